Background: an optimization exercise with open tools, aiming at small area, a short achievable clock period and few clock cycles per item. Do not read the settings as production practice. At most, simulation tests tie the RTL to the original design; equivalence was not proved. Runs are listed by start time; runs that overlapped did not see each other's results, and the first one shown may already differ from the original design. Some runs may be left out. An edit can pass the tests and still lose a function that they never use. Function not checked in runs 3 and 4: the RTL went through the layout flow alone.

==> design/flow/design.v <==
`timescale 1ns / 1ps
package lz77_pkg;
  localparam int SEARCH_SIZE_DEF    = 256;
  localparam int LOOKAHEAD_SIZE_DEF = 16;
  localparam int SL_W  = 9;    
  localparam int ML_W  = 4;    
  localparam int OFF_W = 9;
  localparam int LEN_W = 4;
  localparam logic [SL_W-1:0] SEARCH_LIMIT_RST = 9'd5;
  localparam logic [ML_W-1:0] MATCH_LIMIT_RST  = 4'd15;
  localparam logic [1:0] CFG_SEARCH_LIMIT = 2'd0;
  localparam logic [1:0] CFG_MATCH_LIMIT  = 2'd1;
  localparam int ITEM_W = 9;
  localparam int TOK_W = OFF_W + LEN_W + 8 + 1 + 1;
endpackage
`timescale 1ns / 1ps
module lz77_front (
  input  logic              clk,
  input  logic              rst_n,
  input  logic              in_valid,
  output logic              in_ready,
  input  logic [lz77_pkg::ITEM_W-1:0] in_item,
  output logic              q_valid,
  input  logic              q_ready,
  output logic [lz77_pkg::ITEM_W-1:0] q_item
);
  logic [lz77_pkg::ITEM_W-1:0] mem_r [2];
  logic       wp_r, wp_nxt;
  logic       rp_r, rp_nxt;
  logic [1:0] cnt_r, cnt_nxt;
  logic       push, pop;
  assign in_ready = (cnt_r != 2'd2);
  assign q_valid  = (cnt_r != 2'd0);
  assign q_item   = mem_r[rp_r];
  assign push     = in_valid && in_ready;
  assign pop      = q_valid && q_ready;
  always_comb begin
    wp_nxt  = push ? ~wp_r : wp_r;
    rp_nxt  = pop ? ~rp_r : rp_r;
    cnt_nxt = cnt_r + {1'b0, push} - {1'b0, pop};
  end
  always_ff @(posedge clk) begin
    if (!rst_n) begin
      wp_r  <= 1'b0;
      rp_r  <= 1'b0;
      cnt_r <= 2'd0;
    end else begin
      wp_r  <= wp_nxt;
      rp_r  <= rp_nxt;
      cnt_r <= cnt_nxt;
    end
  end
  always_ff @(posedge clk) begin
    if (push) begin
      mem_r[wp_r] <= in_item;
    end
  end
endmodule
`timescale 1ns / 1ps
module lz77_engine #(
  parameter int SEARCH_SIZE    = lz77_pkg::SEARCH_SIZE_DEF,
  parameter int LOOKAHEAD_SIZE = lz77_pkg::LOOKAHEAD_SIZE_DEF
) (
  input  logic                        clk,
  input  logic                        rst_n,
  input  logic [lz77_pkg::SL_W-1:0]   search_limit,
  input  logic [lz77_pkg::ML_W-1:0]   match_limit,
  input  logic                        q_valid,
  output logic                        q_ready,
  input  logic [lz77_pkg::ITEM_W-1:0] q_item,
  output logic                        tok_valid,
  input  logic                        tok_ready,
  output logic [lz77_pkg::TOK_W-1:0]  tok
);
  localparam int SW  = (SEARCH_SIZE > 2) ? $clog2(SEARCH_SIZE) : 1;
  localparam int FW  = $clog2(SEARCH_SIZE + 1);
  localparam int WW  = (FW > lz77_pkg::SL_W) ? FW : lz77_pkg::SL_W;
  localparam int CW  = $clog2(LOOKAHEAD_SIZE + 1);
  localparam int PAW = (LOOKAHEAD_SIZE > 2) ? $clog2(LOOKAHEAD_SIZE) : 1;
  localparam int LW  = lz77_pkg::LEN_W;
  localparam int MMAX_I = (LOOKAHEAD_SIZE - 1 < 15) ? (LOOKAHEAD_SIZE - 1) : 15;
  localparam logic [LW-1:0] MMAX = LW'(MMAX_I);
  localparam logic [3:0] ST_IDLE  = 4'd0;
  localparam logic [3:0] ST_CHECK = 4'd1;
  localparam logic [3:0] ST_REF   = 4'd2;
  localparam logic [3:0] ST_CAND  = 4'd3;
  localparam logic [3:0] ST_CMP   = 4'd4;
  localparam logic [3:0] ST_NEXT  = 4'd5;
  localparam logic [3:0] ST_EMIT  = 4'd6;
  localparam logic [3:0] ST_SHIFT = 4'd7;
  logic [3:0]    st_r, st_nxt;
  logic [7:0]    pend_r [LOOKAHEAD_SIZE];
  logic [CW-1:0] cnt_r;
  logic          flush_r;
  logic [SW-1:0] head_r;
  logic [FW-1:0] fill_r;
  logic [FW-1:0] win_r, d_r, boff_r;
  logic [LW-1:0] lim_r, len_r, best_r;
  logic [CW-1:0] sh_r;
  logic [7:0]    ref_r, rd_q, hist_q;
  logic [7:0]    hist_mem [SEARCH_SIZE];
  logic [lz77_pkg::OFF_W-1:0] tok_off_r;
  logic [lz77_pkg::LEN_W-1:0] tok_len_r;
  logic [7:0]    tok_nb_r;
  logic          tok_has_r, tok_last_r;
  logic          tok_valid_r;
  logic [PAW-1:0] p_addr;
  logic [SW-1:0]  h_addr;
  logic [FW:0]    h_sum;
  logic [FW-1:0]  back;
  logic [WW-1:0]  s1, s_eff;
  logic [FW-1:0]  window;
  logic [LW-1:0]  em, lim;
  logic [7:0]     cand;
  logic           has;
  logic [CW-1:0]  used;
  logic           tok_free;
  assign q_ready   = (st_r == ST_IDLE);
  assign tok_valid = tok_valid_r;
  assign tok       = {tok_off_r, tok_len_r, tok_nb_r, tok_has_r, tok_last_r};
  assign tok_free  = !tok_valid_r || tok_ready;
  always_comb begin
    s1 = (search_limit == '0) ? WW'(1) : WW'(search_limit);
    s_eff = (s1 > WW'(SEARCH_SIZE)) ? WW'(SEARCH_SIZE) : s1;
    window = (s_eff > WW'(fill_r)) ? fill_r : FW'(s_eff);
    em = (match_limit == '0) ? LW'(1) : match_limit;
    if (em > MMAX) em = MMAX;
    lim = (CW'(em) > cnt_r) ? LW'(cnt_r) : em;
  end
  always_comb begin
    back  = d_r - FW'(len_r);
    h_sum = (FW+1)'(head_r) + (FW+1)'(SEARCH_SIZE) - (FW+1)'(back);
    if (h_sum >= (FW+1)'(SEARCH_SIZE)) h_sum = h_sum - (FW+1)'(SEARCH_SIZE);
    h_addr = SW'(h_sum);
  end
  always_comb begin
    case (st_r)
      ST_REF:  p_addr = PAW'(len_r);
      ST_CAND: p_addr = PAW'(len_r - LW'(d_r));
      default: p_addr = PAW'(best_r);
    endcase
  end
  assign cand = (FW'(len_r) < d_r) ? hist_q : rd_q;
  assign has  = (CW'(best_r) < cnt_r);
  assign used = CW'(best_r) + CW'(has);
  always_comb begin
    st_nxt = st_r;
    case (st_r)
      ST_IDLE:  if (q_valid) st_nxt = ST_CHECK;
      ST_CHECK: begin
        if (flush_r ? (cnt_r != '0) : (cnt_r >= CW'(em) + CW'(1))) begin
          st_nxt = (window == '0) ? ST_NEXT : ST_REF;
        end else begin
          st_nxt = ST_IDLE;
        end
      end
      ST_REF:   st_nxt = (len_r < lim_r) ? ST_CAND : ST_CMP;
      ST_CAND:  st_nxt = ST_CMP;
      ST_CMP:   begin
        if (len_r < lim_r && cand == ref_r && len_r + LW'(1) < lim_r) st_nxt = ST_REF;
        else if (d_r == win_r) st_nxt = ST_NEXT;
        else st_nxt = ST_REF;
      end
      ST_NEXT:  st_nxt = ST_EMIT;
      ST_EMIT:  if (tok_free) st_nxt = ST_SHIFT;
      ST_SHIFT: if (sh_r == CW'(1)) st_nxt = ST_CHECK;
      default:  st_nxt = ST_IDLE;
    endcase
  end
  always_ff @(posedge clk) begin
    if (!rst_n) begin
      st_r        <= ST_IDLE;
      cnt_r       <= '0;
      head_r      <= '0;
      fill_r      <= '0;
      flush_r     <= 1'b0;
      tok_valid_r <= 1'b0;
    end else begin
      st_r <= st_nxt;
      if (tok_valid_r && tok_ready && st_r != ST_EMIT) tok_valid_r <= 1'b0;
      case (st_r)
        ST_IDLE: begin
          if (q_valid) begin
            if (cnt_r < CW'(LOOKAHEAD_SIZE)) begin
              pend_r[PAW'(cnt_r)] <= q_item[7:0];
              cnt_r <= cnt_r + CW'(1);
            end
            flush_r <= q_item[8];
          end
        end
        ST_CHECK: begin
          win_r  <= window;
          lim_r  <= lim;
          d_r    <= FW'(1);
          len_r  <= '0;
          best_r <= '0;
          boff_r <= '0;
          if (flush_r && cnt_r == '0) begin
            head_r  <= '0;
            fill_r  <= '0;
            flush_r <= 1'b0;
          end
        end
        ST_CAND: begin
          ref_r <= rd_q;
        end
        ST_CMP: begin
          if (len_r < lim_r && cand == ref_r && len_r + LW'(1) < lim_r) begin
            len_r <= len_r + LW'(1);
          end else begin
            if (len_r < lim_r && cand == ref_r) begin
              if (len_r + LW'(1) > best_r) begin
                best_r <= len_r + LW'(1);
                boff_r <= d_r;
              end
            end else if (len_r > best_r) begin
              best_r <= len_r;
              boff_r <= d_r;
            end
            len_r <= '0;
            if (d_r != win_r) d_r <= d_r + FW'(1);
          end
        end
        ST_EMIT: begin
          if (tok_free) begin
            tok_valid_r        <= 1'b1;
            tok_off_r          <= lz77_pkg::OFF_W'(boff_r);
            tok_len_r          <= best_r;
            tok_nb_r           <= has ? rd_q : 8'd0;
            tok_has_r          <= has;
            tok_last_r         <= flush_r && (used == cnt_r);
            sh_r               <= used;
          end
        end
        ST_SHIFT: begin
          for (int i = 0; i < LOOKAHEAD_SIZE - 1; i++) pend_r[i] <= pend_r[i+1];
          cnt_r  <= cnt_r - CW'(1);
          sh_r   <= sh_r - CW'(1);
          head_r <= (head_r == SW'(SEARCH_SIZE - 1)) ? '0 : head_r + SW'(1);
          if (fill_r != FW'(SEARCH_SIZE)) fill_r <= fill_r + FW'(1);
        end
        default: ;
      endcase
    end
  end
  always_ff @(posedge clk) begin
    rd_q <= pend_r[p_addr];
    if (st_r == ST_SHIFT) begin
      hist_mem[head_r] <= pend_r[0];
    end
    hist_q <= hist_mem[h_addr];
  end
endmodule
`timescale 1ns / 1ps
module lz77_token_encoder_unit #(
  parameter int SEARCH_SIZE    = lz77_pkg::SEARCH_SIZE_DEF,
  parameter int LOOKAHEAD_SIZE = lz77_pkg::LOOKAHEAD_SIZE_DEF
) (
  input  logic        clk,
  input  logic        rst_n,
  input  logic        in_tvalid,
  output logic        in_tready,
  input  logic [7:0]  in_tdata,    
  input  logic        in_tlast,    
  output logic        out_tvalid,
  input  logic        out_tready,
  output logic [23:0] out_tdata,   
  output logic        out_tlast,   
  input  logic        cfg_valid,
  output logic        cfg_ready,
  input  logic [1:0]  cfg_index,
  input  logic [8:0]  cfg_data
);
  logic [lz77_pkg::SL_W-1:0] search_limit_r;
  logic [lz77_pkg::ML_W-1:0] match_limit_r;
  logic [lz77_pkg::ITEM_W-1:0] in_item, q_item;
  logic [lz77_pkg::TOK_W-1:0]  tok;
  logic q_valid, q_ready;
  assign cfg_ready = 1'b1;
  always_ff @(posedge clk) begin
    if (!rst_n) begin
      search_limit_r <= lz77_pkg::SEARCH_LIMIT_RST;
      match_limit_r  <= lz77_pkg::MATCH_LIMIT_RST;
    end else if (cfg_valid) begin
      case (cfg_index)
        lz77_pkg::CFG_SEARCH_LIMIT: search_limit_r <= cfg_data;
        lz77_pkg::CFG_MATCH_LIMIT:  match_limit_r  <= cfg_data[3:0];
        default: ;
      endcase
    end
  end
  assign in_item = {in_tlast, in_tdata};
  lz77_front u_front (
    .clk      (clk),
    .rst_n    (rst_n),
    .in_valid (in_tvalid),
    .in_ready (in_tready),
    .in_item  (in_item),
    .q_valid  (q_valid),
    .q_ready  (q_ready),
    .q_item   (q_item)
  );
  lz77_engine #(
    .SEARCH_SIZE    (SEARCH_SIZE),
    .LOOKAHEAD_SIZE (LOOKAHEAD_SIZE)
  ) u_engine (
    .clk          (clk),
    .rst_n        (rst_n),
    .search_limit (search_limit_r),
    .match_limit  (match_limit_r),
    .q_valid      (q_valid),
    .q_ready      (q_ready),
    .q_item       (q_item),
    .tok_valid    (out_tvalid),
    .tok_ready    (out_tready),
    .tok          (tok)
  );
  assign out_tdata = {2'b00, tok[1], tok[9:2], tok[13:10], tok[22:14]};
  assign out_tlast = tok[0];
endmodule
==> design/flow/run.sh <==
#!/bin/bash
# synth_recipe.tcl (not shown) runs the flow's synth.tcl, then flattens the netlist and writes it again
# the make line also repeats each setting of config.mk as NAME=value (left out here)
make -C /OpenROAD-flow-scripts/flow DESIGN_CONFIG=/design/flow/config.mk WORK_HOME=/design/flow/orfs CLKGATE_MAP_FILE= SYNTH_SCRIPT=/design/flow/synth_recipe.tcl finish
==> design/flow/config.mk <==
export PLATFORM = sky130hd
export DESIGN_NAME = lz77_token_encoder_unit
export DESIGN_NICKNAME = lz77_token_encoder_unit
export VERILOG_FILES = /design/flow/design.v
export SDC_FILE = /design/flow/constraint.sdc
export NUM_CORES = 4
export LEC_CHECK = 0
export CAP_MARGIN = 20
export CORE_MARGIN = 2
export CORE_UTILIZATION = 40
export SLEW_MARGIN = 20
==> design/flow/constraint.sdc <==
create_clock -name core_clock -period 6.0 [get_ports {clk}]
set_input_delay 1.2000 -clock core_clock [delete_from_list [all_inputs] [get_ports {clk}]]
set_output_delay 1.2000 -clock core_clock [all_outputs]
set_load 0.01 [all_outputs]
==> metrics.cfg, run 1 <==
[synthesis]
yosys_warnings=3
syn_area_per_cell_um2=18.1
synth_edf_count=2269
ys_seq_area_share_pct=73.2
synth-seq-cells=2330
synth_cell_type_count=77
ys.flop_type=edfxtp_1
synth-async-reset-ratio_pct=0
synth_area_um2=94700
synth_cells=5233

[floorplanning]
dieArea_um2=241000
io_pins=53
die_w_um=491
core_um2=235000
die_h_um=491
start_util_pct=40.2
rows=178

[cts]
cts_tree=done
ctsHtreeMaxLevel=4
ctsHoldBuffers=0
cts_made_buffers=226
root_buffer=clkbuf_16
clk_pin_slew_ns=0.06
insertion_delay_ns=0.87
clk_path_buf_depth=3
postCtsResizedCells=0
cts_setup_buffers=0
clkSinkCount=2330

[finish]
drive_above_1_share_pct=19.8
nFillCells=19966
synthToLayoutAreaGrowth_pct=12.9
multi_input_area_um2=23700
layout.nets=5434
fin_cells=8682
final_core_util_pct=45.4
regArea_um2=69400

[outcome]
outcome=complete, no violations

[placement]
port_buffers=49
place_congestion=0.826
dp_cells=8258
dp_hpwl_um=142000

[setup_path]
path_cells=inv_1 > ha_1 > inv_1 > fa_1 > inv_1 > fa_4 > buf_12 > buf_12 > buf_4 > mux4_2 > and2_1 > a221oi_1 > a311oi_1 > a311oi_1 > o21bai_1 > nor4b_2
crit_path_top_delay_cell=fa_4
crit_top_cell=inv_1
rrSetupSlack_ns=0.58
cp_num_buf_inv=6
cp-start-kind=flop
path_max_fanout=23
cpLargestDelayFamily=adder cells
slowest_delay_ns=0.87
crit_arrival_ns=6.13
worstSetupEndpointType=flop
path_class=flop to flop
cp_data_required_time_ns=6.70

[timing]
skew_ns=0.0561
rsz0062_at_grt=false
slew_headroom_pct=18.1
setup_viol=0
whs_ns=0.422
hold_viol_final=0
min_period_over_period_pct=90.4
max_freq_ghz=0.184
post-route-min-period_ns=5.42
setup_tns_ns=0
tightestPinTransition_ns=1.23
final_max_slew_viol_count=0

[routing]
vias=49724
wl_per_cell_um=27.4
first_iter_violations=5608
drc_errors=0
viasPerCell=5.73
wirelength_um=238000
drt.antenna.violating_nets=0
first_pass_iters=5

[grt]
grtUsageTotal_pct=19.5
grt_pass1_wl_um=348000
grt_pass1_vias=49159
antenna_found_initial=6
gr-total-overflow=0
grt_start_max_net_pins=213

[flow_run]
drv_cap=0

[min_path]
hold_path.class=flop to flop

flip-flops by register name, indices dropped and copies added, names as in the netlist, 3 cells and up, named ones only:
register	cells
u_engine.pend_r	128
u_engine.head_r	8
u_engine.rd_q	8
u_engine.boff_r	9
u_engine.len_r	4
u_engine.tok_len_r	4
u_engine.tok_off_r	9
search_limit_r	9
match_limit_r	4
u_engine.fill_r	9
u_front.mem_r	18
u_engine.best_r	4
u_engine.tok_nb_r	8
u_engine.cnt_r	5
u_engine.lim_r	4
u_engine.ref_r	8
u_engine.hist_mem	2048
u_engine.st_r	3
u_engine.hist_q	8
u_engine.win_r	9
u_engine.d_r	9
u_engine.sh_r	5
final timing paths:
kind                                     end  cells after the start                        startpoint
min          u_engine.tok_off_r[4]$_DFFE_PP_                      0  u_engine.boff_r[4]$_SDFFCE_PP0P_
max               u_engine.hist_q[6]$_DFF_P_                     16     u_engine.d_r[0]$_SDFFCE_PP1P_
max reg2reg       u_engine.hist_q[6]$_DFF_P_                     16     u_engine.d_r[0]$_SDFFCE_PP1P_
min reg2reg  u_engine.tok_off_r[4]$_DFFE_PP_                      0  u_engine.boff_r[4]$_SDFFCE_PP0P_
synth_stat cells, drive strengths merged, types with 61 or more instances:
| cell type | number | area [µm²] |
|---|---|---|
| a21oi | 61 | 313 |
| a311oi | 88 | 771 |
| and2 | 85 | 532 |
| and3 | 67 | 419 |
| buf | 157 | 967 |
| clkbuf | 180 | 676 |
| dfxtp | 61 | 1220 |
| edfxtp | 2269 | 68100 |
| ha | 66 | 826 |
| mux4 | 520 | 11700 |
| nand2 | 543 | 2050 |
| nand3 | 68 | 340 |
| nor2 | 345 | 1300 |
| o21a | 130 | 976 |
| o21ai | 66 | 334 |
logic make-up after synthesis:
kind of cell,Yosys count,share of synthesized area [%]
adders and majority gates,70,0.957
and+or+nand+nor,1241,5.90
other,2,0.00793
xor gates and xnor gates,69,0.646
AOI/OAI and AO/OA,550,4.26
buffers and inverters,390,1.94
DFF,2330,73.2
muxes,581,13.0
layout make-up:
type                       instances  area share (%)
antenna                            2         0.00468
tap                             3150            3.69
sequential                      2330            64.9
clock inverter                   138            1.44
timing repair buffer             214            2.09
clock buffer                     281            5.59
inverter                          53           0.186
multi-input combinational       2514            22.1
metrics by stage:
step / setup WS, ns / area (µm²)
5_1_grt: 0.477 / 107000
3_3_place_gp: 0.689 / 99300
2_1_floorplan: 1.94 / 94700
4_1_cts: 0.609 / 107000
3_5_place_dp: 0.654 / 99300
6_report: 0.575 / 107000
cell usage in the layout (no fill, tap or decap), types with 27 or more instances in the layout:
master and count:
o21ai_0 59, a311oi_1 88, nand3_1 68, clkdlybuf4s50_1 49
a21oi_1 57, buf_4 126, nand4_1 29, a221oi_1 47
and3_1 67, o21a_1 129, and2_1 80, a211oi_1 39
clkinv_1 44, a31oi_1 33, mux4_2 520, clkbuf_1 47
dfxtp_1 61, nor2_1 343, xnor2_1 44, inv_1 52
nand2_1 525, buf_12 36, mux2i_1 38, clkinv_2 40
bufinv_16 27, clkbuf_16 229, edfxtp_1 2269, ha_1 65
per-layer routing:
metal	vias up	part of all wire [%]	track usage, %
met5	-	0	0
met2	1922	46	29.9
met1	26364	43	28.5
met3	330	7.6	3.40
met4	0	2.7	5.66
li1	21108	-	-
worst register-to-register path, delay by kind of cell (launching register included):
kind	cells	cell delay, ns
adder cells (fa/ha/maj)	3	1.63
AO/OA/AOI/OAI	4	1.39
buffers and inverters	6	1.10
flip-flops	1	0.47
AND/OR/NAND/NOR	2	0.39
multiplexers	1	0.32
Testbench counts, summed over its fixed seeds: cycles 774,584, bytes 7,200.
Power of run 1 is not shown: the default activity estimate is doubtful for this run.
==> run 2: changes to the inputs <==
==> design/flow/design.v (replaced) <==
`timescale 1ns / 1ps
package lz77_pkg;
  localparam int SEARCH_SIZE_DEF    = 256;
  localparam int LOOKAHEAD_SIZE_DEF = 16;
  localparam int SL_W  = 9;    
  localparam int ML_W  = 4;    
  localparam int OFF_W = 9;
  localparam int LEN_W = 4;
  localparam logic [SL_W-1:0] SEARCH_LIMIT_RST = 9'd5;
  localparam logic [ML_W-1:0] MATCH_LIMIT_RST  = 4'd15;
  localparam logic [1:0] CFG_SEARCH_LIMIT = 2'd0;
  localparam logic [1:0] CFG_MATCH_LIMIT  = 2'd1;
  localparam int ITEM_W = 9;
  localparam int TOK_W = OFF_W + LEN_W + 8 + 1 + 1;
endpackage
`timescale 1ns / 1ps
module lz77_front #(
  parameter int DEPTH = 17
) (
  input  logic       clk,
  input  logic       rst_n,
  input  logic       in_valid,
  output logic       in_ready,
  input  logic [7:0] in_byte,
  input  logic       in_last,
  input  logic       pop,
  output logic [7:0] head_byte,
  output logic       head_last,
  output logic [4:0] count,
  output logic       has_last,
  output logic       pushed
);
  logic [7:0] fb_r [DEPTH];
  logic       fl_r [DEPTH];
  logic [4:0] cnt_r, cnt_nxt;
  logic [4:0] nl_r;
  logic       rdy_r;
  logic       push;
  logic [4:0] wpos;
  assign push      = in_valid && rdy_r;
  assign in_ready  = rdy_r;
  assign head_byte = fb_r[0];
  assign head_last = fl_r[0];
  assign count     = cnt_r;
  assign has_last  = (nl_r != '0);
  assign pushed    = push;
  assign wpos      = pop ? cnt_r - 5'd1 : cnt_r;
  assign cnt_nxt   = cnt_r + {4'd0, push} - {4'd0, pop};
  always_ff @(posedge clk) begin
    if (!rst_n) begin
      cnt_r <= '0;
      nl_r  <= '0;
      rdy_r <= 1'b1;
    end else begin
      cnt_r <= cnt_nxt;
      nl_r  <= nl_r + {4'd0, push && in_last} - {4'd0, pop && fl_r[0]};
      rdy_r <= (cnt_nxt < 5'(DEPTH));
    end
  end
  always_ff @(posedge clk) begin
    for (int i = 0; i < DEPTH; i++) begin
      if (push && wpos == 5'(i)) begin
        fb_r[i] <= in_byte;
        fl_r[i] <= in_last;
      end else if (pop && i < DEPTH - 1) begin
        fb_r[i] <= fb_r[i+1];
        fl_r[i] <= fl_r[i+1];
      end
    end
  end
endmodule
`timescale 1ns / 1ps
module lz77_engine (
  input  logic        clk,
  input  logic        rst_n,
  input  logic [8:0]  window,      
  input  logic [3:0]  cap,         
  input  logic        cfg_write,
  input  logic [7:0]  q_byte,
  input  logic        q_last,
  input  logic [4:0]  q_count,
  input  logic        q_has_last,
  input  logic        q_pushed,
  output logic        q_pop,
  output logic        tok_valid,
  input  logic        tok_ready,
  output logic [21:0] tok_data,
  output logic        tok_last
);
  localparam int N = 256;
  logic [7:0]   sr_r [N];
  logic [N-1:0] m_r;
  logic         start_r;
  logic [3:0]   j_r;
  logic [8:0]   fill_r, fill_nxt;
  logic [8:0]   lim_r;
  logic         armed_r;
  logic         pend_r;
  logic [3:0]   pend_len_r;
  logic         h_v, s_v;
  logic [22:0]  h_d, s_d;
  logic         adv;
  logic [N-1:0] eq, vmask, meff, nvec;
  logic         any;
  logic [8:0]   pe_off;
  logic         capped;
  logic         push;
  logic [22:0]  push_d;
  logic [8:0] lim;
  assign lim = lim_r;
  always_comb begin
    logic [15:0] gt_hi, eq_hi, gt_lo;
    for (int a = 0; a < 16; a++) begin
      gt_hi[a] = (lim[7:4] > 4'(a));
      eq_hi[a] = (lim[7:4] == 4'(a));
      gt_lo[a] = (lim[3:0] > 4'(a));
    end
    for (int a = 0; a < 16; a++)
      for (int b = 0; b < 16; b++)
        vmask[16*a+b] = lim[8] | gt_hi[a] | (eq_hi[a] & gt_lo[b]);
  end
  always_comb begin
    for (int d = 0; d < N; d++) eq[d] = (sr_r[d] == q_byte);
  end
  assign meff = start_r ? vmask : m_r;
  assign nvec = meff & eq;
  assign any  = |nvec;
  always_comb begin
    logic [N-1:0]   v0;
    logic [127:0]   v1; logic [0:0] i1 [128];
    logic [63:0]    v2; logic [1:0] i2 [64];
    logic [31:0]    v3; logic [2:0] i3 [32];
    logic [15:0]    v4; logic [3:0] i4 [16];
    logic [7:0]     v5; logic [4:0] i5 [8];
    logic [3:0]     v6; logic [5:0] i6 [4];
    logic [1:0]     v7; logic [6:0] i7 [2];
    logic [7:0]     i8;
    v0 = m_r;
    for (int k = 0; k < 128; k++) begin
      v1[k] = v0[2*k] | v0[2*k+1];
      i1[k] = v0[2*k] ? 1'b0 : 1'b1;
    end
    for (int k = 0; k < 64; k++) begin
      v2[k] = v1[2*k] | v1[2*k+1];
      i2[k] = v1[2*k] ? {1'b0, i1[2*k]} : {1'b1, i1[2*k+1]};
    end
    for (int k = 0; k < 32; k++) begin
      v3[k] = v2[2*k] | v2[2*k+1];
      i3[k] = v2[2*k] ? {1'b0, i2[2*k]} : {1'b1, i2[2*k+1]};
    end
    for (int k = 0; k < 16; k++) begin
      v4[k] = v3[2*k] | v3[2*k+1];
      i4[k] = v3[2*k] ? {1'b0, i3[2*k]} : {1'b1, i3[2*k+1]};
    end
    for (int k = 0; k < 8; k++) begin
      v5[k] = v4[2*k] | v4[2*k+1];
      i5[k] = v4[2*k] ? {1'b0, i4[2*k]} : {1'b1, i4[2*k+1]};
    end
    for (int k = 0; k < 4; k++) begin
      v6[k] = v5[2*k] | v5[2*k+1];
      i6[k] = v5[2*k] ? {1'b0, i5[2*k]} : {1'b1, i5[2*k+1]};
    end
    for (int k = 0; k < 2; k++) begin
      v7[k] = v6[2*k] | v6[2*k+1];
      i7[k] = v6[2*k] ? {1'b0, i6[2*k]} : {1'b1, i6[2*k+1]};
    end
    i8 = v7[0] ? {1'b0, i7[0]} : {1'b1, i7[1]};
    pe_off = 9'(i8) + 9'd1;
  end
  assign adv = !start_r ||
               (armed_r && !pend_r && (q_count != '0) && !(h_v && s_v) &&
                (q_has_last || ({1'b0, q_count} >= {1'b0, cap} + 5'd1)));
  assign q_pop  = adv;
  assign capped = (j_r == cap);
  always_comb begin
    push   = 1'b0;
    push_d = '0;
    if (pend_r) begin
      push   = 1'b1;
      push_d = {pe_off, pend_len_r, 8'd0, 1'b0, 1'b1};
    end else if (adv) begin
      if (capped || !any) begin
        push   = 1'b1;
        push_d = {(start_r ? 9'd0 : pe_off), j_r, q_byte, 1'b1, q_last};
      end
    end
  end
  always_ff @(posedge clk) begin
    if (!rst_n) begin
      start_r    <= 1'b1;
      j_r        <= '0;
      fill_r     <= '0;
      lim_r      <= '0;
      armed_r    <= 1'b0;
      pend_r     <= 1'b0;
    end else begin
      if (q_pushed) armed_r <= 1'b1;
      else if (cfg_write) armed_r <= 1'b0;
      if (pend_r) pend_r <= 1'b0;
      if (adv) begin
        if (capped || !any) begin
          start_r <= 1'b1;
          j_r     <= '0;
        end else if (q_last) begin
          start_r    <= 1'b1;
          j_r        <= '0;
          pend_r     <= 1'b1;
        end else begin
          start_r <= 1'b0;
          j_r     <= j_r + 4'd1;
        end
      end
      fill_r <= fill_nxt;
      lim_r  <= (fill_nxt < window) ? fill_nxt : window;
    end
  end
  always_comb begin
    fill_nxt = fill_r;
    if (adv) begin
      if (q_last) fill_nxt = '0;
      else if (fill_r != 9'd256) fill_nxt = fill_r + 9'd1;
    end
  end
  always_ff @(posedge clk) begin
    m_r <= nvec;
    if (adv) begin
      pend_len_r <= j_r + 4'd1;
      sr_r[0] <= q_byte;
      for (int d = 1; d < N; d++) sr_r[d] <= sr_r[d-1];
    end
  end
  logic pop_out;
  assign pop_out = h_v && tok_ready;
  always_ff @(posedge clk) begin
    if (!rst_n) begin
      h_v <= 1'b0;
      s_v <= 1'b0;
    end else begin
      if (!h_v || pop_out) begin
        if (s_v) begin
          h_v <= 1'b1;
          s_v <= push;
        end else begin
          h_v <= push;
        end
      end else if (push) begin
        s_v <= 1'b1;
      end
    end
  end
  always_ff @(posedge clk) begin
    if (!h_v || pop_out) h_d <= s_v ? s_d : push_d;
    if (!s_v || !h_v || pop_out) s_d <= push_d;
  end
  assign tok_valid = h_v;
  assign tok_data  = h_d[22:1];
  assign tok_last  = h_d[0];
endmodule
`timescale 1ns / 1ps
module lz77_token_encoder_unit #(
  parameter int SEARCH_SIZE    = lz77_pkg::SEARCH_SIZE_DEF,
  parameter int LOOKAHEAD_SIZE = lz77_pkg::LOOKAHEAD_SIZE_DEF
) (
  input  logic        clk,
  input  logic        rst_n,
  input  logic        in_tvalid,
  output logic        in_tready,
  input  logic [7:0]  in_tdata,    
  input  logic        in_tlast,    
  output logic        out_tvalid,
  input  logic        out_tready,
  output logic [23:0] out_tdata,   
  output logic        out_tlast,   
  input  logic        cfg_valid,
  output logic        cfg_ready,
  input  logic [1:0]  cfg_index,
  input  logic [8:0]  cfg_data
);
  logic [8:0]  window;    
  logic [3:0]  cap;       
  logic [7:0]  q_byte;
  logic        q_last, q_has_last, q_pushed, q_pop;
  logic [4:0]  q_count;
  logic [21:0] tok_data;
  assign cfg_ready = 1'b1;
  always_ff @(posedge clk) begin
    if (!rst_n) begin
      window <= 9'(lz77_pkg::SEARCH_LIMIT_RST);
      cap    <= lz77_pkg::MATCH_LIMIT_RST;
    end else if (cfg_valid) begin
      case (cfg_index)
        lz77_pkg::CFG_SEARCH_LIMIT:
          window <= (cfg_data == '0) ? 9'd1 : (cfg_data > 9'd256) ? 9'd256 : cfg_data;
        lz77_pkg::CFG_MATCH_LIMIT:
          cap <= (cfg_data[3:0] == '0) ? 4'd1 : cfg_data[3:0];
        default: ;
      endcase
    end
  end
  lz77_front u_front (
    .clk       (clk),
    .rst_n     (rst_n),
    .in_valid  (in_tvalid),
    .in_ready  (in_tready),
    .in_byte   (in_tdata),
    .in_last   (in_tlast),
    .pop       (q_pop),
    .head_byte (q_byte),
    .head_last (q_last),
    .count     (q_count),
    .has_last  (q_has_last),
    .pushed    (q_pushed)
  );
  lz77_engine u_engine (
    .clk        (clk),
    .rst_n      (rst_n),
    .window     (window),
    .cap        (cap),
    .cfg_write  (cfg_valid),
    .q_byte     (q_byte),
    .q_last     (q_last),
    .q_count    (q_count),
    .q_has_last (q_has_last),
    .q_pushed   (q_pushed),
    .q_pop      (q_pop),
    .tok_valid  (out_tvalid),
    .tok_ready  (out_tready),
    .tok_data   (tok_data),
    .tok_last   (out_tlast)
  );
  assign out_tdata = {2'b00, tok_data[0], tok_data[8:1], tok_data[12:9], tok_data[21:13]};
endmodule
==> run 2 against run 1 <==
Effect of this change:
- the layout now fails its checks (negative setup slack)
- sequential cell count rose by 228
- non-clock buffer count rose by 179
- final cell count rose by 36%
- core utilization rose by 0.85 points
- hold slack improved by 0.025 ns
- register-to-register slack got worse by 0.64 ns
- critical endpoint is now u_engine.h_d[22]$_DFFE_PP_
==> metrics.cfg, run 2 <==
[timing]
rsz0062_at_grt=false
max_freq_ghz=0.165  ; -11%
final_max_slew_viol_count=0  ; unchanged
setup_viol=4  ; +4
min_period_over_period_pct=101  ; +11 points
post-route-min-period_ns=6.07  ; +0.642 ns
setup_slack_ns=-0.0669  ; -0.642 ns
tightestPinTransition_ns=1.31  ; +0.0839 ns
slew_headroom_pct=11.9  ; -6.3 points
hold_viol_final=0  ; unchanged
skew_ns=0.0547  ; -0.00134 ns

[synthesis]
synthTopCellsByArea=edfxtp_1, xnor2_1, xor2_1
synth_largest_area_cell=edfxtp_1
synth_area_um2=110000  ; +16%
synth-xor-area-share_pct=16.5  ; +16 points
synth_mux_area_share_pct=1.65  ; -11 points
synthSimpleGateAreaFrac_pct=7.82  ; +1.9 points
ys_seq_area_share_pct=67.0  ; -6.3 points
synth-seq-cells=2558  ; +9.8%
synth_cell_type_count=94  ; +22%
synthAdderAreaFrac_pct=0.420  ; -0.54 points
synth_cells=7648  ; +46%
syn_area_per_cell_um2=14.4  ; -20%
yosys-top-cells-count=edfxtp_1, xnor2_1, xor2_1
synth_comb_area_leader=XOR/XNOR gates
yosys.area.top_type_share_pct=61.4  ; -11 points
ys.flop_type=edfxtp_1
synth_edf_count=2251  ; -0.79%
synth.most_common_cell=edfxtp_1
synth_compound_area_share_pct=4.64  ; +0.39 points
synth-async-reset-ratio_pct=0  ; unchanged
yosys_warnings=13  ; +10

[cts]
cts_made_buffers=286  ; +27%
ctsHtreeMaxLevel=5  ; +1
cts_tree=done
clkSinkCount=2558  ; +9.8%
clk_path_buf_depth=4  ; +1
root_buffer=clkbuf_16
insertion_delay_ns=0.89  ; +0.02 ns
ctsHoldBuffers=0  ; unchanged
clk_pin_slew_ns=0.06  ; about the same

[outcome]
violations=negative setup slack
outcome=finished with violations

[floorplanning]
rows=192  ; +7.9%
core_um2=274000  ; +16%
io_pins=53  ; unchanged
dieArea_um2=280000  ; +16%
die_h_um=529  ; +7.8%
die_w_um=529  ; +7.8%
start_util_pct=40.2  ; about the same

[routing]
drc_errors=0  ; unchanged
wirelength_um=329000  ; +38%
vias=66820  ; +34%
first_iter_violations=8803  ; +57%
viasPerCell=5.68  ; -0.89%
wl_per_cell_um=27.9  ; +1.9%
first_pass_iters=6  ; +1
drt.antenna.violating_nets=0  ; unchanged

[grt]
grt_start_max_net_pins=203  ; -4.7%
grtUsageTotal_pct=22.9  ; +3.4 points
gr-total-overflow=0  ; unchanged
antenna_found_initial=22  ; +16
grt_pass1_wl_um=468000  ; +35%
grt_pass1_vias=65119  ; +32%

[setup_path]
cp-start-kind=flop
crit_top_cell=buf_4
timing.rr.start=u_engine.lim_r[3]$_SDFF_PN0_
slowest_delay_ns=0.68  ; -0.19 ns
path_cells=buf_4 > nor3_2 > buf_4 > o211a_1 > nor4_1 > or4_1 > nor4b_1 > nand4_1 > nor4b_2 > nand4_1 > buf_4 > a21oi_1 > nor2_1 > buf_12 > o41ai_2
crit_start=u_engine.lim_r[3]$_SDFF_PN0_
worstSetupEndpointType=flop
path_max_fanout=22  ; -4.3%
cp_data_required_time_ns=6.68  ; -0.02 ns
path_class=flop to flop
crit_path_top_delay_cell=nor3_2
crit_arrival_ns=6.75  ; +0.62 ns

[finish]
synthToLayoutAreaGrowth_pct=15.1
largest_reg_flops=2048  ; unchanged
final_core_util_pct=46.3  ; +0.85 points
nFillCells=23767  ; +19%
regArea_um2=73800  ; +6.3%
multi_input_area_um2=34900  ; +48%
layout_common_cells=edfxtp_1, xnor2_1, xor2_1, nor4_1, nor2_1
largest-register=u_engine.sr_r
layout.cells.most_common=edfxtp_1
reg_top3=u_engine.sr_r x2048, u_engine.m_r x256, u_front.fb_r x136
layout.nets=8011  ; +47%
drive_above_1_share_pct=12.3  ; -7.4 points

[placement]
dp_hpwl_um=231000  ; +63%
place_congestion=1.03  ; +24%
port_buffers=49  ; unchanged

[flow_run]
drv_cap=0  ; unchanged

[min_path]
min_from=u_engine.sr_r[78][2]$_DFFE_PN_
hold_path.class=flop to flop

run 2: cell type report:
cell class	instances	area share (%)
Tap cell	3589	3.54
Clock buffer	373	6.17
Multi-Input combinational cell	4605	27.6
Inverter	107	0.340
Antenna cell	5	0.00987
Timing Repair Buffer	393	3.06
Sequential cell	2558	58.2
Clock inverter	142	1.11
run 2: layer usage:
| metal | vias to the layer above | GRT usage [%] | share of wire (%) |
|---|---|---|---|
| met5 | - | 0 | 0.037 |
| met3 | 729 | 4.73 | 8.2 |
| met2 | 2919 | 35.4 | 45 |
| met4 | 16 | 8.78 | 4.4 |
| met1 | 34239 | 31.5 | 42 |
| li1 | 28917 | - | - |
run 2: worst max-delay path: cells and delay by family (launching register included):
family                 cells  cell delay, ns
buffers and inverters      4            1.23
AO/OA/AOI/OAI              3            0.78
flip-flops                 1            0.53
AND/OR/NAND/NOR            8            3.29
run 2: what timing repair did:
item / 4_1_cts / 5_1_grt
gates resized for setup: 3 / 1
setup buffers: 0 / 0
endpoints found under the setup margin: 43 / 3
run 2: final timing paths:
path / end / slack (ns) / cells after the start
worst max-delay path: u_engine.h_d[22]$_DFFE_PP_ / -0.07 / 15
worst min-delay path: u_engine.sr_r[79][2]$_DFFE_PN_ / 0.45 / 0
worst max register to register: u_engine.h_d[22]$_DFFE_PP_ / -0.07 / 15
worst min register to register: u_engine.sr_r[79][2]$_DFFE_PN_ / 0.45 / 0
run 2: cell families after synthesis:
logic type / count (synthesis)
simple gates: 1577
buf+inv: 486
flops: 2558
xor+xnor: 2077
other cells: 2
fa+ha+maj: 36
compound gates: 749
mux: 163
run 2: per-stage QoR:
stage | setup slack [ns] | instance area (µm²) | cells | TNS (ns) | hold slack (ns)
after floorplan | -2.65 | 111000 | 7649 | -1331.94 | 0.421
after detailed placement | -0.250 | 117000 | 11252 | -3.94 | 0.455
after CTS | 0.0622 | 127000 | 11767 | 0 | 0.447
final | -0.0669 | 127000 | 11772 | -0.101 | 0.448
after global routing | 0.0165 | 127000 | 11767 | 0 | 0.450
after global placement | -0.273 | 117000 | 11251 | -7.40 | 0.448
Testbench counts for the RTL of run 2, summed over its fixed seeds: cycles 7,333, bytes 7,200.
Power of run 2 is not shown: the default activity estimate is doubtful for this run.
==> run 3: changes to the inputs <==
--- a/design/flow/design.v
+++ b/design/flow/design.v
@@ -172,19 +172,9 @@
                 (q_has_last || ({1'b0, q_count} >= {1'b0, cap} + 5'd1)));
   assign q_pop  = adv;
   assign capped = (j_r == cap);
-  always_comb begin
-    push   = 1'b0;
-    push_d = '0;
-    if (pend_r) begin
-      push   = 1'b1;
-      push_d = {pe_off, pend_len_r, 8'd0, 1'b0, 1'b1};
-    end else if (adv) begin
-      if (capped || !any) begin
-        push   = 1'b1;
-        push_d = {(start_r ? 9'd0 : pe_off), j_r, q_byte, 1'b1, q_last};
-      end
-    end
-  end
+  assign push   = pend_r || (adv && (capped || !any));
+  assign push_d = pend_r ? {pe_off, pend_len_r, 8'd0, 1'b0, 1'b1}
+                         : {(start_r ? 9'd0 : pe_off), j_r, q_byte, 1'b1, q_last};
   always_ff @(posedge clk) begin
     if (!rst_n) begin
       start_r    <= 1'b1;
--- a/design/flow/config.mk
+++ b/design/flow/config.mk
@@ -5,7 +5,9 @@
 export SDC_FILE = /design/flow/constraint.sdc
 export NUM_CORES = 4
 export LEC_CHECK = 0
+export ABC_CLOCK_PERIOD_IN_PS = 2500
 export CAP_MARGIN = 20
 export CORE_MARGIN = 2
 export CORE_UTILIZATION = 40
+export SETUP_SLACK_MARGIN = 3.5
 export SLEW_MARGIN = 20
==> run 3 against run 2 <==
Effect of this change:
- the run now finishes clean
- sequential cell count did not move
- maximum frequency rose by 34%
- final cell count rose by 7.5%
- register-to-register slack improved by 1.5 ns
- die area rose by 0.27%
==> metrics.cfg, run 3 <==
[cts]
insertion_delay_ns=0.89  ; about the same
root_buffer=clkbuf_16
ctsHtreeMaxLevel=5  ; unchanged
ctsHoldBuffers=0  ; unchanged
cts_tree=done
clk_path_buf_depth=4  ; unchanged
cts_made_buffers=283  ; -1.0%
clkSinkCount=2558  ; unchanged
clk_pin_slew_ns=0.07  ; about the same

[grt]
grtUsageTotal_pct=26.7  ; +3.8 points
grt_start_max_net_pins=57  ; -72%
gr-total-overflow=0  ; unchanged
antenna_found_initial=12  ; -45%
grt_pass1_vias=71919  ; +10%
grt_pass1_wl_um=539000  ; +15%

[finish]
synthToLayoutAreaGrowth_pct=33.4
nFillCells=21502  ; -9.5%
largest-register=u_engine.sr_r
layout.nets=8803  ; +9.9%
reg_top3=u_engine.sr_r x2048, u_engine.m_r x256, u_front.fb_r x136
largest_reg_flops=2048  ; unchanged
drive_above_1_share_pct=24.9  ; +13 points
fin_cells=12656  ; +7.5%
layout.cells.most_common=edfxtp_1
layout_common_cells=edfxtp_1, xnor2_1, xor2_1, buf_16, buf_4

[placement]
dp_hpwl_um=223000  ; -3.7%
dp_cells=11237  ; -0.13%
place_congestion=0.965  ; -6.2%
port_buffers=49  ; unchanged

[timing]
rsz0062_at_grt=true
tightestPinTransition_ns=1.33  ; +0.0218 ns
hold_viol_final=0  ; unchanged
min_period_over_period_pct=75.3  ; -26 points
post-route-min-period_ns=4.52  ; -1.55 ns
final_max_slew_viol_count=0  ; unchanged
max_freq_ghz=0.221  ; +34%
skew_ns=0.0670  ; +0.0123 ns
slew_headroom_pct=9.68  ; -2.2 points
setup_viol=0  ; -4

[min_path]
min_from=u_engine.sr_r[43][6]$_DFFE_PN_
hold_path.class=flop to flop
hold_depth=0  ; unchanged
worstHoldEndpoint=u_engine.sr_r[44][6]$_DFFE_PN_

[floorplanning]
rows=192  ; unchanged
start_util_pct=40.3  ; +0.074 points
io_pins=53  ; unchanged
die_h_um=529  ; +0.13%
core_um2=274000  ; about the same
dieArea_um2=280000  ; +0.27%
die_w_um=529  ; +0.13%

[setup_path]
cp_num_buf_inv=3  ; -1
r2r.worst_path.cells=14  ; -1
rrSetupSlack_ns=1.48  ; +1.55 ns
worstSetupEndpointType=flop
crit_path_top_delay_cell=nand4_1
path_max_fanout=10  ; -55%
reg2reg_to=u_engine.j_r[3]$_SDFFE_PN0N_
cp_data_required_time_ns=6.73  ; +0.05 ns
crit_arrival_ns=5.25  ; -1.50 ns
path_cells=buf_8 > nor4b_4 > buf_12 > nand2_2 > a21oi_1 > nor4_1 > nor4_2 > nand3_4 > nor4_2 > nand4_1 > buf_6 > nand2_4 > nor2_4 > a32o_1
path_class=flop to flop
timing.rr.start=u_engine.start_r$_SDFFE_PN1N_
cp-start-kind=flop
cpLargestDelayFamily=simple AND/OR/NAND/NOR gates
slowest_delay_ns=0.65  ; -0.03 ns
crit_top_cell=nor4_2

[synthesis]
synth-seq-cells=2558  ; unchanged
synth-async-reset-ratio_pct=0  ; unchanged
yosys.area.top_type_share_pct=61.2  ; -0.17 points
synth_cell_type_count=109  ; +16%
synth_comb_area_leader=XOR/XNOR gates
synthAdderAreaFrac_pct=0.419  ; -0.0011 points
synth_area_um2=110000  ; +0.27%
synth_cells=7629  ; -0.25%
synth_compound_area_share_pct=4.64  ; about the same
ys_seq_area_share_pct=66.8  ; -0.18 points
yosys_warnings=13  ; unchanged
yosys-top-cells-count=edfxtp_1, xnor2_1, xor2_1
syn_area_per_cell_um2=14.5  ; +0.52%
ys.flop_type=edfxtp_1
synth_largest_area_cell=edfxtp_1
synthTopCellsByArea=edfxtp_1, xnor2_1, xor2_1
synth_edf_count=2251  ; unchanged
synth_mux_area_share_pct=1.79  ; +0.14 points
synth.most_common_cell=edfxtp_1
synthSimpleGateAreaFrac_pct=7.68  ; -0.14 points
synth-xor-area-share_pct=16.4  ; -0.11 points

[routing]
first_iter_violations=9909  ; +13%
first_pass_iters=6  ; unchanged
viasPerCell=5.81  ; +2.4%
vias=73539  ; +10%
drc_errors=0  ; unchanged
drt.antenna.violating_nets=0  ; unchanged
wl_per_cell_um=30.5  ; +9.1%
wirelength_um=385000  ; +17%

[outcome]
outcome=complete, no violations

[flow_run]
drv_cap=0  ; unchanged

[run 3: logic make-up after synthesis]
group | Yosys count
buf+inv | 489
fa+ha+maj | 36
flops | 2558
mux | 177
other cells | 2
compound gates | 787
xor+xnor | 2069
simple gates | 1511
[run 3: timing repair]
action | 4_1_cts | 5_1_grt
gates resized for setup | 1241 | 312
cloned | 390 | 20
setup buffers | 399 | 98
setup endpoints to repair | 2615 | 2481
pin swaps | 129 | 89
[run 3: through the flow]
step / worst slack [ns] / cell area (µm²) / TNS (ns) / hold slack (ns) / util, %
final: 1.48 / 147000 / 0 / 0.434 / 53.7
after global placement: 0.432 / 117000 / 0 / 0.448 / 42.6
after global routing: 1.48 / 147000 / 0 / 0.430 / 53.7
after detailed placement: 0.524 / 117000 / 0 / 0.454 / 42.6
after CTS: 1.73 / 145000 / 0 / 0.430 / 52.7
after floorplan: -2.41 / 111000 / -1223.42 / 0.421 / -
[run 3: metal layers]
layer	GRT usage, %	wire length, µm
met4	13.2	22600
met2	41.9	176000
met1	35.4	151000
met3	5.14	36500
met5	0	6
[run 3: cell type report]
cell class                      count  area (µm²)  share of cell area [%]
Tap cell                         3686        4610                    3.13
Timing Repair Buffer             1183       21100                    14.3
Clock buffer                      364        7680                    5.22
Inverter                          105         438                   0.297
Timing Repair inverter              3        41.3                  0.0280
Multi-Input combinational cell   4609       38100                    25.9
Clock inverter                    142        1470                    1.00
Sequential cell                  2558       73800                    50.1
Antenna cell                        6        15.0                  0.0102
[run 3: worst max-delay path by stage]
| stage | startpoint | slack (ns) | to | cells past startpoint |
|---|---|---|---|---|
| after floorplan | cap[0]$_SDFFE_PN1P_ | -2.41 | u_engine.lim_r[1]$_SDFF_PN0_ | 22 |
| after global placement | u_front.fb_r[0][3]$_DFFE_PP_ | 0.43 | u_engine.s_v$_SDFFE_PN0P_ | 14 |
| after detailed placement | u_front.fb_r[0][5]$_DFFE_PP_ | 0.52 | u_engine.j_r[3]$_SDFFE_PN0N_ | 15 |
| after CTS | cap[0]$_SDFFE_PN1P_ | 1.73 | u_engine.lim_r[1]$_SDFF_PN0_ | 24 |
| after global routing | u_front.cnt_r[0]$_SDFF_PN0_ | 1.48 | u_engine.lim_r[8]$_SDFF_PN0_ | 24 |
| final | u_engine.start_r$_SDFFE_PN1N_ | 1.48 | u_engine.j_r[3]$_SDFFE_PN0N_ | 14 |
[run 3: worst register-to-register path, delay by kind of cell (launching register included)]
kind	cells	cell delay [ns]
buffers and inverters	3	0.83
and+or+nand+nor	9	2.55
DFF	1	0.49
AOI/OAI and AO/OA	2	0.54
Power of run 3 is not shown: the default activity estimate is doubtful for this run.
==> run 4: changes to the inputs <==
--- a/design/flow/config.mk
+++ b/design/flow/config.mk
@@ -5,9 +5,8 @@
 export SDC_FILE = /design/flow/constraint.sdc
 export NUM_CORES = 4
 export LEC_CHECK = 0
-export ABC_CLOCK_PERIOD_IN_PS = 2500
 export CAP_MARGIN = 20
 export CORE_MARGIN = 2
 export CORE_UTILIZATION = 40
-export SETUP_SLACK_MARGIN = 3.5
+export SETUP_SLACK_MARGIN = 3.0
 export SLEW_MARGIN = 20
==> run 4 against run 3 <==
Effect of this change:
- die area unchanged
- final cell count decreased by 1.2%
- wire length decreased by 1.3%
- global-route usage fell by 1.1 points
- design area fell by 2.9%
- critical path type unchanged
==> metrics.cfg, run 4 <==
[outcome]
outcome=complete, no violations

[synthesis]
ys_seq_area_share_pct=66.8  ; unchanged
synth-seq-cells=2558  ; unchanged
synth_edf_count=2251  ; unchanged
synth_cell_type_count=109  ; unchanged
yosys_warnings=13  ; unchanged
syn_area_per_cell_um2=14.5  ; unchanged
yosys-top-cells-count=edfxtp_1, xnor2_1, xor2_1
synth.most_common_cell=edfxtp_1
synth_largest_area_cell=edfxtp_1
yosys.area.top_type_share_pct=61.2  ; unchanged
synthTopCellsByArea=edfxtp_1, xnor2_1, xor2_1
synth_area_um2=110000  ; unchanged
ys.flop_type=edfxtp_1
synth_cells=7629  ; unchanged
synth-async-reset-ratio_pct=0  ; unchanged

[finish]
reg_top3=u_engine.sr_r x2048, u_engine.m_r x256, u_front.fb_r x136
largest_reg_flops=2048  ; unchanged
fin_cells=12502  ; -1.2%
drive_above_1_share_pct=23.1  ; -1.8 points
synthToLayoutAreaGrowth_pct=29.5
layout_common_cells=edfxtp_1, xnor2_1, xor2_1, clkbuf_16, buf_4
layout.nets=8650  ; -1.7%
largest-register=u_engine.sr_r
layout.cells.most_common=edfxtp_1

[routing]
drc_errors=0  ; unchanged
viasPerCell=5.79  ; -0.43%
wl_per_cell_um=30.4  ; about the same
vias=72331  ; -1.6%
drt.antenna.violating_nets=0  ; unchanged
first_iter_violations=9293  ; -6.2%
wirelength_um=381000  ; -1.3%
first_pass_iters=6  ; unchanged

[timing]
max_freq_ghz=0.218  ; -1.3%
setup_viol=0  ; unchanged
whs_ns=0.421  ; -0.0136 ns
post-route-min-period_ns=4.58  ; +0.0606 ns
rsz0062_at_grt=true
skew_ns=0.0689  ; +0.00191 ns
min_period_over_period_pct=76.3  ; +1.0 points
hold_viol_final=0  ; unchanged
setup_slack_ns=1.42  ; -0.0606 ns
setup_tns_ns=0  ; unchanged
tightestPinTransition_ns=1.24  ; -0.0901 ns
slew_headroom_pct=16.4  ; +6.7 points
final_max_slew_viol_count=0  ; unchanged

[grt]
grt_pass1_wl_um=518000  ; -3.9%
grtUsageTotal_pct=25.6  ; -1.1 points
grt_pass1_vias=69573  ; -3.3%
grt_start_max_net_pins=96  ; +68%
antenna_found_initial=19  ; +7
gr-total-overflow=0  ; unchanged

[cts]
clkSinkCount=2558  ; unchanged
cts_made_buffers=283  ; unchanged
ctsHtreeMaxLevel=5  ; unchanged
insertion_delay_ns=0.89  ; about the same
cts_tree=done
root_buffer=clkbuf_16
clk_pin_slew_ns=0.07  ; about the same
ctsHoldBuffers=0  ; unchanged
clk_path_buf_depth=4  ; unchanged

[placement]
port_buffers=49  ; unchanged
dp_hpwl_um=223000  ; unchanged
pre_cts_slack_ns=0.524  ; unchanged
dp_cells=11237  ; unchanged
place_congestion=0.965  ; unchanged

[setup_path]
rrSetupSlack_ns=1.42  ; -0.06 ns
crit_arrival_ns=5.36  ; +0.11 ns
cp_data_required_time_ns=6.78  ; +0.05 ns
path_class=flop to flop
cp-start-kind=flop
path_max_fanout=23  ; +13
worstSetupEndpointType=flop

[min_path]
hold_path.class=flop to flop

[flow_run]
drv_cap=0  ; unchanged

[floorplanning]
core_um2=274000  ; unchanged
rows=192  ; unchanged
start_util_pct=40.3  ; unchanged
dieArea_um2=280000  ; unchanged
io_pins=53  ; unchanged
die_h_um=529  ; unchanged
die_w_um=529  ; unchanged

## run 4: cell counts after synthesis
No cell type changed its count.
## run 4: timing repair
action	CTS	global route
resized for setup	825	308
setup endpoints to repair	2372	2270
setup buffers	283	117
pin swaps	125	125
gates cloned	238	115
## run 4: layer usage
layer  part of all wire [%]  track usage, %  vias to the layer above  routed length [µm]
li1                       -               -                    30380                   -
met1                     39            33.9                    36934              149000
met2                     45            39.7                     4061              173000
met3                    9.6            5.49                      942               36500
met4                    5.9            12.9                       14               22300
met5                  0.048               0                        -                 184
## run 4: cell type report
cell class                 count  area (µm²)
fill                       22064      131000
sequential                  2558       73800
multi-input combinational   4609       37800
timing repair buffer        1031       17100
clock buffer                 364        7680
tap                         3686        4610
clock inverter               142        1470
inverter                     105         448
timing repair inverter         2        32.5
antenna                        5        12.5
## run 4: cell families (layout without fill, tap and decap cells)
family	after synthesis	in the layout	synth area share, %
flops	2558	2558	66.8
compound gates	787	787	4.64
xor+xnor	2069	2069	16.4
simple gates	1511	1537	7.68
buf+inv	489	1644	2.27
mux	177	177	1.79
fa+ha+maj	36	36	0.419
other cells	2	8	0.00680
## run 4: path summary, 6_finish.rpt
check,startpoint,to,cells past startpoint
setup / recovery,u_engine.lim_r[3]$_SDFF_PN0_,u_engine.j_r[2]$_SDFFE_PN0N_,13
hold / removal,u_engine.sr_r[142][7]$_DFFE_PN_,u_engine.sr_r[143][7]$_DFFE_PN_,0
setup reg to reg,u_engine.lim_r[3]$_SDFF_PN0_,u_engine.j_r[2]$_SDFFE_PN0N_,13
hold reg to reg,u_engine.sr_r[142][7]$_DFFE_PN_,u_engine.sr_r[143][7]$_DFFE_PN_,0
## run 4: metrics by stage
step                instance area, µm²  utilization, %
floorplan                       111000               -
CTS                             138000            50.4
detailed placement              117000            42.6
finish                          143000            52.2
global placement                117000            42.6
global route                    143000            52.2
## run 4: critical path: stages (launching register included)
cell	delay (ns)
dfxtp_4	0.55
buf_6	0.35
nor3_1	0.12
o21bai_1	0.57
a31oi_1	0.25
nor3_1	0.86
nor4_1	0.16
nand3_1	0.14
nor4_1	0.07
nand4_1	0.50
buf_6	0.24
nand2_4	0.07
or3_1	0.36
a21oi_1	0.17
Power of run 4 is not shown: the default activity estimate is doubtful for this run.
==> run 5: changes to the inputs <==
--- a/design/flow/design.v
+++ b/design/flow/design.v
@@ -88,45 +88,83 @@
   output logic        tok_last
 );
   localparam int N = 256;
-  logic [7:0]   sr_r [N];
+  logic [7:0]   sr_r [N];         
+  logic [8:0]   fill_r, fill_nxt;
+  logic [8:0]   lim_r;            
+  logic         armed_r;
+  logic         fire;
+  logic [N-1:0] eq, vmask;
+  logic         s2_v;
+  logic [7:0]   s2_byte;
+  logic         s2_last;
+  logic [N-1:0] eqv_r;            
   logic [N-1:0] m_r;
   logic         start_r;
   logic [3:0]   j_r;
-  logic [8:0]   fill_r, fill_nxt;
-  logic [8:0]   lim_r;
-  logic         armed_r;
   logic         pend_r;
   logic [3:0]   pend_len_r;
-  logic         h_v, s_v;
-  logic [22:0]  h_d, s_d;
-  logic         adv;
-  logic [N-1:0] eq, vmask, meff, nvec;
+  logic [N-1:0] nvec;
   logic         any;
-  logic [8:0]   pe_off;
   logic         capped;
+  logic [8:0]   pe_off;
   logic         push;
   logic [22:0]  push_d;
-  logic [8:0] lim;
-  assign lim = lim_r;
+  logic [2:0]   qv;
+  logic [22:0]  qd [3];
   always_comb begin
     logic [15:0] gt_hi, eq_hi, gt_lo;
     for (int a = 0; a < 16; a++) begin
-      gt_hi[a] = (lim[7:4] > 4'(a));
-      eq_hi[a] = (lim[7:4] == 4'(a));
-      gt_lo[a] = (lim[3:0] > 4'(a));
+      gt_hi[a] = (lim_r[7:4] > 4'(a));
+      eq_hi[a] = (lim_r[7:4] == 4'(a));
+      gt_lo[a] = (lim_r[3:0] > 4'(a));
     end
     for (int a = 0; a < 16; a++)
       for (int b = 0; b < 16; b++)
-        vmask[16*a+b] = lim[8] | gt_hi[a] | (eq_hi[a] & gt_lo[b]);
+        vmask[16*a+b] = lim_r[8] | gt_hi[a] | (eq_hi[a] & gt_lo[b]);
   end
   always_comb begin
     for (int d = 0; d < N; d++) eq[d] = (sr_r[d] == q_byte);
   end
-  assign meff = start_r ? vmask : m_r;
-  assign nvec = meff & eq;
-  assign any  = |nvec;
+  logic can_start, known_mid;
+  assign known_mid = !s2_v && !start_r;
+  assign can_start = armed_r && !qv[1] &&
+                     (q_has_last || ({1'b0, q_count} >= {1'b0, cap} + 5'd1));
+  assign fire  = (q_count != '0) && !(s2_v && s2_last) && (known_mid || can_start);
+  assign q_pop = fire;
+  always_comb begin
+    fill_nxt = fill_r;
+    if (fire) begin
+      if (q_last) fill_nxt = '0;
+      else if (fill_r != 9'd256) fill_nxt = fill_r + 9'd1;
+    end
+  end
+  always_ff @(posedge clk) begin
+    if (!rst_n) begin
+      fill_r  <= '0;
+      lim_r   <= '0;
+      armed_r <= 1'b0;
+      s2_v    <= 1'b0;
+    end else begin
+      if (q_pushed) armed_r <= 1'b1;
+      else if (cfg_write) armed_r <= 1'b0;
+      fill_r <= fill_nxt;
+      lim_r  <= (fill_nxt < window) ? fill_nxt : window;
+      s2_v   <= fire;
+    end
+  end
+  always_ff @(posedge clk) begin
+    eqv_r <= fire ? (eq & vmask) : '1;
+    if (fire) begin
+      s2_byte <= q_byte;
+      s2_last <= q_last;
+      sr_r[0] <= q_byte;
+      for (int d = 1; d < N; d++) sr_r[d] <= sr_r[d-1];
+    end
+  end
+  assign nvec   = eqv_r & (m_r | {N{start_r}});
+  assign any    = |nvec;
+  assign capped = (j_r == cap);
   always_comb begin
-    logic [N-1:0]   v0;
     logic [127:0]   v1; logic [0:0] i1 [128];
     logic [63:0]    v2; logic [1:0] i2 [64];
     logic [31:0]    v3; logic [2:0] i3 [32];
@@ -135,10 +173,9 @@
     logic [3:0]     v6; logic [5:0] i6 [4];
     logic [1:0]     v7; logic [6:0] i7 [2];
     logic [7:0]     i8;
-    v0 = m_r;
     for (int k = 0; k < 128; k++) begin
-      v1[k] = v0[2*k] | v0[2*k+1];
-      i1[k] = v0[2*k] ? 1'b0 : 1'b1;
+      v1[k] = m_r[2*k] | m_r[2*k+1];
+      i1[k] = m_r[2*k] ? 1'b0 : 1'b1;
     end
     for (int k = 0; k < 64; k++) begin
       v2[k] = v1[2*k] | v1[2*k+1];
@@ -167,84 +204,61 @@
     i8 = v7[0] ? {1'b0, i7[0]} : {1'b1, i7[1]};
     pe_off = 9'(i8) + 9'd1;
   end
-  assign adv = !start_r ||
-               (armed_r && !pend_r && (q_count != '0) && !(h_v && s_v) &&
-                (q_has_last || ({1'b0, q_count} >= {1'b0, cap} + 5'd1)));
-  assign q_pop  = adv;
-  assign capped = (j_r == cap);
-  assign push   = pend_r || (adv && (capped || !any));
+  assign push   = pend_r || (s2_v && (capped || !any));
   assign push_d = pend_r ? {pe_off, pend_len_r, 8'd0, 1'b0, 1'b1}
-                         : {(start_r ? 9'd0 : pe_off), j_r, q_byte, 1'b1, q_last};
+                         : {(start_r ? 9'd0 : pe_off), j_r, s2_byte, 1'b1, s2_last};
   always_ff @(posedge clk) begin
     if (!rst_n) begin
-      start_r    <= 1'b1;
-      j_r        <= '0;
-      fill_r     <= '0;
-      lim_r      <= '0;
-      armed_r    <= 1'b0;
-      pend_r     <= 1'b0;
+      start_r <= 1'b1;
+      j_r     <= '0;
+      pend_r  <= 1'b0;
     end else begin
-      if (q_pushed) armed_r <= 1'b1;
-      else if (cfg_write) armed_r <= 1'b0;
-      if (pend_r) pend_r <= 1'b0;
-      if (adv) begin
+      pend_r <= 1'b0;
+      if (s2_v) begin
         if (capped || !any) begin
           start_r <= 1'b1;
           j_r     <= '0;
-        end else if (q_last) begin
-          start_r    <= 1'b1;
-          j_r        <= '0;
-          pend_r     <= 1'b1;
+        end else if (s2_last) begin
+          start_r <= 1'b1;
+          j_r     <= '0;
+          pend_r  <= 1'b1;
         end else begin
           start_r <= 1'b0;
           j_r     <= j_r + 4'd1;
         end
       end
-      fill_r <= fill_nxt;
-      lim_r  <= (fill_nxt < window) ? fill_nxt : window;
-    end
-  end
-  always_comb begin
-    fill_nxt = fill_r;
-    if (adv) begin
-      if (q_last) fill_nxt = '0;
-      else if (fill_r != 9'd256) fill_nxt = fill_r + 9'd1;
     end
   end
   always_ff @(posedge clk) begin
-    m_r <= nvec;
-    if (adv) begin
-      pend_len_r <= j_r + 4'd1;
-      sr_r[0] <= q_byte;
-      for (int d = 1; d < N; d++) sr_r[d] <= sr_r[d-1];
-    end
+    m_r        <= nvec;
+    pend_len_r <= j_r + 4'd1;
   end
-  logic pop_out;
-  assign pop_out = h_v && tok_ready;
+  logic       pop_out;
+  logic [1:0] nq;           
+  assign pop_out = qv[0] && tok_ready;
+  assign nq = 2'(qv[0]) + 2'(qv[1]) + 2'(qv[2]) - 2'(pop_out);
   always_ff @(posedge clk) begin
     if (!rst_n) begin
-      h_v <= 1'b0;
-      s_v <= 1'b0;
+      qv <= '0;
     end else begin
-      if (!h_v || pop_out) begin
-        if (s_v) begin
-          h_v <= 1'b1;
-          s_v <= push;
-        end else begin
-          h_v <= push;
-        end
-      end else if (push) begin
-        s_v <= 1'b1;
-      end
+      for (int i = 0; i < 3; i++)
+        qv[i] <= (2'(i) < nq) || (push && 2'(i) == nq);
     end
   end
   always_ff @(posedge clk) begin
-    if (!h_v || pop_out) h_d <= s_v ? s_d : push_d;
-    if (!s_v || !h_v || pop_out) s_d <= push_d;
+    if (pop_out) begin
+      qd[0] <= qv[1] ? qd[1] : push_d;
+      qd[1] <= qv[2] ? qd[2] : push_d;
+      qd[2] <= push_d;
+    end else begin
+      if (!qv[0]) qd[0] <= push_d;
+      if (!qv[1]) qd[1] <= push_d;
+      if (!qv[2]) qd[2] <= push_d;
+    end
   end
-  assign tok_valid = h_v;
-  assign tok_data  = h_d[22:1];
-  assign tok_last  = h_d[0];
+  assign tok_valid = qv[0];
+  assign tok_data  = qd[0][22:1];
+  assign tok_last  = qd[0][0];
 endmodule
 `timescale 1ns / 1ps
 module lz77_token_encoder_unit #(
--- a/design/flow/config.mk
+++ b/design/flow/config.mk
@@ -8,5 +8,4 @@
 export CAP_MARGIN = 20
 export CORE_MARGIN = 2
 export CORE_UTILIZATION = 40
-export SETUP_SLACK_MARGIN = 3.0
 export SLEW_MARGIN = 20
==> run 5 against run 4 <==
Effect of this change:
- still clean
- register-to-register slack worse by 0.26 ns
- setup slack lost 0.26 ns
- critical endpoint is now u_engine.eqv_r[164]$_SDFF_PP1_
- core utilization shrank 6.6 points
- largest cell class unchanged
==> metrics.cfg, run 5 <==
[synthesis]
synthAdderAreaFrac_pct=0.423  ; +0.0034 points
ys_seq_area_share_pct=67.5  ; +0.72 points
synth-xor-area-share_pct=15.5  ; -0.93 points
yosys-top-cells-count=edfxtp_1, xnor2_1, dfxtp_1
synth-async-reset-ratio_pct=0  ; unchanged
ys.flop_type=edfxtp_1
synth_mux_area_share_pct=1.49  ; -0.29 points
synthTopCellsByArea=edfxtp_1, xnor2_1, dfxtp_1
synth.most_common_cell=edfxtp_1
synth_compound_area_share_pct=7.21  ; +2.6 points
syn_area_per_cell_um2=14.4  ; -0.17%
synth_cell_type_count=91  ; -17%
synth-seq-cells=2840  ; +11%
yosys.area.top_type_share_pct=57.0  ; -4.2 points
synth_largest_area_cell=edfxtp_1
synth_edf_count=2225  ; -1.2%
synthSimpleGateAreaFrac_pct=6.27  ; -1.4 points
yosys_warnings=14  ; +1
synth_area_um2=117000  ; +6.2%
synth_cells=8113  ; +6.3%
synth_comb_area_leader=XOR/XNOR gates

[grt]
grt_pass1_wl_um=479000  ; -7.4%
grtUsageTotal_pct=21.5  ; -4.1 points
antenna_found_initial=15  ; -4
grt_pass1_vias=68695  ; -1.3%
grt_start_max_net_pins=202  ; +110%
gr-total-overflow=0  ; unchanged

[cts]
cts_tree=done
ctsHoldBuffers=0  ; unchanged
clk_path_buf_depth=4  ; unchanged
clk_pin_slew_ns=0.06  ; about the same
cts_setup_buffers=0  ; -100%
clkSinkCount=2840  ; +11%
insertion_delay_ns=0.89  ; about the same
ctsHtreeMaxLevel=5  ; unchanged
root_buffer=clkbuf_16
postCtsResizedCells=0  ; -100%
cts_made_buffers=308  ; +8.8%

[min_path]
worstHoldEndpoint=u_engine.sr_r[3][6]$_DFFE_PN_
hold_path.class=flop to flop
hold_depth=0  ; unchanged
min_from=u_engine.sr_r[2][6]$_DFFE_PN_

[timing]
hold_viol_final=0  ; unchanged
post-route-min-period_ns=4.84  ; +0.261 ns
tightestPinTransition_ns=1.34  ; +0.0979 ns
slew_headroom_pct=8.25  ; -8.2 points
min_period_over_period_pct=80.7  ; +4.3 points
max_freq_ghz=0.207  ; -5.4%
setup_viol=0  ; unchanged
skew_ns=0.0661  ; -0.00280 ns
rsz0062_at_grt=false
setup_tns_ns=0  ; unchanged
final_max_slew_viol_count=0  ; unchanged

[floorplanning]
start_util_pct=40.2  ; -0.047 points
dieArea_um2=297000  ; +6.1%
die_w_um=545  ; +3.0%
core_um2=291000  ; +6.3%
rows=198  ; +3.1%
die_h_um=545  ; +3.0%
io_pins=53  ; unchanged

[setup_path]
worstSetupEndpointType=flop
path_class=flop to flop
rrSetupSlack_ns=1.16  ; -0.26 ns
path_max_fanout=164  ; +610%
timing.rr.start=u_engine.qv[1]$_SDFF_PN0_
reg2reg_to=u_engine.eqv_r[164]$_SDFF_PP1_
crit_arrival_ns=5.42  ; +0.06 ns
crit_start=u_engine.qv[1]$_SDFF_PN0_
cp-start-kind=flop
r2r.worst_path.cells=11  ; -2
cp_data_required_time_ns=6.58  ; -0.20 ns

[placement]
place_congestion=0.989  ; +2.5%
dp_hpwl_um=218000  ; -2.1%
port_buffers=49  ; unchanged

[routing]
drc_errors=0  ; unchanged
viasPerCell=5.59  ; -3.3%
first_iter_violations=7217  ; -22%
drt.antenna.violating_nets=0  ; unchanged
wirelength_um=330000  ; -13%
first_pass_iters=8  ; +2
wl_per_cell_um=26.7  ; -12%
vias=69083  ; -4.5%

[flow_run]
drv_cap=0  ; unchanged

[finish]
layout_common_cells=edfxtp_1, xnor2_1, dfxtp_1, nand4_1, clkbuf_16
largest_reg_flops=2040  ; -0.39%
multi_input_area_um2=36400  ; -3.7%
layout.nets=8258  ; -4.5%
reg_top3=u_engine.sr_r x2040, u_engine.eqv_r x256, u_engine.m_r x256
regArea_um2=79100  ; +7.2%
layout.cells.most_common=edfxtp_1
largest-register=u_engine.sr_r
nFillCells=25570  ; +16%
drive_above_1_share_pct=9.81  ; -13 points
final_core_util_pct=45.5  ; -6.6 points
synthToLayoutAreaGrowth_pct=13.2

[outcome]
outcome=complete, no violations

[run 5: cell types whose count changed after synthesis, moves of 192 or more]
cell | previous run | this run
o21a_1 | 3 | 261
dfxtp_1 | 307 | 615
xnor2_1 | 1203 | 1805
xor2_1 | 866 | 267
clkbuf_1 | 80 | 272
nand4_1 | 222 | 482
[run 5: worst max-delay path: stages, from the launching register on]
cell	delay [ns]
dfxtp_1	0.29
buf_4	0.23
inv_1	0.36
nand2_1	0.14
o21a_1	0.19
a21oi_1	0.19
inv_1	0.11
or3_4	0.46
inv_16	0.24
buf_12	0.63
buf_4	0.92
o31ai_1	0.46
[run 5: cell type report]
cell class	instances	share of cell area, %
antenna	5	0.00943
clock buffer	427	6.51
clock inverter	136	1.02
inverter	81	0.241
multi-input combinational	4773	27.4
sequential	2840	59.6
tap	3900	3.68
timing repair buffer	192	1.48
[run 5: routing by layer]
metal | share of wire, % | track usage (%)
met5 | 0.0082 | 0
met4 | 3.3 | 6.85
met3 | 6.3 | 3.32
met2 | 46 | 34.0
met1 | 44 | 30.3
[run 5: worst max path at each step]
stage,end,slack [ns],cells after the start
detailed placement,u_engine.eqv_r[164]$_SDFF_PP1_,1.19,11
finish,u_engine.eqv_r[164]$_SDFF_PP1_,1.16,11
floorplan,u_front.fb_r[10][0]$_DFFE_PP_,-3.23,18
global placement,u_engine.lim_r[3]$_SDFF_PN0_,1.18,21
CTS,u_engine.eqv_r[164]$_SDFF_PP1_,1.16,11
global route,u_engine.eqv_r[164]$_SDFF_PP1_,0.86,11
[run 5: cells by family (layout without fill, tap and decap cells)]
family / after synthesis / after routing
other: 2 / 8
xor gates and xnor gates: 2072 / 2072
and+or+nand+nor: 1262 / 1262
buffers and inverters: 501 / 836
AOI/OAI and AO/OA: 1241 / 1241
DFF: 2840 / 2840
adders and majority gates: 38 / 38
muxes: 157 / 157
[run 5: through the flow]
stage | std cells | setup WS, ns | instance area (µm²) | hold slack [ns]
finish | 12354 | 1.16 | 133000 | 0.405
global route | 12354 | 0.857 | 133000 | 0.432
CTS | 12349 | 1.16 | 133000 | 0.414
detailed placement | 11786 | 1.19 | 123000 | 0.435
global placement | 11786 | 1.18 | 123000 | 0.435
floorplan | 8114 | -3.23 | 117000 | 0.420
Testbench counts for the RTL of run 5, summed over its fixed seeds: cycles 7,342, bytes 7,200.
Power of run 5 is not shown: the default activity estimate is doubtful for this run.
==> run 6: changes to the inputs <==
--- a/design/flow/config.mk
+++ b/design/flow/config.mk
@@ -8,4 +8,5 @@
 export CAP_MARGIN = 20
 export CORE_MARGIN = 2
 export CORE_UTILIZATION = 40
+export SETUP_SLACK_MARGIN = 3.3
 export SLEW_MARGIN = 20
==> run 6 against run 5 <==
Effect of this change:
- critical endpoint is now u_engine.lim_r[3]$_SDFF_PN0_
- still clean
- design area grew 18%
- synthesized cell count did not move
- sequential share of layout area fell by 8.9 points
- clock skew is 0.0012 ns lower
- clock-buffer cell count is the same
- global-route usage increased by 3.1 points
- maximum frequency up 20%
==> metrics.cfg, run 6 <==
[grt]
grt_pass1_vias=74969  ; +9.1%
antenna_found_initial=19  ; +4
grtUsageTotal_pct=24.6  ; +3.1 points
grt_pass1_wl_um=542000  ; +13%
gr-total-overflow=0  ; unchanged
grt_start_max_net_pins=81  ; -60%

[synthesis]
synth-xor-area-share_pct=15.5  ; unchanged
synthSimpleGateAreaFrac_pct=6.27  ; unchanged
synth_compound_area_share_pct=7.21  ; unchanged
syn_area_per_cell_um2=14.4  ; unchanged
ys_seq_area_share_pct=67.5  ; unchanged
synth_cells=8113  ; unchanged
yosys-top-cells-count=edfxtp_1, xnor2_1, dfxtp_1
synth-seq-cells=2840  ; unchanged
synthTopCellsByArea=edfxtp_1, xnor2_1, dfxtp_1
synth.most_common_cell=edfxtp_1
ys.flop_type=edfxtp_1
yosys_warnings=14  ; unchanged
synth-async-reset-ratio_pct=0  ; unchanged
synth_area_um2=117000  ; unchanged
synth_mux_area_share_pct=1.49  ; unchanged
synth_edf_count=2225  ; unchanged
yosys.area.top_type_share_pct=57.0  ; unchanged
synth_cell_type_count=91  ; unchanged
synth_largest_area_cell=edfxtp_1
synth_comb_area_leader=XOR/XNOR gates
synthAdderAreaFrac_pct=0.423  ; unchanged

[timing]
hold_viol_final=0  ; unchanged
tightestPinTransition_ns=1.11  ; -0.232 ns
final_max_slew_viol_count=0  ; unchanged
max_freq_ghz=0.248  ; +20%
setup_viol=0  ; unchanged
setup_slack_ns=1.96  ; +0.801 ns
skew_ns=0.0650  ; -0.00115 ns
rsz0062_at_grt=true
slew_headroom_pct=25.4  ; +17 points
post-route-min-period_ns=4.04  ; -0.801 ns
min_period_over_period_pct=67.3  ; -13 points
setup_tns_ns=0  ; unchanged

[placement]
pre_cts_slack_ns=1.19  ; unchanged
place_congestion=0.989  ; unchanged
dp_hpwl_um=218000  ; unchanged
post_dp_cell_area_um2=123000  ; unchanged
port_buffers=49  ; unchanged

[flow_run]
drv_cap=0  ; unchanged

[finish]
largest_reg_flops=2040  ; unchanged
synthToLayoutAreaGrowth_pct=33.2
final_core_util_pct=53.6  ; +8.1 points
layout.nets=9159  ; +11%
drive_above_1_share_pct=24.0  ; +14 points
design_area_um2=156000  ; +18%
layout.cells.most_common=edfxtp_1
reg_top3=u_engine.sr_r x2040, u_engine.eqv_r x256, u_engine.m_r x256
layout_common_cells=edfxtp_1, xnor2_1, dfxtp_1, nand4_1, buf_16
largest-register=u_engine.sr_r

[floorplanning]
start_util_pct=40.2  ; unchanged
dieArea_um2=297000  ; unchanged
core_um2=291000  ; unchanged
io_pins=53  ; unchanged
die_h_um=545  ; unchanged
die_w_um=545  ; unchanged
rows=198  ; unchanged

[routing]
vias=75966  ; +10%
first_pass_iters=6  ; -2
drc_errors=0  ; unchanged
first_iter_violations=8455  ; +17%
viasPerCell=5.73  ; +2.5%
wirelength_um=382000  ; +16%
drt.antenna.violating_nets=0  ; unchanged
wl_per_cell_um=28.8  ; +7.8%

[setup_path]
cp-start-kind=flop
path_max_fanout=7  ; -96%
path_cells=ha_4 > inv_2 > ha_4 > a21o_1 > a21o_1 > a21o_1 > a21oi_2 > or3_4 > buf_12 > buf_6 > a221o_1 > ha_4 > and3_4 > nand4_1 > nor4b_2 > a211oi_2 > buf_6 > mux2i_1 > nor2b_1
worstSetupEndpointType=flop
path_class=flop to flop
slowest_delay_ns=0.49  ; -0.43 ns
cp_data_required_time_ns=6.74  ; +0.16 ns
crit_arrival_ns=4.78  ; -0.64 ns
crit_path_top_delay_cell=or3_4

[cts]
cts_made_buffers=308  ; unchanged
insertion_delay_ns=0.91  ; +0.02 ns
clk_path_buf_depth=4  ; unchanged
clk_pin_slew_ns=0.06  ; about the same
ctsHtreeMaxLevel=5  ; unchanged
cts_tree=done
clkSinkCount=2840  ; unchanged
root_buffer=clkbuf_16

[min_path]
hold_path.class=flop to flop

[outcome]
outcome=complete, no violations

run 6: cell counts after synthesis:
Identical to the previous run, type by type.
run 6: per-layer routing:
layer / vias up / track usage (%) / wire length (µm)
li1: 32473 / - / -
met1: 39405 / 34.0 / 159000
met2: 3383 / 39.2 / 178000
met3: 699 / 3.86 / 29200
met4: 6 / 8.85 / 15400
met5: - / 0 / 36
run 6: metrics by stage:
step,cells,hold WS (ns)
detailed placement,11786,0.435
global route,13253,0.432
global placement,11786,0.435
finish,13258,0.416
floorplan,8114,0.420
CTS,13076,0.414
run 6: logic make-up (layout without fill, tap and decap cells):
kind of cell / after synthesis / count (layout)
mux: 157 / 157
simple gates: 1262 / 1291
fa+ha+maj: 38 / 38
other cells: 2 / 11
compound gates: 1241 / 1241
xor+xnor: 2072 / 2072
flops: 2840 / 2840
buf+inv: 501 / 1708
run 6: layout make-up:
| class | instances | area [µm²] |
|---|---|---|
| Clock buffer | 427 | 8640 |
| Antenna cell | 8 | 20.0 |
| Inverter | 81 | 327 |
| Multi-Input combinational cell | 4802 | 41600 |
| Tap cell | 3900 | 4880 |
| Timing Repair Buffer | 1061 | 20000 |
| Fill cell | 22825 | 135000 |
| Sequential cell | 2840 | 79200 |
| Timing Repair inverter | 3 | 61.3 |
| Clock inverter | 136 | 1350 |
run 6: what timing repair did:
item,4_1_cts,5_1_grt
resized for setup,1429,473
cloned,380,48
hold buffers,0,0
endpoints found under the setup margin,2671,2679
setup buffers,347,126
pin swaps,91,97
run 6: critical path: cells and delay by family, from the launching register on:
kind / cells / cell delay, ns
AND/OR/NAND/NOR: 5 / 1.22
AO/OA/AOI/OAI: 6 / 0.91
adder cells (fa/ha/maj): 3 / 0.79
buffers and inverters: 4 / 0.49
flip-flops: 1 / 0.36
multiplexers: 1 / 0.17
run 6: final timing paths:
kind / start / endpoint / slack, ns / cells after the start
worst min-delay path: u_engine.sr_r[2][6]$_DFFE_PN_ / u_engine.sr_r[3][6]$_DFFE_PN_ / 0.42 / 0
worst min register to register: u_engine.sr_r[2][6]$_DFFE_PN_ / u_engine.sr_r[3][6]$_DFFE_PN_ / 0.42 / 0
worst max-delay path: cap[0]$_SDFFE_PN1P_ / u_engine.lim_r[3]$_SDFF_PN0_ / 1.96 / 19
worst max register to register: cap[0]$_SDFFE_PN1P_ / u_engine.lim_r[3]$_SDFF_PN0_ / 1.96 / 19
Power of run 6 is not shown: the default activity estimate is doubtful for this run.
==> run 7: changes to the inputs <==
--- a/design/flow/design.v
+++ b/design/flow/design.v
@@ -19,6 +19,7 @@
 ) (
   input  logic       clk,
   input  logic       rst_n,
+  input  logic [3:0] cap,
   input  logic       in_valid,
   output logic       in_ready,
   input  logic [7:0] in_byte,
@@ -26,40 +27,88 @@
   input  logic       pop,
   output logic [7:0] head_byte,
   output logic       head_last,
-  output logic [4:0] count,
+  output logic       nonempty,
+  output logic       owed,         
   output logic       has_last,
   output logic       pushed
 );
   logic [7:0] fb_r [DEPTH];
   logic       fl_r [DEPTH];
-  logic [4:0] cnt_r, cnt_nxt;
-  logic [4:0] nl_r;
-  logic       rdy_r;
-  logic       push;
-  logic [4:0] wpos;
+  logic [4:0] cnt_r, cnt_nxt, cnt_inc, cnt_dec;
+  logic [4:0] nl_r, nl_nxt;
+  logic       rdy_r, ne_r, owed_r, hl_r;
+  logic       push, l_in, l_out;
+  logic [4:0] need;
+  logic [DEPTH-1:0] at_cnt, at_dec;
   assign push      = in_valid && rdy_r;
   assign in_ready  = rdy_r;
   assign head_byte = fb_r[0];
   assign head_last = fl_r[0];
-  assign count     = cnt_r;
-  assign has_last  = (nl_r != '0);
+  assign nonempty  = ne_r;
+  assign owed      = owed_r;
+  assign has_last  = hl_r;
   assign pushed    = push;
-  assign wpos      = pop ? cnt_r - 5'd1 : cnt_r;
-  assign cnt_nxt   = cnt_r + {4'd0, push} - {4'd0, pop};
+  assign cnt_inc = cnt_r + 5'd1;
+  assign cnt_dec = cnt_r - 5'd1;
+  assign need    = {1'b0, cap} + 5'd1;
+  assign l_in    = push && in_last;
+  assign l_out   = pop && fl_r[0];
+  always_comb begin
+    case ({push, pop})
+      2'b10:   cnt_nxt = cnt_inc;
+      2'b01:   cnt_nxt = cnt_dec;
+      default: cnt_nxt = cnt_r;
+    endcase
+    case ({l_in, l_out})
+      2'b10:   nl_nxt = nl_r + 5'd1;
+      2'b01:   nl_nxt = nl_r - 5'd1;
+      default: nl_nxt = nl_r;
+    endcase
+  end
   always_ff @(posedge clk) begin
     if (!rst_n) begin
-      cnt_r <= '0;
-      nl_r  <= '0;
-      rdy_r <= 1'b1;
+      cnt_r  <= '0;
+      nl_r   <= '0;
+      rdy_r  <= 1'b1;
+      ne_r   <= 1'b0;
+      owed_r <= 1'b0;
+      hl_r   <= 1'b0;
     end else begin
       cnt_r <= cnt_nxt;
-      nl_r  <= nl_r + {4'd0, push && in_last} - {4'd0, pop && fl_r[0]};
-      rdy_r <= (cnt_nxt < 5'(DEPTH));
+      nl_r  <= nl_nxt;
+      case ({push, pop})
+        2'b10: begin
+          rdy_r  <= (cnt_inc < 5'(DEPTH));
+          ne_r   <= 1'b1;
+          owed_r <= (cnt_inc >= need);
+        end
+        2'b01: begin
+          rdy_r  <= 1'b1;
+          ne_r   <= (cnt_r != 5'd1);
+          owed_r <= (cnt_dec >= need);
+        end
+        default: begin
+          rdy_r  <= (cnt_r < 5'(DEPTH));
+          ne_r   <= (cnt_r != 5'd0);
+          owed_r <= (cnt_r >= need);
+        end
+      endcase
+      case ({l_in, l_out})
+        2'b10:   hl_r <= 1'b1;
+        2'b01:   hl_r <= (nl_r != 5'd1);
+        default: hl_r <= (nl_r != 5'd0);
+      endcase
+    end
+  end
+  always_comb begin
+    for (int i = 0; i < DEPTH; i++) begin
+      at_cnt[i] = (cnt_r == 5'(i));
+      at_dec[i] = (cnt_r == 5'(i + 1));
     end
   end
   always_ff @(posedge clk) begin
     for (int i = 0; i < DEPTH; i++) begin
-      if (push && wpos == 5'(i)) begin
+      if (push && (pop ? at_dec[i] : at_cnt[i])) begin
         fb_r[i] <= in_byte;
         fl_r[i] <= in_last;
       end else if (pop && i < DEPTH - 1) begin
@@ -78,7 +127,8 @@
   input  logic        cfg_write,
   input  logic [7:0]  q_byte,
   input  logic        q_last,
-  input  logic [4:0]  q_count,
+  input  logic        q_nonempty,
+  input  logic        q_owed,
   input  logic        q_has_last,
   input  logic        q_pushed,
   output logic        q_pop,
@@ -127,17 +177,14 @@
   end
   logic can_start, known_mid;
   assign known_mid = !s2_v && !start_r;
-  assign can_start = armed_r && !qv[1] &&
-                     (q_has_last || ({1'b0, q_count} >= {1'b0, cap} + 5'd1));
-  assign fire  = (q_count != '0) && !(s2_v && s2_last) && (known_mid || can_start);
+  assign can_start = armed_r && !qv[1] && (q_has_last || q_owed);
+  assign fire  = q_nonempty && !(s2_v && s2_last) && (known_mid || can_start);
   assign q_pop = fire;
-  always_comb begin
-    fill_nxt = fill_r;
-    if (fire) begin
-      if (q_last) fill_nxt = '0;
-      else if (fill_r != 9'd256) fill_nxt = fill_r + 9'd1;
-    end
-  end
+  logic [8:0] fill_inc, lim_inc, lim_now;
+  assign fill_inc = (fill_r == 9'd256) ? fill_r : fill_r + 9'd1;
+  assign lim_inc  = (fill_inc < window) ? fill_inc : window;
+  assign lim_now  = (fill_r < window) ? fill_r : window;
+  assign fill_nxt = !fire ? fill_r : (q_last ? 9'd0 : fill_inc);
   always_ff @(posedge clk) begin
     if (!rst_n) begin
       fill_r  <= '0;
@@ -148,7 +195,7 @@
       if (q_pushed) armed_r <= 1'b1;
       else if (cfg_write) armed_r <= 1'b0;
       fill_r <= fill_nxt;
-      lim_r  <= (fill_nxt < window) ? fill_nxt : window;
+      lim_r  <= !fire ? lim_now : (q_last ? 9'd0 : lim_inc);
       s2_v   <= fire;
     end
   end
@@ -284,7 +331,7 @@
   logic [3:0]  cap;       
   logic [7:0]  q_byte;
   logic        q_last, q_has_last, q_pushed, q_pop;
-  logic [4:0]  q_count;
+  logic        q_nonempty, q_owed;
   logic [21:0] tok_data;
   assign cfg_ready = 1'b1;
   always_ff @(posedge clk) begin
@@ -304,6 +351,7 @@
   lz77_front u_front (
     .clk       (clk),
     .rst_n     (rst_n),
+    .cap       (cap),
     .in_valid  (in_tvalid),
     .in_ready  (in_tready),
     .in_byte   (in_tdata),
@@ -311,7 +359,8 @@
     .pop       (q_pop),
     .head_byte (q_byte),
     .head_last (q_last),
-    .count     (q_count),
+    .nonempty  (q_nonempty),
+    .owed      (q_owed),
     .has_last  (q_has_last),
     .pushed    (q_pushed)
   );
@@ -323,7 +372,8 @@
     .cfg_write  (cfg_valid),
     .q_byte     (q_byte),
     .q_last     (q_last),
-    .q_count    (q_count),
+    .q_nonempty (q_nonempty),
+    .q_owed     (q_owed),
     .q_has_last (q_has_last),
     .q_pushed   (q_pushed),
     .q_pop      (q_pop),
==> run 7 against run 6 <==
Effect of this change:
- still clean on timing, DRC and antenna
- sequential share of layout area grew 7.1 points
- hold slack gained 0.029 ns
- non-clock buffer count shrank 693
- critical path depth shrank 4
- register-to-register slack gained 0.42 ns
- synthesized area shrank 0.16%
- core utilization shrank 6.5 points
- final cell count shrank 5.6%
- first-iteration DRC count shrank 12%
- via count shrank 7.9%
- setup slack gained 0.42 ns
- global-route usage shrank 2.5 points
- critical path type unchanged
- highest routed layer unchanged
==> metrics.cfg, run 7 <==
[grt]
grtUsageTotal_pct=22.1  ; -2.5 points
grt_pass1_vias=68728  ; -8.3%
grt_pass1_wl_um=484000  ; -11%
gr-total-overflow=0  ; unchanged
antenna_found_initial=24  ; +5
grt_start_max_net_pins=202  ; +150%

[setup_path]
crit_end=u_engine.qd[0][20]$_DFFE_PP_
crit_start=u_engine.m_r[141]$_DFF_P_
cpLargestDelayFamily=compound AO/OA/AOI/OAI gates
crit_arrival_ns=4.20  ; -0.58 ns
crit_top_cell=buf_4
worst-path-stages=15  ; -4
cp-start-kind=flop
worstSetupEndpointType=flop
path_cells=buf_4 > nor2_1 > nor3_1 > o31ai_2 > o311ai_1 > a2111oi_4 > o311ai_4 > buf_6 > inv_4 > ha_4 > nand4_1 > buf_4 > xnor2_4 > or2_1 > o21ai_1
cp_num_buf_inv=4  ; unchanged
path_class=flop to flop
path_max_fanout=3  ; -4
timing.rr.start=u_engine.m_r[141]$_DFF_P_
r2r.worst_path.cells=15  ; -4
rrSetupSlack_ns=2.38  ; +0.42 ns
slowest_delay_ns=0.55  ; +0.06 ns
cp_data_required_time_ns=6.58  ; -0.16 ns
reg2reg_to=u_engine.qd[0][20]$_DFFE_PP_
crit_path_top_delay_cell=o31ai_2

[synthesis]
yosys.area.top_type_share_pct=57.1  ; +0.091 points
ys_seq_area_share_pct=67.7  ; +0.16 points
synth_cells=8097  ; -0.20%
yosys-top-cells-count=edfxtp_1, xnor2_1, dfxtp_1
yosys_warnings=14  ; unchanged
synth_largest_area_cell=edfxtp_1
synth-async-reset-ratio_pct=0  ; unchanged
synth_area_um2=117000  ; -0.16%
synth.most_common_cell=edfxtp_1
synth_cell_type_count=85  ; -6.6%
synth-seq-cells=2843  ; +0.11%
synthTopCellsByArea=edfxtp_1, xnor2_1, dfxtp_1
ys.flop_type=edfxtp_1
syn_area_per_cell_um2=14.5  ; about the same
synth_edf_count=2225  ; unchanged

[finish]
layout.cells.most_common=edfxtp_1
reg_top3=u_engine.sr_r x2040, u_engine.eqv_r x256, u_engine.m_r x256
largest_reg_flops=2040  ; unchanged
drive_above_1_share_pct=14.8  ; -9.2 points
synthToLayoutAreaGrowth_pct=17.1
layout.nets=8436  ; -7.9%
largest-register=u_engine.sr_r
layout_common_cells=edfxtp_1, xnor2_1, dfxtp_1, nand4_1, xor2_1
final_core_util_pct=47.1  ; -6.5 points

[timing]
max_freq_ghz=0.276  ; +12%
slew_headroom_pct=28.2  ; +2.7 points
tightestPinTransition_ns=1.08  ; -0.0317 ns
whs_ns=0.445  ; +0.0286 ns
hold_viol_final=0  ; unchanged
final_max_slew_viol_count=0  ; unchanged
post-route-min-period_ns=3.62  ; -0.419 ns
min_period_over_period_pct=60.3  ; -7.0 points
setup_viol=0  ; unchanged
rsz0062_at_grt=true
setup_slack_ns=2.38  ; +0.419 ns
skew_ns=0.0545  ; -0.0105 ns

[cts]
root_buffer=clkbuf_16
insertion_delay_ns=0.89  ; -0.02 ns
ctsHtreeMaxLevel=5  ; unchanged
cts_made_buffers=305  ; -0.97%
clk_path_buf_depth=4  ; unchanged
cts_tree=done
clk_pin_slew_ns=0.06  ; about the same
clkSinkCount=2843  ; +0.11%
ctsHoldBuffers=0  ; unchanged

[floorplanning]
core_um2=291000  ; about the same
die_w_um=545  ; about the same
rows=198  ; unchanged
io_pins=53  ; unchanged
dieArea_um2=297000  ; -0.16%
die_h_um=545  ; about the same
start_util_pct=40.2  ; about the same

[min_path]
hold_path.class=flop to flop
min_from=u_engine.sr_r[52][4]$_DFFE_PP_

[placement]
place_congestion=0.974  ; -1.6%
pre_cts_slack_ns=1.31  ; +0.120 ns
dp_hpwl_um=214000  ; -1.9%
port_buffers=49  ; unchanged

[flow_run]
drv_cap=0  ; unchanged

[routing]
wl_met3_um=21800  ; -25%
first_pass_iters=5  ; -1
drt.antenna.violating_nets=0  ; unchanged
first_iter_violations=7471  ; -12%
routed.top_layer=met5
viasPerCell=5.59  ; -2.4%
vias=69961  ; -7.9%
wirelength_um=338000  ; -11%
wl_met1_um=151000  ; -4.9%
wl_per_cell_um=27.0  ; -6.2%
wl_met2_um=154000  ; -13%
drc_errors=0  ; unchanged

[outcome]
outcome=complete, no violations

run 7: cell types whose count changed in the layout (fill, tap and decap cells not counted), moves of 32 or more:
| cell | change |
|---|---|
| a22o_1 | -36 |
| buf_12 | -152 |
| buf_16 | -370 |
| buf_6 | -110 |
| buf_8 | -55 |
| nand2_1 | +32 |
| o21ai_0 | +37 |
| o31ai_1 | +185 |
| o31ai_4 | -167 |
| xnor2_1 | -87 |
| xor2_1 | +91 |
run 7: cell type report:
type / count / area (µm²)
diodes: 6 / 15.0
clock buffers: 428 / 8600
clock inverters: 126 / 1390
fillers: 24944 / 154000
inverters: 79 / 334
multi-input cells: 4761 / 38100
flip-flops and latches: 2843 / 79200
well taps: 3900 / 4880
repair buffers: 368 / 4400
repair inverters: 3 / 62.6
run 7: cell families (layout without fill, tap and decap cells):
| kind of cell | after synthesis | after routing | synth area share (%) |
|---|---|---|---|
| DFF | 2843 | 2843 | 67.7 |
| adders and majority gates | 51 | 51 | 0.549 |
| xor gates and xnor gates | 2077 | 2077 | 15.5 |
| buffers and inverters | 502 | 1004 | 1.63 |
| and+or+nand+nor | 1239 | 1246 | 6.12 |
| AOI/OAI and AO/OA | 1224 | 1224 | 6.98 |
| muxes | 159 | 160 | 1.51 |
| other | 2 | 9 | 0.00642 |
run 7: worst min-delay path by stage:
stage,end,depth (start not counted)
CTS,u_engine.sr_r[16][6]$_DFFE_PP_,0
finish,u_engine.sr_r[53][4]$_DFFE_PP_,0
global route,u_engine.sr_r[189][7]$_DFFE_PP_,0
floorplan,u_engine.s2_byte[0]$_DFFE_PP_,0
detailed placement,u_engine.qd[2][7]$_DFF_P_,2
global placement,u_engine.qd[2][9]$_DFF_P_,2
run 7: metal layers:
| metal | vias to the layer above | track usage (%) |
|---|---|---|
| met2 | 2544 | 34.5 |
| met4 | 2 | 6.48 |
| met3 | 506 | 3.26 |
| li1 | 30622 | - |
| met1 | 36287 | 31.9 |
| met5 | - | 0 |
run 7: repair_timing:
action / in CTS / in global routing
setup buffers: 113 / 36
gates cloned: 23 / 13
resized for setup: 470 / 166
endpoints found under the setup margin: 2482 / 794
pin swaps: 97 / 48
run 7: per-stage QoR:
step,instances,area (µm²),setup TNS (ns)
5_1_grt,12510,137000,0
6_report,12514,137000,0
2_1_floorplan,8098,117000,-1849.07
4_1_cts,12459,136000,0
3_3_place_gp,11768,122000,0
3_5_place_dp,11769,123000,0
Testbench counts for the RTL of run 7, summed over its fixed seeds: cycles 7,342, bytes 7,200.
Power of run 7 is not shown: the default activity estimate is doubtful for this run.
==> run 8: changes to the inputs <==
--- a/design/flow/config.mk
+++ b/design/flow/config.mk
@@ -8,5 +8,4 @@
 export CAP_MARGIN = 20
 export CORE_MARGIN = 2
 export CORE_UTILIZATION = 40
-export SETUP_SLACK_MARGIN = 3.3
 export SLEW_MARGIN = 20
==> run 8 against run 7 <==
Effect of this change:
- clock skew fell by 0.0061 ns
- register-to-register slack got worse by 1.5 ns
- wire length fell by 4.6%
- die area stayed put
- first-iteration DRC count fell by 3.3%
- critical path type unchanged
- critical endpoint unchanged
- largest cell class unchanged
==> metrics.cfg, run 8 <==
[synthesis]
yosys-top-cells-count=edfxtp_1, xnor2_1, dfxtp_1
synth-async-reset-ratio_pct=0  ; unchanged
synth.most_common_cell=edfxtp_1
yosys_warnings=14  ; unchanged
ys.flop_type=edfxtp_1
yosys.area.top_type_share_pct=57.1  ; unchanged
synthTopCellsByArea=edfxtp_1, xnor2_1, dfxtp_1
synth_largest_area_cell=edfxtp_1
synth_cells=8097  ; unchanged
synth_cell_type_count=85  ; unchanged
syn_area_per_cell_um2=14.5  ; unchanged
ys_seq_area_share_pct=67.7  ; unchanged
synth_area_um2=117000  ; unchanged
synth-seq-cells=2843  ; unchanged
synth_edf_count=2225  ; unchanged

[finish]
layout.nets=8251  ; -2.2%
largest-register=u_engine.sr_r
layout_common_cells=edfxtp_1, xnor2_1, dfxtp_1, nand4_1, xor2_1
nFillCells=25345  ; +1.6%
reg_top3=u_engine.sr_r x2040, u_engine.eqv_r x256, u_engine.m_r x256
fin_cells=12328  ; -1.5%
layout.cells.most_common=edfxtp_1
largest_reg_flops=2040  ; unchanged
synthToLayoutAreaGrowth_pct=13.2
drive_above_1_share_pct=9.52  ; -5.3 points
design_area_um2=133000  ; -3.3%

[floorplanning]
rows=198  ; unchanged
io_pins=53  ; unchanged
dieArea_um2=297000  ; unchanged
die_h_um=545  ; unchanged
core_um2=291000  ; unchanged
start_util_pct=40.2  ; unchanged
die_w_um=545  ; unchanged

[cts]
root_buffer=clkbuf_16
ctsHoldBuffers=0  ; unchanged
clk_pin_slew_ns=0.06  ; about the same
postCtsResizedCells=0  ; -100%
clk_path_buf_depth=4  ; unchanged
clkSinkCount=2843  ; unchanged
cts_tree=done
cts_setup_buffers=0  ; -100%
cts_made_buffers=305  ; unchanged
ctsHtreeMaxLevel=5  ; unchanged
insertion_delay_ns=0.88  ; about the same

[timing]
min_period_over_period_pct=86.0  ; +26 points
setup_viol=0  ; unchanged
rsz0062_at_grt=false
max_freq_ghz=0.194  ; -30%
skew_ns=0.0484  ; -0.00610 ns
slew_headroom_pct=20.0  ; -8.1 points
final_max_slew_viol_count=0  ; unchanged
post-route-min-period_ns=5.16  ; +1.54 ns
tightestPinTransition_ns=1.20  ; +0.122 ns
hold_viol_final=0  ; unchanged

[grt]
grt_start_max_net_pins=202  ; unchanged
grtUsageTotal_pct=21.3  ; -0.82 points
grt_pass1_wl_um=469000  ; -3.2%
busiest_layer=met2
grt_use_met1_pct=30.8  ; -1.1 points
antenna_found_initial=15  ; -38%
gr-total-overflow=0  ; unchanged
grtUsageMet3_pct=2.79  ; -0.47 points
grt_pass1_vias=67291  ; -2.1%
use_met2_pct=33.6  ; -0.93 points

[routing]
vias=68158  ; -2.6%
wl_per_cell_um=26.1  ; -3.2%
viasPerCell=5.53  ; -1.1%
first_iter_violations=7227  ; -3.3%
wirelength_um=322000  ; -4.6%
drt.antenna.violating_nets=0  ; unchanged
first_pass_iters=6  ; +1
drc_errors=0  ; unchanged

[placement]
port_buffers=49  ; unchanged
dp_hpwl_um=214000  ; unchanged
dp_cells=11769  ; unchanged
place_congestion=0.974  ; unchanged
post_dp_cell_area_um2=123000  ; unchanged

[setup_path]
r2r.worst_path.cells=14  ; -1
crit_arrival_ns=5.71  ; +1.51 ns
cp-start-kind=flop
worstSetupEndpointType=flop
rrSetupSlack_ns=0.84  ; -1.54 ns
path_class=flop to flop
cp_data_required_time_ns=6.55  ; -0.03 ns
path_max_fanout=7  ; +4

[flow_run]
drv_cap=0  ; unchanged

[min_path]
hold_path.class=flop to flop
hold_depth=0  ; unchanged

[outcome]
outcome=complete, no violations

==> run 8: final timing paths <==
check                                                    start                              to
worst max-delay path                 u_engine.m_r[141]$_DFF_P_    u_engine.qd[0][20]$_DFFE_PP_
worst min-delay path            u_engine.sr_r[15][6]$_DFFE_PP_  u_engine.sr_r[16][6]$_DFFE_PP_
worst max register to register       u_engine.m_r[141]$_DFF_P_    u_engine.qd[0][20]$_DFFE_PP_
worst min register to register  u_engine.sr_r[15][6]$_DFFE_PP_  u_engine.sr_r[16][6]$_DFFE_PP_
==> run 8: metrics by stage <==
step	hold WS, ns	setup slack, ns	TNS (ns)	util [%]
after floorplan	0.424	-1.76	-1849.07	-
after global placement	0.434	1.22	0	42.1
after detailed placement	0.444	1.31	0	42.1
after CTS	0.446	1.26	0	45.5
after global routing	0.457	1.06	0	45.5
final	0.448	0.841	0	45.5
==> run 8: layout make-up <==
type | instances | area [µm²] | share of cell area [%]
diodes | 5 | 12.5 | 0.00944
clock buffers | 428 | 8600 | 6.49
clock inverters | 126 | 1390 | 1.05
inverters | 79 | 323 | 0.244
multi-input cells | 4753 | 36100 | 27.2
flip-flops and latches | 2843 | 79200 | 59.7
well taps | 3900 | 4880 | 3.68
repair buffers | 194 | 2060 | 1.56
==> run 8: cell families after synthesis <==
family	count (synthesis)	synth area share (%)
muxes	159	1.51
adders and majority gates	51	0.549
buffers and inverters	502	1.63
and+or+nand+nor	1239	6.12
xor gates and xnor gates	2077	15.5
other	2	0.00642
DFF	2843	67.7
AOI/OAI and AO/OA	1224	6.98
==> run 8: layer usage <==
metal	wire [µm]	part of all wire (%)
met1	147000	46
met2	149000	46
met3	17700	5.5
met4	9100	2.8
met5	0	0
==> run 8: critical path, cell delays in order, from the launching register on <==
cell	delay (ns)
dfxtp_1	0.40
nor4_1	0.83
nand4_1	0.18
buf_4	0.21
or2_1	0.36
nor4_1	0.44
a32oi_1	0.09
a211oi_1	0.79
a21oi_1	0.34
inv_1	0.15
ha_1	0.22
nand4_1	0.14
xnor2_1	0.43
or2_1	0.18
o21ai_1	0.07
Power of run 8 is not shown: the default activity estimate is doubtful for this run.
==> run 9: changes to the inputs <==
--- a/design/flow/design.v
+++ b/design/flow/design.v
@@ -209,71 +209,68 @@
     end
   end
   assign nvec   = eqv_r & (m_r | {N{start_r}});
-  assign any    = |nvec;
+  assign any    = (|(eqv_r & m_r)) || (start_r && (|eqv_r));
   assign capped = (j_r == cap);
   always_comb begin
-    logic [127:0]   v1; logic [0:0] i1 [128];
-    logic [63:0]    v2; logic [1:0] i2 [64];
-    logic [31:0]    v3; logic [2:0] i3 [32];
-    logic [15:0]    v4; logic [3:0] i4 [16];
-    logic [7:0]     v5; logic [4:0] i5 [8];
-    logic [3:0]     v6; logic [5:0] i6 [4];
-    logic [1:0]     v7; logic [6:0] i7 [2];
-    logic [7:0]     i8;
-    for (int k = 0; k < 128; k++) begin
-      v1[k] = m_r[2*k] | m_r[2*k+1];
-      i1[k] = m_r[2*k] ? 1'b0 : 1'b1;
+    logic [511:0] x;
+    logic [255:0] v1; logic [0:0] i1 [256];
+    logic [127:0] v2; logic [1:0] i2 [128];
+    logic [63:0]  v3; logic [2:0] i3 [64];
+    logic [31:0]  v4; logic [3:0] i4 [32];
+    logic [15:0]  v5; logic [4:0] i5 [16];
+    logic [7:0]   v6; logic [5:0] i6 [8];
+    logic [3:0]   v7; logic [6:0] i7 [4];
+    logic [1:0]   v8; logic [7:0] i8 [2];
+    x = {255'd0, m_r, 1'b0};
+    for (int k = 0; k < 256; k++) begin
+      v1[k] = x[2*k] | x[2*k+1];
+      i1[k] = x[2*k] ? 1'b0 : 1'b1;
     end
-    for (int k = 0; k < 64; k++) begin
+    for (int k = 0; k < 128; k++) begin
       v2[k] = v1[2*k] | v1[2*k+1];
       i2[k] = v1[2*k] ? {1'b0, i1[2*k]} : {1'b1, i1[2*k+1]};
     end
-    for (int k = 0; k < 32; k++) begin
+    for (int k = 0; k < 64; k++) begin
       v3[k] = v2[2*k] | v2[2*k+1];
       i3[k] = v2[2*k] ? {1'b0, i2[2*k]} : {1'b1, i2[2*k+1]};
     end
-    for (int k = 0; k < 16; k++) begin
+    for (int k = 0; k < 32; k++) begin
       v4[k] = v3[2*k] | v3[2*k+1];
       i4[k] = v3[2*k] ? {1'b0, i3[2*k]} : {1'b1, i3[2*k+1]};
     end
-    for (int k = 0; k < 8; k++) begin
+    for (int k = 0; k < 16; k++) begin
       v5[k] = v4[2*k] | v4[2*k+1];
       i5[k] = v4[2*k] ? {1'b0, i4[2*k]} : {1'b1, i4[2*k+1]};
     end
-    for (int k = 0; k < 4; k++) begin
+    for (int k = 0; k < 8; k++) begin
       v6[k] = v5[2*k] | v5[2*k+1];
       i6[k] = v5[2*k] ? {1'b0, i5[2*k]} : {1'b1, i5[2*k+1]};
     end
-    for (int k = 0; k < 2; k++) begin
+    for (int k = 0; k < 4; k++) begin
       v7[k] = v6[2*k] | v6[2*k+1];
       i7[k] = v6[2*k] ? {1'b0, i6[2*k]} : {1'b1, i6[2*k+1]};
     end
-    i8 = v7[0] ? {1'b0, i7[0]} : {1'b1, i7[1]};
-    pe_off = 9'(i8) + 9'd1;
+    for (int k = 0; k < 2; k++) begin
+      v8[k] = v7[2*k] | v7[2*k+1];
+      i8[k] = v7[2*k] ? {1'b0, i7[2*k]} : {1'b1, i7[2*k+1]};
+    end
+    pe_off = v8[0] ? {1'b0, i8[0]} : {1'b1, i8[1]};
   end
   assign push   = pend_r || (s2_v && (capped || !any));
   assign push_d = pend_r ? {pe_off, pend_len_r, 8'd0, 1'b0, 1'b1}
                          : {(start_r ? 9'd0 : pe_off), j_r, s2_byte, 1'b1, s2_last};
+  logic end_fix, j_go;
+  assign end_fix = capped || s2_last;
+  assign j_go    = s2_v && !end_fix;
   always_ff @(posedge clk) begin
     if (!rst_n) begin
       start_r <= 1'b1;
       j_r     <= '0;
       pend_r  <= 1'b0;
     end else begin
-      pend_r <= 1'b0;
-      if (s2_v) begin
-        if (capped || !any) begin
-          start_r <= 1'b1;
-          j_r     <= '0;
-        end else if (s2_last) begin
-          start_r <= 1'b1;
-          j_r     <= '0;
-          pend_r  <= 1'b1;
-        end else begin
-          start_r <= 1'b0;
-          j_r     <= j_r + 4'd1;
-        end
-      end
+      start_r <= (s2_v && end_fix) || (!s2_v && start_r) || (s2_v && !any);
+      j_r     <= j_go ? (any ? j_r + 4'd1 : 4'd0) : (s2_v ? 4'd0 : j_r);
+      pend_r  <= s2_v && !capped && s2_last && any;
     end
   end
   always_ff @(posedge clk) begin
@@ -281,15 +278,14 @@
     pend_len_r <= j_r + 4'd1;
   end
   logic       pop_out;
-  logic [1:0] nq;           
+  logic [2:0] qa;
   assign pop_out = qv[0] && tok_ready;
-  assign nq = 2'(qv[0]) + 2'(qv[1]) + 2'(qv[2]) - 2'(pop_out);
+  assign qa = pop_out ? {1'b0, qv[2:1]} : qv;
   always_ff @(posedge clk) begin
     if (!rst_n) begin
       qv <= '0;
     end else begin
-      for (int i = 0; i < 3; i++)
-        qv[i] <= (2'(i) < nq) || (push && 2'(i) == nq);
+      qv <= push ? {qa[1:0], 1'b1} : qa;
     end
   end
   always_ff @(posedge clk) begin
--- a/design/flow/config.mk
+++ b/design/flow/config.mk
@@ -8,4 +8,5 @@
 export CAP_MARGIN = 20
 export CORE_MARGIN = 2
 export CORE_UTILIZATION = 40
+export SETUP_SLACK_MARGIN = 3.3
 export SLEW_MARGIN = 20
==> run 9 against run 8 <==
Effect of this change:
- still clean on timing, DRC and antenna
- clock-buffer cell count fell by 14
- hold slack got worse by 0.010 ns
- synthesized area up 0.62%
- wire length decreased by 0.52%
- first-iteration DRC count shrank 4.6%
- non-clock buffer count grew 147
- maximum frequency grew 70%
- critical path type unchanged
- critical endpoint is now u_engine.qd[1][17]$_DFF_P_
- largest cell class unchanged
==> metrics.cfg, run 9 <==
[timing]
setup_viol=0  ; unchanged
hold_viol_final=0  ; unchanged
post-route-min-period_ns=3.04  ; -2.12 ns
slew_headroom_pct=27.0  ; +7.0 points
final_max_slew_viol_count=0  ; unchanged
tightestPinTransition_ns=1.09  ; -0.105 ns
skew_ns=0.0365  ; -0.0119 ns
rsz0062_at_grt=true
max_freq_ghz=0.329  ; +70%
whs_ns=0.438  ; -0.0103 ns
setup_slack_ns=2.96  ; +2.12 ns
min_period_over_period_pct=50.6  ; -35 points

[cts]
cts_tree=done
ctsHtreeMaxLevel=5  ; unchanged
clk_path_buf_depth=4  ; unchanged
clkSinkCount=2843  ; unchanged
root_buffer=clkbuf_16
ctsHoldBuffers=0  ; unchanged
clk_pin_slew_ns=0.06  ; about the same
cts_made_buffers=308  ; +0.98%
insertion_delay_ns=0.88  ; about the same

[setup_path]
r2r.worst_path.cells=10  ; -4
worstSetupEndpointType=flop
crit_end=u_engine.qd[1][17]$_DFF_P_
crit_arrival_ns=3.78  ; -1.93 ns
path_class=flop to flop
path_max_fanout=7  ; unchanged
crit_start=u_engine.m_r[51]$_DFF_P_
timing.rr.start=u_engine.m_r[51]$_DFF_P_
cp_data_required_time_ns=6.74  ; +0.19 ns
reg2reg_to=u_engine.qd[1][17]$_DFF_P_
cp-start-kind=flop
rrSetupSlack_ns=2.96  ; +2.12 ns

[placement]
dp_cells=11890  ; +1.0%
dp_hpwl_um=199000  ; -6.9%
place_congestion=0.933  ; -4.2%
post_dp_cell_area_um2=123000  ; +0.62%
pre_cts_slack_ns=1.40  ; +0.0904 ns
port_buffers=49  ; unchanged

[floorplanning]
start_util_pct=40.2  ; -0.055 points
die_w_um=547  ; +0.31%
io_pins=53  ; unchanged
die_h_um=547  ; +0.31%
rows=199  ; +0.51%
dieArea_um2=299000  ; +0.62%
core_um2=293000  ; +0.76%

[synthesis]
ys.flop_type=edfxtp_1
ys_seq_area_share_pct=67.2  ; -0.42 points
yosys.area.top_type_share_pct=56.7  ; -0.35 points
synth-seq-cells=2843  ; unchanged
synth.most_common_cell=edfxtp_1
synthTopCellsByArea=edfxtp_1, xnor2_1, dfxtp_1
syn_area_per_cell_um2=14.4  ; -0.54%
synth_edf_count=2225  ; unchanged
synth_cells=8192  ; +1.2%
synth_largest_area_cell=edfxtp_1
synth_cell_type_count=84  ; -1.2%
synth_area_um2=118000  ; +0.62%
synth-async-reset-ratio_pct=0  ; unchanged
yosys-top-cells-count=edfxtp_1, xnor2_1, dfxtp_1
yosys_warnings=15  ; +1

[routing]
first_pass_iters=6  ; unchanged
wl_met2_um=148000  ; -0.65%
wirelength_um=321000  ; -0.52%
wl_per_cell_um=25.4  ; -2.7%
vias=69810  ; +2.4%
first_iter_violations=6891  ; -4.6%
drc_errors=0  ; unchanged
drt.antenna.violating_nets=0  ; unchanged
wl_met1_um=143000  ; -2.9%
wl_met3_um=19900  ; +12%
viasPerCell=5.54  ; +0.23%
routed.top_layer=met5

[grt]
gr-total-overflow=0  ; unchanged
grt_pass1_wl_um=471000  ; +0.45%
grt_pass1_vias=69165  ; +2.8%
grt_start_max_net_pins=188  ; -6.9%
grtUsageTotal_pct=20.8  ; -0.50 points
antenna_found_initial=21  ; +6

[finish]
layout.nets=8494  ; +2.9%
layout_common_cells=edfxtp_1, xnor2_1, dfxtp_1, nand4_1, xor2_1
drive_above_1_share_pct=14.2  ; +4.7 points
fin_cells=12598  ; +2.2%
largest-register=u_engine.sr_r
design_area_um2=137000  ; +3.1%
layout.cells.most_common=edfxtp_1
largest_reg_flops=2048  ; +0.39%
synthToLayoutAreaGrowth_pct=16.0
reg_top3=u_engine.sr_r x2048, u_engine.eqv_r x256, u_engine.m_r x256

[outcome]
outcome=complete, no violations

[min_path]
hold_path.class=flop to flop

[flow_run]
drv_cap=0  ; unchanged

## run 9: cell types whose count changed after synthesis, moves of 12 or more
cell / change
a22oi_1: -26
nand4_1: +32
xor2_1: -28
xnor2_1: +23
a221oi_1: +54
a22o_1: +54
nand2_1: +13
mux2i_1: +20
buf_1: -12
o41ai_1: -14
clkbuf_1: +14
nor4_1: +16
## run 9: timing repair
action	in CTS	in global routing
setup buffers	108	22
gates cloned	9	2
gates resized for setup	433	132
endpoints found under the setup margin	2380	318
pin swaps	67	60
## run 9: layout make-up
| cell class | count | area [µm²] |
|---|---|---|
| Sequential cell | 2843 | 79300 |
| Multi-Input combinational cell | 4853 | 38600 |
| Inverter | 72 | 304 |
| Tap cell | 3919 | 4900 |
| Clock inverter | 144 | 1340 |
| Timing Repair Buffer | 341 | 3620 |
| Antenna cell | 9 | 22.5 |
| Fill cell | 25587 | 157000 |
| Clock buffer | 414 | 8590 |
| Timing Repair inverter | 3 | 43.8 |
## run 9: per-stage QoR
stage	TNS, ns	utilization [%]
final	0	46.6
after CTS	0	46.3
after global placement	0	42.0
after global routing	0	46.6
after floorplan	-1209.46	-
after detailed placement	0	42.0
## run 9: routing by layer
layer	track usage (%)	vias up
met4	6.44	4
met3	3.13	536
li1	-	31038
met2	32.8	2281
met1	29.6	35951
met5	0	-
## run 9: cells by family after synthesis
| kind of cell | Yosys count | share of synthesized area [%] |
|---|---|---|
| other cells | 2 | 0.00638 |
| xor+xnor | 2072 | 15.4 |
| mux | 180 | 1.68 |
| simple gates | 1260 | 6.13 |
| fa+ha+maj | 48 | 0.508 |
| flops | 2843 | 67.2 |
| buf+inv | 497 | 1.60 |
| compound gates | 1290 | 7.42 |
## run 9: worst min-delay path by stage
| stage | from | to | slack [ns] | depth (start not counted) |
|---|---|---|---|---|
| 4_1_cts | u_engine.qd[2][15]$_DFF_P_ | u_engine.qd[2][15]$_DFF_P_ | 0.44 | 2 |
| 6_report | u_engine.qd[2][14]$_DFF_P_ | u_engine.qd[2][14]$_DFF_P_ | 0.44 | 2 |
| 2_1_floorplan | u_engine.qd[2][14]$_DFF_P_ | u_engine.qd[2][14]$_DFF_P_ | 0.41 | 2 |
| 3_5_place_dp | u_engine.qd[2][14]$_DFF_P_ | u_engine.qd[2][14]$_DFF_P_ | 0.43 | 2 |
| 3_3_place_gp | u_engine.qd[2][14]$_DFF_P_ | u_engine.qd[2][14]$_DFF_P_ | 0.42 | 2 |
| 5_1_grt | u_engine.sr_r[151][1]$_DFFE_PP_ | u_engine.sr_r[152][1]$_DFFE_PP_ | 0.47 | 0 |
## run 9: worst max-delay path: stages, from the launching register on
cell and delay (ns):
dfxtp_4 0.36, or4_4 0.55, nor4_4 0.44, nor4b_4 0.28, buf_6 0.21, buf_12 0.11, a221oi_4 0.08, a31o_2 0.29
a32oi_4 0.34, a21oi_2 0.10, a21o_1 0.16
Testbench counts for the RTL of run 9, summed over its fixed seeds: cycles 7,342, bytes 7,200.
Power of run 9 is not shown: the default activity estimate is doubtful for this run.
==> run 10: changes to the inputs <==
--- a/design/flow/design.v
+++ b/design/flow/design.v
@@ -182,7 +182,7 @@
   assign q_pop = fire;
   logic [8:0] fill_inc, lim_inc, lim_now;
   assign fill_inc = (fill_r == 9'd256) ? fill_r : fill_r + 9'd1;
-  assign lim_inc  = (fill_inc < window) ? fill_inc : window;
+  assign lim_inc  = (lim_r < window) ? lim_r + 9'd1 : lim_r;
   assign lim_now  = (fill_r < window) ? fill_r : window;
   assign fill_nxt = !fire ? fill_r : (q_last ? 9'd0 : fill_inc);
   always_ff @(posedge clk) begin
@@ -288,13 +288,16 @@
       qv <= push ? {qa[1:0], 1'b1} : qa;
     end
   end
+  logic        hold0;
+  logic [22:0] new0;
+  assign hold0 = qv[0] && !tok_ready;
+  assign new0  = qv[1] ? qd[1] : push_d;
   always_ff @(posedge clk) begin
+    qd[0] <= ({23{hold0}} & qd[0]) | ({23{!hold0}} & new0);
     if (pop_out) begin
-      qd[0] <= qv[1] ? qd[1] : push_d;
       qd[1] <= qv[2] ? qd[2] : push_d;
       qd[2] <= push_d;
     end else begin
-      if (!qv[0]) qd[0] <= push_d;
       if (!qv[1]) qd[1] <= push_d;
       if (!qv[2]) qd[2] <= push_d;
     end
--- a/design/flow/config.mk
+++ b/design/flow/config.mk
@@ -5,8 +5,9 @@
 export SDC_FILE = /design/flow/constraint.sdc
 export NUM_CORES = 4
 export LEC_CHECK = 0
+export ABC_CLOCK_PERIOD_IN_PS = 3000
 export CAP_MARGIN = 20
 export CORE_MARGIN = 2
 export CORE_UTILIZATION = 40
-export SETUP_SLACK_MARGIN = 3.3
+export SETUP_SLACK_MARGIN = 3.5
 export SLEW_MARGIN = 20
==> run 10 against run 9 <==
Effect of this change:
- global-route usage up 0.44 points
- largest cell class unchanged
- setup slack better by 0.13 ns
- still clean
- sequential cell count unchanged
==> metrics.cfg, run 10 <==
[outcome]
outcome=complete, no violations

[floorplanning]
rows=199  ; unchanged
core_um2=293000  ; about the same
die_h_um=546  ; about the same
start_util_pct=40.1  ; about the same
dieArea_um2=298000  ; -0.17%
io_pins=53  ; unchanged
die_w_um=546  ; about the same

[timing]
final_max_slew_viol_count=0  ; unchanged
slew_headroom_pct=24.9  ; -2.2 points
setup_tns_ns=0  ; unchanged
setup_viol=0  ; unchanged
tightestPinTransition_ns=1.12  ; +0.0281 ns
hold_viol_final=0  ; unchanged
skew_ns=0.0551  ; +0.0186 ns
post-route-min-period_ns=2.91  ; -0.126 ns
max_freq_ghz=0.343  ; +4.3%
min_period_over_period_pct=48.5  ; -2.1 points
rsz0062_at_grt=true

[grt]
grtUsageTotal_pct=21.2  ; +0.44 points
grt_pass1_wl_um=477000  ; +1.3%
antenna_found_initial=11  ; -48%
grt_start_max_net_pins=96  ; -49%
grt_pass1_vias=69610  ; +0.64%
gr-total-overflow=0  ; unchanged

[routing]
viasPerCell=5.59  ; +0.89%
first_pass_iters=6  ; unchanged
wirelength_um=327000  ; +2.1%
drt.antenna.violating_nets=0  ; unchanged
vias=70154  ; +0.49%
first_iter_violations=7275  ; +5.6%
drc_errors=0  ; unchanged
wl_per_cell_um=26.1  ; +2.5%

[synthesis]
ys_seq_area_share_pct=67.4  ; +0.12 points
synth_cell_type_count=82  ; -2.4%
synth_edf_count=2225  ; unchanged
synth.most_common_cell=edfxtp_1
synth_cells=8141  ; -0.62%
ys.flop_type=edfxtp_1
synth_area_um2=118000  ; -0.17%
synth-seq-cells=2843  ; unchanged
synthTopCellsByArea=edfxtp_1, xnor2_1, dfxtp_1
yosys-top-cells-count=edfxtp_1, xnor2_1, dfxtp_1
syn_area_per_cell_um2=14.4  ; +0.45%
synth-async-reset-ratio_pct=0  ; unchanged
synth_largest_area_cell=edfxtp_1
yosys.area.top_type_share_pct=56.8  ; +0.098 points
yosys_warnings=15  ; unchanged

[cts]
ctsHtreeMaxLevel=5  ; unchanged
cts_tree=done
clkSinkCount=2843  ; unchanged
cts_made_buffers=301  ; -2.3%
root_buffer=clkbuf_16
insertion_delay_ns=0.88  ; about the same
clk_path_buf_depth=4  ; unchanged
clk_pin_slew_ns=0.07  ; about the same
ctsHoldBuffers=0  ; unchanged

[setup_path]
worstSetupEndpointType=flop
crit_arrival_ns=3.53  ; -0.25 ns
path_max_fanout=5  ; -2
rrSetupSlack_ns=3.09  ; +0.13 ns
path_class=flop to flop
cp_data_required_time_ns=6.62  ; -0.12 ns
cp-start-kind=flop

[finish]
final_core_util_pct=46.8  ; +0.18 points
reg_top3=u_engine.sr_r x2048, u_engine.eqv_r x256, u_engine.m_r x256
layout_common_cells=edfxtp_1, xnor2_1, dfxtp_1, nand4_1, clkbuf_16
drive_above_1_share_pct=14.8  ; +0.59 points
largest-register=u_engine.sr_r
largest_reg_flops=2048  ; unchanged
layout.nets=8454  ; -0.47%
synthToLayoutAreaGrowth_pct=16.6
layout.cells.most_common=edfxtp_1

[flow_run]
drv_cap=0  ; unchanged

[placement]
dp_hpwl_um=203000  ; +1.8%
place_congestion=0.935  ; +0.30%
port_buffers=49  ; unchanged

[min_path]
hold_path.class=flop to flop

-- run 10: final timing paths --
check                                      start                             end  cells past startpoint
setup / recovery        u_engine.m_r[10]$_DFF_P_                            flop                      8
hold / removal    u_engine.sr_r[95][2]$_DFFE_PP_  u_engine.sr_r[96][2]$_DFFE_PP_                      0
hold reg to reg   u_engine.sr_r[95][2]$_DFFE_PP_  u_engine.sr_r[96][2]$_DFFE_PP_                      0
setup reg to reg        u_engine.m_r[10]$_DFF_P_                            flop                      8
-- run 10: through the flow --
step	setup WS (ns)	area, µm²	std cells	hold WS (ns)
after global routing	3.00	137000	12537	0.449
after detailed placement	2.05	123000	11848	0.444
after global placement	1.99	123000	11844	0.435
final	3.09	137000	12549	0.416
after CTS	3.12	136000	12497	0.426
after floorplan	-1.59	118000	8142	0.424
-- run 10: repair_timing --
item	4_1_cts	5_1_grt
setup endpoints to repair	2611	789
gates resized for setup	493	156
pin swaps	86	46
cloned	19	11
setup buffers	89	28
hold endpoints to repair	0	0
-- run 10: layout make-up --
| class | instances | area [µm²] |
|---|---|---|
| repair buffers | 342 | 4200 |
| clock inverters | 126 | 1070 |
| clock buffers | 415 | 8560 |
| repair inverters | 3 | 26.3 |
| well taps | 3919 | 4900 |
| inverters | 83 | 334 |
| fillers | 25297 | 156000 |
| diodes | 13 | 32.5 |
| multi-input cells | 4805 | 38600 |
| flip-flops and latches | 2843 | 79300 |
-- run 10: critical path, stage by stage (launching register included) --
cell and delay [ns]:
dfxtp_1 0.38, nor4_4 0.40, nand4_1 0.17, buf_4 0.20, or2_2 0.44, a211oi_4 0.34, o31a_1 0.35, nor4_1 0.09
a221o_1 0.30
-- run 10: cell families (layout without fill, tap and decap cells) --
| logic type | after synthesis | in the layout | synth area share [%] |
|---|---|---|---|
| AO/OA/AOI/OAI | 1291 | 1291 | 7.50 |
| XOR/XNOR | 2072 | 2072 | 15.4 |
| adder cells (fa/ha/maj) | 51 | 51 | 0.541 |
| buffers and inverters | 498 | 969 | 1.61 |
| flip-flops | 2843 | 2843 | 67.4 |
| multiplexers | 172 | 172 | 1.63 |
| other | 2 | 16 | 0.00639 |
| AND/OR/NAND/NOR | 1212 | 1216 | 5.91 |
-- run 10: per-layer routing --
layer | track usage, % | share of wire [%]
met3 | 3.10 | 6.2
met2 | 33.3 | 46
met1 | 30.3 | 45
met5 | 0 | 0.0083
met4 | 6.57 | 3.1
Testbench counts for the RTL of run 10, summed over its fixed seeds: cycles 7,342, bytes 7,200.
Power of run 10 is not shown: the default activity estimate is doubtful for this run.
==> run 11: changes to the inputs <==
--- a/design/flow/config.mk
+++ b/design/flow/config.mk
@@ -5,7 +5,6 @@
 export SDC_FILE = /design/flow/constraint.sdc
 export NUM_CORES = 4
 export LEC_CHECK = 0
-export ABC_CLOCK_PERIOD_IN_PS = 3000
 export CAP_MARGIN = 20
 export CORE_MARGIN = 2
 export CORE_UTILIZATION = 40
==> run 11 against run 10 <==
Effect of this change:
- design area stayed put
- largest cell class unchanged
- register-to-register slack about the same
- synthesized area did not move
- sequential share of layout area unchanged
==> metrics.cfg, run 11 <==
[grt]
gr-total-overflow=0  ; unchanged
grt_pass1_vias=69610  ; unchanged
grt_pass1_wl_um=477000  ; unchanged
grt_start_max_net_pins=96  ; unchanged
antenna_found_initial=11  ; unchanged
grtUsageTotal_pct=21.2  ; unchanged

[timing]
rsz0062_at_grt=true
min_period_over_period_pct=48.5  ; unchanged
post-route-min-period_ns=2.91  ; unchanged
skew_ns=0.0551  ; unchanged
final_max_slew_viol_count=0  ; unchanged
hold_viol_final=0  ; unchanged
tightestPinTransition_ns=1.12  ; unchanged
slew_headroom_pct=24.9  ; unchanged
setup_viol=0  ; unchanged
max_freq_ghz=0.343  ; unchanged

[floorplanning]
rows=199  ; unchanged
start_util_pct=40.1  ; unchanged
die_w_um=546  ; unchanged
dieArea_um2=298000  ; unchanged
die_h_um=546  ; unchanged
io_pins=53  ; unchanged
core_um2=293000  ; unchanged

[routing]
wl_met1_um=147000  ; unchanged
first_iter_violations=7275  ; unchanged
wl_met2_um=150000  ; unchanged
routed.top_layer=met5
drc_errors=0  ; unchanged
wirelength_um=327000  ; unchanged
first_pass_iters=6  ; unchanged
vias=70154  ; unchanged
wl_met3_um=20200  ; unchanged
wl_per_cell_um=26.1  ; unchanged
viasPerCell=5.59  ; unchanged
drt.antenna.violating_nets=0  ; unchanged

[synthesis]
yosys.area.top_type_share_pct=56.8  ; unchanged
synth_cell_type_count=82  ; unchanged
synth_area_um2=118000  ; unchanged
ys.flop_type=edfxtp_1
syn_area_per_cell_um2=14.4  ; unchanged
yosys-top-cells-count=edfxtp_1, xnor2_1, dfxtp_1
synth_edf_count=2225  ; unchanged
synth-async-reset-ratio_pct=0  ; unchanged
yosys_warnings=15  ; unchanged
synth_cells=8141  ; unchanged
ys_seq_area_share_pct=67.4  ; unchanged
synthTopCellsByArea=edfxtp_1, xnor2_1, dfxtp_1
synth.most_common_cell=edfxtp_1
synth-seq-cells=2843  ; unchanged
synth_largest_area_cell=edfxtp_1

[cts]
clk_path_buf_depth=4  ; unchanged
cts_tree=done
insertion_delay_ns=0.88  ; about the same
cts_made_buffers=301  ; unchanged
clkSinkCount=2843  ; unchanged
clk_pin_slew_ns=0.07  ; about the same
root_buffer=clkbuf_16
ctsHtreeMaxLevel=5  ; unchanged

[finish]
largest-register=u_engine.sr_r
nFillCells=25297  ; unchanged
layout.cells.most_common=edfxtp_1
drive_above_1_share_pct=14.8  ; unchanged
design_area_um2=137000  ; unchanged
layout.nets=8454  ; unchanged
synthToLayoutAreaGrowth_pct=16.6  ; unchanged
layout_common_cells=edfxtp_1, xnor2_1, dfxtp_1, nand4_1, clkbuf_16
largest_reg_flops=2048  ; unchanged
reg_top3=u_engine.sr_r x2048, u_engine.eqv_r x256, u_engine.m_r x256

[placement]
place_congestion=0.935  ; unchanged
post_dp_cell_area_um2=123000  ; unchanged
dp_hpwl_um=203000  ; unchanged
port_buffers=49  ; unchanged

[setup_path]
r2r.worst_path.cells=8  ; unchanged
crit_arrival_ns=3.53  ; about the same
cp-start-kind=flop
cp_data_required_time_ns=6.62  ; about the same
worstSetupEndpointType=flop
path_max_fanout=5  ; unchanged
path_class=flop to flop

[flow_run]
drv_cap=0  ; unchanged

[min_path]
hold_depth=0  ; unchanged
hold_path.class=flop to flop

[outcome]
outcome=complete, no violations

-- run 11: final timing paths --
kind | start | endpoint | slack [ns]
min reg2reg | u_engine.sr_r[95][2]$_DFFE_PP_ | u_engine.sr_r[96][2]$_DFFE_PP_ | 0.42
max | u_engine.m_r[10]$_DFF_P_ | flop | 3.09
max reg2reg | u_engine.m_r[10]$_DFF_P_ | flop | 3.09
min | u_engine.sr_r[95][2]$_DFFE_PP_ | u_engine.sr_r[96][2]$_DFFE_PP_ | 0.42
-- run 11: what timing repair did --
item | 4_1_cts | 5_1_grt
cloned | 19 | 11
setup endpoints to repair | 2611 | 789
gates resized for setup | 493 | 156
endpoints found under the hold margin | 0 | 0
setup buffers | 89 | 28
pin swaps | 86 | 46
hold buffers | 0 | 0
-- run 11: cell families after synthesis --
group,count (synthesis),synth area share [%]
other,2,0.00639
xor gates and xnor gates,2072,15.4
adders and majority gates,51,0.541
muxes,172,1.63
DFF,2843,67.4
AOI/OAI and AO/OA,1291,7.50
buffers and inverters,498,1.61
and+or+nand+nor,1212,5.91
-- run 11: final cells by class --
class                      count  area [µm²]  share of cell area (%)
multi-input combinational   4805       38600                    28.2
inverter                      83         334                   0.244
clock inverter               126        1070                   0.780
clock buffer                 415        8560                    6.25
tap                         3919        4900                    3.58
timing repair inverter         3        26.3                  0.0192
antenna                       13        32.5                  0.0237
sequential                  2843       79300                    57.8
timing repair buffer         342        4200                    3.06
-- run 11: metrics by stage --
step / hold slack, ns / util [%] / setup TNS, ns / setup WS, ns / instances
2_1_floorplan: 0.424 / - / -1517.50 / -1.59 / 8142
3_3_place_gp: 0.435 / 42.0 / 0 / 1.99 / 11844
3_5_place_dp: 0.444 / 42.0 / 0 / 2.05 / 11848
4_1_cts: 0.426 / 46.4 / 0 / 3.12 / 12497
5_1_grt: 0.449 / 46.8 / 0 / 3.00 / 12537
6_report: 0.416 / 46.8 / 0 / 3.09 / 12549
-- run 11: metal layers --
metal,vias to the layer above,track usage (%)
met5,-,0
met4,4,6.57
met3,539,3.10
met2,2428,33.3
met1,36261,30.3
li1,30922,-
-- run 11: critical path, cell delays in order (launching register included) --
cell and delay [ns]:
dfxtp_1 0.38, nor4_4 0.40, nand4_1 0.17, buf_4 0.20, or2_2 0.44, a211oi_4 0.34, o31a_1 0.35, nor4_1 0.09
a221o_1 0.30
Power of run 11 is not shown: the default activity estimate is doubtful for this run.
==> run 12: changes to the inputs <==
--- a/design/flow/config.mk
+++ b/design/flow/config.mk
@@ -8,5 +8,7 @@
 export CAP_MARGIN = 20
 export CORE_MARGIN = 2
 export CORE_UTILIZATION = 40
+export CTS_CLUSTER_DIAMETER = 70
+export CTS_CLUSTER_SIZE = 30
 export SETUP_SLACK_MARGIN = 3.5
 export SLEW_MARGIN = 20
==> run 12 against run 11 <==
Effect of this change:
- clock-buffer cell count down 246
- highest routed layer unchanged
- sequential cell count unchanged
- maximum frequency down 3.4%
- still clean on timing, DRC and antenna
- via count down 1.8%
==> metrics.cfg, run 12 <==
[cts]
cts_made_buffers=157  ; -48%
clk_path_buf_depth=4  ; unchanged
insertion_delay_ns=0.88  ; about the same
ctsHtreeMaxLevel=4  ; -1
root_buffer=clkbuf_16
clk_pin_slew_ns=0.11  ; +0.04 ns
ctsHoldBuffers=0  ; unchanged
clkSinkCount=2843  ; unchanged
cts_tree=done

[floorplanning]
io_pins=53  ; unchanged
dieArea_um2=298000  ; unchanged
die_w_um=546  ; unchanged
die_h_um=546  ; unchanged
start_util_pct=40.1  ; unchanged
core_um2=293000  ; unchanged
rows=199  ; unchanged

[finish]
layout.cells.most_common=edfxtp_1
largest_reg_flops=2048  ; unchanged
nFillCells=25639  ; +1.4%
layout.nets=8307  ; -1.7%
fin_cells=12282  ; -2.1%
largest-register=u_engine.sr_r
layout_common_cells=edfxtp_1, xnor2_1, dfxtp_1, nand4_1, a21oi_1
reg_top3=u_engine.sr_r x2048, u_engine.eqv_r x256, u_engine.m_r x256
synthToLayoutAreaGrowth_pct=13.1
multi_input_area_um2=38500  ; -0.29%
design_area_um2=133000  ; -3.0%
regArea_um2=79300  ; about the same
drive_above_1_share_pct=13.2  ; -1.6 points

[grt]
gr-total-overflow=0  ; unchanged
grt_start_max_net_pins=163  ; +70%
grtUsageTotal_pct=20.9  ; -0.30 points
antenna_found_initial=12  ; +1
grt_pass1_vias=68046  ; -2.2%
grt_pass1_wl_um=470000  ; -1.5%

[setup_path]
rrSetupSlack_ns=2.99  ; -0.10 ns
cp_num_buf_inv=0  ; -1
cp_data_required_time_ns=6.74  ; +0.12 ns
crit_top_cell=or4_4
path_cells=or4_4 > or4_4 > a21oi_2 > o21ai_0 > nand2b_1 > a31oi_1 > nor4_2 > mux2_4
crit_arrival_ns=3.75  ; +0.22 ns
path_max_fanout=5  ; unchanged
cpLargestDelayFamily=simple AND/OR/NAND/NOR gates
worstSetupEndpointType=flop
cp-start-kind=flop
crit_path_top_delay_cell=or4_4
path_class=flop to flop
slowest_delay_ns=0.63  ; +0.19 ns

[synthesis]
synth_cell_type_count=82  ; unchanged
yosys.area.top_type_share_pct=56.8  ; unchanged
yosys_warnings=15  ; unchanged
synth_edf_count=2225  ; unchanged
syn_area_per_cell_um2=14.4  ; unchanged
yosys-top-cells-count=edfxtp_1, xnor2_1, dfxtp_1
synth_area_um2=118000  ; unchanged
synth.most_common_cell=edfxtp_1
synth_cells=8141  ; unchanged
ys_seq_area_share_pct=67.4  ; unchanged
ys.flop_type=edfxtp_1
synthTopCellsByArea=edfxtp_1, xnor2_1, dfxtp_1
synth_largest_area_cell=edfxtp_1
synth-async-reset-ratio_pct=0  ; unchanged
synth-seq-cells=2843  ; unchanged

[timing]
setup_tns_ns=0  ; unchanged
hold_viol_final=0  ; unchanged
min_period_over_period_pct=50.2  ; +1.7 points
tightestPinTransition_ns=1.09  ; -0.0348 ns
final_max_slew_viol_count=0  ; unchanged
rsz0062_at_grt=true
post-route-min-period_ns=3.01  ; +0.102 ns
setup_viol=0  ; unchanged
skew_ns=0.0600  ; +0.00499 ns
slew_headroom_pct=27.5  ; +2.6 points
max_freq_ghz=0.332  ; -3.4%
setup_slack_ns=2.99  ; -0.102 ns

[placement]
post_dp_cell_area_um2=123000  ; unchanged
pre_cts_slack_ns=2.05  ; unchanged
dp_hpwl_um=203000  ; unchanged
place_congestion=0.935  ; unchanged
dp_cells=11848  ; unchanged
port_buffers=49  ; unchanged

[routing]
wirelength_um=324000  ; -0.97%
first_iter_violations=7538  ; +3.6%
wl_per_cell_um=26.4  ; +1.2%
viasPerCell=5.61  ; +0.36%
vias=68906  ; -1.8%
first_pass_iters=6  ; unchanged
drt.antenna.violating_nets=0  ; unchanged
drc_errors=0  ; unchanged

[flow_run]
drv_cap=0  ; unchanged

[outcome]
outcome=complete, no violations

[min_path]
hold_path.class=flop to flop

==> run 12: layout make-up <==
type	count	share of cell area, %
Inverter	83	0.254
Timing Repair Buffer	340	3.18
Clock inverter	111	1.11
Clock buffer	169	3.08
Sequential cell	2843	59.6
Tap cell	3919	3.69
Timing Repair inverter	4	0.0405
Antenna cell	10	0.0188
Multi-Input combinational cell	4803	29.0
==> run 12: cell families (layout without fill, tap and decap cells) <==
logic type	count (synthesis)	after routing	share of synthesized area [%]
xor+xnor	2072	2072	15.4
flops	2843	2843	67.4
mux	172	172	1.63
simple gates	1212	1214	5.91
buf+inv	498	707	1.61
fa+ha+maj	51	51	0.541
other cells	2	13	0.00639
compound gates	1291	1291	7.50
==> run 12: worst paths after layout <==
path	from	end	cells after the start
worst max-delay path	u_engine.m_r[194]$_DFF_P_	flop	8
worst min-delay path	u_engine.sr_r[95][1]$_DFFE_PP_	u_engine.sr_r[96][1]$_DFFE_PP_	0
worst max register to register	u_engine.m_r[194]$_DFF_P_	flop	8
worst min register to register	u_engine.sr_r[95][1]$_DFFE_PP_	u_engine.sr_r[96][1]$_DFFE_PP_	0
==> run 12: stage by stage <==
step	hold slack [ns]	util, %
global route	0.450	45.4
floorplan	0.424	-
detailed placement	0.444	42.0
global placement	0.435	42.0
finish	0.420	45.4
CTS	0.419	45.0
==> run 12: repair_timing <==
item                       4_1_cts  5_1_grt
resized for setup              501      155
gates cloned                    19       11
setup buffers                   91       23
setup endpoints to repair     2610      962
pin swaps                       84       32
==> run 12: layer usage <==
layer | routed length [µm] | vias up | global-route usage, %
met5 | 31 | - | 0
met4 | 8630 | 4 | 5.53
met3 | 19100 | 401 | 2.63
met2 | 150000 | 2171 | 33.1
met1 | 147000 | 35809 | 30.3
li1 | - | 30521 | -
Power of run 12 is not shown: the default activity estimate is doubtful for this run.
==> run 13: changes to the inputs <==
--- a/design/flow/config.mk
+++ b/design/flow/config.mk
@@ -8,7 +8,5 @@
 export CAP_MARGIN = 20
 export CORE_MARGIN = 2
 export CORE_UTILIZATION = 40
-export CTS_CLUSTER_DIAMETER = 70
-export CTS_CLUSTER_SIZE = 30
-export SETUP_SLACK_MARGIN = 3.5
+export SETUP_SLACK_MARGIN = 4.0
 export SLEW_MARGIN = 20
==> run 13 against run 12 <==
Effect of this change:
- maximum frequency rose by 2.1%
- clock skew fell by 0.0046 ns
- sequential share of layout area fell by 11 points
- setup slack improved by 0.063 ns
- design area rose by 23%
- via count rose by 16%
- core utilization rose by 10 points
- final cell count rose by 12%
- wire length rose by 27%
- synthesized cell count did not move
==> metrics.cfg, run 13 <==
[finish]
multi_input_area_um2=43000  ; +12%
regArea_um2=79300  ; about the same
layout.nets=9606  ; +16%
final_core_util_pct=55.8  ; +10 points
synthToLayoutAreaGrowth_pct=39.1
layout.cells.most_common=edfxtp_1
largest-register=u_engine.sr_r
largest_reg_flops=2048  ; unchanged
nFillCells=22015  ; -14%
design_area_um2=164000  ; +23%
drive_above_1_share_pct=28.9  ; +16 points
layout_common_cells=edfxtp_1, xnor2_1, dfxtp_1, nand4_1, clkbuf_16
reg_top3=u_engine.sr_r x2048, u_engine.eqv_r x256, u_engine.m_r x256

[grt]
grt_pass1_wl_um=565000  ; +20%
grtUsageTotal_pct=25.8  ; +4.8 points
grt_start_max_net_pins=96  ; -41%
grt_pass1_vias=77684  ; +14%
antenna_found_initial=21  ; +9
gr-total-overflow=0  ; unchanged

[timing]
hold_viol_final=0  ; unchanged
max_freq_ghz=0.339  ; +2.1%
setup_viol=0  ; unchanged
min_period_over_period_pct=49.2  ; -1.1 points
skew_ns=0.0554  ; -0.00462 ns
whs_ns=0.425  ; +0.00508 ns
final_max_slew_viol_count=0  ; unchanged
slew_headroom_pct=26.4  ; -1.1 points
rsz0062_at_grt=true
post-route-min-period_ns=2.95  ; -0.0633 ns
tightestPinTransition_ns=1.10  ; +0.0124 ns

[setup_path]
path_cells=or4_4 > a31oi_1 > o211ai_1 > a211oi_4 > a41oi_4 > a311oi_2 > o21ai_2 > o21ai_1
cp_data_required_time_ns=6.71  ; -0.03 ns
crit_arrival_ns=3.66  ; -0.09 ns
crit_path_top_delay_cell=or4_4
path_max_fanout=4  ; -1
cp_num_buf_inv=0  ; unchanged
cpLargestDelayFamily=compound AO/OA/AOI/OAI gates
slowest_delay_ns=0.60  ; -0.03 ns
worstSetupEndpointType=flop
cp-start-kind=flop
path_class=flop to flop

[floorplanning]
start_util_pct=40.1  ; unchanged
die_w_um=546  ; unchanged
io_pins=53  ; unchanged
die_h_um=546  ; unchanged
rows=199  ; unchanged
core_um2=293000  ; unchanged
dieArea_um2=298000  ; unchanged

[cts]
root_buffer=clkbuf_16
ctsHoldBuffers=0  ; unchanged
clkSinkCount=2843  ; unchanged
clk_pin_slew_ns=0.07  ; -0.04 ns
insertion_delay_ns=0.89  ; about the same
ctsHtreeMaxLevel=5  ; +1
cts_made_buffers=301  ; +92%
clk_path_buf_depth=4  ; unchanged
cts_tree=done

[routing]
drc_errors=0  ; unchanged
vias=79928  ; +16%
viasPerCell=5.84  ; +4.0%
wl_per_cell_um=30.2  ; +14%
wirelength_um=413000  ; +27%
first_pass_iters=5  ; -1
drt.antenna.violating_nets=0  ; unchanged
first_iter_violations=9484  ; +26%

[synthesis]
synth_edf_count=2225  ; unchanged
synth_area_um2=118000  ; unchanged
synth.most_common_cell=edfxtp_1
yosys.area.top_type_share_pct=56.8  ; unchanged
synth-async-reset-ratio_pct=0  ; unchanged
synth_largest_area_cell=edfxtp_1
yosys-top-cells-count=edfxtp_1, xnor2_1, dfxtp_1
ys.flop_type=edfxtp_1
ys_seq_area_share_pct=67.4  ; unchanged
synth_cells=8141  ; unchanged
synth-seq-cells=2843  ; unchanged
synthTopCellsByArea=edfxtp_1, xnor2_1, dfxtp_1
yosys_warnings=15  ; unchanged
syn_area_per_cell_um2=14.4  ; unchanged
synth_cell_type_count=82  ; unchanged

[placement]
place_congestion=0.935  ; unchanged
port_buffers=49  ; unchanged
post_dp_cell_area_um2=123000  ; unchanged
dp_hpwl_um=203000  ; unchanged

[min_path]
hold_path.class=flop to flop

[flow_run]
drv_cap=0  ; unchanged

[outcome]
outcome=complete, no violations

run 13: cell types whose count changed in the layout (fill, tap and decap cells not counted), moves of 186 or more:
cell / change
buf_12: +227
buf_16: +330
o31ai_1: -186
buf_6: +232
clkbuf_16: +253
run 13: cells by family after synthesis:
kind of cell | share of synthesized area (%)
simple gates | 5.91
fa+ha+maj | 0.541
xor+xnor | 15.4
flops | 67.4
buf+inv | 1.61
compound gates | 7.50
other cells | 0.00639
mux | 1.63
run 13: through the flow:
stage                TNS, ns  setup slack (ns)  std cells
finish                     0              3.05      13696
global route               0              3.01      13691
detailed placement         0              2.05      11848
CTS                        0              3.12      13348
global placement           0              1.99      11844
floorplan           -1517.50             -1.59       8142
run 13: layer usage:
| metal | GRT usage (%) | vias to the layer above | routed length, µm |
|---|---|---|---|
| met2 | 40.5 | 4090 | 190000 |
| li1 | - | 33462 | - |
| met5 | 0 | - | 116 |
| met4 | 10.3 | 18 | 19700 |
| met1 | 35.5 | 41447 | 168000 |
| met3 | 4.32 | 911 | 35800 |
run 13: final timing paths:
path | cells after the start | start | slack, ns | endpoint
worst max register to register | 8 | u_engine.m_r[58]$_DFF_P_ | 3.05 | flop
worst min register to register | 0 | u_engine.sr_r[95][2]$_DFFE_PP_ | 0.42 | u_engine.sr_r[96][2]$_DFFE_PP_
worst min-delay path | 0 | u_engine.sr_r[95][2]$_DFFE_PP_ | 0.42 | u_engine.sr_r[96][2]$_DFFE_PP_
worst max-delay path | 8 | u_engine.m_r[58]$_DFF_P_ | 3.05 | flop
run 13: area by class of cell:
type / count / area share, %
clock buffer: 415 / 5.24
sequential: 2843 / 48.5
timing repair inverter: 19 / 0.237
antenna: 8 / 0.0122
multi-input combinational: 4823 / 26.3
tap: 3919 / 3.00
clock inverter: 126 / 0.653
inverter: 83 / 0.215
timing repair buffer: 1460 / 15.8
run 13: what timing repair did:
| item | 4_1_cts | 5_1_grt |
|---|---|---|
| resized for setup | 1920 | 640 |
| setup buffers | 609 | 190 |
| endpoints found under the setup margin | 2900 | 2733 |
| pin swaps | 280 | 133 |
| gates cloned | 350 | 150 |
Power of run 13 is not shown: the default activity estimate is doubtful for this run.
==> run 14: changes to the inputs <==
==> design/flow/flow/run.sh (new file) <==
#!/bin/bash
# The standard layout, except that the port buffers are buf_4 cells
# rather than the delay buffers buffer_ports picks on its own. Every port
# still gets its buffer. The make output goes to standard_flow.log here;
# ORFS keeps each step's log under orfs/logs.
set -euo pipefail
export BUFFER_PORTS_ARGS="-buffer_cell sky130_fd_sc_hd__buf_4"
bash standard.sh > standard_flow.log 2>&1
==> design/flow/standard.sh (new file) <==
#!/bin/bash
# synth_recipe.tcl (not shown) runs the flow's synth.tcl, then flattens the netlist and writes it again
# the make line also repeats each setting of config.mk as NAME=value (left out here)
make -C /OpenROAD-flow-scripts/flow DESIGN_CONFIG=/design/flow/config.mk WORK_HOME=/design/flow/orfs CLKGATE_MAP_FILE= SYNTH_SCRIPT=/design/flow/synth_recipe.tcl "${@:-finish}"
--- a/design/flow/config.mk
+++ b/design/flow/config.mk
@@ -8,5 +8,7 @@
 export CAP_MARGIN = 20
 export CORE_MARGIN = 2
 export CORE_UTILIZATION = 40
-export SETUP_SLACK_MARGIN = 4.0
+export CTS_CLUSTER_DIAMETER = 70
+export CTS_CLUSTER_SIZE = 30
+export SETUP_SLACK_MARGIN = 3.5
 export SLEW_MARGIN = 20
removed: design/flow/run.sh
==> run 14 against run 13 <==
Effect of this change:
- still clean on timing, DRC and antenna
- hold slack got worse by 0.0018 ns
- sequential share of layout area rose by 11 points
- setup slack improved by 0.0051 ns
- core utilization fell by 10 points
- wire length fell by 21%
- non-clock buffer count fell by 1116
- via count fell by 14%
- sequential cell count did not move
- synthesized cell count did not move
- synthesized area did not move
- design area fell by 19%
==> metrics.cfg, run 14 <==
[finish]
reg_top3=u_engine.sr_r x2048, u_engine.eqv_r x256, u_engine.m_r x256
final_core_util_pct=45.5  ; -10 points
layout_common_cells=edfxtp_1, xnor2_1, dfxtp_1, nand4_1, a21oi_1
synthToLayoutAreaGrowth_pct=13.3
largest-register=u_engine.sr_r
design_area_um2=133000  ; -19%
largest_reg_flops=2048  ; unchanged
drive_above_1_share_pct=13.4  ; -16 points
nFillCells=25741  ; +17%
layout.cells.most_common=edfxtp_1
layout.nets=8318  ; -13%

[floorplanning]
io_pins=53  ; unchanged
dieArea_um2=298000  ; unchanged
rows=199  ; unchanged
die_w_um=546  ; unchanged
core_um2=293000  ; unchanged
die_h_um=546  ; unchanged
start_util_pct=40.1  ; unchanged

[routing]
first_iter_violations=7065  ; -26%
first_pass_iters=6  ; +1
drt.antenna.violating_nets=0  ; unchanged
drc_errors=0  ; unchanged
viasPerCell=5.61  ; -3.8%
wirelength_um=325000  ; -21%
vias=68988  ; -14%
wl_per_cell_um=26.4  ; -12%

[setup_path]
slowest_delay_ns=0.44  ; -0.16 ns
path_max_fanout=6  ; +2
worstSetupEndpointType=flop
path_class=flop to flop
path_cells=nor4_1 > nand4_1 > buf_4 > or2_2 > a211oi_4 > o31a_1 > nor4_1 > a221o_1
crit_path_top_delay_cell=nor4_1
crit_top_cell=nor4_1
cp_data_required_time_ns=6.63  ; -0.08 ns
crit_arrival_ns=3.58  ; -0.08 ns
cp-start-kind=flop
cpLargestDelayFamily=simple AND/OR/NAND/NOR gates
cp_num_buf_inv=1  ; +1

[grt]
antenna_found_initial=15  ; -29%
grt_pass1_wl_um=470000  ; -17%
grt_pass1_vias=67204  ; -13%
gr-total-overflow=0  ; unchanged
grt_start_max_net_pins=173  ; +80%
grtUsageTotal_pct=21.0  ; -4.8 points

[flow_run]
drv_cap=0  ; unchanged

[timing]
hold_viol_final=0  ; unchanged
final_max_slew_viol_count=0  ; unchanged
slew_headroom_pct=32.2  ; +5.9 points
max_freq_ghz=0.340  ; +0.17%
whs_ns=0.423  ; -0.00184 ns
tightestPinTransition_ns=1.02  ; -0.0842 ns
rsz0062_at_grt=true
post-route-min-period_ns=2.95  ; -0.00512 ns
min_period_over_period_pct=49.1  ; -0.085 points
skew_ns=0.0853  ; +0.0298 ns
setup_viol=0  ; unchanged

[placement]
post_dp_cell_area_um2=123000  ; about the same
port_buffers=49  ; unchanged
dp_hpwl_um=207000  ; +2.0%
place_congestion=0.933  ; -0.21%

[synthesis]
synth_edf_count=2225  ; unchanged
synth.most_common_cell=edfxtp_1
synth_largest_area_cell=edfxtp_1
synth_cells=8141  ; unchanged
synth_area_um2=118000  ; unchanged
synthAdderAreaFrac_pct=0.541  ; unchanged
yosys.area.top_type_share_pct=56.8  ; unchanged
synth_comb_area_leader=XOR/XNOR gates
synthTopCellsByArea=edfxtp_1, xnor2_1, dfxtp_1
synth-async-reset-ratio_pct=0  ; unchanged
synth_compound_area_share_pct=7.50  ; unchanged
yosys_warnings=15  ; unchanged
synth_cell_type_count=82  ; unchanged
syn_area_per_cell_um2=14.4  ; unchanged
synth-xor-area-share_pct=15.4  ; unchanged
synthSimpleGateAreaFrac_pct=5.91  ; unchanged
synth-seq-cells=2843  ; unchanged
synth_mux_area_share_pct=1.63  ; unchanged
yosys-top-cells-count=edfxtp_1, xnor2_1, dfxtp_1
ys.flop_type=edfxtp_1
ys_seq_area_share_pct=67.4  ; unchanged

[cts]
clkSinkCount=2843  ; unchanged
insertion_delay_ns=0.89  ; about the same
clk_pin_slew_ns=0.10  ; +0.03 ns
clk_path_buf_depth=4  ; unchanged
ctsHtreeMaxLevel=4  ; -1
cts_made_buffers=163  ; -46%
root_buffer=clkbuf_16
cts_tree=done

[min_path]
hold_path.class=flop to flop

[outcome]
outcome=complete, no violations

## run 14: what timing repair did
action	4_1_cts	5_1_grt
gates resized for setup	378	158
setup endpoints to repair	2670	788
hold buffers	0	0
hold endpoints to repair	0	0
cloned	18	9
setup buffers	109	15
pin swaps	62	43
## run 14: path summary, 6_finish.rpt
check	start	endpoint	slack, ns	depth (start not counted)
max	u_engine.m_r[17]$_DFF_P_	flop	3.05	8
min	u_engine.sr_r[96][3]$_DFFE_PP_	u_engine.sr_r[97][3]$_DFFE_PP_	0.42	0
max reg2reg	u_engine.m_r[17]$_DFF_P_	flop	3.05	8
min reg2reg	u_engine.sr_r[96][3]$_DFFE_PP_	u_engine.sr_r[97][3]$_DFFE_PP_	0.42	0
## run 14: layout make-up
| cell class | count | area (µm²) | area share, % |
|---|---|---|---|
| flip-flops and latches | 2843 | 79300 | 59.5 |
| multi-input cells | 4805 | 38600 | 29.0 |
| well taps | 3919 | 4900 | 3.68 |
| clock buffers | 189 | 4320 | 3.25 |
| repair buffers | 344 | 4310 | 3.24 |
| clock inverters | 103 | 1440 | 1.08 |
| inverters | 83 | 334 | 0.251 |
| repair inverters | 3 | 40.0 | 0.0301 |
| diodes | 3 | 7.51 | 0.00564 |
## run 14: worst register-to-register path: cells and delay by family (launching register included)
| family | cells | cell delay (ns) |
|---|---|---|
| AOI/OAI and AO/OA | 3 | 0.99 |
| buffers and inverters | 1 | 0.23 |
| DFF | 1 | 0.38 |
| and+or+nand+nor | 4 | 1.12 |
## run 14: per-stage QoR
stage / setup slack (ns) / setup TNS, ns / std cells
3_5_place_dp: 1.89 / 0 / 11846
5_1_grt: 3.02 / 0 / 12290
6_report: 3.05 / 0 / 12292
3_3_place_gp: 1.94 / 0 / 11843
4_1_cts: 3.06 / 0 / 12265
2_1_floorplan: -1.59 / -1517.50 / 8142
## run 14: metal layers
layer | part of all wire (%) | track usage, %
met1 | 45 | 30.5
met2 | 46 | 32.8
met3 | 6.1 | 2.73
met4 | 3.2 | 6.18
met5 | 0.015 | 0
## run 14: cells by family after synthesis
| group | after synthesis |
|---|---|
| AOI/OAI and AO/OA | 1291 |
| xor gates and xnor gates | 2072 |
| adders and majority gates | 51 |
| buffers and inverters | 498 |
| DFF | 2843 |
| muxes | 172 |
| other | 2 |
| and+or+nand+nor | 1212 |
Power of run 14 is not shown: the default activity estimate is doubtful for this run.
==> run 15: changes to the inputs <==
--- a/design/flow/config.mk
+++ b/design/flow/config.mk
@@ -8,7 +8,5 @@
 export CAP_MARGIN = 20
 export CORE_MARGIN = 2
 export CORE_UTILIZATION = 40
-export CTS_CLUSTER_DIAMETER = 70
-export CTS_CLUSTER_SIZE = 30
 export SETUP_SLACK_MARGIN = 3.5
 export SLEW_MARGIN = 20
==> run 15 against run 14 <==
Effect of this change:
- critical path depth grew 1
- largest cell class unchanged
- synthesized cell count is the same
- maximum frequency grew 0.50%
- die area is the same
- first-iteration DRC count shrank 4.7%
- highest routed layer unchanged
- clock-buffer cell count grew 220
- hold slack gained 0.0089 ns
- clock skew shrank 0.036 ns
==> metrics.cfg, run 15 <==
[finish]
layout.nets=8475  ; +1.9%
largest-register=u_engine.sr_r
synthToLayoutAreaGrowth_pct=17.1
layout_common_cells=edfxtp_1, xnor2_1, dfxtp_1, nand4_1, clkbuf_16
layout.cells.most_common=edfxtp_1
design_area_um2=138000  ; +3.4%
reg_top3=u_engine.sr_r x2048, u_engine.eqv_r x256, u_engine.m_r x256
drive_above_1_share_pct=15.3  ; +1.9 points
largest_reg_flops=2048  ; unchanged

[grt]
grt_pass1_vias=68865  ; +2.5%
gr-total-overflow=0  ; unchanged
antenna_found_initial=20  ; +5
grt_start_max_net_pins=173  ; unchanged
grt_pass1_wl_um=477000  ; +1.4%
grtUsageTotal_pct=21.3  ; +0.31 points

[synthesis]
yosys-top-cells-count=edfxtp_1, xnor2_1, dfxtp_1
syn_area_per_cell_um2=14.4  ; unchanged
synth_cells=8141  ; unchanged
yosys_warnings=15  ; unchanged
synth_cell_type_count=82  ; unchanged
synth-async-reset-ratio_pct=0  ; unchanged
synth-seq-cells=2843  ; unchanged
ys.flop_type=edfxtp_1
synth_area_um2=118000  ; unchanged
synth_largest_area_cell=edfxtp_1
synth.most_common_cell=edfxtp_1
synthTopCellsByArea=edfxtp_1, xnor2_1, dfxtp_1
yosys.area.top_type_share_pct=56.8  ; unchanged
ys_seq_area_share_pct=67.4  ; unchanged
synth_edf_count=2225  ; unchanged

[placement]
port_buffers=49  ; unchanged
post_dp_cell_area_um2=123000  ; unchanged
dp_hpwl_um=207000  ; unchanged
place_congestion=0.933  ; unchanged

[floorplanning]
io_pins=53  ; unchanged
start_util_pct=40.1  ; unchanged
die_w_um=546  ; unchanged
rows=199  ; unchanged
die_h_um=546  ; unchanged
dieArea_um2=298000  ; unchanged
core_um2=293000  ; unchanged

[routing]
wl_per_cell_um=26.2  ; -0.76%
first_pass_iters=5  ; -1
vias=70159  ; +1.7%
drc_errors=0  ; unchanged
viasPerCell=5.58  ; -0.58%
first_iter_violations=6731  ; -4.7%
drt.antenna.violating_nets=0  ; unchanged
wirelength_um=330000  ; +1.5%

[min_path]
hold_path.class=flop to flop

[cts]
clk_pin_slew_ns=0.06  ; -0.04 ns
clk_path_buf_depth=4  ; unchanged
root_buffer=clkbuf_16
insertion_delay_ns=0.89  ; about the same
cts_tree=done
cts_made_buffers=310  ; +90%
ctsHtreeMaxLevel=5  ; +1
clkSinkCount=2843  ; unchanged

[timing]
hold_viol_final=0  ; unchanged
final_max_slew_viol_count=0  ; unchanged
rsz0062_at_grt=true
setup_viol=0  ; unchanged
min_period_over_period_pct=48.8  ; -0.24 points
setup_tns_ns=0  ; unchanged
tightestPinTransition_ns=1.03  ; +0.0167 ns
slew_headroom_pct=31.1  ; -1.1 points
post-route-min-period_ns=2.93  ; -0.0147 ns
skew_ns=0.0492  ; -0.0361 ns
max_freq_ghz=0.341  ; +0.50%

[setup_path]
path_class=flop to flop
cp_data_required_time_ns=6.63  ; about the same
worstSetupEndpointType=flop
rrSetupSlack_ns=3.07  ; about the same
cp-start-kind=flop
crit_arrival_ns=3.56  ; -0.02 ns
path_max_fanout=4  ; -2

[outcome]
outcome=complete, no violations

[flow_run]
drv_cap=0  ; unchanged

-- run 15: cell counts after synthesis --
No cell type changed its count.
-- run 15: per-stage QoR --
| step | instances | worst slack [ns] | utilization, % | hold slack, ns |
|---|---|---|---|---|
| 5_1_grt | 12573 | 3.01 | 47.0 | 0.443 |
| 6_report | 12574 | 3.07 | 47.0 | 0.432 |
| 2_1_floorplan | 8142 | -1.59 | - | 0.424 |
| 3_3_place_gp | 11843 | 1.94 | 42.0 | 0.435 |
| 3_5_place_dp | 11846 | 1.89 | 42.0 | 0.443 |
| 4_1_cts | 12537 | 3.05 | 46.6 | 0.430 |
-- run 15: repair_timing --
| action | CTS | global route |
|---|---|---|
| gates cloned | 16 | 9 |
| pin swaps | 82 | 43 |
| setup buffers | 110 | 26 |
| endpoints found under the setup margin | 2661 | 761 |
| gates resized for setup | 392 | 159 |
| hold buffers | 0 | 0 |
-- run 15: metal layers --
layer | share of wire [%] | GRT usage (%) | wire [µm] | vias up
li1 | - | - | - | 30992
met1 | 45 | 30.6 | 149000 | 36273
met2 | 45 | 33.0 | 150000 | 2326
met3 | 5.9 | 2.99 | 19500 | 558
met4 | 3.5 | 7.29 | 11700 | 10
met5 | 0.029 | 0 | 97 | -
-- run 15: logic make-up after synthesis --
family                     share of synthesized area (%)
AOI/OAI and AO/OA                                   7.50
xor gates and xnor gates                            15.4
adders and majority gates                          0.541
buffers and inverters                               1.61
DFF                                                 67.4
muxes                                               1.63
other                                            0.00639
and+or+nand+nor                                     5.91
-- run 15: final cells by class --
type | count | area (µm²)
antenna | 2 | 5.00
clock buffer | 409 | 8610
clock inverter | 156 | 1560
fill | 25280 | 155000
inverter | 83 | 338
multi-input combinational | 4804 | 38600
sequential | 2843 | 79300
tap | 3919 | 4900
timing repair buffer | 355 | 4380
timing repair inverter | 3 | 33.8
-- run 15: final timing paths --
| check | cells past startpoint | to | startpoint |
|---|---|---|---|
| setup / recovery | 9 | flop | u_engine.m_r[194]$_DFF_P_ |
| setup reg to reg | 9 | flop | u_engine.m_r[194]$_DFF_P_ |
| hold reg to reg | 0 | u_engine.sr_r[189][6]$_DFFE_PP_ | u_engine.sr_r[188][6]$_DFFE_PP_ |
| hold / removal | 0 | u_engine.sr_r[189][6]$_DFFE_PP_ | u_engine.sr_r[188][6]$_DFFE_PP_ |
-- run 15: critical path, stage by stage, from the launching register on --
cell     delay (ns)
dfxtp_4        0.34
or4_4          0.55
or4_4          0.60
nor4_4         0.22
buf_6          0.19
nand3_4        0.09
a31oi_4        0.19
nor4_2         0.06
buf_4          0.19
mux2_4         0.25
Power of run 15 is not shown: the default activity estimate is doubtful for this run.
==> run 16: changes to the inputs <==
--- a/design/flow/design.v
+++ b/design/flow/design.v
@@ -211,50 +211,36 @@
   assign nvec   = eqv_r & (m_r | {N{start_r}});
   assign any    = (|(eqv_r & m_r)) || (start_r && (|eqv_r));
   assign capped = (j_r == cap);
+  logic [16:0] ga_r;
+  always_ff @(posedge clk) begin
+    logic [271:0] xn;
+    xn = {15'd0, nvec, 1'b0};
+    for (int g = 0; g < 17; g++) ga_r[g] <= |xn[16*g +: 16];
+  end
   always_comb begin
-    logic [511:0] x;
-    logic [255:0] v1; logic [0:0] i1 [256];
-    logic [127:0] v2; logic [1:0] i2 [128];
-    logic [63:0]  v3; logic [2:0] i3 [64];
-    logic [31:0]  v4; logic [3:0] i4 [32];
-    logic [15:0]  v5; logic [4:0] i5 [16];
-    logic [7:0]   v6; logic [5:0] i6 [8];
-    logic [3:0]   v7; logic [6:0] i7 [4];
-    logic [1:0]   v8; logic [7:0] i8 [2];
-    x = {255'd0, m_r, 1'b0};
-    for (int k = 0; k < 256; k++) begin
-      v1[k] = x[2*k] | x[2*k+1];
-      i1[k] = x[2*k] ? 1'b0 : 1'b1;
-    end
-    for (int k = 0; k < 128; k++) begin
-      v2[k] = v1[2*k] | v1[2*k+1];
-      i2[k] = v1[2*k] ? {1'b0, i1[2*k]} : {1'b1, i1[2*k+1]};
-    end
-    for (int k = 0; k < 64; k++) begin
-      v3[k] = v2[2*k] | v2[2*k+1];
-      i3[k] = v2[2*k] ? {1'b0, i2[2*k]} : {1'b1, i2[2*k+1]};
-    end
-    for (int k = 0; k < 32; k++) begin
-      v4[k] = v3[2*k] | v3[2*k+1];
-      i4[k] = v3[2*k] ? {1'b0, i3[2*k]} : {1'b1, i3[2*k+1]};
-    end
-    for (int k = 0; k < 16; k++) begin
-      v5[k] = v4[2*k] | v4[2*k+1];
-      i5[k] = v4[2*k] ? {1'b0, i4[2*k]} : {1'b1, i4[2*k+1]};
-    end
-    for (int k = 0; k < 8; k++) begin
-      v6[k] = v5[2*k] | v5[2*k+1];
-      i6[k] = v5[2*k] ? {1'b0, i5[2*k]} : {1'b1, i5[2*k+1]};
-    end
-    for (int k = 0; k < 4; k++) begin
-      v7[k] = v6[2*k] | v6[2*k+1];
-      i7[k] = v6[2*k] ? {1'b0, i6[2*k]} : {1'b1, i6[2*k+1]};
-    end
-    for (int k = 0; k < 2; k++) begin
-      v8[k] = v7[2*k] | v7[2*k+1];
-      i8[k] = v7[2*k] ? {1'b0, i7[2*k]} : {1'b1, i7[2*k+1]};
+    logic [271:0] x;
+    logic [3:0]   lg [17];
+    logic [16:0]  first;
+    logic         below;
+    logic [4:0]   gsel;
+    logic [3:0]   lsel;
+    x = {15'd0, m_r, 1'b0};
+    for (int g = 0; g < 17; g++) begin
+      lg[g] = 4'd0;
+      for (int b = 15; b >= 0; b--) if (x[16*g+b]) lg[g] = 4'(b);
+    end
+    below = 1'b0;
+    for (int g = 0; g < 17; g++) begin
+      first[g] = ga_r[g] && !below;
+      below = below || ga_r[g];
+    end
+    gsel = '0;
+    lsel = '0;
+    for (int g = 0; g < 17; g++) begin
+      gsel = gsel | ({5{first[g]}} & 5'(g));
+      lsel = lsel | ({4{first[g]}} & lg[g]);
     end
-    pe_off = v8[0] ? {1'b0, i8[0]} : {1'b1, i8[1]};
+    pe_off = {gsel, lsel};
   end
   assign push   = pend_r || (s2_v && (capped || !any));
   assign push_d = pend_r ? {pe_off, pend_len_r, 8'd0, 1'b0, 1'b1}
--- a/design/flow/config.mk
+++ b/design/flow/config.mk
@@ -8,5 +8,7 @@
 export CAP_MARGIN = 20
 export CORE_MARGIN = 2
 export CORE_UTILIZATION = 40
+export CTS_CLUSTER_DIAMETER = 70
+export CTS_CLUSTER_SIZE = 30
 export SETUP_SLACK_MARGIN = 3.5
 export SLEW_MARGIN = 20
==> run 16 against run 15 <==
Effect of this change:
- highest routed layer unchanged
- synthesized area up 0.81%
- non-clock buffer count is 11 higher
- critical path type unchanged
- largest cell class unchanged
- register-to-register slack about the same
- final cell count decreased by 1.1%
==> metrics.cfg, run 16 <==
[finish]
multi_input_area_um2=39000  ; +1.0%
final_core_util_pct=45.7  ; -1.3 points
layout.nets=8464  ; -0.13%
synthToLayoutAreaGrowth_pct=13.6
nFillCells=25811  ; +2.1%
fin_cells=12432  ; -1.1%
drive_above_1_share_pct=13.8  ; -1.5 points
reg_top3=u_engine.sr_r x2040, u_engine.eqv_r x256, u_engine.m_r x256
layout.cells.most_common=edfxtp_1
layout_common_cells=edfxtp_1, xnor2_1, dfxtp_1, nand4_1, xor2_1
largest-register=u_engine.sr_r
largest_reg_flops=2040  ; -0.39%
regArea_um2=79700  ; +0.51%

[synthesis]
synth-seq-cells=2859  ; +0.56%
synthTopCellsByArea=edfxtp_1, xnor2_1, dfxtp_1
ys_seq_area_share_pct=67.1  ; -0.27 points
yosys-top-cells-count=edfxtp_1, xnor2_1, dfxtp_1
ys.flop_type=edfxtp_1
yosys_warnings=8  ; -7
synth_largest_area_cell=edfxtp_1
synth_cell_type_count=88  ; +7.3%
synth_cells=8267  ; +1.5%
syn_area_per_cell_um2=14.3  ; -0.73%
synth_edf_count=2225  ; unchanged
yosys.area.top_type_share_pct=56.4  ; -0.46 points
synth-async-reset-ratio_pct=0  ; unchanged
synth_area_um2=119000  ; +0.81%
synth.most_common_cell=edfxtp_1

[setup_path]
cp_num_buf_inv=1  ; -1
slowest_delay_ns=0.59  ; about the same
crit_arrival_ns=3.57  ; about the same
r2r.worst_path.cells=9  ; unchanged
cpLargestDelayFamily=simple AND/OR/NAND/NOR gates
cp_data_required_time_ns=6.66  ; +0.03 ns
worstSetupEndpointType=flop
worst-path-stages=9  ; unchanged
crit_path_top_delay_cell=a2111oi_4
path_class=flop to flop
path_cells=or4_4 > buf_6 > nor4_4 > nand3_4 > nand4_1 > a2111oi_4 > nand3_2 > nor3_4 > o21ai_2
path_max_fanout=7  ; +3
cp-start-kind=flop

[placement]
dp_cells=11976  ; +1.1%
place_congestion=0.948  ; +1.5%
dp_hpwl_um=217000  ; +4.8%
port_buffers=49  ; unchanged

[floorplanning]
die_h_um=548  ; +0.40%
io_pins=53  ; unchanged
core_um2=294000  ; +0.42%
start_util_pct=40.3  ; +0.15 points
dieArea_um2=301000  ; +0.80%
rows=199  ; unchanged
die_w_um=548  ; +0.40%

[min_path]
hold_depth=0  ; unchanged
hold_path.class=flop to flop

[timing]
skew_ns=0.0736  ; +0.0244 ns
min_period_over_period_pct=48.6  ; -0.21 points
max_freq_ghz=0.343  ; +0.44%
slew_headroom_pct=32.3  ; +1.1 points
tightestPinTransition_ns=1.01  ; -0.0258 ns
hold_viol_final=0  ; unchanged
final_max_slew_viol_count=0  ; unchanged
setup_tns_ns=0  ; unchanged
whs_ns=0.403  ; -0.0289 ns
post-route-min-period_ns=2.92  ; -0.0128 ns
setup_viol=0  ; unchanged
rsz0062_at_grt=true

[routing]
first_iter_violations=7821  ; +16%
drc_errors=0  ; unchanged
viasPerCell=5.72  ; +2.4%
wl_met3_um=23100  ; +19%
drt.antenna.violating_nets=0  ; unchanged
wirelength_um=338000  ; +2.5%
wl_met2_um=155000  ; +3.3%
first_pass_iters=6  ; +1
vias=71050  ; +1.3%
routed.top_layer=met5
wl_met1_um=148000  ; -0.31%
wl_per_cell_um=27.2  ; +3.7%

[grt]
grtUsageTotal_pct=21.9  ; +0.58 points
grt_pass1_vias=69699  ; +1.2%
gr-total-overflow=0  ; unchanged
grt_start_max_net_pins=193  ; +12%
antenna_found_initial=9  ; -55%
grt_pass1_wl_um=491000  ; +3.0%

[cts]
root_buffer=clkbuf_16
ctsHtreeMaxLevel=4  ; -1
clk_pin_slew_ns=0.11  ; +0.05 ns
clkSinkCount=2859  ; +0.56%
insertion_delay_ns=0.92  ; +0.03 ns
clk_path_buf_depth=4  ; unchanged
cts_tree=done
cts_made_buffers=159  ; -49%

[outcome]
outcome=complete, no violations

[flow_run]
drv_cap=0  ; unchanged

run 16: cell count changes in the layout (fill, tap and decap cells not counted), sizes merged, moves of 19 or more:
cell	before	now
nand4	516	480
nor2	145	196
clkinv	112	39
a21oi	304	284
inv	94	146
o2111ai	4	24
clkbuf	417	184
nor4	178	252
xnor2	1853	1702
bufinv	22	3
xor2	219	368
nand3	35	54
run 16: stage by stage:
| step | worst slack (ns) | instance area [µm²] |
|---|---|---|
| 6_report | 3.08 | 135000 |
| 5_1_grt | 3.15 | 135000 |
| 4_1_cts | 3.15 | 134000 |
| 3_5_place_dp | 1.95 | 124000 |
| 3_3_place_gp | 1.53 | 124000 |
| 2_1_floorplan | -1.40 | 119000 |
run 16: worst paths after layout:
kind                                                       from                         endpoint  slack [ns]
worst min-delay path            u_engine.sr_r[159][3]$_DFFE_PP_  u_engine.sr_r[160][3]$_DFFE_PP_        0.40
worst max-delay path                   u_engine.ga_r[2]$_DFF_P_                             flop        3.08
worst min register to register  u_engine.sr_r[159][3]$_DFFE_PP_  u_engine.sr_r[160][3]$_DFFE_PP_        0.40
worst max register to register         u_engine.ga_r[2]$_DFF_P_                             flop        3.08
run 16: cell type report:
cell class / count / area share (%)
sequential: 2859 / 59.2
timing repair inverter: 3 / 0.0214
timing repair buffer: 366 / 3.69
tap: 3919 / 3.64
multi-input combinational: 4914 / 29.0
inverter: 85 / 0.259
antenna: 2 / 0.00372
clock buffer: 179 / 3.08
clock inverter: 105 / 1.10
run 16: kinds of logic after synthesis:
kind of cell | after synthesis | synth area share [%]
AOI/OAI and AO/OA | 1282 | 7.48
other | 2 | 0.00634
muxes | 175 | 1.64
DFF | 2859 | 67.1
and+or+nand+nor | 1329 | 6.33
buffers and inverters | 498 | 1.62
xor gates and xnor gates | 2070 | 15.3
adders and majority gates | 52 | 0.547
run 16: per-layer routing:
layer / global-route usage, % / vias up
li1: - / 31116
met1: 31.2 / 36753
met2: 34.4 / 2658
met3: 3.00 / 517
met4: 6.95 / 6
met5: 0 / -
run 16: repair_timing:
item	in CTS	in global routing
gates cloned	44	6
resized for setup	427	163
setup endpoints to repair	2622	773
hold buffers	0	0
setup buffers	97	23
pin swaps	66	66
Testbench counts for the RTL of run 16, summed over its fixed seeds: cycles 7,342, bytes 7,200.
Power of run 16 is not shown: the default activity estimate is doubtful for this run.
==> run 17: changes to the inputs <==
--- a/design/flow/config.mk
+++ b/design/flow/config.mk
@@ -10,5 +10,5 @@
 export CORE_UTILIZATION = 40
 export CTS_CLUSTER_DIAMETER = 70
 export CTS_CLUSTER_SIZE = 30
-export SETUP_SLACK_MARGIN = 3.5
+export SETUP_SLACK_MARGIN = 3.3
 export SLEW_MARGIN = 20
==> run 17 against run 16 <==
Effect of this change:
- core utilization is 0.47 points lower
- clock skew down 0.0039 ns
- final cell count down 0.39%
- still clean on timing, DRC and antenna
- synthesized cell count unchanged
- clock-buffer cell count is the same
- die area is the same
==> metrics.cfg, run 17 <==
[setup_path]
path_cells=nor4_4 > nand3_2 > nand3_4 > nand4_1 > a2111oi_4 > nand3_2 > nor3_4 > o21ai_2
crit_arrival_ns=3.52  ; -0.05 ns
cp-start-kind=flop
crit_path_top_delay_cell=a2111oi_4
r2r.worst_path.cells=8  ; -1
cp_data_required_time_ns=6.66  ; about the same
worst-path-stages=8  ; -1
path_max_fanout=3  ; -4
rrSetupSlack_ns=3.14  ; +0.06 ns
timing.rr.start=u_engine.m_r[78]$_DFF_P_
slowest_delay_ns=0.57  ; -0.02 ns
crit_top_cell=nand3_2
cp_num_buf_inv=0  ; -1
cpLargestDelayFamily=simple AND/OR/NAND/NOR gates
worstSetupEndpointType=flop
path_class=flop to flop

[grt]
gr-total-overflow=0  ; unchanged
grt_pass1_wl_um=483000  ; -1.6%
antenna_found_initial=7  ; -2
grtUsageTotal_pct=21.5  ; -0.40 points
grt_start_max_net_pins=193  ; unchanged
grt_pass1_vias=69020  ; -0.97%

[synthesis]
yosys_warnings=8  ; unchanged
syn_area_per_cell_um2=14.3  ; unchanged
synth-seq-cells=2859  ; unchanged
yosys.area.top_type_share_pct=56.4  ; unchanged
synth_area_um2=119000  ; unchanged
synth_largest_area_cell=edfxtp_1
synth_edf_count=2225  ; unchanged
ys_seq_area_share_pct=67.1  ; unchanged
ys.flop_type=edfxtp_1
synthTopCellsByArea=edfxtp_1, xnor2_1, dfxtp_1
synth.most_common_cell=edfxtp_1
synth-async-reset-ratio_pct=0  ; unchanged
yosys-top-cells-count=edfxtp_1, xnor2_1, dfxtp_1
synth_cells=8267  ; unchanged
synth_cell_type_count=88  ; unchanged

[routing]
first_iter_violations=7941  ; +1.5%
drc_errors=0  ; unchanged
wl_per_cell_um=26.9  ; -1.1%
vias=70453  ; -0.84%
wirelength_um=333000  ; -1.5%
first_pass_iters=8  ; +2
viasPerCell=5.69  ; -0.45%
drt.antenna.violating_nets=0  ; unchanged

[floorplanning]
io_pins=53  ; unchanged
start_util_pct=40.3  ; unchanged
core_um2=294000  ; unchanged
die_w_um=548  ; unchanged
dieArea_um2=301000  ; unchanged
rows=199  ; unchanged
die_h_um=548  ; unchanged

[timing]
skew_ns=0.0697  ; -0.00386 ns
final_max_slew_viol_count=0  ; unchanged
tightestPinTransition_ns=1.19  ; +0.182 ns
slew_headroom_pct=20.0  ; -12 points
setup_viol=0  ; unchanged
min_period_over_period_pct=47.6  ; -0.99 points
hold_viol_final=0  ; unchanged
rsz0062_at_grt=true
post-route-min-period_ns=2.86  ; -0.0591 ns
setup_tns_ns=0  ; unchanged
max_freq_ghz=0.350  ; +2.1%
whs_ns=0.407  ; +0.00428 ns
setup_slack_ns=3.14  ; +0.0591 ns

[cts]
ctsHtreeMaxLevel=4  ; unchanged
clk_pin_slew_ns=0.11  ; about the same
insertion_delay_ns=0.92  ; about the same
clk_path_buf_depth=4  ; unchanged
cts_made_buffers=159  ; unchanged
clkSinkCount=2859  ; unchanged
cts_tree=done
root_buffer=clkbuf_16
ctsHoldBuffers=0  ; unchanged

[placement]
place_congestion=0.948  ; unchanged
dp_cells=11976  ; unchanged
port_buffers=49  ; unchanged
pre_cts_slack_ns=1.95  ; unchanged
dp_hpwl_um=217000  ; unchanged

[flow_run]
drv_cap=0  ; unchanged

[min_path]
worstHoldEndpoint=u_engine.sr_r[160][3]$_DFFE_PP_
min_from=u_engine.sr_r[159][3]$_DFFE_PP_
hold_depth=0  ; unchanged
hold_path.class=flop to flop

[finish]
layout.nets=8412  ; -0.61%
synthToLayoutAreaGrowth_pct=12.4
reg_top3=u_engine.sr_r x2040, u_engine.eqv_r x256, u_engine.m_r x256
fin_cells=12383  ; -0.39%
layout_common_cells=edfxtp_1, xnor2_1, dfxtp_1, nand4_1, xor2_1
drive_above_1_share_pct=12.2  ; -1.6 points
largest-register=u_engine.sr_r
largest_reg_flops=2040  ; unchanged
layout.cells.most_common=edfxtp_1

[outcome]
outcome=complete, no violations

==> run 17: per-stage QoR <==
stage          instance area, µm²  util, %
3_3_place_gp               124000     42.1
5_1_grt                    133000     45.3
6_report                   133000     45.3
3_5_place_dp               124000     42.1
2_1_floorplan              119000        -
4_1_cts                    132000     44.9
==> run 17: area by class of cell <==
class                           instances  area (µm²)
Fill cell                           25928      161000
Sequential cell                      2859       79600
Multi-Input combinational cell       4911       38600
Tap cell                             3919        4900
Clock buffer                          179        4150
Timing Repair Buffer                  317        4070
Clock inverter                        105        1480
Inverter                               85         335
Timing Repair inverter                  3        26.3
Antenna cell                            5        12.5
==> run 17: logic make-up after synthesis <==
logic type	Yosys count	share of synthesized area, %
mux	175	1.64
fa+ha+maj	52	0.547
other cells	2	0.00634
flops	2859	67.1
xor+xnor	2070	15.3
simple gates	1329	6.33
compound gates	1282	7.48
buf+inv	498	1.62
==> run 17: metal layers <==
layer	track usage, %	share of wire, %	vias to the layer above
li1	-	-	30999
met1	30.8	44	36569
met2	33.9	46	2425
met3	2.87	6.5	456
met4	6.22	3.0	4
met5	0	0.0069	-
==> run 17: timing repair <==
item                                    in CTS  in global routing
endpoints found under the setup margin    2589               1104
gates resized for setup                    269                149
pin swaps                                   39                 58
setup buffers                               63                 22
gates cloned                                19                 14
==> run 17: worst max path at each step <==
stage               slack [ns]                          start                            end
floorplan                -1.40  u_engine.armed_r$_SDFFE_PN0P_  u_front.cnt_r[2]$_SDFFE_PN0N_
global placement          1.53       u_engine.ga_r[0]$_DFF_P_                           flop
detailed placement        1.95      u_engine.qv[1]$_SDFF_PN0_  u_engine.eqv_r[94]$_SDFF_PN1_
CTS                       3.15                           flop                   out_tdata[2]
global route              3.13       u_engine.m_r[29]$_DFF_P_                           flop
finish                    3.14       u_engine.m_r[78]$_DFF_P_                           flop
Power of run 17 is not shown: the default activity estimate is doubtful for this run.
==> run 18: changes to the inputs <==
--- a/design/flow/design.v
+++ b/design/flow/design.v
@@ -212,23 +212,21 @@
   assign any    = (|(eqv_r & m_r)) || (start_r && (|eqv_r));
   assign capped = (j_r == cap);
   logic [16:0] ga_r;
+  logic [3:0]  lg_r [17];
   always_ff @(posedge clk) begin
     logic [271:0] xn;
     xn = {15'd0, nvec, 1'b0};
-    for (int g = 0; g < 17; g++) ga_r[g] <= |xn[16*g +: 16];
+    for (int g = 0; g < 17; g++) begin
+      ga_r[g] <= |xn[16*g +: 16];
+      lg_r[g] <= 4'd0;
+      for (int b = 15; b >= 0; b--) if (xn[16*g+b]) lg_r[g] <= 4'(b);
+    end
   end
   always_comb begin
-    logic [271:0] x;
-    logic [3:0]   lg [17];
     logic [16:0]  first;
     logic         below;
     logic [4:0]   gsel;
     logic [3:0]   lsel;
-    x = {15'd0, m_r, 1'b0};
-    for (int g = 0; g < 17; g++) begin
-      lg[g] = 4'd0;
-      for (int b = 15; b >= 0; b--) if (x[16*g+b]) lg[g] = 4'(b);
-    end
     below = 1'b0;
     for (int g = 0; g < 17; g++) begin
       first[g] = ga_r[g] && !below;
@@ -238,7 +236,7 @@
     lsel = '0;
     for (int g = 0; g < 17; g++) begin
       gsel = gsel | ({5{first[g]}} & 5'(g));
-      lsel = lsel | ({4{first[g]}} & lg[g]);
+      lsel = lsel | ({4{first[g]}} & lg_r[g]);
     end
     pe_off = {gsel, lsel};
   end
--- a/design/flow/config.mk
+++ b/design/flow/config.mk
@@ -10,5 +10,5 @@
 export CORE_UTILIZATION = 40
 export CTS_CLUSTER_DIAMETER = 70
 export CTS_CLUSTER_SIZE = 30
-export SETUP_SLACK_MARGIN = 3.3
+export SETUP_SLACK_MARGIN = 3.0
 export SLEW_MARGIN = 20
==> run 18 against run 17 <==
Effect of this change:
- synthesized area grew 0.73%
- hold slack gained 0.0099 ns
- wire length shrank 4.8%
- first-iteration DRC count shrank 9.0%
- highest routed layer is now met4
- non-clock buffer count shrank 60
- register-to-register slack lost 0.16 ns
- global-route usage shrank 1.1 points
- final cell count grew 0.69%
==> metrics.cfg, run 18 <==
[outcome]
outcome=complete, no violations

[floorplanning]
dieArea_um2=303000  ; +0.73%
die_h_um=550  ; +0.36%
rows=200  ; +0.50%
die_w_um=550  ; +0.36%
start_util_pct=40.2  ; -0.078 points
io_pins=53  ; unchanged
core_um2=297000  ; +0.93%

[synthesis]
synth-seq-cells=2923  ; +2.2%
synthTopCellsByArea=edfxtp_1, xnor2_1, dfxtp_1
ys_seq_area_share_pct=67.7  ; +0.59 points
yosys.area.top_type_share_pct=56.0  ; -0.41 points
synth.most_common_cell=edfxtp_1
synth_largest_area_cell=edfxtp_1
synth_cells=8393  ; +1.5%
synth_area_um2=119000  ; +0.73%
yosys-top-cells-count=edfxtp_1, xnor2_1, dfxtp_1
synth_edf_count=2225  ; unchanged
synth-async-reset-ratio_pct=0  ; unchanged
synth_cell_type_count=77  ; -13%
syn_area_per_cell_um2=14.2  ; -0.78%
yosys_warnings=8  ; unchanged
ys.flop_type=edfxtp_1

[setup_path]
slowest_delay_ns=0.63  ; +0.06 ns
path_cells=buf_4 > inv_1 > nand2_1 > nor2_1 > buf_4 > a21oi_1 > o31ai_1
cp-start-kind=flop
crit_path_top_delay_cell=o31ai_1
r2r.worst_path.cells=7  ; -1
worst-path-stages=7  ; -1
path_max_fanout=11  ; +8
cp_data_required_time_ns=6.69  ; +0.03 ns
path_class=flop to flop
crit_top_cell=buf_4
cp_num_buf_inv=3  ; +3
cpLargestDelayFamily=buffers and inverters
worstSetupEndpointType=flop
reg2reg_to=u_engine.eqv_r[87]$_SDFF_PN1_
crit_arrival_ns=3.70  ; +0.18 ns
crit_end=u_engine.eqv_r[87]$_SDFF_PN1_
crit_start=u_engine.lim_r[7]$_SDFFE_PN0P_
rrSetupSlack_ns=2.98  ; -0.16 ns
timing.rr.start=u_engine.lim_r[7]$_SDFFE_PN0P_

[finish]
largest_reg_flops=2040  ; unchanged
drive_above_1_share_pct=10.1  ; -2.2 points
layout.nets=8474  ; +0.74%
reg_top3=u_engine.sr_r x2040, u_engine.eqv_r x256, u_engine.m_r x256
fin_cells=12468  ; +0.69%
largest-register=u_engine.sr_r
nFillCells=26179  ; +0.97%
layout.cells.most_common=edfxtp_1
layout_common_cells=edfxtp_1, xnor2_1, dfxtp_1, nand4_1, xor2_1
synthToLayoutAreaGrowth_pct=10.7

[grt]
gr-total-overflow=0  ; unchanged
grt_start_max_net_pins=142  ; -26%
grtUsageTotal_pct=20.4  ; -1.1 points
grt_pass1_wl_um=464000  ; -4.0%
antenna_found_initial=13  ; +6
grt_pass1_vias=68139  ; -1.3%

[min_path]
hold_depth=0  ; unchanged
hold_path.class=flop to flop

[timing]
tightestPinTransition_ns=1.04  ; -0.152 ns
post-route-min-period_ns=3.02  ; +0.160 ns
hold_viol_final=0  ; unchanged
slew_headroom_pct=30.5  ; +11 points
skew_ns=0.0618  ; -0.00786 ns
setup_tns_ns=0  ; unchanged
rsz0062_at_grt=true
min_period_over_period_pct=50.3  ; +2.7 points
setup_viol=0  ; unchanged
max_freq_ghz=0.331  ; -5.3%
final_max_slew_viol_count=0  ; unchanged

[routing]
first_pass_iters=9  ; +1
drt.antenna.violating_nets=0  ; unchanged
viasPerCell=5.54  ; -2.6%
first_iter_violations=7224  ; -9.0%
vias=69122  ; -1.9%
wirelength_um=317000  ; -4.8%
wl_per_cell_um=25.4  ; -5.4%
drc_errors=0  ; unchanged

[cts]
clkSinkCount=2923  ; +2.2%
ctsHoldBuffers=0  ; unchanged
clk_path_buf_depth=4  ; unchanged
insertion_delay_ns=0.90  ; -0.02 ns
root_buffer=clkbuf_16
ctsHtreeMaxLevel=4  ; unchanged
cts_made_buffers=163  ; +2.5%
cts_tree=done
clk_pin_slew_ns=0.11  ; about the same

[placement]
dp_hpwl_um=207000  ; -4.6%
place_congestion=0.923  ; -2.6%
dp_cells=12132  ; +1.3%
port_buffers=49  ; unchanged

[flow_run]
drv_cap=0  ; unchanged

[run 18: changes by cell type after synthesis, sizes merged, moves of 26 or more]
cell,change
o21ai,+185
o21a,-162
inv,+102
nor4,-84
dfxtp,+64
nand2,+62
clkbuf,+35
o31ai,-29
buf,-27
nor2,-26
[run 18: metal layers]
metal	vias up	track usage, %	wire [µm]
met1	35665	29.4	144000
li1	30897	-	-
met3	396	2.64	18200
met2	2164	32.3	145000
met4	0	5.67	9170
met5	-	0	0
[run 18: cell families after synthesis]
group / after synthesis / synth area share, %
AO/OA/AOI/OAI: 1316 / 7.28
flip-flops: 2923 / 67.7
other: 2 / 0.00629
XOR/XNOR: 2072 / 15.2
adder cells (fa/ha/maj): 52 / 0.543
buffers and inverters: 609 / 1.95
multiplexers: 177 / 1.65
AND/OR/NAND/NOR: 1242 / 5.70
[run 18: how the worst min path moves through the flow]
stage,start,to,slack [ns]
final,u_engine.sr_r[178][4]$_DFFE_PP_,u_engine.sr_r[179][4]$_DFFE_PP_,0.42
after global placement,u_engine.qd[2][9]$_DFF_P_,u_engine.qd[2][9]$_DFF_P_,0.43
after CTS,u_engine.sr_r[178][4]$_DFFE_PP_,u_engine.sr_r[179][4]$_DFFE_PP_,0.42
after detailed placement,u_engine.qd[2][2]$_DFF_P_,u_engine.qd[2][2]$_DFF_P_,0.44
after global routing,u_engine.sr_r[178][4]$_DFFE_PP_,u_engine.sr_r[179][4]$_DFFE_PP_,0.43
after floorplan,u_front.fb_r[0][0]$_DFFE_PP_,u_engine.s2_byte[0]$_DFFE_PP_,0.42
[run 18: layout make-up]
class | count | area [µm²] | share of cell area, %
flip-flops and latches | 2923 | 80800 | 61.1
multi-input cells | 4863 | 37000 | 28.0
well taps | 3939 | 4930 | 3.73
clock buffers | 182 | 4230 | 3.20
repair buffers | 257 | 2770 | 2.10
clock inverters | 111 | 1640 | 1.24
inverters | 188 | 732 | 0.554
repair inverters | 2 | 27.5 | 0.0208
diodes | 3 | 7.51 | 0.00568
[run 18: what timing repair did]
item                       in CTS  in global routing
cloned                          9                  1
pin swaps                      13                 19
gates resized for setup        94                 69
setup endpoints to repair    2423                178
setup buffers                  23                  7
[run 18: worst reg2reg max path: stages (launching register included)]
cell and delay, ns:
dfxtp_1 0.54, buf_4 0.32, inv_1 0.41, nand2_1 0.35, nor2_1 0.22, buf_4 0.23, a21oi_1 0.11, o31ai_1 0.63
[run 18: through the flow]
| stage | setup WS [ns] | area (µm²) | utilization, % | hold slack, ns |
|---|---|---|---|---|
| CTS | 2.99 | 132000 | 44.4 | 0.418 |
| global placement | 1.62 | 125000 | 42.1 | 0.435 |
| finish | 2.98 | 132000 | 44.5 | 0.417 |
| global route | 2.98 | 132000 | 44.5 | 0.429 |
| floorplan | -1.53 | 119000 | - | 0.424 |
| detailed placement | 1.60 | 125000 | 42.1 | 0.443 |
Testbench counts for the RTL of run 18, summed over its fixed seeds: cycles 7,342, bytes 7,200.
Power of run 18 is not shown: the default activity estimate is doubtful for this run.
==> run 19: changes to the inputs <==
--- a/design/flow/config.mk
+++ b/design/flow/config.mk
@@ -10,5 +10,5 @@
 export CORE_UTILIZATION = 40
 export CTS_CLUSTER_DIAMETER = 70
 export CTS_CLUSTER_SIZE = 30
-export SETUP_SLACK_MARGIN = 3.0
+export SETUP_SLACK_MARGIN = 3.3
 export SLEW_MARGIN = 20
==> run 19 against run 18 <==
Effect of this change:
- final cell count rose by 0.43%
- first-iteration DRC count increased by 4.5%
- wire length grew 1.6%
- core utilization increased by 0.40 points
==> metrics.cfg, run 19 <==
[timing]
final_max_slew_viol_count=0  ; unchanged
post-route-min-period_ns=2.85  ; -0.171 ns
min_period_over_period_pct=47.5  ; -2.8 points
whs_ns=0.420  ; +0.00266 ns
hold_viol_final=0  ; unchanged
tightestPinTransition_ns=1.09  ; +0.0512 ns
max_freq_ghz=0.351  ; +6.0%
setup_viol=0  ; unchanged
slew_headroom_pct=27.2  ; -3.3 points
rsz0062_at_grt=true
skew_ns=0.0599  ; -0.00192 ns

[setup_path]
crit_path_top_delay_cell=edfxtp_1
r2r.worst_path.cells=9  ; +2
cpLargestDelayFamily=flip-flops
cp-start-kind=flop
cp_num_buf_inv=1  ; -2
rrSetupSlack_ns=3.16  ; +0.18 ns
slowest_delay_ns=0.55  ; -0.08 ns
cp_data_required_time_ns=4.80  ; -1.89 ns
timing.rr.start=u_engine.eqv_r[245]$_SDFF_PN1_
path_max_fanout=1  ; -10
path_cells=buf_6
path_class=flop to output pin
crit_arrival_ns=1.65  ; -2.05 ns
worstSetupEndpointType=output pin
reg2reg_to=u_engine.qv[1]$_SDFF_PN0_

[cts]
clk_pin_slew_ns=0.11  ; about the same
insertion_delay_ns=0.90  ; about the same
clkSinkCount=2923  ; unchanged
cts_tree=done
ctsHoldBuffers=0  ; unchanged
clk_path_buf_depth=4  ; unchanged
root_buffer=clkbuf_16
cts_made_buffers=163  ; unchanged
ctsHtreeMaxLevel=4  ; unchanged

[placement]
place_congestion=0.923  ; unchanged
dp_hpwl_um=207000  ; unchanged
post_dp_cell_area_um2=125000  ; unchanged
port_buffers=49  ; unchanged
dp_cells=12132  ; unchanged

[finish]
regArea_um2=80900  ; about the same
nFillCells=26067  ; -0.43%
largest-register=u_engine.sr_r
fin_cells=12522  ; +0.43%
multi_input_area_um2=37400  ; +1.0%
reg_top3=u_engine.sr_r x2040, u_engine.eqv_r x256, u_engine.m_r x256
design_area_um2=133000  ; +0.89%
layout.cells.most_common=edfxtp_1
layout.nets=8522  ; +0.57%
final_core_util_pct=44.9  ; +0.40 points
synthToLayoutAreaGrowth_pct=11.7
drive_above_1_share_pct=11.3  ; +1.2 points
largest_reg_flops=2040  ; unchanged
layout_common_cells=edfxtp_1, xnor2_1, dfxtp_1, nand4_1, xor2_1

[synthesis]
ys_seq_area_share_pct=67.7  ; unchanged
yosys_warnings=8  ; unchanged
synth_cells=8393  ; unchanged
synth_area_um2=119000  ; unchanged
yosys-top-cells-count=edfxtp_1, xnor2_1, dfxtp_1
synthTopCellsByArea=edfxtp_1, xnor2_1, dfxtp_1
ys.flop_type=edfxtp_1
synth_edf_count=2225  ; unchanged
syn_area_per_cell_um2=14.2  ; unchanged
synth-async-reset-ratio_pct=0  ; unchanged
synth.most_common_cell=edfxtp_1
synth-seq-cells=2923  ; unchanged
synth_largest_area_cell=edfxtp_1
synth_cell_type_count=77  ; unchanged
yosys.area.top_type_share_pct=56.0  ; unchanged

[min_path]
worstHoldEndpoint=u_engine.sr_r[179][4]$_DFFE_PP_
min_from=u_engine.sr_r[178][4]$_DFFE_PP_
hold_path.class=flop to flop
hold_depth=0  ; unchanged

[floorplanning]
io_pins=53  ; unchanged
start_util_pct=40.2  ; unchanged
die_h_um=550  ; unchanged
rows=200  ; unchanged
dieArea_um2=303000  ; unchanged
core_um2=297000  ; unchanged
die_w_um=550  ; unchanged

[routing]
drc_errors=0  ; unchanged
drt.antenna.violating_nets=0  ; unchanged
viasPerCell=5.56  ; +0.22%
first_iter_violations=7549  ; +4.5%
first_pass_iters=6  ; -3
wl_per_cell_um=25.7  ; +1.2%
wirelength_um=322000  ; +1.6%
vias=69576  ; +0.66%

[grt]
grt_pass1_vias=68455  ; +0.46%
gr-total-overflow=0  ; unchanged
grt_pass1_wl_um=469000  ; +1.1%
antenna_found_initial=13  ; unchanged
grt_start_max_net_pins=142  ; unchanged
grtUsageTotal_pct=20.7  ; +0.28 points

[outcome]
outcome=complete, no violations

[flow_run]
drv_cap=0  ; unchanged

run 19: cell types whose count changed in the layout (fill, tap and decap cells not counted), moves of 6 or more:
cell      before  now
nor4_2        20   13
dfxtp_4        2   17
buf_4        190  198
a221oi_1      52   46
nor4_4        15   21
buf_6         12   32
diode_2        3    9
dfxtp_1      675  659
o21ai_0      292  283
buf_12        35   41
run 19: cells by family after synthesis:
| kind of cell | synth area share [%] |
|---|---|
| fa+ha+maj | 0.543 |
| xor+xnor | 15.2 |
| flops | 67.7 |
| other cells | 0.00629 |
| compound gates | 7.28 |
| simple gates | 5.70 |
| mux | 1.65 |
| buf+inv | 1.95 |
run 19: area by class of cell:
| type | count | area share (%) |
|---|---|---|
| flip-flops and latches | 2923 | 60.6 |
| multi-input cells | 4863 | 28.0 |
| well taps | 3939 | 3.70 |
| clock buffers | 182 | 3.17 |
| repair buffers | 304 | 2.60 |
| clock inverters | 111 | 1.23 |
| inverters | 188 | 0.554 |
| repair inverters | 3 | 0.0328 |
| diodes | 9 | 0.0169 |
run 19: metal layers:
layer  track usage, %  up-vias  routed length (µm)
met5                0        -                   0
met4             5.78        0                9130
met3             2.59      385               18500
met2             32.8     2168              149000
met1             29.8    36031              146000
li1                 -    30992                   -
run 19: per-stage QoR:
step	setup TNS [ns]	worst slack (ns)
final	0	3.15
after global placement	0	1.62
after detailed placement	0	1.60
after global routing	0	3.09
after floorplan	-1367.57	-1.53
after CTS	0	3.07
run 19: worst max path at each step:
stage	start	endpoint	slack, ns	cells past startpoint
CTS	flop	out_tdata[7]	3.07	1
global route	flop	out_tdata[7]	3.09	1
floorplan	u_engine.armed_r$_SDFFE_PN0P_	u_front.cnt_r[3]$_SDFFE_PN0N_	-1.53	12
global placement	u_engine.lim_r[1]$_SDFFE_PN0P_	u_engine.eqv_r[249]$_SDFF_PN1_	1.62	8
detailed placement	u_engine.lim_r[1]$_SDFFE_PN0P_	u_engine.eqv_r[249]$_SDFF_PN1_	1.60	8
finish	flop	out_tdata[7]	3.15	1
run 19: what timing repair did:
item,in CTS,in global routing
gates cloned,13,4
resized for setup,238,81
setup buffers,61,10
pin swaps,54,37
setup endpoints to repair,2665,443
Power of run 19 is not shown: the default activity estimate is doubtful for this run.
==> run 20: changes to the inputs <==
--- a/design/flow/config.mk
+++ b/design/flow/config.mk
@@ -7,8 +7,9 @@
 export LEC_CHECK = 0
 export CAP_MARGIN = 20
 export CORE_MARGIN = 2
-export CORE_UTILIZATION = 40
+export CORE_UTILIZATION = 65
 export CTS_CLUSTER_DIAMETER = 70
 export CTS_CLUSTER_SIZE = 30
+export PLACE_DENSITY = 0.72
 export SETUP_SLACK_MARGIN = 3.3
 export SLEW_MARGIN = 20
==> run 20 against run 19 <==
Effect of this change:
- core utilization is 26 points higher
- sequential cell count unchanged
- wire length fell by 3.5%
- via count grew 1.2%
- synthesized area unchanged
- sequential share of layout area is 1.4 points higher
- die area down 38%
- first-iteration DRC count up 9.7%
==> metrics.cfg, run 20 <==
[setup_path]
crit_start=u_engine.eqv_r[162]$_SDFF_PN1_
crit_end=u_engine.qv[1]$_SDFF_PN0_
reg2reg_to=u_engine.qv[1]$_SDFF_PN0_
r2r.worst_path.cells=10  ; +1
cp-start-kind=flop
cp_data_required_time_ns=6.76  ; +1.96 ns
path_class=flop to flop
crit_arrival_ns=3.66  ; +2.01 ns
worstSetupEndpointType=flop
path_max_fanout=3  ; +2
rrSetupSlack_ns=3.10  ; -0.06 ns
timing.rr.start=u_engine.eqv_r[162]$_SDFF_PN1_

[floorplanning]
start_util_pct=65.3  ; +25 points
core_um2=183000  ; -38%
die_w_um=433  ; -21%
rows=157  ; -22%
io_pins=53  ; unchanged
die_h_um=433  ; -21%
dieArea_um2=187000  ; -38%

[grt]
grt_pass1_vias=67794  ; -0.97%
grt_pass1_wl_um=453000  ; -3.5%
grt_start_max_net_pins=179  ; +26%
antenna_found_initial=14  ; +1
grtUsageTotal_pct=32.8  ; +12 points
gr-total-overflow=0  ; unchanged

[routing]
wl_per_cell_um=28.3  ; +9.8%
wirelength_um=311000  ; -3.5%
first_pass_iters=8  ; +2
viasPerCell=6.40  ; +15%
drt.antenna.violating_nets=0  ; unchanged
first_iter_violations=8279  ; +9.7%
drc_errors=0  ; unchanged
vias=70445  ; +1.2%

[timing]
post-route-min-period_ns=2.90  ; +0.0525 ns
tightestPinTransition_ns=1.06  ; -0.0292 ns
hold_viol_final=0  ; unchanged
setup_viol=0  ; unchanged
slew_headroom_pct=29.1  ; +2.0 points
min_period_over_period_pct=48.3  ; +0.88 points
final_max_slew_viol_count=0  ; unchanged
skew_ns=0.0360  ; -0.0239 ns
max_freq_ghz=0.345  ; -1.8%
rsz0062_at_grt=true

[cts]
ctsHtreeMaxLevel=4  ; unchanged
ctsHoldBuffers=0  ; unchanged
insertion_delay_ns=0.85  ; -0.05 ns
clk_path_buf_depth=3  ; -1
root_buffer=clkbuf_16
clkSinkCount=2923  ; unchanged
cts_made_buffers=145  ; -11%
clk_pin_slew_ns=0.10  ; about the same
cts_tree=done

[synthesis]
synthAdderAreaFrac_pct=0.543  ; unchanged
yosys_warnings=8  ; unchanged
synth-seq-cells=2923  ; unchanged
yosys-top-cells-count=edfxtp_1, xnor2_1, dfxtp_1
syn_area_per_cell_um2=14.2  ; unchanged
synth-async-reset-ratio_pct=0  ; unchanged
ys.flop_type=edfxtp_1
synth_cell_type_count=77  ; unchanged
yosys.area.top_type_share_pct=56.0  ; unchanged
synth_area_um2=119000  ; unchanged
synthTopCellsByArea=edfxtp_1, xnor2_1, dfxtp_1
synth_edf_count=2225  ; unchanged
ys_seq_area_share_pct=67.7  ; unchanged
synth.most_common_cell=edfxtp_1
synth_compound_area_share_pct=7.28  ; unchanged
synth_mux_area_share_pct=1.65  ; unchanged
synthSimpleGateAreaFrac_pct=5.70  ; unchanged
synth-xor-area-share_pct=15.2  ; unchanged
synth_largest_area_cell=edfxtp_1
synth_comb_area_leader=XOR/XNOR gates
synth_cells=8393  ; unchanged

[finish]
fin_cells=11002  ; -12%
drive_above_1_share_pct=10.7  ; -0.53 points
multi_input_area_um2=37300  ; -0.31%
layout_common_cells=edfxtp_1, xnor2_1, dfxtp_1, nand4_1, xor2_1
regArea_um2=80800  ; about the same
layout.nets=8488  ; -0.40%
reg_top3=u_engine.sr_r x2040, u_engine.eqv_r x256, u_engine.m_r x256
largest-register=u_engine.sr_r
layout.cells.most_common=edfxtp_1
synthToLayoutAreaGrowth_pct=9.13
nFillCells=12000  ; -54%
largest_reg_flops=2040  ; unchanged
final_core_util_pct=71.2  ; +26 points

[outcome]
outcome=complete, no violations

[min_path]
hold_path.class=flop to flop

[placement]
dp_cells=10660  ; -12%
port_buffers=49  ; unchanged
dp_hpwl_um=205000  ; -0.88%
place_congestion=0.962  ; +4.2%

[flow_run]
drv_cap=0  ; unchanged

## run 20: worst min-delay path by stage
stage / startpoint / depth (start not counted) / endpoint
2_1_floorplan: u_front.fb_r[0][0]$_DFFE_PP_ / 0 / u_engine.s2_byte[0]$_DFFE_PP_
3_3_place_gp: u_engine.qd[2][22]$_DFF_P_ / 2 / u_engine.qd[2][22]$_DFF_P_
3_5_place_dp: u_engine.qd[2][20]$_DFF_P_ / 2 / u_engine.qd[2][20]$_DFF_P_
4_1_cts: u_engine.qd[2][19]$_DFF_P_ / 2 / u_engine.qd[2][19]$_DFF_P_
5_1_grt: u_engine.sr_r[121][6]$_DFFE_PP_ / 0 / u_engine.sr_r[122][6]$_DFFE_PP_
6_report: u_engine.qd[2][19]$_DFF_P_ / 2 / u_engine.qd[2][19]$_DFF_P_
## run 20: worst max-delay path, cell delays in order, from the launching register on
cell and delay, ns:
dfxtp_1 0.34, nor4_1 0.40, nand4_1 0.31, nor4_2 0.35, buf_4 0.25, nand4_1 0.14, buf_6 0.20, a31oi_1 0.11
a21bo_2 0.26, mux2_4 0.31, a211oi_2 0.15
## run 20: logic make-up after synthesis
kind of cell / count (synthesis)
AO/OA/AOI/OAI: 1316
multiplexers: 177
XOR/XNOR: 2072
other: 2
AND/OR/NAND/NOR: 1242
buffers and inverters: 609
adder cells (fa/ha/maj): 52
flip-flops: 2923
## run 20: through the flow
step	hold WS, ns	area (µm²)	setup slack (ns)	setup TNS (ns)
2_1_floorplan	0.424	119000	-1.53	-1367.57
3_3_place_gp	0.434	123000	1.98	0
3_5_place_dp	0.446	123000	1.97	0
4_1_cts	0.459	130000	3.14	0
5_1_grt	0.471	130000	3.06	0
6_report	0.458	130000	3.10	0
## run 20: cell type report
class / count / area share, %
diodes: 3 / 0.00576
clock buffers: 174 / 3.18
clock inverters: 96 / 0.883
inverters: 188 / 0.562
multi-input cells: 4862 / 28.6
flip-flops and latches: 2923 / 62.0
well taps: 2464 / 2.37
repair buffers: 288 / 2.30
repair inverters: 4 / 0.0528
## run 20: layer usage
layer	track usage (%)	part of all wire, %	wire length, µm	vias to the layer above
met5	0	0.018	57	-
met4	11.6	3.8	11700	8
met3	4.82	7.9	24500	519
met2	50.2	46	142000	3024
met1	48.4	43	133000	36011
li1	-	-	-	30883
## run 20: repair_timing
action | CTS | global route
pin swaps | 39 | 19
resized for setup | 173 | 79
setup buffers | 49 | 11
cloned | 7 | 2
setup endpoints to repair | 2357 | 346
Power of run 20 is not shown: the default activity estimate is doubtful for this run.
==> run 21: changes to the inputs <==
--- a/design/flow/config.mk
+++ b/design/flow/config.mk
@@ -7,9 +7,8 @@
 export LEC_CHECK = 0
 export CAP_MARGIN = 20
 export CORE_MARGIN = 2
-export CORE_UTILIZATION = 65
+export CORE_UTILIZATION = 55
 export CTS_CLUSTER_DIAMETER = 70
 export CTS_CLUSTER_SIZE = 30
-export PLACE_DENSITY = 0.72
 export SETUP_SLACK_MARGIN = 3.3
 export SLEW_MARGIN = 20
==> run 21 against run 20 <==
Effect of this change:
- setup slack better by 0.035 ns
- via count down 1.7%
- synthesized cell count unchanged
- global-route usage down 4.2 points
==> metrics.cfg, run 21 <==
[cts]
clk_path_buf_depth=3  ; unchanged
root_buffer=clkbuf_16
insertion_delay_ns=0.87  ; +0.02 ns
cts_tree=done
ctsHtreeMaxLevel=4  ; unchanged
clkSinkCount=2923  ; unchanged
clk_pin_slew_ns=0.11  ; about the same
cts_made_buffers=153  ; +5.5%

[placement]
place_congestion=0.926  ; -3.7%
post_dp_cell_area_um2=124000  ; +0.50%
dp_hpwl_um=209000  ; +2.2%
pre_cts_slack_ns=1.89  ; -0.0788 ns
port_buffers=49  ; unchanged

[setup_path]
crit_end=u_engine.j_r[0]$_SDFFE_PN0P_
worstSetupEndpointType=flop
cp_num_buf_inv=1  ; -1
crit_top_cell=nand4_1
crit_start=u_engine.eqv_r[31]$_SDFF_PN1_
reg2reg_to=u_engine.j_r[0]$_SDFFE_PN0P_
cp-start-kind=flop
cp_data_required_time_ns=6.74  ; -0.02 ns
cpLargestDelayFamily=simple AND/OR/NAND/NOR gates
slowest_delay_ns=0.65  ; +0.25 ns
crit_path_top_delay_cell=nor4_4
crit_arrival_ns=3.61  ; -0.05 ns
path_cells=a22o_1 > a221oi_2 > nand4_1 > nor4_4 > nand4_1 > buf_6 > o21ai_4 > nor3_4 > mux2_2
rrSetupSlack_ns=3.13  ; +0.03 ns
r2r.worst_path.cells=9  ; -1
path_class=flop to flop
worst-path-stages=9  ; -1
path_max_fanout=6  ; +3
timing.rr.start=u_engine.eqv_r[31]$_SDFF_PN1_

[outcome]
outcome=complete, no violations

[timing]
hold_viol_final=0  ; unchanged
post-route-min-period_ns=2.87  ; -0.0349 ns
min_period_over_period_pct=47.8  ; -0.58 points
setup_viol=0  ; unchanged
skew_ns=0.0437  ; +0.00770 ns
final_max_slew_viol_count=0  ; unchanged
rsz0062_at_grt=true
slew_headroom_pct=29.3  ; +0.23 points
tightestPinTransition_ns=1.06  ; +0.000522 ns
max_freq_ghz=0.349  ; +1.2%
setup_slack_ns=3.13  ; +0.0349 ns
whs_ns=0.454  ; -0.00386 ns

[routing]
wl_per_cell_um=28.2  ; -0.18%
first_iter_violations=7438  ; -10%
viasPerCell=6.07  ; -5.2%
wirelength_um=322000  ; +3.6%
vias=69271  ; -1.7%
drc_errors=0  ; unchanged
drt.antenna.violating_nets=0  ; unchanged
first_pass_iters=6  ; -2

[grt]
grt_pass1_vias=67292  ; -0.74%
grt_start_max_net_pins=182  ; +1.7%
gr-total-overflow=0  ; unchanged
grt_pass1_wl_um=468000  ; +3.4%
antenna_found_initial=13  ; -1
grtUsageTotal_pct=28.6  ; -4.2 points

[synthesis]
yosys_warnings=8  ; unchanged
synth_compound_area_share_pct=7.28  ; unchanged
synth_cell_type_count=77  ; unchanged
ys_seq_area_share_pct=67.7  ; unchanged
synth_largest_area_cell=edfxtp_1
syn_area_per_cell_um2=14.2  ; unchanged
synth_area_um2=119000  ; unchanged
synth-async-reset-ratio_pct=0  ; unchanged
synth-seq-cells=2923  ; unchanged
yosys-top-cells-count=edfxtp_1, xnor2_1, dfxtp_1
synth.most_common_cell=edfxtp_1
yosys.area.top_type_share_pct=56.0  ; unchanged
ys.flop_type=edfxtp_1
synth_comb_area_leader=XOR/XNOR gates
synth-xor-area-share_pct=15.2  ; unchanged
synthTopCellsByArea=edfxtp_1, xnor2_1, dfxtp_1
synth_mux_area_share_pct=1.65  ; unchanged
synthAdderAreaFrac_pct=0.543  ; unchanged
synthSimpleGateAreaFrac_pct=5.70  ; unchanged
synth_cells=8393  ; unchanged
synth_edf_count=2225  ; unchanged

[floorplanning]
start_util_pct=55.1  ; -10 points
die_h_um=470  ; +8.6%
io_pins=53  ; unchanged
dieArea_um2=221000  ; +18%
die_w_um=470  ; +8.6%
core_um2=217000  ; +18%
rows=171  ; +8.9%

[flow_run]
drv_cap=0  ; unchanged

[finish]
design_area_um2=131000  ; +0.91%
layout.nets=8492  ; +0.047%
largest-register=u_engine.sr_r
reg_top3=u_engine.sr_r x2040, u_engine.eqv_r x256, u_engine.m_r x256
largest_reg_flops=2040  ; unchanged
final_core_util_pct=60.7  ; -11 points
layout_common_cells=edfxtp_1, xnor2_1, dfxtp_1, nand4_1, xor2_1
layout.cells.most_common=edfxtp_1
drive_above_1_share_pct=11.0  ; +0.30 points
synthToLayoutAreaGrowth_pct=10.1

[min_path]
hold_path.class=flop to flop
min_from=u_engine.qd[2][14]$_DFF_P_

## run 21: final cells by class
class,count,area [µm²]
Antenna cell,15,37.5
Clock buffer,174,4180
Clock inverter,112,1380
Fill cell,16525,85000
Inverter,188,732
Multi-Input combinational cell,4862,37400
Sequential cell,2923,80800
Tap cell,2854,3570
Timing Repair Buffer,284,3260
Timing Repair inverter,4,65.1
## run 21: worst min-delay path by stage
stage          cells after the start                               to
5_1_grt                            0  u_engine.sr_r[114][5]$_DFFE_PP_
3_5_place_dp                       2       u_engine.qd[2][14]$_DFF_P_
6_report                           2       u_engine.qd[2][14]$_DFF_P_
4_1_cts                            2       u_engine.qd[2][14]$_DFF_P_
3_3_place_gp                       2        u_engine.qd[2][6]$_DFF_P_
2_1_floorplan                      0    u_engine.s2_byte[0]$_DFFE_PP_
## run 21: kinds of logic after synthesis
logic type	after synthesis
flip-flops	2923
XOR/XNOR	2072
AO/OA/AOI/OAI	1316
AND/OR/NAND/NOR	1242
buffers and inverters	609
multiplexers	177
adder cells (fa/ha/maj)	52
other	2
## run 21: tightest hold or removal path, delay by kind of cell, from the launching register on
| family | cells | cell delay (ns) |
|---|---|---|
| simple gates | 1 | 0.05 |
| compound gates | 1 | 0.05 |
| flops | 1 | 0.32 |
## run 21: routing by layer
layer  vias to the layer above  GRT usage [%]  share of wire (%)
met5                         -              0             0.0075
met4                         4           7.96                3.0
met3                       370           3.59                5.7
met2                      2152           44.4                 46
met1                     35801           42.7                 45
li1                      30944              -                  -
## run 21: repair_timing
action | in CTS | in global routing
setup endpoints to repair | 2547 | 770
pin swaps | 41 | 35
resized for setup | 201 | 94
hold buffers | 0 | 0
endpoints found under the hold margin | 0 | 0
cloned | 10 | 1
setup buffers | 49 | 7
## run 21: stage by stage
stage	std cells	TNS (ns)
2_1_floorplan	8394	-1367.57
3_3_place_gp	11043	0
3_5_place_dp	11048	0
4_1_cts	11393	0
5_1_grt	11405	0
6_report	11416	0
Power of run 21 is not shown: the default activity estimate is doubtful for this run.
==> run 22: changes to the inputs <==
--- a/design/flow/design.v
+++ b/design/flow/design.v
@@ -244,6 +244,8 @@
   assign push_d = pend_r ? {pe_off, pend_len_r, 8'd0, 1'b0, 1'b1}
                          : {(start_r ? 9'd0 : pe_off), j_r, s2_byte, 1'b1, s2_last};
   logic end_fix, j_go;
+  logic [3:0] j_inc;
+  assign j_inc   = j_r + 4'd1;
   assign end_fix = capped || s2_last;
   assign j_go    = s2_v && !end_fix;
   always_ff @(posedge clk) begin
@@ -253,7 +255,7 @@
       pend_r  <= 1'b0;
     end else begin
       start_r <= (s2_v && end_fix) || (!s2_v && start_r) || (s2_v && !any);
-      j_r     <= j_go ? (any ? j_r + 4'd1 : 4'd0) : (s2_v ? 4'd0 : j_r);
+      j_r     <= ({4{j_go && any}} & j_inc) | ({4{!s2_v}} & j_r);
       pend_r  <= s2_v && !capped && s2_last && any;
     end
   end
@@ -263,20 +265,24 @@
   end
   logic       pop_out;
   logic [2:0] qa;
+  logic       push_early;
+  assign push_early = pend_r || (s2_v && capped);
   assign pop_out = qv[0] && tok_ready;
   assign qa = pop_out ? {1'b0, qv[2:1]} : qv;
   always_ff @(posedge clk) begin
     if (!rst_n) begin
       qv <= '0;
     end else begin
-      qv <= push ? {qa[1:0], 1'b1} : qa;
+      qv <= (push_early || (s2_v && !any)) ? {qa[1:0], 1'b1} : qa;
     end
   end
   logic        hold0;
   logic [22:0] new0;
   assign hold0 = qv[0] && !tok_ready;
   assign new0  = qv[1] ? qd[1] : push_d;
+  logic [22:0] out_r;
   always_ff @(posedge clk) begin
+    out_r <= hold0 ? qd[0] : new0;
     qd[0] <= ({23{hold0}} & qd[0]) | ({23{!hold0}} & new0);
     if (pop_out) begin
       qd[1] <= qv[2] ? qd[2] : push_d;
@@ -287,8 +293,8 @@
     end
   end
   assign tok_valid = qv[0];
-  assign tok_data  = qd[0][22:1];
-  assign tok_last  = qd[0][0];
+  assign tok_data  = out_r[22:1];
+  assign tok_last  = out_r[0];
 endmodule
 `timescale 1ns / 1ps
 module lz77_token_encoder_unit #(
--- a/design/flow/config.mk
+++ b/design/flow/config.mk
@@ -7,8 +7,8 @@
 export LEC_CHECK = 0
 export CAP_MARGIN = 20
 export CORE_MARGIN = 2
-export CORE_UTILIZATION = 55
+export CORE_UTILIZATION = 40
 export CTS_CLUSTER_DIAMETER = 70
 export CTS_CLUSTER_SIZE = 30
-export SETUP_SLACK_MARGIN = 3.3
+export SETUP_SLACK_MARGIN = 3.45
 export SLEW_MARGIN = 20
==> run 22 against run 21 <==
Effect of this change:
- design area up 2.2%
- first-iteration DRC count rose by 1.4%
- critical endpoint is now u_engine.j_r[2]$_SDFF_PN0_
- hold slack worse by 0.015 ns
- global-route usage down 7.5 points
- clock-buffer cell count increased by 3
- largest cell class unchanged
- wire length is 2.1% higher
- final cell count grew 9.8%
- via count up 0.94%
- critical path depth increased by 1
- synthesized area about the same
- sequential cell count unchanged
==> metrics.cfg, run 22 <==
[outcome]
outcome=complete, no violations

[synthesis]
synth_largest_area_cell=edfxtp_1
ys_seq_area_share_pct=67.7  ; about the same
synth_area_um2=119000  ; about the same
syn_area_per_cell_um2=14.2  ; about the same
ys.flop_type=edfxtp_1
synth_cells=8387  ; -0.071%
synth-seq-cells=2923  ; unchanged
synth.most_common_cell=edfxtp_1
synth_edf_count=2225  ; unchanged
synth-async-reset-ratio_pct=0  ; unchanged
yosys_warnings=8  ; unchanged
yosys-top-cells-count=edfxtp_1, xnor2_1, dfxtp_1
synth_cell_type_count=76  ; -1.3%
yosys.area.top_type_share_pct=56.0  ; about the same
synthTopCellsByArea=edfxtp_1, xnor2_1, dfxtp_1

[setup_path]
cp-start-kind=flop
crit_arrival_ns=3.78  ; +0.17 ns
cp_data_required_time_ns=6.79  ; +0.05 ns
worstSetupEndpointType=flop
reg2reg_to=u_engine.j_r[2]$_SDFF_PN0_
path_max_fanout=6  ; unchanged
r2r.worst_path.cells=10  ; +1
path_class=flop to flop
timing.rr.start=u_engine.eqv_r[159]$_SDFF_PN1_
rrSetupSlack_ns=3.01  ; -0.13 ns

[routing]
wirelength_um=329000  ; +2.1%
first_iter_violations=7543  ; +1.4%
vias=69921  ; +0.94%
drc_errors=0  ; unchanged
drt.antenna.violating_nets=0  ; unchanged
wl_per_cell_um=26.2  ; -7.0%
viasPerCell=5.58  ; -8.1%
first_pass_iters=6  ; unchanged

[min_path]
worstHoldEndpoint=u_engine.sr_r[170][6]$_DFFE_PP_
hold_depth=0  ; -2
hold_path.class=flop to flop
min_from=u_engine.sr_r[169][6]$_DFFE_PP_

[finish]
largest-register=u_engine.sr_r
synthToLayoutAreaGrowth_pct=12.6
reg_top3=u_engine.sr_r x2040, u_engine.eqv_r x256, u_engine.m_r x256
layout.cells.most_common=edfxtp_1
layout_common_cells=edfxtp_1, xnor2_1, dfxtp_1, nand4_1, xor2_1
layout.nets=8544  ; +0.61%
largest_reg_flops=2040  ; unchanged
drive_above_1_share_pct=12.7  ; +1.7 points

[timing]
setup_slack_ns=3.01  ; -0.127 ns
skew_ns=0.0524  ; +0.00869 ns
tightestPinTransition_ns=1.07  ; +0.00605 ns
setup_viol=0  ; unchanged
post-route-min-period_ns=2.99  ; +0.127 ns
rsz0062_at_grt=true
slew_headroom_pct=28.8  ; -0.55 points
final_max_slew_viol_count=0  ; unchanged
min_period_over_period_pct=49.9  ; +2.1 points
max_freq_ghz=0.334  ; -4.2%
hold_viol_final=0  ; unchanged

[cts]
clk_path_buf_depth=4  ; +1
clkSinkCount=2923  ; unchanged
cts_tree=done
ctsHtreeMaxLevel=4  ; unchanged
ctsHoldBuffers=0  ; unchanged
root_buffer=clkbuf_16
cts_made_buffers=159  ; +3.9%
insertion_delay_ns=0.89  ; +0.02 ns
clk_pin_slew_ns=0.12  ; about the same

[floorplanning]
io_pins=53  ; unchanged
core_um2=297000  ; +37%
die_h_um=550  ; +17%
rows=200  ; +17%
dieArea_um2=303000  ; +37%
die_w_um=550  ; +17%
start_util_pct=40.2  ; -15 points

[placement]
dp_hpwl_um=211000  ; +0.78%
pre_cts_slack_ns=2.06  ; +0.173 ns
place_congestion=0.914  ; -1.3%
port_buffers=49  ; unchanged

[grt]
antenna_found_initial=29  ; +16
gr-total-overflow=0  ; unchanged
grt_start_max_net_pins=142  ; -22%
grt_pass1_vias=69174  ; +2.8%
grt_pass1_wl_um=476000  ; +1.6%
grtUsageTotal_pct=21.1  ; -7.5 points

[flow_run]
drv_cap=0  ; unchanged

==> run 22: changes by cell type after synthesis, sizes merged, moves of 9 or more <==
cell,delta
xnor2,+69
xor2,-69
nand4,+22
o2111ai,-11
a21oi,+9
nand2,-9
nor4,-9
o21ai,-9
o41ai,-9
==> run 22: repair_timing <==
item	CTS	global route
gates resized for setup	363	161
setup endpoints to repair	2504	982
cloned	12	7
setup buffers	93	22
pin swaps	63	42
==> run 22: worst max path at each step <==
stage	cells past startpoint	start	slack, ns	end
after detailed placement	8	u_engine.eqv_r[28]$_SDFF_PN1_	2.06	u_engine.j_r[0]$_SDFF_PN0_
after global routing	10	u_engine.eqv_r[83]$_SDFF_PN1_	2.97	u_engine.j_r[2]$_SDFF_PN0_
final	10	u_engine.eqv_r[159]$_SDFF_PN1_	3.01	u_engine.j_r[2]$_SDFF_PN0_
after CTS	10	u_engine.eqv_r[88]$_SDFF_PN1_	3.07	u_engine.j_r[2]$_SDFF_PN0_
after global placement	7	u_engine.lim_r[1]$_SDFFE_PN0P_	1.70	u_engine.eqv_r[85]$_SDFF_PN1_
after floorplan	12	u_engine.armed_r$_SDFFE_PN0P_	-1.56	u_front.cnt_r[3]$_SDFFE_PN0N_
==> run 22: final cells by class <==
| cell class | count | area, µm² |
|---|---|---|
| fill | 26172 | 162000 |
| sequential | 2923 | 80900 |
| multi-input combinational | 4856 | 38100 |
| tap | 3939 | 4930 |
| timing repair buffer | 336 | 4230 |
| clock buffer | 177 | 4190 |
| clock inverter | 104 | 1300 |
| inverter | 189 | 729 |
| timing repair inverter | 3 | 26.3 |
| antenna | 8 | 20.0 |
==> run 22: kinds of logic after synthesis <==
logic type	after synthesis	synth area share [%]
xor gates and xnor gates	2072	15.2
muxes	177	1.65
DFF	2923	67.7
buffers and inverters	609	1.94
adders and majority gates	52	0.543
and+or+nand+nor	1242	5.73
AOI/OAI and AO/OA	1310	7.25
other	2	0.00629
==> run 22: routing by layer <==
layer | vias to the layer above | global-route usage [%] | wire (µm)
met2 | 2295 | 33.7 | 152000
met4 | 12 | 5.96 | 10400
li1 | 31051 | - | -
met5 | - | 0 | 78
met1 | 36144 | 29.8 | 145000
met3 | 419 | 3.03 | 21200
==> run 22: metrics by stage <==
stage	instance area (µm²)	setup TNS [ns]	std cells	hold WS (ns)	util (%)
final	134000	0	12535	0.439	45.3
after global routing	134000	0	12529	0.443	45.3
after CTS	133000	0	12498	0.443	44.9
after detailed placement	125000	0	12112	0.443	42.1
after global placement	125000	0	12111	0.423	42.1
after floorplan	119000	-1430.74	8388	0.416	-
==> run 22: critical path: stages (launching register included) <==
cell	delay (ns)
dfxtp_2	0.34
a22o_1	0.23
a221oi_2	0.27
nand4_1	0.24
nor4_4	0.67
nand4_1	0.27
buf_4	0.23
o21ai_4	0.15
buf_12	0.14
nor4_2	0.05
o31a_1	0.29
Testbench counts for the RTL of run 22, summed over its fixed seeds: cycles 7,342, bytes 7,200.
Power of run 22 is not shown: the default activity estimate is doubtful for this run.
==> run 23: changes to the inputs <==
--- a/design/flow/config.mk
+++ b/design/flow/config.mk
@@ -10,5 +10,5 @@
 export CORE_UTILIZATION = 40
 export CTS_CLUSTER_DIAMETER = 70
 export CTS_CLUSTER_SIZE = 30
-export SETUP_SLACK_MARGIN = 3.45
+export SETUP_SLACK_MARGIN = 3.3
 export SLEW_MARGIN = 20
==> run 23 against run 22 <==
Effect of this change:
- still clean
- register-to-register slack about the same
- via count fell by 0.20%
- setup slack lost 0.011 ns
- maximum frequency is 0.36% lower
- non-clock buffer count shrank 35
- sequential share of layout area increased by 0.51 points
- critical path depth unchanged
- hold slack improved by 0.0037 ns
- critical endpoint unchanged
==> metrics.cfg, run 23 <==
[finish]
drive_above_1_share_pct=11.8  ; -0.90 points
reg_top3=u_engine.sr_r x2040, u_engine.eqv_r x256, u_engine.m_r x256
layout_common_cells=edfxtp_1, xnor2_1, dfxtp_1, nand4_1, xor2_1
layout.nets=8509  ; -0.41%
synthToLayoutAreaGrowth_pct=11.6
final_core_util_pct=44.9  ; -0.38 points
largest-register=u_engine.sr_r
layout.cells.most_common=edfxtp_1
design_area_um2=133000  ; -0.85%
largest_reg_flops=2040  ; unchanged

[setup_path]
crit_arrival_ns=3.78  ; about the same
path_class=flop to flop
crit_top_cell=nand4_1
cp_data_required_time_ns=6.78  ; about the same
slowest_delay_ns=0.67  ; about the same
rrSetupSlack_ns=3.00  ; about the same
crit_path_top_delay_cell=nor4_4
crit_start=u_engine.eqv_r[103]$_SDFF_PN1_
path_max_fanout=6  ; unchanged
r2r.worst_path.cells=10  ; unchanged
cp-start-kind=flop
timing.rr.start=u_engine.eqv_r[103]$_SDFF_PN1_
crit_end=u_engine.j_r[2]$_SDFF_PN0_
reg2reg_to=u_engine.j_r[2]$_SDFF_PN0_
worstSetupEndpointType=flop
path_cells=a22o_1 > a221oi_4 > nand4_1 > nor4_4 > nand4_1 > buf_4 > o21ai_4 > buf_12 > nor4_1 > o31a_1

[floorplanning]
core_um2=297000  ; unchanged
die_w_um=550  ; unchanged
rows=200  ; unchanged
io_pins=53  ; unchanged
start_util_pct=40.2  ; unchanged
dieArea_um2=303000  ; unchanged
die_h_um=550  ; unchanged

[cts]
clkSinkCount=2923  ; unchanged
ctsHoldBuffers=0  ; unchanged
clk_path_buf_depth=4  ; unchanged
cts_made_buffers=159  ; unchanged
root_buffer=clkbuf_16
clk_pin_slew_ns=0.12  ; about the same
cts_tree=done
insertion_delay_ns=0.89  ; about the same
ctsHtreeMaxLevel=4  ; unchanged

[timing]
max_freq_ghz=0.333  ; -0.36%
min_period_over_period_pct=50.1  ; +0.18 points
post-route-min-period_ns=3.00  ; +0.0108 ns
tightestPinTransition_ns=1.03  ; -0.0353 ns
whs_ns=0.442  ; +0.00370 ns
rsz0062_at_grt=true
skew_ns=0.0526  ; +0.000256 ns
setup_tns_ns=0  ; unchanged
final_max_slew_viol_count=0  ; unchanged
setup_viol=0  ; unchanged
slew_headroom_pct=30.4  ; +1.6 points
hold_viol_final=0  ; unchanged

[synthesis]
yosys-top-cells-count=edfxtp_1, xnor2_1, dfxtp_1
synth_cells=8387  ; unchanged
synthSimpleGateAreaFrac_pct=5.73  ; unchanged
synth-seq-cells=2923  ; unchanged
synth.most_common_cell=edfxtp_1
synth_edf_count=2225  ; unchanged
yosys.area.top_type_share_pct=56.0  ; unchanged
synthTopCellsByArea=edfxtp_1, xnor2_1, dfxtp_1
synth_mux_area_share_pct=1.65  ; unchanged
syn_area_per_cell_um2=14.2  ; unchanged
synth_area_um2=119000  ; unchanged
synth-xor-area-share_pct=15.2  ; unchanged
synth_cell_type_count=76  ; unchanged
ys.flop_type=edfxtp_1
synth_comb_area_leader=XOR/XNOR gates
synth_largest_area_cell=edfxtp_1
synth-async-reset-ratio_pct=0  ; unchanged
ys_seq_area_share_pct=67.7  ; unchanged
yosys_warnings=8  ; unchanged
synth_compound_area_share_pct=7.25  ; unchanged
synthAdderAreaFrac_pct=0.543  ; unchanged

[placement]
dp_hpwl_um=211000  ; unchanged
place_congestion=0.914  ; unchanged
post_dp_cell_area_um2=125000  ; unchanged
port_buffers=49  ; unchanged

[routing]
wirelength_um=325000  ; -1.3%
drt.antenna.violating_nets=0  ; unchanged
vias=69783  ; -0.20%
first_pass_iters=6  ; unchanged
wl_per_cell_um=26.0  ; -1.0%
viasPerCell=5.58  ; about the same
first_iter_violations=7279  ; -3.5%
drc_errors=0  ; unchanged

[grt]
grt_pass1_wl_um=472000  ; -0.79%
gr-total-overflow=0  ; unchanged
busiest_layer=met2
grtUsageTotal_pct=20.9  ; -0.20 points
use_met2_pct=33.3  ; -0.44 points
grt_start_max_net_pins=142  ; unchanged
grt_use_met1_pct=29.6  ; -0.21 points
grt_pass1_vias=68764  ; -0.59%
grtUsageMet3_pct=3.04  ; +0.0064 points
antenna_found_initial=27  ; -6.9%

[flow_run]
drv_cap=0  ; unchanged

[min_path]
hold_path.class=flop to flop

[outcome]
outcome=complete, no violations

run 23: cell counts after synthesis:
Identical to the previous run, type by type.
run 23: what timing repair did:
action	CTS	global route
resized for setup	239	128
pin swaps	50	41
gates cloned	7	2
setup endpoints to repair	2176	282
setup buffers	72	18
run 23: final cells by class:
class                   instances  area, µm²
fillers                     26289     164000
flip-flops and latches       2923      80900
multi-input cells            4856      37800
well taps                    3939       4930
clock buffers                 177       4190
repair buffers                301       3420
clock inverters               104       1300
inverters                     189        736
repair inverters                3       26.3
diodes                         10       25.0
run 23: per-stage QoR:
| step | instances | setup WS [ns] |
|---|---|---|
| CTS | 12472 | 3.06 |
| detailed placement | 12112 | 2.06 |
| global route | 12494 | 2.96 |
| floorplan | 8388 | -1.56 |
| finish | 12502 | 3.00 |
| global placement | 12111 | 1.70 |
run 23: kinds of logic after synthesis:
logic type | after synthesis
other cells | 2
flops | 2923
xor+xnor | 2072
buf+inv | 609
fa+ha+maj | 52
compound gates | 1310
mux | 177
simple gates | 1242
run 23: worst min-delay path by stage:
stage / startpoint / to / slack (ns) / depth (start not counted)
4_1_cts: u_engine.sr_r[169][6]$_DFFE_PP_ / u_engine.sr_r[170][6]$_DFFE_PP_ / 0.44 / 0
2_1_floorplan: u_engine.qd[2][19]$_DFF_P_ / u_engine.qd[2][19]$_DFF_P_ / 0.42 / 2
3_5_place_dp: u_engine.qd[2][20]$_DFF_P_ / u_engine.qd[2][20]$_DFF_P_ / 0.44 / 2
6_report: u_engine.sr_r[169][1]$_DFFE_PP_ / u_engine.sr_r[170][1]$_DFFE_PP_ / 0.44 / 0
5_1_grt: u_engine.sr_r[169][6]$_DFFE_PP_ / u_engine.sr_r[170][6]$_DFFE_PP_ / 0.44 / 0
3_3_place_gp: u_engine.qd[2][19]$_DFF_P_ / u_engine.qd[2][19]$_DFF_P_ / 0.42 / 2
run 23: routing by layer:
metal,vias to the layer above,part of all wire [%]
met5,-,0.019
met2,2196,46
li1,30950,-
met1,36223,45
met4,10,3.1
met3,404,6.0
run 23: worst max-delay path: cells and delay by family, from the launching register on:
kind                   cells  cell delay [ns]
AND/OR/NAND/NOR            4             1.18
flip-flops                 1             0.35
AO/OA/AOI/OAI              4             1.01
buffers and inverters      2             0.36
Power of run 23 is not shown: the default activity estimate is doubtful for this run.

## static timing again, ports no longer ideal
In the flow no input, the clock included, has a driving cell. The finished layouts below were timed again as built, in two steps.
Step 1 assumes that a clkbuf_16 drives the clock port and a buf_2 every other input.
Step 2 times the ports against the registers' clock, not the clock port: input delays grow and output delays shrink by t, the midpoint of the rising clock arrivals with the driver on.
Slacks: ideal ports / drivers / drivers and shift; pairs: ideal ports / drivers.
run | shift t [ns] | setup slack, ns | worst register clock-pin slew, ns | worst slew at a driven data input, ns | cell pins on the clock port's net
run 1 | 0.932 | 0.575 / 0.575 / 0.575 | 0.07 / 0.07 | 0.04 | 1
run 2 | 0.954 | -0.067 / -0.067 / -0.067 | 0.07 / 0.07 | 0.09 | 1
run 3 | 0.949 | 1.481 / 1.481 / 1.481 | 0.07 / 0.07 | 0.04 | 1
run 4 | 0.955 | 1.421 / 1.421 / 1.421 | 0.07 / 0.07 | 0.04 | 1
run 5 | 0.958 | 1.160 / 1.160 / 1.160 | 0.07 / 0.07 | 0.04 | 1
run 6 | 0.972 | 1.961 / 1.961 / 1.961 | 0.07 / 0.07 | 0.04 | 1
run 7 | 0.954 | 2.380 / 2.380 / 2.279 | 0.07 / 0.07 | 0.06 | 1
run 8 | 0.943 | 0.841 / 0.841 / 0.841 | 0.07 / 0.07 | 0.06 | 1
run 9 | 0.948 | 2.963 / 2.963 / 2.459 | 0.07 / 0.07 | 0.04 | 1
run 10 | 0.948 | 3.088 / 3.088 / 2.514 | 0.07 / 0.07 | 0.06 | 1
run 11 | 0.948 | 3.088 / 3.088 / 2.514 | 0.07 / 0.07 | 0.06 | 1
run 12 | 0.951 | 2.986 / 2.986 / 2.528 | 0.12 / 0.12 | 0.06 | 1
run 13 | 0.965 | 3.050 / 3.050 / 2.781 | 0.07 / 0.07 | 0.06 | 1
run 14 | 0.949 | 3.055 / 3.055 / 2.662 | 0.11 / 0.11 | 0.08 | 1
run 15 | 0.958 | 3.069 / 3.069 / 2.701 | 0.07 / 0.07 | 0.08 | 1
run 16 | 0.983 | 3.082 / 3.082 / 2.855 | 0.12 / 0.12 | 0.03 | 1
run 17 | 0.970 | 3.141 / 3.118 / 2.648 | 0.12 / 0.12 | 0.03 | 1
run 18 | 0.961 | 2.981 / 2.981 / 2.589 | 0.12 / 0.12 | 0.04 | 1
run 19 | 0.961 | 3.152 / 3.057 / 2.547 | 0.12 / 0.12 | 0.04 | 1
run 20 | 0.926 | 3.099 / 3.099 / 2.604 | 0.12 / 0.12 | 0.05 | 1
run 21 | 0.947 | 3.134 / 3.134 / 2.504 | 0.11 / 0.11 | 0.04 | 1
run 22 | 0.969 | 3.007 / 3.007 / 2.687 | 0.12 / 0.12 | 0.05 | 1
run 23 | 0.958 | 2.997 / 2.997 / 2.455 | 0.12 / 0.12 | 0.06 | 1
For run 21, which loses most, drivers alone change the setup slack by 0.000 ns; drivers and shift together by -0.630 ns.
